What follows belongs to an exercise in optimizing a design on an open flow for a short achievable clock period and few clock cycles; a production flow would make more cautious choices.
RTL that was checked went through simulation tests only; none was proved equivalent to the original.
Runs are listed by start time; runs that overlapped did not see each other's results, and the first one shown may already differ from the original design.
The series may have gaps, and a smaller design here may also do less where the tests do not look.
For runs 1, 7 and 9, only the layout was checked, not whether the RTL still works.
Power figures rest on the tool's default switching activity, not on a simulated workload.

[flow/config.mk]
export PLATFORM = sky130hd
export DESIGN_NAME = processor
export DESIGN_NICKNAME = processor
export VERILOG_FILES = /design/flow/design.v
export SDC_FILE = /design/flow/constraint.sdc
export NUM_CORES = 4
export LEC_CHECK = 0
export ABC_CLOCK_PERIOD_IN_PS = 2000
export CAP_MARGIN = 20
export CORE_MARGIN = 2
export CORE_UTILIZATION = 40
export SETUP_SLACK_MARGIN = 3.6
export SLEW_MARGIN = 20
[flow/constraint.sdc]
create_clock -name core_clock -period 6.5 [get_ports {clock}]
set_input_delay 1.3000 -clock core_clock [delete_from_list [all_inputs] [get_ports {clock}]]
set_output_delay 1.3000 -clock core_clock [all_outputs]
set_load 0.01 [all_outputs]
[flow/design.v]
package cpu_pkg;
	localparam int XLEN  = 32;
	localparam int REG_W = 5;
	localparam int PC_W  = 16;
	localparam logic [REG_W-1:0] RA_REG = 5'd31;   
	localparam logic [4:0] OP_RTYPE = 5'd0;
	localparam logic [4:0] OP_J     = 5'd1;
	localparam logic [4:0] OP_BNE   = 5'd2;
	localparam logic [4:0] OP_JAL   = 5'd3;
	localparam logic [4:0] OP_JR    = 5'd4;
	localparam logic [4:0] OP_ADDI  = 5'd5;
	localparam logic [4:0] OP_BLT   = 5'd6;
	localparam logic [4:0] OP_SW    = 5'd7;
	localparam logic [4:0] OP_LW    = 5'd8;
	localparam logic [4:0] ALU_ADD = 5'd0;
	localparam logic [4:0] ALU_SUB = 5'd1;
	localparam logic [4:0] ALU_AND = 5'd2;
	localparam logic [4:0] ALU_OR  = 5'd3;
	localparam logic [4:0] ALU_SLL = 5'd4;
	localparam logic [4:0] ALU_SRA = 5'd5;
	localparam int SEL_ADD  = 0;   
	localparam int SEL_AND  = 1;
	localparam int SEL_OR   = 2;
	localparam int SEL_SLL  = 3;
	localparam int SEL_SRA  = 4;
	localparam int SEL_LINK = 5;   
	localparam int SEL_LOAD = 6;   
	localparam int N_SEL    = 7;
endpackage
module alu (
	input  logic [cpu_pkg::XLEN-1:0]  a,
	input  logic [cpu_pkg::XLEN-1:0]  b,
	input  logic                      sub,
	input  logic [cpu_pkg::N_SEL-1:0] sel,
	input  logic [cpu_pkg::REG_W-1:0] shamt,
	input  logic [cpu_pkg::XLEN-1:0]  link,
	input  logic [cpu_pkg::XLEN-1:0]  load,
	output logic [cpu_pkg::XLEN-1:0]  result
);
	logic [cpu_pkg::XLEN-1:0] sum;
	logic [cpu_pkg::XLEN-1:0] sll_r;
	logic [cpu_pkg::XLEN-1:0] sra_r;
	prefix_add #(.W(cpu_pkg::XLEN)) u_add (
		.a   (a),
		.b   (sub ? ~b : b),
		.cin (sub),
		.sum (sum)
	);
	assign sll_r = a << shamt;
	assign sra_r = $signed(a) >>> shamt;
	assign result = ({cpu_pkg::XLEN{sel[cpu_pkg::SEL_ADD]}}  & sum)
	              | ({cpu_pkg::XLEN{sel[cpu_pkg::SEL_AND]}}  & (a & b))
	              | ({cpu_pkg::XLEN{sel[cpu_pkg::SEL_OR]}}   & (a | b))
	              | ({cpu_pkg::XLEN{sel[cpu_pkg::SEL_SLL]}}  & sll_r)
	              | ({cpu_pkg::XLEN{sel[cpu_pkg::SEL_SRA]}}  & sra_r)
	              | ({cpu_pkg::XLEN{sel[cpu_pkg::SEL_LINK]}} & link)
	              | ({cpu_pkg::XLEN{sel[cpu_pkg::SEL_LOAD]}} & load);
endmodule
module prefix_carry #(
	parameter int W = 32
) (
	input  logic [W-1:0] g0,
	input  logic [W-1:0] p0,
	output logic [W-1:0] co
);
	localparam int L = $clog2(W);
	for (genvar l = 0; l <= L; l++) begin : g_lvl
		logic [W-1:0] g;
		logic [W-1:0] t;
		if (l == 0) begin : g_in
			assign g = g0;
			assign t = p0;
		end else begin : g_merge
			localparam int D = 1 << (l - 1);
			assign g[D-1:0] = g_lvl[l-1].g[D-1:0];
			assign t[D-1:0] = g_lvl[l-1].t[D-1:0];
			assign g[W-1:D] = g_lvl[l-1].g[W-1:D] | (g_lvl[l-1].t[W-1:D] & g_lvl[l-1].g[W-1-D:0]);
			assign t[W-1:D] = g_lvl[l-1].t[W-1:D] & g_lvl[l-1].t[W-1-D:0];
		end
	end
	assign co = g_lvl[L].g;
endmodule
module prefix_add #(
	parameter int W = 32
) (
	input  logic [W-1:0] a,
	input  logic [W-1:0] b,
	input  logic         cin,
	output logic [W-1:0] sum
);
	logic [W-1:0] p;
	logic [W-1:0] g;
	logic [W-1:0] co;
	assign p = a ^ b;
	assign g = {a[W-1:1] & b[W-1:1], (a[0] & b[0]) | (p[0] & cin)};
	prefix_carry #(.W(W)) u_carry (
		.g0 (g),
		.p0 (p),
		.co (co)
	);
	assign sum = p ^ {co[W-2:0], cin};
endmodule
module prefix_less #(
	parameter int W = 32
) (
	input  logic [W-1:0] a,
	input  logic [W-1:0] b,
	output logic         less
);
	logic [W-1:0] nb;
	logic [W-1:0] co;
	assign nb = ~b;
	prefix_carry #(.W(W)) u_carry (
		.g0 ({a[W-1:1] & nb[W-1:1], a[0] | nb[0]}),
		.p0 (a ^ nb),
		.co (co)
	);
	assign less = !co[W-1];
endmodule
module pc_counter #(
	parameter int PC_W  = 16,
	parameter int BHT_W = 5,
	parameter int LP_N  = 4,   
	parameter int LP_W  = 4    
) (
	input  logic             clock,
	input  logic             rst_n,
	input  logic             stall,
	input  logic             redirect,
	input  logic [PC_W-1:0]  redirect_pc,
	input  logic [cpu_pkg::XLEN-1:0] q_imem,
	input  logic             upd_en,      
	input  logic [BHT_W-1:0] upd_idx,
	input  logic             upd_taken,
	input  logic             upd_back,
	input  logic [PC_W-1:0]  upd_pc,
	output logic [PC_W-1:0]  pc,
	output logic [PC_W-1:0]  pc1,
	output logic             pred_taken,
	output logic [PC_W-1:0]  alt_pc,      
	output logic [cpu_pkg::XLEN-1:0] address_imem
);
	localparam int N_BHT = 1 << BHT_W;
	logic [4:0]      opc;
	logic            is_jmp;
	logic            is_br;
	logic            is_jr;
	logic            back;
	logic [PC_W-1:0] br_tgt;
	logic [PC_W-1:0] jr_guess;
	logic [PC_W-1:0] pred_pc;
	logic [PC_W-1:0] ras;
	logic [1:0]      bht_ctr [N_BHT];
	logic            bht_vld [N_BHT];
	logic            bht_taken;
	logic [PC_W-1:0] lp_tag  [LP_N];
	logic            lp_vld  [LP_N];
	logic            lp_trv  [LP_N];   
	logic [LP_W-1:0] lp_trip [LP_N];
	logic [LP_W-1:0] lp_cur  [LP_N];
	logic [LP_N-1:0] lp_hit;
	logic [LP_N-1:0] lp_uhit;
	logic [$clog2(LP_N)-1:0] lp_next;
	logic            lp_use;
	logic            lp_taken;
	assign opc    = q_imem[31:27];
	assign is_jmp = (opc == cpu_pkg::OP_J) || (opc == cpu_pkg::OP_JAL);
	assign is_br  = (opc == cpu_pkg::OP_BNE) || (opc == cpu_pkg::OP_BLT);
	assign is_jr  = (opc == cpu_pkg::OP_JR);
	assign back   = q_imem[15];
	assign pc1          = pc + 1'b1;
	assign br_tgt       = pc1 + q_imem[15:0];
	assign jr_guess     = (q_imem[26:22] == cpu_pkg::RA_REG) ? ras : pc1;
	assign address_imem = cpu_pkg::XLEN'(pc);
	assign bht_taken  = bht_vld[pc[BHT_W-1:0]] ? bht_ctr[pc[BHT_W-1:0]][1] : back;
	always_comb begin
		lp_use   = 1'b0;
		lp_taken = 1'b0;
		for (int i = 0; i < LP_N; i++) begin
			lp_hit[i]  = lp_vld[i] && lp_tag[i] == pc;
			lp_uhit[i] = lp_vld[i] && lp_tag[i] == upd_pc;
			if (lp_hit[i] && lp_trv[i]) begin
				lp_use   = 1'b1;
				lp_taken = lp_cur[i] != lp_trip[i];
			end
		end
	end
	assign pred_taken = is_br && (back && lp_use ? lp_taken : bht_taken);
	always_comb begin
		pred_pc = pc1;
		alt_pc  = br_tgt;
		if (is_jmp) begin
			pred_pc = q_imem[15:0];
		end else if (pred_taken) begin
			pred_pc = br_tgt;
			alt_pc  = pc1;
		end else if (is_jr) begin
			pred_pc = jr_guess;
			alt_pc  = jr_guess;
		end
	end
	always_ff @(posedge clock) begin
		if (!rst_n) begin
			pc <= '0;
		end else if (redirect) begin
			pc <= redirect_pc;
		end else if (!stall) begin
			pc <= pred_pc;
		end
	end
	always_ff @(posedge clock) begin
		if (!rst_n) begin
			ras <= '0;
		end else if (opc == cpu_pkg::OP_JAL) begin
			ras <= pc1;
		end
	end
	for (genvar i = 0; i < N_BHT; i++) begin : g_bht
		always_ff @(posedge clock) begin
			if (!rst_n) begin
				bht_vld[i] <= 1'b0;
				bht_ctr[i] <= 2'd0;
			end else if (upd_en && upd_idx == BHT_W'(i)) begin
				bht_vld[i] <= 1'b1;
				if (!bht_vld[i]) begin
					bht_ctr[i] <= upd_taken ? (upd_back ? 2'd3 : 2'd2) : (upd_back ? 2'd1 : 2'd0);
				end else if (upd_taken) begin
					bht_ctr[i] <= (bht_ctr[i] == 2'd3) ? 2'd3 : bht_ctr[i] + 2'd1;
				end else begin
					bht_ctr[i] <= (bht_ctr[i] == 2'd0) ? 2'd0 : bht_ctr[i] - 2'd1;
				end
			end
		end
	end
	always_ff @(posedge clock) begin
		if (!rst_n) begin
			lp_next <= '0;
			for (int i = 0; i < LP_N; i++) begin
				lp_vld[i]  <= 1'b0;
				lp_trv[i]  <= 1'b0;
				lp_tag[i]  <= '0;
				lp_trip[i] <= '0;
				lp_cur[i]  <= '0;
			end
		end else if (upd_en && upd_back) begin
			if (lp_uhit == '0) begin
				lp_next          <= lp_next + 1'b1;
				lp_vld[lp_next]  <= 1'b1;
				lp_trv[lp_next]  <= !upd_taken;
				lp_tag[lp_next]  <= upd_pc;
				lp_trip[lp_next] <= '0;
				lp_cur[lp_next]  <= upd_taken ? LP_W'(1) : '0;
			end else begin
				for (int i = 0; i < LP_N; i++) begin
					if (lp_uhit[i]) begin
						if (upd_taken) begin
							if (lp_cur[i] != '1) begin
								lp_cur[i] <= lp_cur[i] + 1'b1;
							end
						end else begin
							lp_trv[i]  <= 1'b1;
							lp_trip[i] <= lp_cur[i];
							lp_cur[i]  <= '0;
						end
					end
				end
			end
		end
	end
endmodule
module hazard_ctrl (
	input  logic                      clock,
	input  logic                      rst_n,
	input  logic [cpu_pkg::XLEN-1:0]  q_imem,     
	input  logic                      d_valid,
	input  logic                      d_is_mem,
	input  logic                      d_writes,   
	input  logic [cpu_pkg::REG_W-1:0] d_dest,
	input  logic [cpu_pkg::REG_W-1:0] d_src_a,
	input  logic [cpu_pkg::REG_W-1:0] d_src_b,
	input  logic                      e_wen,
	input  logic [cpu_pkg::REG_W-1:0] e_dest,
	output logic                      fwd_e_a,
	output logic                      fwd_e_b,
	output logic                      fwd_w_a,
	output logic                      fwd_w_b,
	output logic                      stall
);
	logic [cpu_pkg::REG_W-1:0] n_src_a;
	logic [cpu_pkg::REG_W-1:0] n_src_b;
	assign stall = d_valid && d_is_mem && fwd_e_a;
	assign n_src_a = stall ? d_src_a : q_imem[21:17];
	assign n_src_b = stall ? d_src_b :
		((q_imem[31:27] == cpu_pkg::OP_RTYPE) ? q_imem[16:12] : q_imem[26:22]);
	always_ff @(posedge clock) begin
		if (!rst_n) begin
			fwd_e_a <= 1'b0;
			fwd_e_b <= 1'b0;
			fwd_w_a <= 1'b0;
			fwd_w_b <= 1'b0;
		end else begin
			fwd_e_a <= !stall && d_writes && d_dest == n_src_a;
			fwd_e_b <= !stall && d_writes && d_dest == n_src_b;
			fwd_w_a <= e_wen && e_dest == n_src_a;
			fwd_w_b <= e_wen && e_dest == n_src_b;
		end
	end
endmodule
module decode_stage #(
	parameter int PC_W  = 16
) (
	input  logic             clock,
	input  logic             rst_n,
	input  logic             stall,
	input  logic             redirect,
	input  logic [cpu_pkg::XLEN-1:0]  q_imem,
	input  logic [PC_W-1:0]  f_pc,
	input  logic [PC_W-1:0]  f_pc1,
	input  logic             f_pred_taken,
	input  logic [PC_W-1:0]  f_alt_pc,
	input  logic [cpu_pkg::XLEN-1:0]  data_read_reg_a,
	input  logic [cpu_pkg::XLEN-1:0]  data_read_reg_b,
	output logic [cpu_pkg::REG_W-1:0] ctrl_read_reg_a,
	output logic [cpu_pkg::REG_W-1:0] ctrl_read_reg_b,
	input  logic             fwd_e_a,
	input  logic             fwd_e_b,
	input  logic             fwd_w_a,
	input  logic             fwd_w_b,
	input  logic [cpu_pkg::XLEN-1:0]  e_result,
	input  logic [cpu_pkg::XLEN-1:0]  w_data,
	output logic             d_valid,
	output logic             d_is_mem,
	output logic             d_writes,
	output logic [cpu_pkg::REG_W-1:0] d_dest,
	output logic             e_valid,
	output logic             e_wen,
	output logic [cpu_pkg::REG_W-1:0] e_dest,
	output logic [cpu_pkg::XLEN-1:0]  e_a,
	output logic [cpu_pkg::XLEN-1:0]  e_b,
	output logic [cpu_pkg::XLEN-1:0]  e_addr,
	output logic             e_sub,
	output logic [cpu_pkg::N_SEL-1:0] e_sel,
	output logic [cpu_pkg::REG_W-1:0] e_shamt,
	output logic [PC_W-1:0]  e_pc1,
	output logic             e_is_sw,
	output logic             e_is_bne,
	output logic             e_is_blt,
	output logic             e_is_jr,
	output logic             e_back,
	output logic             e_pred_taken,
	output logic [PC_W-1:0]  e_alt_pc,
	output logic [PC_W-1:0]  e_pc
);
	logic [cpu_pkg::XLEN-1:0]  d_instr;
	logic [PC_W-1:0]  d_pc1;
	logic             d_pred_taken;
	logic [PC_W-1:0]  d_alt_pc;
	logic [PC_W-1:0]  d_pc;
	logic [cpu_pkg::REG_W-1:0] d_rb;
	logic [4:0]       opc;
	logic [cpu_pkg::REG_W-1:0] rd;
	logic [cpu_pkg::REG_W-1:0] rs;
	logic [4:0]       aluop;
	logic [cpu_pkg::XLEN-1:0]  imm;
	logic             is_r;
	logic             use_imm;
	logic             writes;
	logic [cpu_pkg::REG_W-1:0] dest;
	logic [cpu_pkg::N_SEL-1:0] sel;
	logic [cpu_pkg::XLEN-1:0]  a_val;
	logic [cpu_pkg::XLEN-1:0]  b_val;
	logic [cpu_pkg::XLEN-1:0]  base;
	logic [cpu_pkg::XLEN-1:0]  addr;
	always_ff @(posedge clock) begin
		if (!rst_n || redirect) begin
			d_valid <= 1'b0;
		end else if (!stall) begin
			d_valid <= 1'b1;
		end
	end
	always_ff @(posedge clock) begin
		if (!stall) begin
			d_instr      <= q_imem;
			d_pc1        <= f_pc1;
			d_pred_taken <= f_pred_taken;
			d_alt_pc     <= f_alt_pc;
			d_pc         <= f_pc;
			d_rb         <= (q_imem[31:27] == cpu_pkg::OP_RTYPE) ? q_imem[16:12] : q_imem[26:22];
		end
	end
	assign opc   = d_instr[31:27];
	assign rd    = d_instr[26:22];
	assign rs    = d_instr[21:17];
	assign aluop = d_instr[6:2];
	assign imm   = {{15{d_instr[16]}}, d_instr[16:0]};
	assign ctrl_read_reg_a = rs;
	assign ctrl_read_reg_b = d_rb;
	assign d_writes        = d_valid && writes;
	assign d_dest          = dest;
	assign is_r     = (opc == cpu_pkg::OP_RTYPE);
	assign use_imm  = (opc == cpu_pkg::OP_ADDI);
	assign d_is_mem = (opc == cpu_pkg::OP_LW) || (opc == cpu_pkg::OP_SW);
	assign dest     = (opc == cpu_pkg::OP_JAL) ? cpu_pkg::RA_REG : rd;
	assign writes   = (is_r || opc == cpu_pkg::OP_ADDI || opc == cpu_pkg::OP_LW ||
		opc == cpu_pkg::OP_JAL) && dest != '0;
	always_comb begin
		sel = '0;
		sel[cpu_pkg::SEL_ADD]  = (is_r && (aluop == cpu_pkg::ALU_ADD || aluop == cpu_pkg::ALU_SUB)) ||
			opc == cpu_pkg::OP_ADDI;
		sel[cpu_pkg::SEL_AND]  = is_r && aluop == cpu_pkg::ALU_AND;
		sel[cpu_pkg::SEL_OR]   = is_r && aluop == cpu_pkg::ALU_OR;
		sel[cpu_pkg::SEL_SLL]  = is_r && aluop == cpu_pkg::ALU_SLL;
		sel[cpu_pkg::SEL_SRA]  = is_r && aluop == cpu_pkg::ALU_SRA;
		sel[cpu_pkg::SEL_LINK] = opc == cpu_pkg::OP_JAL;
		sel[cpu_pkg::SEL_LOAD] = opc == cpu_pkg::OP_LW;
	end
	assign a_val = fwd_e_a ? e_result : (fwd_w_a ? w_data : data_read_reg_a);
	assign b_val = use_imm ? imm : (fwd_e_b ? e_result : (fwd_w_b ? w_data : data_read_reg_b));
	assign base  = fwd_w_a ? w_data : data_read_reg_a;
	prefix_add #(.W(cpu_pkg::XLEN)) u_agu (
		.a   (base),
		.b   (imm),
		.cin (1'b0),
		.sum (addr)
	);
	always_ff @(posedge clock) begin
		if (!rst_n || redirect || stall || !d_valid) begin
			e_valid  <= 1'b0;
			e_wen    <= 1'b0;
			e_sel    <= '0;
			e_is_sw  <= 1'b0;
			e_is_bne <= 1'b0;
			e_is_blt <= 1'b0;
			e_is_jr  <= 1'b0;
		end else begin
			e_valid  <= 1'b1;
			e_wen    <= writes;
			e_sel    <= sel;
			e_is_sw  <= opc == cpu_pkg::OP_SW;
			e_is_bne <= opc == cpu_pkg::OP_BNE;
			e_is_blt <= opc == cpu_pkg::OP_BLT;
			e_is_jr  <= opc == cpu_pkg::OP_JR;
		end
	end
	always_ff @(posedge clock) begin
		e_dest       <= dest;
		e_a          <= a_val;
		e_b          <= b_val;
		e_addr       <= addr;
		e_sub        <= is_r && aluop == cpu_pkg::ALU_SUB;
		e_shamt      <= d_instr[11:7];
		e_pc1        <= d_pc1;
		e_back       <= d_instr[15];
		e_pred_taken <= d_pred_taken;
		e_alt_pc     <= d_alt_pc;
		e_pc         <= d_pc;
	end
endmodule
module execute_stage #(
	parameter int PC_W = 16
) (
	input  logic [cpu_pkg::XLEN-1:0]  e_a,
	input  logic [cpu_pkg::XLEN-1:0]  e_b,
	input  logic [cpu_pkg::XLEN-1:0]  e_addr,
	input  logic             e_sub,
	input  logic [cpu_pkg::N_SEL-1:0] e_sel,
	input  logic [cpu_pkg::REG_W-1:0] e_shamt,
	input  logic [PC_W-1:0]  e_pc1,
	input  logic             e_is_sw,
	input  logic             e_is_bne,
	input  logic             e_is_blt,
	input  logic             e_is_jr,
	input  logic             e_pred_taken,
	input  logic [PC_W-1:0]  e_alt_pc,
	input  logic [cpu_pkg::XLEN-1:0]  q_dmem,
	output logic [cpu_pkg::XLEN-1:0]  e_result,
	output logic             br_resolved,
	output logic             br_taken,
	output logic             redirect,
	output logic [PC_W-1:0]  redirect_pc,
	output logic [cpu_pkg::XLEN-1:0]  address_dmem,
	output logic [cpu_pkg::XLEN-1:0]  data,
	output logic             wren
);
	logic not_equal;
	logic less_than;
	alu u_alu (
		.a      (e_a),
		.b      (e_b),
		.sub    (e_sub),
		.sel    (e_sel),
		.shamt  (e_shamt),
		.link   (cpu_pkg::XLEN'(e_pc1)),
		.load   (q_dmem),
		.result (e_result)
	);
	assign not_equal = (e_b != e_a);
	prefix_less #(.W(cpu_pkg::XLEN)) u_lt (
		.a    ({~e_b[cpu_pkg::XLEN-1], e_b[cpu_pkg::XLEN-2:0]}),
		.b    ({~e_a[cpu_pkg::XLEN-1], e_a[cpu_pkg::XLEN-2:0]}),
		.less (less_than)
	);
	assign br_resolved = e_is_bne || e_is_blt;   
	assign br_taken    = e_is_bne ? not_equal : less_than;
	assign redirect    = (e_is_bne && (not_equal ^ e_pred_taken)) ||
		(e_is_blt && (less_than ^ e_pred_taken)) ||
		(e_is_jr && e_b[PC_W-1:0] != e_alt_pc);
	assign redirect_pc = e_is_jr ? e_b[PC_W-1:0] : e_alt_pc;
	assign address_dmem = e_addr;
	assign data         = e_b;
	assign wren         = e_is_sw;
endmodule
module mem_wb_stage (
	input  logic             clock,
	input  logic             rst_n,
	input  logic             e_wen,
	input  logic [cpu_pkg::REG_W-1:0] e_dest,
	input  logic [cpu_pkg::XLEN-1:0]  e_result,
	output logic             reg_write_en,
	output logic [cpu_pkg::REG_W-1:0] reg_write_addr,
	output logic [cpu_pkg::XLEN-1:0]  reg_write_data
);
	always_ff @(posedge clock) begin
		if (!rst_n) begin
			reg_write_en <= 1'b0;
		end else begin
			reg_write_en <= e_wen;
		end
	end
	always_ff @(posedge clock) begin
		reg_write_addr <= e_dest;
		reg_write_data <= e_result;
	end
endmodule
module processor #(
	parameter int PC_W  = 16,
	parameter int BHT_W = 5
) (
	input  logic             clock,
	input  logic             rst_n,
	output logic [cpu_pkg::XLEN-1:0]  address_imem,
	input  logic [cpu_pkg::XLEN-1:0]  q_imem,
	output logic [cpu_pkg::XLEN-1:0]  address_dmem,
	output logic [cpu_pkg::XLEN-1:0]  data,
	output logic             wren,
	input  logic [cpu_pkg::XLEN-1:0]  q_dmem,
	output logic [cpu_pkg::REG_W-1:0] ctrl_read_reg_a,
	output logic [cpu_pkg::REG_W-1:0] ctrl_read_reg_b,
	input  logic [cpu_pkg::XLEN-1:0]  data_read_reg_a,
	input  logic [cpu_pkg::XLEN-1:0]  data_read_reg_b,
	output logic             reg_write_en,
	output logic [cpu_pkg::REG_W-1:0] reg_write_addr,
	output logic [cpu_pkg::XLEN-1:0]  reg_write_data
);
	logic             stall;
	logic             redirect;
	logic [PC_W-1:0]  redirect_pc;
	logic [PC_W-1:0]  f_pc;
	logic [PC_W-1:0]  f_pc1;
	logic             f_pred_taken;
	logic [PC_W-1:0]  f_alt_pc;
	logic             fwd_e_a;
	logic             fwd_e_b;
	logic             fwd_w_a;
	logic             fwd_w_b;
	logic             d_valid;
	logic             d_is_mem;
	logic             d_writes;
	logic [cpu_pkg::REG_W-1:0] d_dest;
	logic             e_valid;
	logic             e_wen;
	logic [cpu_pkg::REG_W-1:0] e_dest;
	logic [cpu_pkg::XLEN-1:0]  e_a;
	logic [cpu_pkg::XLEN-1:0]  e_b;
	logic [cpu_pkg::XLEN-1:0]  e_addr;
	logic             e_sub;
	logic [cpu_pkg::N_SEL-1:0] e_sel;
	logic [cpu_pkg::REG_W-1:0] e_shamt;
	logic [PC_W-1:0]  e_pc1;
	logic             e_is_sw;
	logic             e_is_bne;
	logic             e_is_blt;
	logic             e_is_jr;
	logic             e_back;
	logic             e_pred_taken;
	logic [PC_W-1:0]  e_alt_pc;
	logic [PC_W-1:0]  e_pc;
	logic [cpu_pkg::XLEN-1:0]  e_result;
	logic             br_resolved;
	logic             br_taken;
	pc_counter #(.PC_W(PC_W), .BHT_W(BHT_W)) u_fetch (
		.clock        (clock),
		.rst_n        (rst_n),
		.stall        (stall),
		.redirect     (redirect),
		.redirect_pc  (redirect_pc),
		.q_imem       (q_imem),
		.upd_en       (br_resolved),
		.upd_idx      (e_pc[BHT_W-1:0]),
		.upd_pc       (e_pc),
		.upd_taken    (br_taken),
		.upd_back     (e_back),
		.pc           (f_pc),
		.pc1          (f_pc1),
		.pred_taken   (f_pred_taken),
		.alt_pc       (f_alt_pc),
		.address_imem (address_imem)
	);
	hazard_ctrl u_hazard (
		.clock    (clock),
		.rst_n    (rst_n),
		.q_imem   (q_imem),
		.d_valid  (d_valid),
		.d_writes (d_writes),
		.d_dest   (d_dest),
		.d_is_mem (d_is_mem),
		.d_src_a  (ctrl_read_reg_a),
		.d_src_b  (ctrl_read_reg_b),
		.e_wen    (e_wen),
		.e_dest   (e_dest),
		.fwd_e_a  (fwd_e_a),
		.fwd_e_b  (fwd_e_b),
		.fwd_w_a  (fwd_w_a),
		.fwd_w_b  (fwd_w_b),
		.stall    (stall)
	);
	decode_stage #(.PC_W(PC_W)) u_decode (
		.clock           (clock),
		.rst_n           (rst_n),
		.stall           (stall),
		.redirect        (redirect),
		.q_imem          (q_imem),
		.f_pc            (f_pc),
		.f_pc1           (f_pc1),
		.f_pred_taken    (f_pred_taken),
		.f_alt_pc        (f_alt_pc),
		.data_read_reg_a (data_read_reg_a),
		.data_read_reg_b (data_read_reg_b),
		.ctrl_read_reg_a (ctrl_read_reg_a),
		.ctrl_read_reg_b (ctrl_read_reg_b),
		.fwd_e_a         (fwd_e_a),
		.fwd_e_b         (fwd_e_b),
		.fwd_w_a         (fwd_w_a),
		.fwd_w_b         (fwd_w_b),
		.e_result        (e_result),
		.w_data          (reg_write_data),
		.d_valid         (d_valid),
		.d_is_mem        (d_is_mem),
		.d_writes        (d_writes),
		.d_dest          (d_dest),
		.e_valid         (e_valid),
		.e_wen           (e_wen),
		.e_dest          (e_dest),
		.e_a             (e_a),
		.e_b             (e_b),
		.e_addr          (e_addr),
		.e_sub           (e_sub),
		.e_sel           (e_sel),
		.e_shamt         (e_shamt),
		.e_pc1           (e_pc1),
		.e_is_sw         (e_is_sw),
		.e_is_bne        (e_is_bne),
		.e_is_blt        (e_is_blt),
		.e_is_jr         (e_is_jr),
		.e_back          (e_back),
		.e_pred_taken    (e_pred_taken),
		.e_alt_pc        (e_alt_pc),
		.e_pc            (e_pc)
	);
	execute_stage #(.PC_W(PC_W)) u_execute (
		.e_a          (e_a),
		.e_b          (e_b),
		.e_addr       (e_addr),
		.e_sub        (e_sub),
		.e_sel        (e_sel),
		.e_shamt      (e_shamt),
		.e_pc1        (e_pc1),
		.e_is_sw      (e_is_sw),
		.e_is_bne     (e_is_bne),
		.e_is_blt     (e_is_blt),
		.e_is_jr      (e_is_jr),
		.e_pred_taken (e_pred_taken),
		.e_alt_pc     (e_alt_pc),
		.q_dmem       (q_dmem),
		.e_result     (e_result),
		.br_resolved  (br_resolved),
		.br_taken     (br_taken),
		.redirect     (redirect),
		.redirect_pc  (redirect_pc),
		.address_dmem (address_dmem),
		.data         (data),
		.wren         (wren)
	);
	mem_wb_stage u_mem_wb (
		.clock          (clock),
		.rst_n          (rst_n),
		.e_wen          (e_wen),
		.e_dest         (e_dest),
		.e_result       (e_result),
		.reg_write_en   (reg_write_en),
		.reg_write_addr (reg_write_addr),
		.reg_write_data (reg_write_data)
	);
endmodule
[flow/run.sh]
#!/bin/bash
# synth_recipe.tcl (not shown) runs the flow's synth.tcl, then flattens the netlist and writes it again
# the make line also repeats each setting of config.mk as NAME=value (left out here)
make -C /OpenROAD-flow-scripts/flow DESIGN_CONFIG=/design/flow/config.mk WORK_HOME=/design/flow/orfs CLKGATE_MAP_FILE= SYNTH_SCRIPT=/design/flow/synth_recipe.tcl finish
==> impl_metrics.csv, run 1 <==
group,metric,value,unit
critical_path,r2r_slack,2900,ps
synth,ys_types,88,
layout,layout.nets,4712,
run_status,status,"complete, no violations",
critical_path,cp-end-kind,"flip-flop",
critical_path,crit_chain,"clkinvlp_4 -> buf_4 -> nor3_4 -> buf_4 -> nand3_2 -> xor2_2 -> inv_1 -> ha_4 -> and2_1 -> o21ai_1 -> o21ai_2 -> o41ai_2 -> xnor2_1 -> mux2i_1 -> a211oi_2 -> a21o_1",
critical_path,worstPathArrival,4160,ps
clock_tree,cts_tree,"built",
power,p_int,6.98,mW
critical_path,critPathMaxFanout,5,
synth,synth.area.top_cells,"dfxtp_1 (23%), edfxtp_1 (14%), ha_1 (6.9%)",
power,power_frac_comb,26.6,%
critical_path,cp_common_cell,"buf_4",
clock_tree,hold_buffers,0,
clock_tree,cts_max_level,2,
timing,final-hold-violation-count,0,
route,vias,33129,
layout,layout_commonest_cell,"nor2_1",
layout,drive_above_1_share,29.7,%
layout,n_fill_cell,7179,
floorplanning,dieArea,0.0862,sq mm
timing,fmax,278,MHz
critical_path,required,7060,ps
route,drt_wl_total,141,mm
clock_tree,cts.sinks,532,
power,p_sw_share,31.2,%
global_route,antenna_found_initial,11,
route,wl_per_cell,25.5,um
timing,rsz0062_at_grt,"true",
clock_tree,cts_max_path_buffers,3,
critical_path,slowest_stage,"dfxtp_4",
critical_path,path_class,"reg -> reg",
layout,final_cell_mix,"nor2_1 (469), buf_4 (283), dfxtp_1 (282)",
power,power.switching,3.17,mW
timing,finClkSkew,32.1,ps
synth,synth_top_area_share,22.7,%
critical_path,cp_slowest_stage_delay,410,ps
route,drt-pass1-iter-count,8,
floorplanning,die_height,294,um
route,final_antenna_net_count,0,
synth,synth_area_per_cell,8.77,sq um
hold_path,hold_class,"reg -> reg",
clock_tree,cts_root_buffer,"clkbuf_16",
synth,async_flop_share,0,%
clock_tree,clk_pin_slew,60,ps
global_route,grt_pass1_wl,200,mm
power,p_clk_share,35.1,%
flow_run,maxCapViolCount,0,
layout,finish.instance_area,0.0472,sq mm
place,placed_cell_area,0.0373,sq mm
route,first_iter_violations,3446,
timing,fin_crit_sh,55.3,%
power,p_per_area,215,mW/mm^2
clock_tree,insertion_delay,670,ps
clock_tree,numCtsBuffers,60,
timing,tns,0,ps
timing,tightest_slew,1150,ps
floorplanning,core_area,0.0833,sq mm
floorplanning,row_count,106,
route,drc,0,
global_route,grt_overflow,0,
place,port_buffers,258,
timing,period_minus_slack,3600,ps
synth,yosys.area.top_type,"dfxtp_1",
synth,synth_area,0.0336,sq mm
timing,maxSlewHeadroom,22.8,%
power,p_seq_share,38.2,%
synth,ys.warnings.count,6,
floorplanning,initial_utilization,40.3,%
timing,setup_viol,0,
synth,synth_edf_count,151,
timing,fin_ws,2900,ps
power,p_leak,19.2,nW
synth,yosysSeqAreaShare,36.2,%
critical_path,start_kind,"flip-flop",
synth,synthCells,3826,
synth,ys.flop_type,"dfxtp_1",
floorplanning,die_w,294,um
power,vdd_drop_max,0.217,mV
place,gp_congestion,0.977,
place,hpwl,90.8,mm
layout,seq_area,0.0125,sq mm
global_route,grt_pass1_vias,31171,
layout,area_growth,40.8,%
place,preCtsSetupSlack,1650,ps
global_route,grt_max_degree,82,
timing,drv_slew,0,
layout,multi_input_area,0.0232,sq mm
global_route,grt_usage,30.8,%
floorplanning,num_io_pins,275,
synth,ys_ff_latch,532,
route,routed_via_density,5.99,
==> layer usage <==
metal  track usage [%]  vias to the layer above  share of wire, %  routed length, um
met5                 0                        -             0.028                 40
li1                  -                    14816                 -                  -
met4              19.6                        8               7.7              10800
met2              50.2                     1793                46              65000
met1              36.5                    15930                37              51800
met3              7.21                      582               9.3              13100
==> flip-flops by register name, indices dropped and copies added, names as in the netlist, 32 cells and up <==
signal,count
u_decode.d_instr,32
u_mem_wb.reg_write_data,32
u_fetch.bht_vld,32
u_decode.e_a,32
u_decode.e_b,32
u_fetch.lp_tag,64
u_decode.e_addr,32
u_fetch.bht_ctr,64
==> cell usage after synthesis (all sizes together) (20+ instances only) <==
library cell    n
xor2          151
buf            77
nor2b          32
and3           39
xnor2         124
mux2           42
o211ai         51
a211oi         44
nor2          519
mux4           64
nand2b         38
nand2         256
a22oi          72
nand4          36
dfxtp         381
nor4           42
inv           202
o31a           20
nand3          76
o21ai         171
clkbuf        162
o22ai          45
ha            186
mux2i         107
nor3           52
edfxtp        151
a21oi         296
and2           76
a21o           28
==> power by group through the flow <==
stage / Combinational, mW / Clock (mW) / Sequential (mW)
4_1_cts: 2.39 / 3.61 / 3.87
5_1_grt: 2.84 / 3.74 / 3.89
3_3_place_gp: 1.74 / 0 / 3.99
2_1_floorplan: 1.18 / 0 / 3.85
3_5_place_dp: 1.74 / 0 / 4.00
6_report: 2.70 / 3.57 / 3.88
==> worst max-delay path, delay by kind of cell, from the launching register on <==
family | cells | cell delay (ps)
mux | 1 | 170
compound gates | 5 | 960
xor+xnor | 2 | 410
flops | 1 | 410
fa+ha+maj | 1 | 260
buf+inv | 4 | 670
simple gates | 3 | 600
==> stage by stage <==
stage / power, mW / hold WS (ps) / std cells / util, %
2_1_floorplan: 5.03 / 323 / 3841 / -
3_3_place_gp: 5.74 / 324 / 4993 / 44.8
3_5_place_dp: 5.74 / 327 / 4993 / 44.8
4_1_cts: 9.87 / 328 / 5411 / 54.0
5_1_grt: 10.5 / 341 / 5525 / 56.7
6_report: 10.2 / 324 / 5529 / 56.7
==> area by class of cell <==
cell class              count  area share, %
inverters                 203           1.70
diodes                      5         0.0265
clock buffers              88           3.73
repair buffers            725           15.6
multi-input cells        2871           49.1
well taps                1080           2.86
clock inverters            25          0.609
flip-flops and latches    532           26.4
==> cells by family (layout without fill, tap and decap cells) <==
| logic type | Yosys count | after routing | synth area share (%) |
|---|---|---|---|
| muxes | 213 | 213 | 8.90 |
| xor gates and xnor gates | 275 | 275 | 7.18 |
| and+or+nand+nor | 1235 | 1238 | 17.1 |
| DFF | 532 | 532 | 36.2 |
| buffers and inverters | 442 | 1041 | 5.41 |
| AOI/OAI and AO/OA | 939 | 940 | 18.0 |
| other | 1 | 21 | 0.0112 |
| adders and majority gates | 189 | 189 | 7.11 |
==> path summary, 6_finish.rpt <==
check / startpoint / to / depth (start not counted)
worst min-delay path: u_decode.d_pc[15] / u_decode.e_pc[15] / 0
worst max-delay path: u_fetch.pc[0] / u_fetch.pc[15] / 16
worst min register to register: u_decode.d_pc[15] / u_decode.e_pc[15] / 0
worst max register to register: u_fetch.pc[0] / u_fetch.pc[15] / 16
==> what timing repair did <==
| action | in CTS | in global routing |
|---|---|---|
| pin swaps | 279 | 201 |
| setup buffers | 288 | 108 |
| gates resized for setup | 821 | 320 |
| endpoints found under the hold margin | 0 | 0 |
| gates cloned | 17 | 4 |
| endpoints found under the setup margin | 545 | 346 |
==> inputs of run 2 (changes only) <==
--- a/flow/design.v
+++ b/flow/design.v
@@ -42,7 +42,7 @@
 	logic [cpu_pkg::XLEN-1:0] sra_r;
 	prefix_add #(.W(cpu_pkg::XLEN)) u_add (
 		.a   (a),
-		.b   (sub ? ~b : b),
+		.b   (b),   
 		.cin (sub),
 		.sum (sum)
 	);
@@ -63,7 +63,7 @@
 	input  logic [W-1:0] p0,
 	output logic [W-1:0] co
 );
-	localparam int L = $clog2(W);
+	localparam int L = (W > 32) ? 6 : (W > 16) ? 5 : (W > 8) ? 4 : (W > 4) ? 3 : (W > 2) ? 2 : 1;
 	for (genvar l = 0; l <= L; l++) begin : g_lvl
 		logic [W-1:0] g;
 		logic [W-1:0] t;
@@ -121,7 +121,8 @@
 	parameter int PC_W  = 16,
 	parameter int BHT_W = 5,
 	parameter int LP_N  = 4,   
-	parameter int LP_W  = 4    
+	parameter int LP_W  = 4,   
+	parameter int LP_IW = 2    
 ) (
 	input  logic             clock,
 	input  logic             rst_n,
@@ -134,6 +135,8 @@
 	input  logic             upd_taken,
 	input  logic             upd_back,
 	input  logic [PC_W-1:0]  upd_pc,
+	input  logic [cpu_pkg::REG_W-1:0] d_const_reg,   
+	input  logic [PC_W-1:0]  d_const,
 	output logic [PC_W-1:0]  pc,
 	output logic [PC_W-1:0]  pc1,
 	output logic             pred_taken,
@@ -160,7 +163,7 @@
 	logic [LP_W-1:0] lp_cur  [LP_N];
 	logic [LP_N-1:0] lp_hit;
 	logic [LP_N-1:0] lp_uhit;
-	logic [$clog2(LP_N)-1:0] lp_next;
+	logic [LP_IW-1:0] lp_next;
 	logic            lp_use;
 	logic            lp_taken;
 	assign opc    = q_imem[31:27];
@@ -169,8 +172,14 @@
 	assign is_jr  = (opc == cpu_pkg::OP_JR);
 	assign back   = q_imem[15];
 	assign pc1          = pc + 1'b1;
-	assign br_tgt       = pc1 + q_imem[15:0];
-	assign jr_guess     = (q_imem[26:22] == cpu_pkg::RA_REG) ? ras : pc1;
+	assign jr_guess     = (q_imem[26:22] == cpu_pkg::RA_REG) ? ras :
+		((q_imem[26:22] == d_const_reg) ? d_const : pc1);
+	prefix_add #(.W(PC_W)) u_tgt (
+		.a   (pc),
+		.b   (q_imem[15:0]),
+		.cin (1'b1),
+		.sum (br_tgt)
+	);
 	assign address_imem = cpu_pkg::XLEN'(pc);
 	assign bht_taken  = bht_vld[pc[BHT_W-1:0]] ? bht_ctr[pc[BHT_W-1:0]][1] : back;
 	always_comb begin
@@ -332,6 +341,8 @@
 	output logic             d_is_mem,
 	output logic             d_writes,
 	output logic [cpu_pkg::REG_W-1:0] d_dest,
+	output logic [cpu_pkg::REG_W-1:0] d_const_reg,
+	output logic [PC_W-1:0]  d_const,
 	output logic             e_valid,
 	output logic             e_wen,
 	output logic [cpu_pkg::REG_W-1:0] e_dest,
@@ -364,6 +375,7 @@
 	logic [cpu_pkg::XLEN-1:0]  imm;
 	logic             is_r;
 	logic             use_imm;
+	logic             is_sub;
 	logic             writes;
 	logic [cpu_pkg::REG_W-1:0] dest;
 	logic [cpu_pkg::N_SEL-1:0] sel;
@@ -397,8 +409,11 @@
 	assign ctrl_read_reg_b = d_rb;
 	assign d_writes        = d_valid && writes;
 	assign d_dest          = dest;
+	assign d_const_reg     = (d_valid && opc == cpu_pkg::OP_ADDI && rs == '0) ? rd : '0;
+	assign d_const         = d_instr[PC_W-1:0];
 	assign is_r     = (opc == cpu_pkg::OP_RTYPE);
 	assign use_imm  = (opc == cpu_pkg::OP_ADDI);
+	assign is_sub   = is_r && aluop == cpu_pkg::ALU_SUB;
 	assign d_is_mem = (opc == cpu_pkg::OP_LW) || (opc == cpu_pkg::OP_SW);
 	assign dest     = (opc == cpu_pkg::OP_JAL) ? cpu_pkg::RA_REG : rd;
 	assign writes   = (is_r || opc == cpu_pkg::OP_ADDI || opc == cpu_pkg::OP_LW ||
@@ -415,7 +430,8 @@
 		sel[cpu_pkg::SEL_LOAD] = opc == cpu_pkg::OP_LW;
 	end
 	assign a_val = fwd_e_a ? e_result : (fwd_w_a ? w_data : data_read_reg_a);
-	assign b_val = use_imm ? imm : (fwd_e_b ? e_result : (fwd_w_b ? w_data : data_read_reg_b));
+	assign b_val = use_imm ? imm : ((fwd_e_b ? e_result : (fwd_w_b ? w_data : data_read_reg_b)) ^
+		{cpu_pkg::XLEN{is_sub}});
 	assign base  = fwd_w_a ? w_data : data_read_reg_a;
 	prefix_add #(.W(cpu_pkg::XLEN)) u_agu (
 		.a   (base),
@@ -447,7 +463,7 @@
 		e_a          <= a_val;
 		e_b          <= b_val;
 		e_addr       <= addr;
-		e_sub        <= is_r && aluop == cpu_pkg::ALU_SUB;
+		e_sub        <= is_sub;
 		e_shamt      <= d_instr[11:7];
 		e_pc1        <= d_pc1;
 		e_back       <= d_instr[15];
@@ -567,6 +583,8 @@
 	logic             d_is_mem;
 	logic             d_writes;
 	logic [cpu_pkg::REG_W-1:0] d_dest;
+	logic [cpu_pkg::REG_W-1:0] d_const_reg;
+	logic [PC_W-1:0]  d_const;
 	logic             e_valid;
 	logic             e_wen;
 	logic [cpu_pkg::REG_W-1:0] e_dest;
@@ -598,6 +616,8 @@
 		.upd_en       (br_resolved),
 		.upd_idx      (e_pc[BHT_W-1:0]),
 		.upd_pc       (e_pc),
+		.d_const_reg  (d_const_reg),
+		.d_const      (d_const),
 		.upd_taken    (br_taken),
 		.upd_back     (e_back),
 		.pc           (f_pc),
@@ -648,6 +668,8 @@
 		.d_is_mem        (d_is_mem),
 		.d_writes        (d_writes),
 		.d_dest          (d_dest),
+		.d_const_reg     (d_const_reg),
+		.d_const         (d_const),
 		.e_valid         (e_valid),
 		.e_wen           (e_wen),
 		.e_dest          (e_dest),
--- a/flow/config.mk
+++ b/flow/config.mk
@@ -5,7 +5,7 @@
 export SDC_FILE = /design/flow/constraint.sdc
 export NUM_CORES = 4
 export LEC_CHECK = 0
-export ABC_CLOCK_PERIOD_IN_PS = 2000
+export ABC_CLOCK_PERIOD_IN_PS = 1000
 export CAP_MARGIN = 20
 export CORE_MARGIN = 2
 export CORE_UTILIZATION = 40
==> run 2 against run 1 <==
Largest power group unchanged. Clock power up 6.7%. Routed wire length up 4.2%. Fmax down 0.85%. Clock skew up 30 ps. Register-to-register slack worse by 30 ps. Critical endpoint is now u_fetch.pc[7]. Critical path type unchanged. Cell count up 0.65%. Die area up 0.22%.
==> impl_metrics.csv, run 2 <==
group,metric,value,unit
run_status,status,"complete, no violations",
timing,drv_slew,0,
clock_tree,hold_buffers,0,
synth,synthCells,3874,
floorplanning,die_height,294,um
power,total_power,10.2,mW
route,final_antenna_net_count,0,
clock_tree,numCtsBuffers,61,
power,p_clk_share,37.4,%
timing,fin_crit_sh,55.8,%
synth,synth_area_per_cell,8.68,sq um
global_route,grt_usage,31.8,%
flow_run,maxCapViolCount,0,
synth,synth_top_area_share,22.7,%
route,drt_wl_total,147,mm
critical_path,path_class,"reg -> reg",
global_route,grt_max_degree,67,
timing,final-hold-violation-count,0,
power,power_frac_comb,25.2,%
power,p_leak,18.9,nW
synth,synth.area.top_cells,"dfxtp_1 (23%), edfxtp_1 (13%), nor2_1 (5.9%)",
critical_path,cp-end-kind,"flip-flop",
global_route,grt_pass1_vias,31691,
global_route,antenna_found_initial,13,
clock_tree,clk_pin_slew,70,ps
power,p_per_area,213,mW/mm^2
layout,biggestRegsByFlops,"u_fetch.bht_ctr: 64 flops, u_fetch.lp_tag: 64 flops",
layout,layout_commonest_cell,"nor2_1",
timing,setup_viol,0,
synth,synth_common_cells,"nor2_1 (528), dfxtp_1 (381), a21oi_1 (333)",
timing,fin_ws,2870,ps
global_route,grt_pass1_wl,207,mm
synth,ys_ff_latch,532,
critical_path,cp_slowest_stage_delay,450,ps
place,gp_congestion,0.984,
synth,synth_edf_count,151,
layout,drive_above_1_share,30.7,%
clock_tree,cts_max_path_buffers,3,
layout,final_cell_mix,"nor2_1 (481), buf_4 (281), dfxtp_1 (279)",
layout,n_fill_cell,7152,
synth,synth_area,0.0336,sq mm
route,drc,0,
power,vdd_drop_max,0.242,mV
critical_path,reg2regPathDepth,16,
layout,area_growth,42.0,%
layout,utilization,57.2,%
synth,ys.flop_type,"dfxtp_1",
clock_tree,cts_root_buffer,"clkbuf_16",
floorplanning,num_io_pins,275,
route,first_iter_violations,3867,
floorplanning,dieArea,0.0864,sq mm
floorplanning,row_count,106,
route,routed_via_density,6.11,
route,wl_per_cell,26.4,um
power,p_seq_share,37.4,%
synth,ys_types,97,
hold_path,min_delay_path_depth,0,
critical_path,required,7050,ps
power,power.switching,3.11,mW
synth,async_flop_share,0,%
critical_path,r2r_slack,2870,ps
critical_path,worstPathArrival,4170,ps
critical_path,crit_chain,"inv_4 -> ha_2 -> buf_12 -> nand3_1 -> nand3_1 -> a31o_2 -> a2111oi_4 -> nor3_4 -> o41a_1 -> buf_4 -> o21ai_4 -> buf_12 -> buf_4 -> mux2i_2 -> a211oi_1 -> o31a_1",
synth,yosysSeqAreaShare,36.2,%
power,p_sw_share,30.6,%
synth,yosysMostFrequentCell,"nor2_1",
place,preCtsSetupSlack,1730,ps
clock_tree,cts.sinks,532,
power,p_int,7.07,mW
timing,fmax,276,MHz
synth,ys.warnings.count,6,
critical_path,crit_start,"u_fetch.pc[0]",
critical_path,r2r-end,"u_fetch.pc[7]",
critical_path,r2r-start,"u_fetch.pc[0]",
timing,tightest_slew,1020,ps
layout,seq_area,0.0124,sq mm
critical_path,slowest_stage,"o41a_1",
layout,layout.nets,4716,
synth,yosys.area.top_type,"dfxtp_1",
timing,tns,0,ps
timing,period_minus_slack,3630,ps
floorplanning,initial_utilization,40.3,%
clock_tree,insertion_delay,690,ps
route,drt-pass1-iter-count,5,
clock_tree,cts_max_level,2,
global_route,grt_overflow,0,
route,vias,33985,
hold_path,hold_class,"reg -> reg",
place,hpwl,96.4,mm
timing,rsz0062_at_grt,"true",
clock_tree,cts_tree,"built",
place,port_buffers,258,
floorplanning,die_w,294,um
critical_path,critPathMaxFanout,17,
critical_path,critPathCapture,"u_fetch.pc[7]",
floorplanning,core_area,0.0834,sq mm
timing,finClkSkew,61.6,ps
timing,maxSlewHeadroom,31.0,%
layout,multi_input_area,0.0236,sq mm
critical_path,start_kind,"flip-flop",
run 2: critical path: cells and delay by family (launching register included):
kind,cells,cell delay [ps]
muxes,1,240
AOI/OAI and AO/OA,6,1620
DFF,1,410
buffers and inverters,5,700
adders and majority gates,1,220
and+or+nand+nor,3,290
run 2: worst min path at each step:
stage	start	to
floorplan	u_decode.d_alt_pc[0]	u_decode.e_alt_pc[0]
global placement	u_decode.d_pc[15]	u_decode.e_pc[15]
detailed placement	u_decode.d_alt_pc[3]	u_decode.e_alt_pc[3]
CTS	u_decode.d_pc1[6]	u_decode.e_pc1[6]
global route	u_decode.d_pred_taken	u_decode.e_pred_taken
finish	u_decode.d_pc1[6]	u_decode.e_pc1[6]
run 2: layer usage:
metal | up-vias | wire [um] | GRT usage, %
met5 | - | 27 | 0
met4 | 4 | 8910 | 16.3
met2 | 1900 | 65800 | 49.6
met1 | 16591 | 58000 | 41.9
li1 | 15060 | - | -
met3 | 430 | 14100 | 6.27
run 2: repair_timing:
action | CTS | global route
cloned | 15 | 11
resized for setup | 769 | 387
endpoints found under the hold margin | 0 | 0
pin swaps | 195 | 225
setup buffers | 227 | 147
endpoints found under the setup margin | 450 | 303
run 2: power by group through the flow:
stage / sequential, mW / combinational (mW) / clock (mW)
final: 3.81 / 2.56 / 3.81
after global routing: 3.82 / 2.68 / 3.98
after CTS: 3.80 / 2.24 / 3.84
after detailed placement: 3.91 / 1.76 / 0
after global placement: 3.91 / 1.76 / 0
after floorplan: 3.81 / 1.16 / 0
run 2: cell type report:
cell class / instances / area share (%)
inverters: 207 / 1.81
repair buffers: 714 / 15.1
multi-input cells: 2908 / 49.4
flip-flops and latches: 532 / 26.1
well taps: 1080 / 2.83
repair inverters: 2 / 0.0472
clock buffers: 82 / 3.64
clock inverters: 34 / 1.04
diodes: 6 / 0.0315
run 2: stage by stage:
| stage | hold slack (ps) | instance area [sq um] | cells |
|---|---|---|---|
| after global routing | 344 | 47700 | 5562 |
| final | 330 | 47700 | 5565 |
| after global placement | 324 | 37800 | 5043 |
| after detailed placement | 327 | 37800 | 5043 |
| after CTS | 333 | 44800 | 5401 |
| after floorplan | 323 | 34800 | 3889 |
run 2: logic make-up (layout without fill, tap and decap cells):
family | after synthesis | in the layout | synth area share (%)
adder cells (fa/ha/maj) | 160 | 160 | 6.04
multiplexers | 228 | 228 | 9.38
XOR/XNOR | 282 | 282 | 7.39
AND/OR/NAND/NOR | 1221 | 1221 | 16.5
buffers and inverters | 455 | 1039 | 5.44
flip-flops | 532 | 532 | 36.2
AO/OA/AOI/OAI | 995 | 1001 | 19.1
other | 1 | 22 | 0.0112
Testbench counts for the RTL of run 2, summed over its fixed seeds: cycles 163,252.
==> inputs of run 3 (changes only) <==
--- a/flow/design.v
+++ b/flow/design.v
@@ -19,42 +19,54 @@
 	localparam logic [4:0] ALU_SLL = 5'd4;
 	localparam logic [4:0] ALU_SRA = 5'd5;
 	localparam int SEL_ADD  = 0;   
-	localparam int SEL_AND  = 1;
-	localparam int SEL_OR   = 2;
-	localparam int SEL_SLL  = 3;
-	localparam int SEL_SRA  = 4;
-	localparam int SEL_LINK = 5;   
-	localparam int SEL_LOAD = 6;   
-	localparam int N_SEL    = 7;
+	localparam int SEL_SUB  = 1;   
+	localparam int SEL_AND  = 2;
+	localparam int SEL_OR   = 3;
+	localparam int SEL_SLL  = 4;
+	localparam int SEL_SRA  = 5;
+	localparam int SEL_LINK = 6;   
+	localparam int SEL_LOAD = 7;   
+	localparam int N_SEL    = 8;
 endpackage
 module alu (
 	input  logic [cpu_pkg::XLEN-1:0]  a,
 	input  logic [cpu_pkg::XLEN-1:0]  b,
-	input  logic                      sub,
 	input  logic [cpu_pkg::N_SEL-1:0] sel,
 	input  logic [cpu_pkg::REG_W-1:0] shamt,
 	input  logic [cpu_pkg::XLEN-1:0]  link,
 	input  logic [cpu_pkg::XLEN-1:0]  load,
+	output logic [cpu_pkg::XLEN-1:0]  sum,
+	output logic [cpu_pkg::XLEN-1:0]  dif,
+	output logic [cpu_pkg::XLEN-1:0]  rest,
 	output logic [cpu_pkg::XLEN-1:0]  result
 );
-	logic [cpu_pkg::XLEN-1:0] sum;
+	logic [cpu_pkg::XLEN-1:0] nsum;
 	logic [cpu_pkg::XLEN-1:0] sll_r;
 	logic [cpu_pkg::XLEN-1:0] sra_r;
 	prefix_add #(.W(cpu_pkg::XLEN)) u_add (
 		.a   (a),
-		.b   (b),   
-		.cin (sub),
+		.b   (b),
+		.cin (1'b0),
 		.sum (sum)
 	);
+	prefix_add #(.W(cpu_pkg::XLEN)) u_sub (
+		.a   (~a),
+		.b   (b),
+		.cin (1'b0),
+		.sum (nsum)
+	);
+	assign dif = ~nsum;
 	assign sll_r = a << shamt;
 	assign sra_r = $signed(a) >>> shamt;
-	assign result = ({cpu_pkg::XLEN{sel[cpu_pkg::SEL_ADD]}}  & sum)
-	              | ({cpu_pkg::XLEN{sel[cpu_pkg::SEL_AND]}}  & (a & b))
+	assign rest   = ({cpu_pkg::XLEN{sel[cpu_pkg::SEL_AND]}}  & (a & b))
 	              | ({cpu_pkg::XLEN{sel[cpu_pkg::SEL_OR]}}   & (a | b))
 	              | ({cpu_pkg::XLEN{sel[cpu_pkg::SEL_SLL]}}  & sll_r)
 	              | ({cpu_pkg::XLEN{sel[cpu_pkg::SEL_SRA]}}  & sra_r)
 	              | ({cpu_pkg::XLEN{sel[cpu_pkg::SEL_LINK]}} & link)
 	              | ({cpu_pkg::XLEN{sel[cpu_pkg::SEL_LOAD]}} & load);
+	assign result = ({cpu_pkg::XLEN{sel[cpu_pkg::SEL_ADD]}} & sum)
+	              | ({cpu_pkg::XLEN{sel[cpu_pkg::SEL_SUB]}} & dif)
+	              | rest;
 endmodule
 module prefix_carry #(
 	parameter int W = 32
@@ -117,6 +129,42 @@
 	);
 	assign less = !co[W-1];
 endmodule
+module addr_add (
+	input  logic [cpu_pkg::XLEN-1:0] base,
+	input  logic [16:0]              imm,
+	output logic [cpu_pkg::XLEN-1:0] addr
+);
+	logic [15:0] lo_co;
+	logic [15:0] lo_p;
+	logic [15:0] hi;
+	logic [15:0] hi_inc;
+	logic [15:0] hi_dec;
+	logic [15:0] inc_c;
+	logic [15:0] dec_c;
+	logic        c16;
+	assign lo_p = base[15:0] ^ imm[15:0];
+	prefix_carry #(.W(16)) u_lo (
+		.g0 (base[15:0] & imm[15:0]),
+		.p0 (lo_p),
+		.co (lo_co)
+	);
+	assign c16 = lo_co[15];
+	assign hi  = base[31:16];
+	prefix_carry #(.W(16)) u_inc (
+		.g0 ({15'd0, hi[0]}),
+		.p0 (hi),
+		.co (inc_c)
+	);
+	prefix_carry #(.W(16)) u_dec (
+		.g0 ({15'd0, !hi[0]}),
+		.p0 (~hi),
+		.co (dec_c)
+	);
+	assign hi_inc = hi ^ {inc_c[14:0], 1'b1};
+	assign hi_dec = hi ^ {dec_c[14:0], 1'b1};
+	assign addr[15:0]  = lo_p ^ {lo_co[14:0], 1'b0};
+	assign addr[31:16] = (c16 == imm[16]) ? hi : (c16 ? hi_inc : hi_dec);
+endmodule
 module pc_counter #(
 	parameter int PC_W  = 16,
 	parameter int BHT_W = 5,
@@ -130,11 +178,10 @@
 	input  logic             redirect,
 	input  logic [PC_W-1:0]  redirect_pc,
 	input  logic [cpu_pkg::XLEN-1:0] q_imem,
-	input  logic             upd_en,      
-	input  logic [BHT_W-1:0] upd_idx,
-	input  logic             upd_taken,
-	input  logic             upd_back,
-	input  logic [PC_W-1:0]  upd_pc,
+	input  logic             e_upd_en,    
+	input  logic             e_upd_taken,
+	input  logic             e_upd_back,
+	input  logic [PC_W-1:0]  e_upd_pc,
 	input  logic [cpu_pkg::REG_W-1:0] d_const_reg,   
 	input  logic [PC_W-1:0]  d_const,
 	output logic [PC_W-1:0]  pc,
@@ -156,6 +203,11 @@
 	logic [1:0]      bht_ctr [N_BHT];
 	logic            bht_vld [N_BHT];
 	logic            bht_taken;
+	logic             upd_en;
+	logic [BHT_W-1:0] upd_idx;
+	logic             upd_taken;
+	logic             upd_back;
+	logic [PC_W-1:0]  upd_pc;
 	logic [PC_W-1:0] lp_tag  [LP_N];
 	logic            lp_vld  [LP_N];
 	logic            lp_trv  [LP_N];   
@@ -217,6 +269,19 @@
 			pc <= pred_pc;
 		end
 	end
+	assign upd_idx = upd_pc[BHT_W-1:0];
+	always_ff @(posedge clock) begin
+		if (!rst_n) begin
+			upd_en <= 1'b0;
+		end else begin
+			upd_en <= e_upd_en;
+		end
+	end
+	always_ff @(posedge clock) begin
+		upd_taken <= e_upd_taken;
+		upd_back  <= e_upd_back;
+		upd_pc    <= e_upd_pc;
+	end
 	always_ff @(posedge clock) begin
 		if (!rst_n) begin
 			ras <= '0;
@@ -335,7 +400,9 @@
 	input  logic             fwd_e_b,
 	input  logic             fwd_w_a,
 	input  logic             fwd_w_b,
-	input  logic [cpu_pkg::XLEN-1:0]  e_result,
+	input  logic [cpu_pkg::XLEN-1:0]  e_sum,
+	input  logic [cpu_pkg::XLEN-1:0]  e_dif,
+	input  logic [cpu_pkg::XLEN-1:0]  e_rest,
 	input  logic [cpu_pkg::XLEN-1:0]  w_data,
 	output logic             d_valid,
 	output logic             d_is_mem,
@@ -349,8 +416,7 @@
 	output logic [cpu_pkg::XLEN-1:0]  e_a,
 	output logic [cpu_pkg::XLEN-1:0]  e_b,
 	output logic [cpu_pkg::XLEN-1:0]  e_addr,
-	output logic             e_sub,
-	output logic [cpu_pkg::N_SEL-1:0] e_sel,
+	output logic [cpu_pkg::N_SEL-1:0] e_sel,   
 	output logic [cpu_pkg::REG_W-1:0] e_shamt,
 	output logic [PC_W-1:0]  e_pc1,
 	output logic             e_is_sw,
@@ -420,8 +486,8 @@
 		opc == cpu_pkg::OP_JAL) && dest != '0;
 	always_comb begin
 		sel = '0;
-		sel[cpu_pkg::SEL_ADD]  = (is_r && (aluop == cpu_pkg::ALU_ADD || aluop == cpu_pkg::ALU_SUB)) ||
-			opc == cpu_pkg::OP_ADDI;
+		sel[cpu_pkg::SEL_ADD]  = (is_r && aluop == cpu_pkg::ALU_ADD) || opc == cpu_pkg::OP_ADDI;
+		sel[cpu_pkg::SEL_SUB]  = is_sub;
 		sel[cpu_pkg::SEL_AND]  = is_r && aluop == cpu_pkg::ALU_AND;
 		sel[cpu_pkg::SEL_OR]   = is_r && aluop == cpu_pkg::ALU_OR;
 		sel[cpu_pkg::SEL_SLL]  = is_r && aluop == cpu_pkg::ALU_SLL;
@@ -429,19 +495,34 @@
 		sel[cpu_pkg::SEL_LINK] = opc == cpu_pkg::OP_JAL;
 		sel[cpu_pkg::SEL_LOAD] = opc == cpu_pkg::OP_LW;
 	end
-	assign a_val = fwd_e_a ? e_result : (fwd_w_a ? w_data : data_read_reg_a);
-	assign b_val = use_imm ? imm : ((fwd_e_b ? e_result : (fwd_w_b ? w_data : data_read_reg_b)) ^
-		{cpu_pkg::XLEN{is_sub}});
+	function automatic logic [cpu_pkg::XLEN-1:0] pick(input logic fe, input logic fw,
+		input logic [cpu_pkg::N_SEL-1:0] es, input logic [cpu_pkg::XLEN-1:0] sum,
+		input logic [cpu_pkg::XLEN-1:0] dif, input logic [cpu_pkg::XLEN-1:0] rest,
+		input logic [cpu_pkg::XLEN-1:0] wd, input logic [cpu_pkg::XLEN-1:0] rf);
+		pick = ({cpu_pkg::XLEN{fe && es[cpu_pkg::SEL_ADD]}} & sum)
+		     | ({cpu_pkg::XLEN{fe && es[cpu_pkg::SEL_SUB]}} & dif)
+		     | ({cpu_pkg::XLEN{fe}} & rest)
+		     | ({cpu_pkg::XLEN{!fe && fw}} & wd)
+		     | ({cpu_pkg::XLEN{!fe && !fw}} & rf);
+	endfunction
+	assign a_val = pick(fwd_e_a, fwd_w_a, e_sel, e_sum, e_dif, e_rest, w_data, data_read_reg_a);
+	assign b_val = use_imm ? imm :
+		pick(fwd_e_b, fwd_w_b, e_sel, e_sum, e_dif, e_rest, w_data, data_read_reg_b);
 	assign base  = fwd_w_a ? w_data : data_read_reg_a;
-	prefix_add #(.W(cpu_pkg::XLEN)) u_agu (
-		.a   (base),
-		.b   (imm),
-		.cin (1'b0),
-		.sum (addr)
+	addr_add u_agu (
+		.base (base),
+		.imm  (d_instr[16:0]),
+		.addr (addr)
 	);
 	always_ff @(posedge clock) begin
 		if (!rst_n || redirect || stall || !d_valid) begin
 			e_valid  <= 1'b0;
+		end else begin
+			e_valid  <= 1'b1;
+		end
+	end
+	always_ff @(posedge clock) begin
+		if (!rst_n || stall || !d_valid) begin
 			e_wen    <= 1'b0;
 			e_sel    <= '0;
 			e_is_sw  <= 1'b0;
@@ -449,7 +530,6 @@
 			e_is_blt <= 1'b0;
 			e_is_jr  <= 1'b0;
 		end else begin
-			e_valid  <= 1'b1;
 			e_wen    <= writes;
 			e_sel    <= sel;
 			e_is_sw  <= opc == cpu_pkg::OP_SW;
@@ -463,7 +543,6 @@
 		e_a          <= a_val;
 		e_b          <= b_val;
 		e_addr       <= addr;
-		e_sub        <= is_sub;
 		e_shamt      <= d_instr[11:7];
 		e_pc1        <= d_pc1;
 		e_back       <= d_instr[15];
@@ -478,7 +557,7 @@
 	input  logic [cpu_pkg::XLEN-1:0]  e_a,
 	input  logic [cpu_pkg::XLEN-1:0]  e_b,
 	input  logic [cpu_pkg::XLEN-1:0]  e_addr,
-	input  logic             e_sub,
+	input  logic             e_valid,
 	input  logic [cpu_pkg::N_SEL-1:0] e_sel,
 	input  logic [cpu_pkg::REG_W-1:0] e_shamt,
 	input  logic [PC_W-1:0]  e_pc1,
@@ -490,6 +569,9 @@
 	input  logic [PC_W-1:0]  e_alt_pc,
 	input  logic [cpu_pkg::XLEN-1:0]  q_dmem,
 	output logic [cpu_pkg::XLEN-1:0]  e_result,
+	output logic [cpu_pkg::XLEN-1:0]  e_sum,
+	output logic [cpu_pkg::XLEN-1:0]  e_dif,
+	output logic [cpu_pkg::XLEN-1:0]  e_rest,
 	output logic             br_resolved,
 	output logic             br_taken,
 	output logic             redirect,
@@ -503,11 +585,13 @@
 	alu u_alu (
 		.a      (e_a),
 		.b      (e_b),
-		.sub    (e_sub),
 		.sel    (e_sel),
 		.shamt  (e_shamt),
 		.link   (cpu_pkg::XLEN'(e_pc1)),
 		.load   (q_dmem),
+		.sum    (e_sum),
+		.dif    (e_dif),
+		.rest   (e_rest),
 		.result (e_result)
 	);
 	assign not_equal = (e_b != e_a);
@@ -516,15 +600,15 @@
 		.b    ({~e_a[cpu_pkg::XLEN-1], e_a[cpu_pkg::XLEN-2:0]}),
 		.less (less_than)
 	);
-	assign br_resolved = e_is_bne || e_is_blt;   
+	assign br_resolved = e_valid && (e_is_bne || e_is_blt);
 	assign br_taken    = e_is_bne ? not_equal : less_than;
-	assign redirect    = (e_is_bne && (not_equal ^ e_pred_taken)) ||
+	assign redirect    = e_valid && ((e_is_bne && (not_equal ^ e_pred_taken)) ||
 		(e_is_blt && (less_than ^ e_pred_taken)) ||
-		(e_is_jr && e_b[PC_W-1:0] != e_alt_pc);
+		(e_is_jr && e_b[PC_W-1:0] != e_alt_pc));
 	assign redirect_pc = e_is_jr ? e_b[PC_W-1:0] : e_alt_pc;
 	assign address_dmem = e_addr;
 	assign data         = e_b;
-	assign wren         = e_is_sw;
+	assign wren         = e_valid && e_is_sw;
 endmodule
 module mem_wb_stage (
 	input  logic             clock,
@@ -591,7 +675,7 @@
 	logic [cpu_pkg::XLEN-1:0]  e_a;
 	logic [cpu_pkg::XLEN-1:0]  e_b;
 	logic [cpu_pkg::XLEN-1:0]  e_addr;
-	logic             e_sub;
+	logic             e_wen_v;
 	logic [cpu_pkg::N_SEL-1:0] e_sel;
 	logic [cpu_pkg::REG_W-1:0] e_shamt;
 	logic [PC_W-1:0]  e_pc1;
@@ -604,8 +688,12 @@
 	logic [PC_W-1:0]  e_alt_pc;
 	logic [PC_W-1:0]  e_pc;
 	logic [cpu_pkg::XLEN-1:0]  e_result;
+	logic [cpu_pkg::XLEN-1:0]  e_sum;
+	logic [cpu_pkg::XLEN-1:0]  e_dif;
+	logic [cpu_pkg::XLEN-1:0]  e_rest;
 	logic             br_resolved;
 	logic             br_taken;
+	assign e_wen_v = e_valid && e_wen;
 	pc_counter #(.PC_W(PC_W), .BHT_W(BHT_W)) u_fetch (
 		.clock        (clock),
 		.rst_n        (rst_n),
@@ -613,13 +701,12 @@
 		.redirect     (redirect),
 		.redirect_pc  (redirect_pc),
 		.q_imem       (q_imem),
-		.upd_en       (br_resolved),
-		.upd_idx      (e_pc[BHT_W-1:0]),
-		.upd_pc       (e_pc),
+		.e_upd_en     (br_resolved),
+		.e_upd_pc     (e_pc),
 		.d_const_reg  (d_const_reg),
 		.d_const      (d_const),
-		.upd_taken    (br_taken),
-		.upd_back     (e_back),
+		.e_upd_taken  (br_taken),
+		.e_upd_back   (e_back),
 		.pc           (f_pc),
 		.pc1          (f_pc1),
 		.pred_taken   (f_pred_taken),
@@ -636,7 +723,7 @@
 		.d_is_mem (d_is_mem),
 		.d_src_a  (ctrl_read_reg_a),
 		.d_src_b  (ctrl_read_reg_b),
-		.e_wen    (e_wen),
+		.e_wen    (e_wen_v),
 		.e_dest   (e_dest),
 		.fwd_e_a  (fwd_e_a),
 		.fwd_e_b  (fwd_e_b),
@@ -662,7 +749,9 @@
 		.fwd_e_b         (fwd_e_b),
 		.fwd_w_a         (fwd_w_a),
 		.fwd_w_b         (fwd_w_b),
-		.e_result        (e_result),
+		.e_sum           (e_sum),
+		.e_dif           (e_dif),
+		.e_rest          (e_rest),
 		.w_data          (reg_write_data),
 		.d_valid         (d_valid),
 		.d_is_mem        (d_is_mem),
@@ -676,7 +765,6 @@
 		.e_a             (e_a),
 		.e_b             (e_b),
 		.e_addr          (e_addr),
-		.e_sub           (e_sub),
 		.e_sel           (e_sel),
 		.e_shamt         (e_shamt),
 		.e_pc1           (e_pc1),
@@ -693,7 +781,7 @@
 		.e_a          (e_a),
 		.e_b          (e_b),
 		.e_addr       (e_addr),
-		.e_sub        (e_sub),
+		.e_valid      (e_valid),
 		.e_sel        (e_sel),
 		.e_shamt      (e_shamt),
 		.e_pc1        (e_pc1),
@@ -705,6 +793,9 @@
 		.e_alt_pc     (e_alt_pc),
 		.q_dmem       (q_dmem),
 		.e_result     (e_result),
+		.e_sum        (e_sum),
+		.e_dif        (e_dif),
+		.e_rest       (e_rest),
 		.br_resolved  (br_resolved),
 		.br_taken     (br_taken),
 		.redirect     (redirect),
@@ -716,7 +807,7 @@
 	mem_wb_stage u_mem_wb (
 		.clock          (clock),
 		.rst_n          (rst_n),
-		.e_wen          (e_wen),
+		.e_wen          (e_wen_v),
 		.e_dest         (e_dest),
 		.e_result       (e_result),
 		.reg_write_en   (reg_write_en),
==> run 3 against run 2 <==
Clock power decreased by 6.8%. Synthesized cell count increased by 2.8%. Setup slack improved by 71 ps. Clock skew decreased by 10 ps. Worst hold slack got worse by 4.2 ps. Area after synthesis increased by 3.8%. First-iteration DRC count decreased by 9.5%. Fmax increased by 2.0%. Cell area increased by 0.14%. Global-route usage decreased by 0.70 points. Sequential cell count increased by 20. Largest power group unchanged. Highest routed layer unchanged.
==> impl_metrics.csv, run 3 <==
group,metric,value,unit
run_status,status,"complete, no violations",
critical_path,crit_chain,"buf_6 -> mux2_4 -> ha_4 -> inv_2 -> fa_2 -> nor2b_1 -> o21a_1 -> o21ai_2 -> a211o_1 -> a21boi_2 -> a221oi_4 -> o21a_4 -> buf_6 -> or3_4 -> a21oi_2 -> xnor2_1",
critical_path,slowest_stage,"or3_4",
critical_path,cp-end-kind,"flip-flop",
synth,ys_ff_latch,552,
clock_tree,cts_tree,"built",
clock_tree,cts_root_buffer,"clkbuf_16",
power,vdd_drop_max,0.245,mV
global_route,grt_overflow,0,
synth,yosysSeqAreaShare,36.0,%
place,hpwl,97.7,mm
timing,final-hold-violation-count,0,
global_route,grt_max_degree,72,
floorplanning,dieArea,0.0896,sq mm
route,first_iter_violations,3501,
route,final_antenna_net_count,0,
critical_path,start_kind,"input pin",
synth,synth_top_area_share,23.0,%
route,wl_per_cell,25.9,um
floorplanning,row_count,108,
global_route,grt_usage,31.1,%
layout,multi_input_area,0.0240,sq mm
synth,synthCells,3983,
place,gp_congestion,1.00,
critical_path,critPathMaxFanout,5,
floorplanning,initial_utilization,40.3,%
route,drt-pass1-iter-count,6,
layout,utilization,55.2,%
layout,layout_commonest_cell,"nor2_1",
clock_tree,cts_max_path_buffers,3,
layout,layout.nets,4718,
timing,tightest_slew,1070,ps
timing,period_minus_slack,3550,ps
route,vias,34222,
hold_path,hold_class,"reg -> reg",
floorplanning,die_height,299,um
critical_path,cp_common_cell,"buf_6",
timing,fmax,281,MHz
synth,ys.warnings.count,6,
synth,async_flop_share,0,%
layout,finish.instance_area,0.0478,sq mm
layout,final_cell_mix,"nor2_1 (399), dfxtp_1 (301), nand2_1 (265)",
synth,yosysMostFrequentCell,"nor2_1",
synth,yosys.area.top_type,"dfxtp_1",
route,routed_via_density,6.05,
layout,drive_above_1_share,27.9,%
route,drc,0,
layout,seq_area,0.0128,sq mm
critical_path,path_class,"in -> reg",
global_route,antenna_found_initial,11,
floorplanning,die_w,299,um
global_route,grt_pass1_wl,212,mm
timing,setup_viol,0,
timing,rsz0062_at_grt,"true",
synth,synth_area_per_cell,8.76,sq um
power,p_leak,18.6,nW
timing,finClkSkew,51.6,ps
clock_tree,numCtsBuffers,61,
timing,maxSlewHeadroom,28.4,%
flow_run,maxCapViolCount,0,
place,placed_cell_area,0.0387,sq mm
clock_tree,cts_max_level,2,
global_route,grt_pass1_vias,32239,
critical_path,cp_slowest_stage_delay,360,ps
layout,n_fill_cell,7619,
synth,ys_types,93,
synth,synth.area.top_cells,"dfxtp_1 (23%), edfxtp_1 (13%), ha_1 (5.1%)",
synth,ys.flop_type,"dfxtp_1",
power,p_per_area,209,mW/mm^2
timing,fin_crit_sh,54.7,%
synth,synth_edf_count,151,
route,drt_wl_total,146,mm
clock_tree,cts.sinks,552,
floorplanning,core_area,0.0866,sq mm
clock_tree,insertion_delay,680,ps
synth,synth_common_cells,"nor2_1 (431), dfxtp_1 (401), nand2_1 (281)",
synth,synth_area,0.0349,sq mm
timing,drv_slew,0,
layout,area_growth,37.0,%
clock_tree,clk_pin_slew,60,ps
layout,instances_no_fill,5655,
floorplanning,num_io_pins,275,
place,placed_cells,5180,
timing,tns,0,ps
critical_path,worstPathArrival,4060,ps
critical_path,required,7010,ps
layout,biggestRegsByFlops,"u_fetch.bht_ctr: 64 flops, u_fetch.lp_tag: 64 flops",
place,port_buffers,258,
run 3: layout make-up:
cell class                 instances  share of cell area, %
multi-input combinational       2979                   50.2
tap                             1155                   3.02
clock buffer                      78                   3.48
inverter                         189                   1.71
timing repair buffer             659                   13.8
clock inverter                    38                  0.845
antenna                            5                 0.0262
sequential                       552                   26.9
run 3: path summary, 6_finish.rpt:
| path | startpoint | endpoint | slack, ps | cells after the start |
|---|---|---|---|---|
| hold reg to reg | u_decode.e_pc[8] | u_fetch.upd_pc[8] | 330 | 0 |
| hold / removal | u_decode.e_pc[8] | u_fetch.upd_pc[8] | 330 | 0 |
| setup reg to reg | u_decode.d_instr[1] | u_decode.e_addr[21] | 2970 | 13 |
| setup / recovery | data_read_reg_a[0] | u_decode.e_addr[21] | 2950 | 16 |
run 3: repair_timing:
action,4_1_cts,5_1_grt
setup buffers,258,80
hold buffers,0,0
setup endpoints to repair,476,308
cloned,13,2
pin swaps,211,183
resized for setup,774,290
run 3: through the flow:
step / worst slack (ps) / hold slack [ps] / power, mW
6_report: 2950 / 325 / 9.99
3_3_place_gp: 1470 / 310 / 5.76
2_1_floorplan: 2690 / 310 / 5.08
3_5_place_dp: 1440 / 312 / 5.77
4_1_cts: 3000 / 326 / 9.80
5_1_grt: 2850 / 329 / 10.3
run 3: kinds of logic after synthesis:
| group | count (synthesis) | synth area share [%] |
|---|---|---|
| multiplexers | 242 | 9.10 |
| AO/OA/AOI/OAI | 1036 | 20.0 |
| AND/OR/NAND/NOR | 1261 | 17.1 |
| buffers and inverters | 471 | 5.58 |
| adder cells (fa/ha/maj) | 146 | 5.32 |
| XOR/XNOR | 274 | 6.88 |
| other | 1 | 0.0107 |
| flip-flops | 552 | 36.0 |
run 3: power by group:
| part | internal [mW] | switching [mW] | total [mW] |
|---|---|---|---|
| registers | 3.72 | 0.229 | 3.95 |
| logic | 1.14 | 1.35 | 2.49 |
| clock network | 2.02 | 1.53 | 3.55 |
run 3: per-layer routing:
layer	track usage [%]	vias to the layer above	share of wire (%)
met3	6.44	506	8.5
li1	-	15368	-
met4	19.4	12	7.8
met2	51.5	1832	47
met1	36.9	16504	37
met5	0	-	0.055
run 3: worst max-delay path, delay by kind of cell:
kind | cells | cell delay, ps
xor gates and xnor gates | 1 | 70
muxes | 1 | 170
adders and majority gates | 2 | 470
and+or+nand+nor | 2 | 480
AOI/OAI and AO/OA | 7 | 1350
buffers and inverters | 3 | 220
Testbench counts for the RTL of run 3, summed over its fixed seeds: cycles 163,490.
==> inputs of run 4 (changes only) <==
--- a/flow/design.v
+++ b/flow/design.v
@@ -132,13 +132,15 @@
 module addr_add (
 	input  logic [cpu_pkg::XLEN-1:0] base,
 	input  logic [16:0]              imm,
-	output logic [cpu_pkg::XLEN-1:0] addr
+	output logic [15:0]              lo,
+	output logic [15:0]              hi,
+	output logic [15:0]              hi_inc,
+	output logic [15:0]              hi_dec,
+	output logic                     pick_inc,
+	output logic                     pick_dec
 );
 	logic [15:0] lo_co;
 	logic [15:0] lo_p;
-	logic [15:0] hi;
-	logic [15:0] hi_inc;
-	logic [15:0] hi_dec;
 	logic [15:0] inc_c;
 	logic [15:0] dec_c;
 	logic        c16;
@@ -162,8 +164,9 @@
 	);
 	assign hi_inc = hi ^ {inc_c[14:0], 1'b1};
 	assign hi_dec = hi ^ {dec_c[14:0], 1'b1};
-	assign addr[15:0]  = lo_p ^ {lo_co[14:0], 1'b0};
-	assign addr[31:16] = (c16 == imm[16]) ? hi : (c16 ? hi_inc : hi_dec);
+	assign lo       = lo_p ^ {lo_co[14:0], 1'b0};
+	assign pick_inc = c16 && !imm[16];
+	assign pick_dec = !c16 && imm[16];
 endmodule
 module pc_counter #(
 	parameter int PC_W  = 16,
@@ -415,7 +418,12 @@
 	output logic [cpu_pkg::REG_W-1:0] e_dest,
 	output logic [cpu_pkg::XLEN-1:0]  e_a,
 	output logic [cpu_pkg::XLEN-1:0]  e_b,
-	output logic [cpu_pkg::XLEN-1:0]  e_addr,
+	output logic [15:0]      e_addr_lo,
+	output logic [15:0]      e_addr_hi,
+	output logic [15:0]      e_addr_hi_inc,
+	output logic [15:0]      e_addr_hi_dec,
+	output logic             e_addr_pick_inc,
+	output logic             e_addr_pick_dec,
 	output logic [cpu_pkg::N_SEL-1:0] e_sel,   
 	output logic [cpu_pkg::REG_W-1:0] e_shamt,
 	output logic [PC_W-1:0]  e_pc1,
@@ -448,7 +456,12 @@
 	logic [cpu_pkg::XLEN-1:0]  a_val;
 	logic [cpu_pkg::XLEN-1:0]  b_val;
 	logic [cpu_pkg::XLEN-1:0]  base;
-	logic [cpu_pkg::XLEN-1:0]  addr;
+	logic [15:0]      addr_lo;
+	logic [15:0]      addr_hi;
+	logic [15:0]      addr_hi_inc;
+	logic [15:0]      addr_hi_dec;
+	logic             addr_pick_inc;
+	logic             addr_pick_dec;
 	always_ff @(posedge clock) begin
 		if (!rst_n || redirect) begin
 			d_valid <= 1'b0;
@@ -510,9 +523,14 @@
 		pick(fwd_e_b, fwd_w_b, e_sel, e_sum, e_dif, e_rest, w_data, data_read_reg_b);
 	assign base  = fwd_w_a ? w_data : data_read_reg_a;
 	addr_add u_agu (
-		.base (base),
-		.imm  (d_instr[16:0]),
-		.addr (addr)
+		.base     (base),
+		.imm      (d_instr[16:0]),
+		.lo       (addr_lo),
+		.hi       (addr_hi),
+		.hi_inc   (addr_hi_inc),
+		.hi_dec   (addr_hi_dec),
+		.pick_inc (addr_pick_inc),
+		.pick_dec (addr_pick_dec)
 	);
 	always_ff @(posedge clock) begin
 		if (!rst_n || redirect || stall || !d_valid) begin
@@ -542,7 +560,12 @@
 		e_dest       <= dest;
 		e_a          <= a_val;
 		e_b          <= b_val;
-		e_addr       <= addr;
+		e_addr_lo       <= addr_lo;
+		e_addr_hi       <= addr_hi;
+		e_addr_hi_inc   <= addr_hi_inc;
+		e_addr_hi_dec   <= addr_hi_dec;
+		e_addr_pick_inc <= addr_pick_inc;
+		e_addr_pick_dec <= addr_pick_dec;
 		e_shamt      <= d_instr[11:7];
 		e_pc1        <= d_pc1;
 		e_back       <= d_instr[15];
@@ -556,7 +579,12 @@
 ) (
 	input  logic [cpu_pkg::XLEN-1:0]  e_a,
 	input  logic [cpu_pkg::XLEN-1:0]  e_b,
-	input  logic [cpu_pkg::XLEN-1:0]  e_addr,
+	input  logic [15:0]      e_addr_lo,
+	input  logic [15:0]      e_addr_hi,
+	input  logic [15:0]      e_addr_hi_inc,
+	input  logic [15:0]      e_addr_hi_dec,
+	input  logic             e_addr_pick_inc,
+	input  logic             e_addr_pick_dec,
 	input  logic             e_valid,
 	input  logic [cpu_pkg::N_SEL-1:0] e_sel,
 	input  logic [cpu_pkg::REG_W-1:0] e_shamt,
@@ -606,7 +634,8 @@
 		(e_is_blt && (less_than ^ e_pred_taken)) ||
 		(e_is_jr && e_b[PC_W-1:0] != e_alt_pc));
 	assign redirect_pc = e_is_jr ? e_b[PC_W-1:0] : e_alt_pc;
-	assign address_dmem = e_addr;
+	assign address_dmem = {e_addr_pick_inc ? e_addr_hi_inc : (e_addr_pick_dec ? e_addr_hi_dec : e_addr_hi),
+		e_addr_lo};
 	assign data         = e_b;
 	assign wren         = e_valid && e_is_sw;
 endmodule
@@ -674,7 +703,12 @@
 	logic [cpu_pkg::REG_W-1:0] e_dest;
 	logic [cpu_pkg::XLEN-1:0]  e_a;
 	logic [cpu_pkg::XLEN-1:0]  e_b;
-	logic [cpu_pkg::XLEN-1:0]  e_addr;
+	logic [15:0]      e_addr_lo;
+	logic [15:0]      e_addr_hi;
+	logic [15:0]      e_addr_hi_inc;
+	logic [15:0]      e_addr_hi_dec;
+	logic             e_addr_pick_inc;
+	logic             e_addr_pick_dec;
 	logic             e_wen_v;
 	logic [cpu_pkg::N_SEL-1:0] e_sel;
 	logic [cpu_pkg::REG_W-1:0] e_shamt;
@@ -764,7 +798,12 @@
 		.e_dest          (e_dest),
 		.e_a             (e_a),
 		.e_b             (e_b),
-		.e_addr          (e_addr),
+		.e_addr_lo        (e_addr_lo),
+		.e_addr_hi        (e_addr_hi),
+		.e_addr_hi_inc    (e_addr_hi_inc),
+		.e_addr_hi_dec    (e_addr_hi_dec),
+		.e_addr_pick_inc  (e_addr_pick_inc),
+		.e_addr_pick_dec  (e_addr_pick_dec),
 		.e_sel           (e_sel),
 		.e_shamt         (e_shamt),
 		.e_pc1           (e_pc1),
@@ -780,7 +819,12 @@
 	execute_stage #(.PC_W(PC_W)) u_execute (
 		.e_a          (e_a),
 		.e_b          (e_b),
-		.e_addr       (e_addr),
+		.e_addr_lo     (e_addr_lo),
+		.e_addr_hi     (e_addr_hi),
+		.e_addr_hi_inc (e_addr_hi_inc),
+		.e_addr_hi_dec (e_addr_hi_dec),
+		.e_addr_pick_inc(e_addr_pick_inc),
+		.e_addr_pick_dec(e_addr_pick_dec),
 		.e_valid      (e_valid),
 		.e_sel        (e_sel),
 		.e_shamt      (e_shamt),
==> run 4 against run 3 <==
Cell count rose by 0.74%. Still clean. Critical path depth fell by 1. Sequential share of layout area rose by 1.4 points. Critical endpoint is now u_decode.e_a[31]. Sequential power rose by 6.6%. Largest power group is now the clock network. Largest cell class unchanged. Synthesized cell count rose by 1.6%. Area after synthesis rose by 2.1%. Highest routed layer unchanged. Via count rose by 0.87%.
==> impl_metrics.csv, run 4 <==
group,metric,value,unit
critical_path,cp-end-kind,"flip-flop",
timing,final-hold-violation-count,0,
clock_tree,insertion_delay,660,ps
layout,drive_above_1_share,26.5,%
route,drt-pass1-iter-count,9,
synth,ys.flop_type,"dfxtp_1",
route,drc,0,
timing,fin_ws,2890,ps
clock_tree,cts.sinks,585,
critical_path,cp_slowest_stage_delay,370,ps
floorplanning,row_count,109,
floorplanning,die_w,302,um
place,gp_congestion,1.01,
route,routed_via_density,6.06,
synth,synth_area,0.0356,sq mm
clock_tree,cts_max_level,3,
layout,layout.nets,4745,
synth,yosysSeqAreaShare,37.1,%
clock_tree,cts_max_path_buffers,3,
timing,rsz0062_at_grt,"true",
critical_path,slowest_stage,"dfxtp_4",
timing,tightest_slew,1210,ps
timing,fmax,277,MHz
synth,async_flop_share,0,%
synth,synth_top_area_share,24.4,%
critical_path,crit_family,"compound AO/OA/AOI/OAI gates",
route,drt_wl_total,149,mm
timing,fin_crit_sh,55.6,%
floorplanning,core_area,0.0884,sq mm
global_route,grt_pass1_vias,32464,
clock_tree,cts_root_buffer,"clkbuf_16",
synth,yosysMostFrequentCell,"dfxtp_1",
timing,period_minus_slack,3610,ps
timing,maxSlewHeadroom,19.4,%
floorplanning,die_height,302,um
layout,layout_commonest_cell,"nor2_1",
place,port_buffers,258,
critical_path,critPathMaxFanout,4,
global_route,grt_overflow,0,
synth,synth.area.top_cells,"dfxtp_1 (24%), edfxtp_1 (13%), ha_1 (5.1%)",
synth,yosys.area.top_type,"dfxtp_1",
power,total_power,11.0,mW
global_route,grt_pass1_wl,214,mm
timing,setup_viol,0,
critical_path,path_class,"reg -> reg",
timing,drv_slew,0,
clock_tree,numCtsBuffers,70,
power,vdd_drop_max,0.196,mV
critical_path,required,7030,ps
clock_tree,cts_tree,"built",
critical_path,crit_chain,"inv_4 -> ha_4 -> inv_6 -> a221oi_4 -> a2111oi_4 -> o211ai_1 -> a211oi_2 -> buf_4 -> o41ai_4 -> o31ai_2 -> buf_4 -> a221o_1 -> mux2i_1 -> a211o_1 -> mux2_4",
route,vias,34519,
critical_path,cp_num_buf_inv,4,
layout,final_cell_mix,"nor2_1 (374), dfxtp_1 (325), buf_4 (252)",
layout,instances_no_fill,5697,
timing,finClkSkew,26.7,ps
global_route,grt_usage,31.2,%
route,first_iter_violations,3844,
global_route,grt_max_degree,74,
critical_path,cp_common_cell,"buf_4",
synth,synth_common_cells,"dfxtp_1 (434), nor2_1 (397), a21oi_1 (315)",
clock_tree,hold_buffers,0,
place,placed_cells,5250,
synth,ys_types,94,
synth,ys.warnings.count,6,
floorplanning,dieArea,0.0915,sq mm
route,final_antenna_net_count,0,
synth,synth_edf_count,151,
layout,area_growth,34.5,%
floorplanning,num_io_pins,275,
floorplanning,initial_utilization,40.3,%
layout,biggestRegsByFlops,"u_fetch.bht_ctr: 64 flops, u_fetch.lp_tag: 64 flops",
route,wl_per_cell,26.1,um
synth,synthCells,4045,
clock_tree,clk_pin_slew,60,ps
timing,tns,0,ps
power,p_per_area,229,mW/mm^2
flow_run,maxCapViolCount,0,
place,preCtsSetupSlack,1830,ps
synth,ys_ff_latch,585,
run_status,status,"complete, no violations",
power,p_leak,18.8,nW
synth,synth_area_per_cell,8.81,sq um
critical_path,start_kind,"flip-flop",
place,hpwl,101,mm
critical_path,worstPathArrival,4150,ps
hold_path,hold_class,"reg -> reg",
global_route,antenna_found_initial,14,
==> run 4: cell types whose count changed in the layout (fill, tap and decap cells not counted), sizes merged, moves of 16 or more <==
cell / change
a21oi: +67
buf: -32
clkdlybuf4s50: -33
dfxtp: +33
inv: +56
mux2i: +18
nand2: -33
nand3: -30
nand3b: +16
nor2: -34
o211ai: +21
o21ai: +60
o311ai: -16
==> run 4: repair_timing <==
item                                    in CTS  in global routing
endpoints found under the hold margin        0                  0
setup buffers                              226                 71
gates resized for setup                    802                238
cloned                                      10                  3
endpoints found under the setup margin     448                279
pin swaps                                  185                153
==> run 4: worst paths after layout <==
path	cells after the start	end	slack, ps	start
max reg2reg	15	u_decode.e_a[31]	2890	u_decode.e_b[4]
min reg2reg	0	u_fetch.upd_pc[7]	320	u_decode.e_pc[7]
max	15	u_decode.e_a[31]	2890	u_decode.e_b[4]
min	0	u_fetch.upd_pc[7]	320	u_decode.e_pc[7]
==> run 4: kinds of logic (layout without fill, tap and decap cells) <==
| kind of cell | count (synthesis) | in the layout | synth area share, % |
|---|---|---|---|
| DFF | 585 | 585 | 37.1 |
| and+or+nand+nor | 1163 | 1167 | 15.7 |
| muxes | 265 | 265 | 9.64 |
| adders and majority gates | 148 | 148 | 5.28 |
| other | 1 | 23 | 0.0105 |
| AOI/OAI and AO/OA | 1079 | 1081 | 19.4 |
| buffers and inverters | 521 | 980 | 5.92 |
| xor gates and xnor gates | 283 | 283 | 6.96 |
==> run 4: area by class of cell <==
| cell class | count | area, sq um |
|---|---|---|
| antenna | 7 | 17.5 |
| clock buffer | 90 | 2030 |
| clock inverter | 40 | 484 |
| fill | 7865 | 40500 |
| inverter | 240 | 1020 |
| multi-input combinational | 2960 | 23500 |
| sequential | 585 | 13500 |
| tap | 1165 | 1460 |
| timing repair buffer | 608 | 5810 |
| timing repair inverter | 2 | 27.5 |
==> run 4: power by group <==
group / leakage, nW / internal (mW) / switching, mW
Sequential: 5.24 / 3.95 / 0.256
Combinational: 12.3 / 1.13 / 1.39
Clock: 1.21 / 2.46 / 1.77
==> run 4: per-stage QoR <==
stage,hold WS (ps),utilization (%),cell area [sq um]
after floorplan,310,-,36400
after global placement,310,44.7,39500
after detailed placement,312,44.7,39500
after CTS,316,52.3,46300
after global routing,328,54.2,47900
final,318,54.2,47900
==> run 4: metal layers <==
metal  vias to the layer above  share of wire, %  routed length [um]  global-route usage, %
met1                     16614                37               55600                   37.5
met3                       550               9.0               13300                   6.67
met5                         -             0.049                  73                      0
met4                        12               7.2               10700                   18.7
li1                      15391                 -                   -                      -
met2                      1952                46               68800                   51.5
Testbench counts for the RTL of run 4, summed over its fixed seeds: cycles 163,490.
==> inputs of run 5 (changes only) <==
--- a/flow/design.v
+++ b/flow/design.v
@@ -44,16 +44,16 @@
 	logic [cpu_pkg::XLEN-1:0] sll_r;
 	logic [cpu_pkg::XLEN-1:0] sra_r;
 	prefix_add #(.W(cpu_pkg::XLEN)) u_add (
-		.a   (a),
-		.b   (b),
-		.cin (1'b0),
-		.sum (sum)
+		.a    (a),
+		.b    (b),
+		.sum  (sum),
+		.cout ()
 	);
 	prefix_add #(.W(cpu_pkg::XLEN)) u_sub (
-		.a   (~a),
-		.b   (b),
-		.cin (1'b0),
-		.sum (nsum)
+		.a    (~a),
+		.b    (b),
+		.sum  (nsum),
+		.cout ()
 	);
 	assign dif = ~nsum;
 	assign sll_r = a << shamt;
@@ -69,7 +69,8 @@
 	              | rest;
 endmodule
 module prefix_carry #(
-	parameter int W = 32
+	parameter int W     = 32,
+	parameter int FIRST = 0   
 ) (
 	input  logic [W-1:0] g0,
 	input  logic [W-1:0] p0,
@@ -79,7 +80,7 @@
 	for (genvar l = 0; l <= L; l++) begin : g_lvl
 		logic [W-1:0] g;
 		logic [W-1:0] t;
-		if (l == 0) begin : g_in
+		if (l <= FIRST) begin : g_in
 			assign g = g0;
 			assign t = p0;
 		end else begin : g_merge
@@ -93,24 +94,35 @@
 	assign co = g_lvl[L].g;
 endmodule
 module prefix_add #(
-	parameter int W = 32
+	parameter int   W   = 32,
+	parameter logic CIN = 1'b0
 ) (
 	input  logic [W-1:0] a,
 	input  logic [W-1:0] b,
-	input  logic         cin,
-	output logic [W-1:0] sum
+	output logic [W-1:0] sum,
+	output logic         cout
 );
-	logic [W-1:0] p;
+	logic [W-1:0] x;
 	logic [W-1:0] g;
+	logic [W-1:0] t;
+	logic [W-1:0] g1;
+	logic [W-1:0] t1;
 	logic [W-1:0] co;
-	assign p = a ^ b;
-	assign g = {a[W-1:1] & b[W-1:1], (a[0] & b[0]) | (p[0] & cin)};
-	prefix_carry #(.W(W)) u_carry (
-		.g0 (g),
-		.p0 (p),
+	assign x = a ^ b;
+	assign g = a & b;
+	assign t = a | b;
+	assign g1[0] = CIN ? t[0] : g[0];
+	assign g1[1] = CIN ? (g[1] | (t[1] & a[0]) | (t[1] & b[0])) : (g[1] | ((t[1] & a[0]) & b[0]));
+	assign g1[W-1:2] = g[W-1:2] | (t[W-1:2] & g[W-2:1]);
+	assign t1[0] = t[0];
+	assign t1[W-1:1] = t[W-1:1] & t[W-2:0];
+	prefix_carry #(.W(W), .FIRST(1)) u_carry (
+		.g0 (g1),
+		.p0 (t1),
 		.co (co)
 	);
-	assign sum = p ^ {co[W-2:0], cin};
+	assign sum  = x ^ {co[W-2:0], CIN};
+	assign cout = co[W-1];
 endmodule
 module prefix_less #(
 	parameter int W = 32
@@ -124,7 +136,7 @@
 	assign nb = ~b;
 	prefix_carry #(.W(W)) u_carry (
 		.g0 ({a[W-1:1] & nb[W-1:1], a[0] | nb[0]}),
-		.p0 (a ^ nb),
+		.p0 (a | nb),
 		.co (co)
 	);
 	assign less = !co[W-1];
@@ -139,18 +151,15 @@
 	output logic                     pick_inc,
 	output logic                     pick_dec
 );
-	logic [15:0] lo_co;
-	logic [15:0] lo_p;
 	logic [15:0] inc_c;
 	logic [15:0] dec_c;
 	logic        c16;
-	assign lo_p = base[15:0] ^ imm[15:0];
-	prefix_carry #(.W(16)) u_lo (
-		.g0 (base[15:0] & imm[15:0]),
-		.p0 (lo_p),
-		.co (lo_co)
+	prefix_add #(.W(16)) u_lo (
+		.a    (base[15:0]),
+		.b    (imm[15:0]),
+		.sum  (lo),
+		.cout (c16)
 	);
-	assign c16 = lo_co[15];
 	assign hi  = base[31:16];
 	prefix_carry #(.W(16)) u_inc (
 		.g0 ({15'd0, hi[0]}),
@@ -164,7 +173,6 @@
 	);
 	assign hi_inc = hi ^ {inc_c[14:0], 1'b1};
 	assign hi_dec = hi ^ {dec_c[14:0], 1'b1};
-	assign lo       = lo_p ^ {lo_co[14:0], 1'b0};
 	assign pick_inc = c16 && !imm[16];
 	assign pick_dec = !c16 && imm[16];
 endmodule
@@ -229,11 +237,11 @@
 	assign pc1          = pc + 1'b1;
 	assign jr_guess     = (q_imem[26:22] == cpu_pkg::RA_REG) ? ras :
 		((q_imem[26:22] == d_const_reg) ? d_const : pc1);
-	prefix_add #(.W(PC_W)) u_tgt (
-		.a   (pc),
-		.b   (q_imem[15:0]),
-		.cin (1'b1),
-		.sum (br_tgt)
+	prefix_add #(.W(PC_W), .CIN(1'b1)) u_tgt (
+		.a    (pc),
+		.b    (q_imem[15:0]),
+		.sum  (br_tgt),
+		.cout ()
 	);
 	assign address_imem = cpu_pkg::XLEN'(pc);
 	assign bht_taken  = bht_vld[pc[BHT_W-1:0]] ? bht_ctr[pc[BHT_W-1:0]][1] : back;
@@ -355,33 +363,55 @@
 	input  logic [cpu_pkg::REG_W-1:0] d_dest,
 	input  logic [cpu_pkg::REG_W-1:0] d_src_a,
 	input  logic [cpu_pkg::REG_W-1:0] d_src_b,
+	input  logic                      d_sel_add,   
+	input  logic                      d_sel_sub,   
+	input  logic                      d_use_imm,   
 	input  logic                      e_wen,
 	input  logic [cpu_pkg::REG_W-1:0] e_dest,
 	output logic                      fwd_e_a,
 	output logic                      fwd_e_b,
 	output logic                      fwd_w_a,
 	output logic                      fwd_w_b,
+	output logic [4:0]                a_pick,   
+	output logic [5:0]                b_pick,   
 	output logic                      stall
 );
 	logic [cpu_pkg::REG_W-1:0] n_src_a;
 	logic [cpu_pkg::REG_W-1:0] n_src_b;
+	logic                      n_use_imm;
+	logic                      n_fe_a;
+	logic                      n_fe_b;
+	logic                      n_fw_a;
+	logic                      n_fw_b;
 	assign stall = d_valid && d_is_mem && fwd_e_a;
 	assign n_src_a = stall ? d_src_a : q_imem[21:17];
 	assign n_src_b = stall ? d_src_b :
 		((q_imem[31:27] == cpu_pkg::OP_RTYPE) ? q_imem[16:12] : q_imem[26:22]);
+	assign n_use_imm = stall ? d_use_imm : (q_imem[31:27] == cpu_pkg::OP_ADDI);
 	always_ff @(posedge clock) begin
 		if (!rst_n) begin
 			fwd_e_a <= 1'b0;
 			fwd_e_b <= 1'b0;
 			fwd_w_a <= 1'b0;
 			fwd_w_b <= 1'b0;
+			a_pick  <= '0;
+			b_pick  <= '0;
 		end else begin
-			fwd_e_a <= !stall && d_writes && d_dest == n_src_a;
-			fwd_e_b <= !stall && d_writes && d_dest == n_src_b;
-			fwd_w_a <= e_wen && e_dest == n_src_a;
-			fwd_w_b <= e_wen && e_dest == n_src_b;
+			fwd_e_a <= n_fe_a;
+			fwd_e_b <= n_fe_b;
+			fwd_w_a <= n_fw_a;
+			fwd_w_b <= n_fw_b;
+			a_pick  <= {!n_fe_a && !n_fw_a, !n_fe_a && n_fw_a, n_fe_a, n_fe_a && d_sel_sub,
+				n_fe_a && d_sel_add};
+			b_pick  <= {n_use_imm, !n_use_imm && !n_fe_b && !n_fw_b, !n_use_imm && !n_fe_b && n_fw_b,
+				!n_use_imm && n_fe_b, !n_use_imm && n_fe_b && d_sel_sub,
+				!n_use_imm && n_fe_b && d_sel_add};
 		end
 	end
+	assign n_fe_a = !stall && d_writes && d_dest == n_src_a;
+	assign n_fe_b = !stall && d_writes && d_dest == n_src_b;
+	assign n_fw_a = e_wen && e_dest == n_src_a;
+	assign n_fw_b = e_wen && e_dest == n_src_b;
 endmodule
 module decode_stage #(
 	parameter int PC_W  = 16
@@ -403,6 +433,8 @@
 	input  logic             fwd_e_b,
 	input  logic             fwd_w_a,
 	input  logic             fwd_w_b,
+	input  logic [4:0]       a_pick,
+	input  logic [5:0]       b_pick,
 	input  logic [cpu_pkg::XLEN-1:0]  e_sum,
 	input  logic [cpu_pkg::XLEN-1:0]  e_dif,
 	input  logic [cpu_pkg::XLEN-1:0]  e_rest,
@@ -411,6 +443,9 @@
 	output logic             d_is_mem,
 	output logic             d_writes,
 	output logic [cpu_pkg::REG_W-1:0] d_dest,
+	output logic             d_sel_add,
+	output logic             d_sel_sub,
+	output logic             d_use_imm,
 	output logic [cpu_pkg::REG_W-1:0] d_const_reg,
 	output logic [PC_W-1:0]  d_const,
 	output logic             e_valid,
@@ -488,6 +523,9 @@
 	assign ctrl_read_reg_b = d_rb;
 	assign d_writes        = d_valid && writes;
 	assign d_dest          = dest;
+	assign d_sel_add       = sel[cpu_pkg::SEL_ADD];
+	assign d_sel_sub       = sel[cpu_pkg::SEL_SUB];
+	assign d_use_imm       = use_imm;
 	assign d_const_reg     = (d_valid && opc == cpu_pkg::OP_ADDI && rs == '0) ? rd : '0;
 	assign d_const         = d_instr[PC_W-1:0];
 	assign is_r     = (opc == cpu_pkg::OP_RTYPE);
@@ -508,19 +546,17 @@
 		sel[cpu_pkg::SEL_LINK] = opc == cpu_pkg::OP_JAL;
 		sel[cpu_pkg::SEL_LOAD] = opc == cpu_pkg::OP_LW;
 	end
-	function automatic logic [cpu_pkg::XLEN-1:0] pick(input logic fe, input logic fw,
-		input logic [cpu_pkg::N_SEL-1:0] es, input logic [cpu_pkg::XLEN-1:0] sum,
-		input logic [cpu_pkg::XLEN-1:0] dif, input logic [cpu_pkg::XLEN-1:0] rest,
-		input logic [cpu_pkg::XLEN-1:0] wd, input logic [cpu_pkg::XLEN-1:0] rf);
-		pick = ({cpu_pkg::XLEN{fe && es[cpu_pkg::SEL_ADD]}} & sum)
-		     | ({cpu_pkg::XLEN{fe && es[cpu_pkg::SEL_SUB]}} & dif)
-		     | ({cpu_pkg::XLEN{fe}} & rest)
-		     | ({cpu_pkg::XLEN{!fe && fw}} & wd)
-		     | ({cpu_pkg::XLEN{!fe && !fw}} & rf);
-	endfunction
-	assign a_val = pick(fwd_e_a, fwd_w_a, e_sel, e_sum, e_dif, e_rest, w_data, data_read_reg_a);
-	assign b_val = use_imm ? imm :
-		pick(fwd_e_b, fwd_w_b, e_sel, e_sum, e_dif, e_rest, w_data, data_read_reg_b);
+	assign a_val = ({cpu_pkg::XLEN{a_pick[0]}} & e_sum)
+	             | ({cpu_pkg::XLEN{a_pick[1]}} & e_dif)
+	             | ({cpu_pkg::XLEN{a_pick[2]}} & e_rest)
+	             | ({cpu_pkg::XLEN{a_pick[3]}} & w_data)
+	             | ({cpu_pkg::XLEN{a_pick[4]}} & data_read_reg_a);
+	assign b_val = ({cpu_pkg::XLEN{b_pick[0]}} & e_sum)
+	             | ({cpu_pkg::XLEN{b_pick[1]}} & e_dif)
+	             | ({cpu_pkg::XLEN{b_pick[2]}} & e_rest)
+	             | ({cpu_pkg::XLEN{b_pick[3]}} & w_data)
+	             | ({cpu_pkg::XLEN{b_pick[4]}} & data_read_reg_b)
+	             | ({cpu_pkg::XLEN{b_pick[5]}} & imm);
 	assign base  = fwd_w_a ? w_data : data_read_reg_a;
 	addr_add u_agu (
 		.base     (base),
@@ -696,6 +732,11 @@
 	logic             d_is_mem;
 	logic             d_writes;
 	logic [cpu_pkg::REG_W-1:0] d_dest;
+	logic             d_sel_add;
+	logic             d_sel_sub;
+	logic             d_use_imm;
+	logic [4:0]       a_pick;
+	logic [5:0]       b_pick;
 	logic [cpu_pkg::REG_W-1:0] d_const_reg;
 	logic [PC_W-1:0]  d_const;
 	logic             e_valid;
@@ -749,6 +790,11 @@
 	);
 	hazard_ctrl u_hazard (
 		.clock    (clock),
+		.d_sel_add (d_sel_add),
+		.d_sel_sub (d_sel_sub),
+		.d_use_imm (d_use_imm),
+		.a_pick   (a_pick),
+		.b_pick   (b_pick),
 		.rst_n    (rst_n),
 		.q_imem   (q_imem),
 		.d_valid  (d_valid),
@@ -791,6 +837,11 @@
 		.d_is_mem        (d_is_mem),
 		.d_writes        (d_writes),
 		.d_dest          (d_dest),
+		.d_sel_add       (d_sel_add),
+		.d_sel_sub       (d_sel_sub),
+		.d_use_imm       (d_use_imm),
+		.a_pick          (a_pick),
+		.b_pick          (b_pick),
 		.d_const_reg     (d_const_reg),
 		.d_const         (d_const),
 		.e_valid         (e_valid),
==> run 5 against run 4 <==
Critical path type is now in -> reg. Cell count increased by 5.2%. Total power decreased by 2.6%. Critical path depth decreased by 2. Core utilization decreased by 0.18 points. Fmax increased by 4.4%. First-iteration DRC count increased by 27%. Combinational power about the same. Global-route usage increased by 1.6 points. Clock skew increased by 6.9 ps.
==> impl_metrics.csv, run 5 <==
group,metric,value,unit
run_status,status,"complete, no violations",
critical_path,required,6890,ps
timing,setup_viol,0,
layout,multi_input_area,0.0248,sq mm
timing,maxSlewHeadroom,24.2,%
floorplanning,dieArea,0.0955,sq mm
place,gp_congestion,1.03,
global_route,top_usage_layer,"met2",
floorplanning,die_w,309,um
timing,finClkSkew,33.6,ps
hold_path,min_delay_path_depth,0,
floorplanning,num_io_pins,275,
place,hpwl,113,mm
global_route,grtUsageMet3,8.10,%
synth,ys.flop_type,"dfxtp_1",
critical_path,r2r-end,"u_decode.d_alt_pc[2]",
timing,fmax,289,MHz
critical_path,start_kind,"input pin",
layout,layout_commonest_cell,"dfxtp_1",
critical_path,critPathMaxFanout,4,
synth,synth_edf_count,151,
floorplanning,die_height,309,um
synth,yosysMostFrequentCell,"dfxtp_1",
timing,period_minus_slack,3460,ps
hold_path,min_from,"u_decode.e_pc[6]",
critical_path,r2r_slack,3050,ps
critical_path,path_class,"in -> reg",
global_route,grt_usage,32.9,%
synth,ys.warnings.count,6,
critical_path,crit_start,"q_imem[5]",
synth,synth_area,0.0372,sq mm
timing,tns,0,ps
layout,seq_area,0.0137,sq mm
route,final_antenna_net_count,0,
critical_path,worstPathArrival,3860,ps
clock_tree,cts_tree,"built",
route,routed_via_density,6.22,
place,placed_cells,5537,
route,first_iter_violations,4891,
layout,instances_no_fill,5991,
critical_path,r2r-start,"u_fetch.pc[1]",
timing,final-hold-violation-count,0,
clock_tree,cts_root_buffer,"clkbuf_16",
power,vdd_drop_max,0.205,mV
synth,async_flop_share,0,%
floorplanning,core_area,0.0919,sq mm
synth,ys_ff_latch,593,
timing,tightest_slew,1140,ps
clock_tree,insertion_delay,650,ps
route,drc,0,
global_route,grt_max_degree,88,
synth,ys_types,94,
critical_path,cp-end-kind,"flip-flop",
layout,n_fill_cell,8252,
global_route,met2_usage,51.4,%
layout,area_growth,33.4,%
hold_path,hold_class,"reg -> reg",
clock_tree,numCtsBuffers,69,
power,p_leak,19.6,nW
global_route,grt_pass1_wl,233,mm
route,drt-pass1-iter-count,8,
clock_tree,cts_max_level,3,
global_route,antenna_found_initial,12,
synth,synth.area.top_cells,"dfxtp_1 (24%), edfxtp_1 (12%), ha_1 (6.9%)",
global_route,grt_pass1_vias,34409,
layout,biggestRegsByFlops,"u_fetch.bht_ctr: 64 flops, u_fetch.lp_tag: 64 flops",
clock_tree,cts.sinks,593,
synth,synth_top_area_share,23.8,%
layout,utilization,54.0,%
route,drt_wl_total,165,mm
synth,synth_area_per_cell,8.78,sq um
synth,yosys.area.top_type,"dfxtp_1",
power,p_per_area,215,mW/mm^2
clock_tree,cts_max_path_buffers,3,
floorplanning,row_count,111,
layout,drive_above_1_share,25.6,%
layout,final_cell_mix,"dfxtp_1 (331), nand2_1 (321), nor2_1 (316)",
flow_run,maxCapViolCount,0,
critical_path,reg2regPathDepth,16,
global_route,met1_usage,41.0,%
timing,fin_crit_sh,53.3,%
synth,yosysSeqAreaShare,36.0,%
route,vias,37268,
timing,rsz0062_at_grt,"true",
hold_path,holdPathEnd,"u_fetch.upd_pc[6]",
synth,synthCells,4239,
global_route,grt_overflow,0,
clock_tree,clk_pin_slew,70,ps
floorplanning,initial_utilization,40.5,%
layout,layout.nets,5025,
route,wl_per_cell,27.5,um
timing,drv_slew,0,
place,port_buffers,258,
synth,synth_common_cells,"dfxtp_1 (442), nor2_1 (346), nand2_1 (334)",
[run 5: changes by cell type in the layout (fill, tap and decap cells not counted), sizes merged, moves of 49 or more]
cell and change:
nand2 +85, a222oi +57, a221o +59, ha +60
nor2 -51, inv +69, nand3 +49
[run 5: how the worst max path moves through the flow]
stage / end / slack [ps] / cells after the start
2_1_floorplan: u_decode.d_alt_pc[15] / 2780 / 12
3_3_place_gp: u_decode.d_alt_pc[15] / 1730 / 13
3_5_place_dp: u_decode.d_alt_pc[15] / 1640 / 13
4_1_cts: u_decode.d_alt_pc[15] / 3040 / 14
5_1_grt: u_fetch.pc[5] / 2980 / 15
6_report: u_decode.d_alt_pc[15] / 3040 / 13
[run 5: timing repair]
action / 4_1_cts / 5_1_grt
gates cloned: 12 / 6
resized for setup: 787 / 351
pin swaps: 134 / 163
hold buffers: 0 / 0
endpoints found under the setup margin: 500 / 269
setup buffers: 213 / 95
[run 5: routing by layer]
layer,part of all wire [%],wire [um],up-vias
li1,-,-,16269
met1,37,61700,17856
met2,44,72200,2501
met3,11,18400,634
met4,7.5,12300,8
met5,0.034,56,-
[run 5: final cells by class]
| type | count | area share (%) |
|---|---|---|
| tap | 1243 | 3.13 |
| multi-input combinational | 3092 | 49.9 |
| clock buffer | 93 | 3.95 |
| antenna | 3 | 0.0151 |
| clock inverter | 32 | 0.663 |
| inverter | 306 | 2.48 |
| timing repair buffer | 626 | 12.2 |
| timing repair inverter | 3 | 0.0529 |
| sequential | 593 | 27.6 |
[run 5: cell families after synthesis]
group           Yosys count  synth area share, %
simple gates           1244                 15.9
compound gates         1106                 20.1
flops                   593                 36.0
buf+inv                 574                 6.23
xor+xnor                313                 7.37
fa+ha+maj               204                 6.86
mux                     204                 7.56
other cells               1               0.0101
[run 5: power breakdown]
group / switching, mW / total, mW / internal, mW / leakage, nW
clock: 1.72 / 3.99 / 2.27 / 1.11
sequential: 0.217 / 4.19 / 3.98 / 5.31
combinational: 1.43 / 2.49 / 1.06 / 13.1
[run 5: critical path, cell delays in order]
cell      delay (ps)
buf_4            120
ha_4             150
inv_1             70
a221oi_4         330
o41ai_4          160
a211oi_2         350
a221oi_2         100
buf_4            160
o31ai_4          300
mux2_4           340
or3_1            330
o21ai_2           70
a21oi_2           60
[run 5: stage by stage]
step           hold slack, ps  worst slack [ps]  area (sq um)  power (mW)
6_report                  317              3040         49700        10.7
3_5_place_dp              312              1640         41100        6.20
2_1_floorplan             310              2780         37800        5.41
5_1_grt                   329              2980         49700        11.0
3_3_place_gp              311              1730         41100        6.20
4_1_cts                   318              3040         47400        10.4
Testbench counts for the RTL of run 5, summed over its fixed seeds: cycles 163,490.
==> inputs of run 6 (changes only) <==
--- a/flow/design.v
+++ b/flow/design.v
@@ -193,6 +193,8 @@
 	input  logic             e_upd_taken,
 	input  logic             e_upd_back,
 	input  logic [PC_W-1:0]  e_upd_pc,
+	input  logic             e_upd_cnt_ok,   
+	input  logic [LP_W-1:0]  e_upd_cnt,
 	input  logic [cpu_pkg::REG_W-1:0] d_const_reg,   
 	input  logic [PC_W-1:0]  d_const,
 	output logic [PC_W-1:0]  pc,
@@ -219,6 +221,8 @@
 	logic             upd_taken;
 	logic             upd_back;
 	logic [PC_W-1:0]  upd_pc;
+	logic             upd_cnt_ok;
+	logic [LP_W-1:0]  upd_cnt;
 	logic [PC_W-1:0] lp_tag  [LP_N];
 	logic            lp_vld  [LP_N];
 	logic            lp_trv  [LP_N];   
@@ -292,6 +296,8 @@
 		upd_taken <= e_upd_taken;
 		upd_back  <= e_upd_back;
 		upd_pc    <= e_upd_pc;
+		upd_cnt_ok <= e_upd_cnt_ok;
+		upd_cnt    <= e_upd_cnt;
 	end
 	always_ff @(posedge clock) begin
 		if (!rst_n) begin
@@ -331,9 +337,9 @@
 			if (lp_uhit == '0) begin
 				lp_next          <= lp_next + 1'b1;
 				lp_vld[lp_next]  <= 1'b1;
-				lp_trv[lp_next]  <= !upd_taken;
+				lp_trv[lp_next]  <= !upd_taken || upd_cnt_ok;
 				lp_tag[lp_next]  <= upd_pc;
-				lp_trip[lp_next] <= '0;
+				lp_trip[lp_next] <= (upd_taken && upd_cnt_ok) ? upd_cnt : '0;
 				lp_cur[lp_next]  <= upd_taken ? LP_W'(1) : '0;
 			end else begin
 				for (int i = 0; i < LP_N; i++) begin
@@ -342,6 +348,10 @@
 							if (lp_cur[i] != '1) begin
 								lp_cur[i] <= lp_cur[i] + 1'b1;
 							end
+							if (upd_cnt_ok && {1'b0, lp_cur[i]} + {1'b0, upd_cnt} <= {1'b0, {LP_W{1'b1}}}) begin
+								lp_trv[i]  <= 1'b1;
+								lp_trip[i] <= lp_cur[i] + upd_cnt;
+							end
 						end else begin
 							lp_trv[i]  <= 1'b1;
 							lp_trip[i] <= lp_cur[i];
@@ -466,6 +476,8 @@
 	output logic             e_is_bne,
 	output logic             e_is_blt,
 	output logic             e_is_jr,
+	output logic             e_cnt_a,   
+	output logic             e_cnt_b,   
 	output logic             e_back,
 	output logic             e_pred_taken,
 	output logic [PC_W-1:0]  e_alt_pc,
@@ -608,6 +620,8 @@
 		e_pred_taken <= d_pred_taken;
 		e_alt_pc     <= d_alt_pc;
 		e_pc         <= d_pc;
+		e_cnt_a      <= opc == cpu_pkg::OP_BLT && rd == '0;
+		e_cnt_b      <= opc == cpu_pkg::OP_BNE && rs == '0;
 	end
 endmodule
 module execute_stage #(
@@ -629,6 +643,8 @@
 	input  logic             e_is_bne,
 	input  logic             e_is_blt,
 	input  logic             e_is_jr,
+	input  logic             e_cnt_a,
+	input  logic             e_cnt_b,
 	input  logic             e_pred_taken,
 	input  logic [PC_W-1:0]  e_alt_pc,
 	input  logic [cpu_pkg::XLEN-1:0]  q_dmem,
@@ -638,6 +654,8 @@
 	output logic [cpu_pkg::XLEN-1:0]  e_rest,
 	output logic             br_resolved,
 	output logic             br_taken,
+	output logic             cnt_ok,
+	output logic [3:0]       cnt,
 	output logic             redirect,
 	output logic [PC_W-1:0]  redirect_pc,
 	output logic [cpu_pkg::XLEN-1:0]  address_dmem,
@@ -664,6 +682,8 @@
 		.b    ({~e_a[cpu_pkg::XLEN-1], e_a[cpu_pkg::XLEN-2:0]}),
 		.less (less_than)
 	);
+	assign cnt_ok = (e_cnt_a && e_a[cpu_pkg::XLEN-1:4] == '0) || (e_cnt_b && e_b[cpu_pkg::XLEN-1:4] == '0);
+	assign cnt    = e_cnt_b ? e_b[3:0] : e_a[3:0];
 	assign br_resolved = e_valid && (e_is_bne || e_is_blt);
 	assign br_taken    = e_is_bne ? not_equal : less_than;
 	assign redirect    = e_valid && ((e_is_bne && (not_equal ^ e_pred_taken)) ||
@@ -758,6 +778,10 @@
 	logic             e_is_bne;
 	logic             e_is_blt;
 	logic             e_is_jr;
+	logic             e_cnt_a;
+	logic             e_cnt_b;
+	logic             cnt_ok;
+	logic [3:0]       cnt;
 	logic             e_back;
 	logic             e_pred_taken;
 	logic [PC_W-1:0]  e_alt_pc;
@@ -778,6 +802,8 @@
 		.q_imem       (q_imem),
 		.e_upd_en     (br_resolved),
 		.e_upd_pc     (e_pc),
+		.e_upd_cnt_ok (cnt_ok),
+		.e_upd_cnt    (cnt),
 		.d_const_reg  (d_const_reg),
 		.d_const      (d_const),
 		.e_upd_taken  (br_taken),
@@ -862,6 +888,8 @@
 		.e_is_bne        (e_is_bne),
 		.e_is_blt        (e_is_blt),
 		.e_is_jr         (e_is_jr),
+		.e_cnt_a         (e_cnt_a),
+		.e_cnt_b         (e_cnt_b),
 		.e_back          (e_back),
 		.e_pred_taken    (e_pred_taken),
 		.e_alt_pc        (e_alt_pc),
@@ -884,6 +912,10 @@
 		.e_is_bne     (e_is_bne),
 		.e_is_blt     (e_is_blt),
 		.e_is_jr      (e_is_jr),
+		.e_cnt_a      (e_cnt_a),
+		.e_cnt_b      (e_cnt_b),
+		.cnt_ok       (cnt_ok),
+		.cnt          (cnt),
 		.e_pred_taken (e_pred_taken),
 		.e_alt_pc     (e_alt_pc),
 		.q_dmem       (q_dmem),
==> run 6 against run 5 <==
Die area is 3.2% higher. First-iteration DRC count fell by 5.9%. Sequential share of layout area up 0.42 points. Clock-buffer cell count up 8. Setup slack improved by 25 ps. Area after synthesis up 3.3%. Cell area increased by 0.72%. Highest routed layer unchanged.
==> impl_metrics.csv, run 6 <==
group,metric,value,unit
route,drt_wl_total,169,mm
global_route,antenna_found_initial,8,
flow_run,maxCapViolCount,0,
place,hpwl,117,mm
clock_tree,cts_root_buffer,"clkbuf_16",
floorplanning,row_count,113,
route,vias,38148,
layout,layout_commonest_cell,"nor2_1",
timing,setup_viol,0,
critical_path,worstPathArrival,3960,ps
synth,synth_edf_count,167,
layout,layout.nets,5158,
timing,fmax,291,MHz
layout,finish.instance_area,0.0500,sq mm
route,drt-met1-wl,63.5,mm
power,p_leak,19.8,nW
synth,synth_top_area_share,22.5,%
synth,ys_ff_latch,600,
synth,ys.warnings.count,6,
critical_path,cp_num_buf_inv,3,
route,final_antenna_net_count,0,
critical_path,critPathMaxFanout,12,
critical_path,path_class,"reg -> reg",
place,placed_cells,5686,
synth,ys.flop_type,"dfxtp_1",
route,routed_via_density,6.22,
route,first_iter_violations,4602,
layout,n_fill_cell,8674,
global_route,grt_pass1_vias,36006,
critical_path,cp_slowest_stage_delay,540,ps
synth,synth_common_cells,"dfxtp_1 (433), nor2_1 (389), nand2_1 (342)",
floorplanning,die_height,314,um
timing,fin_crit_sh,52.9,%
power,p_per_area,218,mW/mm^2
floorplanning,dieArea,0.0986,sq mm
route,drc,0,
route,highest_layer,"met5",
critical_path,start_kind,"flip-flop",
floorplanning,initial_utilization,40.4,%
timing,finClkSkew,38.5,ps
synth,ys_types,98,
clock_tree,clk_pin_slew,60,ps
critical_path,slowest_stage,"dfxtp_2",
global_route,grt_usage,32.6,%
clock_tree,cts_max_level,3,
synth,yosysMostFrequentCell,"dfxtp_1",
route,drt-pass1-iter-count,8,
critical_path,cp-end-kind,"flip-flop",
critical_path,required,7020,ps
route,wl_per_cell,27.5,um
critical_path,cp_common_cell,"o211ai_1",
layout,final_cell_mix,"nor2_1 (371), nand2_1 (332), dfxtp_1 (318)",
floorplanning,die_w,314,um
timing,final-hold-violation-count,0,
run_status,status,"complete, no violations",
synth,async_flop_share,0,%
synth,synth_area_per_cell,8.78,sq um
clock_tree,insertion_delay,640,ps
synth,yosysSeqAreaShare,35.6,%
timing,period_minus_slack,3440,ps
layout,area_growth,30.1,%
place,placed_cell_area,0.0422,sq mm
global_route,grt_overflow,0,
power,vdd_drop_max,0.218,mV
place,port_buffers,258,
timing,finalHoldWorstSlack,319,ps
clock_tree,numCtsBuffers,71,
timing,drv_slew,0,
critical_path,crit_chain,"ha_1 -> inv_1 -> a21oi_2 -> o31ai_1 -> a221oi_2 -> buf_4 -> o211ai_1 -> o211ai_1 -> o21ai_4 -> buf_12 -> and3_2 -> a32o_1",
floorplanning,num_io_pins,275,
timing,rsz0062_at_grt,"true",
clock_tree,cts.sinks,600,
critical_path,crit_family,"compound AO/OA/AOI/OAI gates",
global_route,grt_max_degree,74,
layout,biggestRegsByFlops,"u_fetch.bht_ctr: 64 flops, u_fetch.lp_tag: 64 flops",
clock_tree,cts_max_path_buffers,3,
floorplanning,core_area,0.0952,sq mm
timing,maxSlewHeadroom,29.0,%
layout,drive_above_1_share,22.6,%
route,wl_met3,15.1,mm
hold_path,hold_class,"reg -> reg",
clock_tree,cts_tree,"built",
timing,tns,0,ps
synth,synth.area.top_cells,"dfxtp_1 (23%), edfxtp_1 (13%), ha_1 (7.2%)",
layout,utilization,52.6,%
synth,synth_area,0.0384,sq mm
synth,synthCells,4380,
layout,instances_no_fill,6129,
global_route,grt_pass1_wl,240,mm
synth,yosys.area.top_type,"dfxtp_1",
timing,tightest_slew,1060,ps
route,wl_met2,76.2,mm
place,gp_congestion,1.06,
## run 6: worst paths after layout
kind,from,end,slack [ps],depth (start not counted)
setup / recovery,u_decode.e_a[19],u_fetch.pc[9],3060,12
hold / removal,u_decode.d_pc[11],u_decode.e_pc[11],320,0
setup reg to reg,u_decode.e_a[19],u_fetch.pc[9],3060,12
hold reg to reg,u_decode.d_pc[11],u_decode.e_pc[11],320,0
## run 6: final cells by class
| cell class | instances | area, sq um | area share, % |
|---|---|---|---|
| inverters | 302 | 1240 | 2.47 |
| flip-flops and latches | 600 | 14000 | 28.0 |
| repair buffers | 600 | 5590 | 11.2 |
| clock inverters | 28 | 285 | 0.570 |
| clock buffers | 101 | 2060 | 4.12 |
| multi-input cells | 3229 | 25200 | 50.5 |
| well taps | 1265 | 1580 | 3.16 |
| diodes | 4 | 10.0 | 0.0200 |
## run 6: worst reg2reg max path, delay by kind of cell (launching register included)
family	cells	cell delay, ps
AND/OR/NAND/NOR	1	260
flip-flops	1	540
AO/OA/AOI/OAI	7	1620
buffers and inverters	3	470
adder cells (fa/ha/maj)	1	450
## run 6: metrics by stage
step,worst slack (ps),total power [mW]
final,3060,10.9
after global routing,3090,11.2
after CTS,3180,10.7
after detailed placement,1980,6.39
after global placement,1970,6.39
after floorplan,3030,5.56
## run 6: cells by family (layout without fill, tap and decap cells)
family                   Yosys count  count (layout)  synth area share, %
other                              1              20              0.00975
AO/OA/AOI/OAI                   1154            1160                 20.3
flip-flops                       600             600                 35.6
buffers and inverters            578            1031                 6.13
adder cells (fa/ha/maj)          224             224                 7.37
multiplexers                     199             199                 7.19
XOR/XNOR                         320             320                 7.29
AND/OR/NAND/NOR                 1304            1310                 16.1
## run 6: layer usage
metal | track usage (%) | vias to the layer above
li1 | - | 16760
met1 | 39.6 | 18433
met2 | 52.5 | 2317
met3 | 6.30 | 636
met4 | 22.3 | 2
met5 | 0 | -
## run 6: what timing repair did
action	CTS	global route
hold buffers	0	0
gates cloned	14	6
hold endpoints to repair	0	0
gates resized for setup	760	242
setup buffers	208	82
endpoints found under the setup margin	480	312
pin swaps	134	159
## run 6: power by group
part	total (mW)	leakage [nW]	switching [mW]	internal [mW]
registers	4.30	5.41	0.258	4.05
logic	2.54	13.2	1.47	1.07
clock network	4.06	1.16	1.68	2.38
Testbench counts for the RTL of run 6, summed over its fixed seeds: cycles 161,674.
==> inputs of run 7 (changes only) <==
--- a/flow/design.v
+++ b/flow/design.v
@@ -124,6 +124,20 @@
 	assign sum  = x ^ {co[W-2:0], CIN};
 	assign cout = co[W-1];
 endmodule
+module prefix_inc #(
+	parameter int W = 16
+) (
+	input  logic [W-1:0] a,
+	output logic [W-1:0] inc
+);
+	logic [W-1:0] co;
+	prefix_carry #(.W(W)) u_carry (
+		.g0 ({{(W-1){1'b0}}, a[0]}),
+		.p0 (a),
+		.co (co)
+	);
+	assign inc = a ^ {co[W-2:0], 1'b1};
+endmodule
 module prefix_less #(
 	parameter int W = 32
 ) (
@@ -200,7 +214,8 @@
 	output logic [PC_W-1:0]  pc,
 	output logic [PC_W-1:0]  pc1,
 	output logic             pred_taken,
-	output logic [PC_W-1:0]  alt_pc,      
+	output logic [PC_W-1:0]  br_tgt,      
+	output logic [PC_W-1:0]  jr_guess,    
 	output logic [cpu_pkg::XLEN-1:0] address_imem
 );
 	localparam int N_BHT = 1 << BHT_W;
@@ -209,8 +224,6 @@
 	logic            is_br;
 	logic            is_jr;
 	logic            back;
-	logic [PC_W-1:0] br_tgt;
-	logic [PC_W-1:0] jr_guess;
 	logic [PC_W-1:0] pred_pc;
 	logic [PC_W-1:0] ras;
 	logic [1:0]      bht_ctr [N_BHT];
@@ -238,7 +251,10 @@
 	assign is_br  = (opc == cpu_pkg::OP_BNE) || (opc == cpu_pkg::OP_BLT);
 	assign is_jr  = (opc == cpu_pkg::OP_JR);
 	assign back   = q_imem[15];
-	assign pc1          = pc + 1'b1;
+	prefix_inc #(.W(PC_W)) u_inc (
+		.a   (pc),
+		.inc (pc1)
+	);
 	assign jr_guess     = (q_imem[26:22] == cpu_pkg::RA_REG) ? ras :
 		((q_imem[26:22] == d_const_reg) ? d_const : pc1);
 	prefix_add #(.W(PC_W), .CIN(1'b1)) u_tgt (
@@ -262,19 +278,10 @@
 		end
 	end
 	assign pred_taken = is_br && (back && lp_use ? lp_taken : bht_taken);
-	always_comb begin
-		pred_pc = pc1;
-		alt_pc  = br_tgt;
-		if (is_jmp) begin
-			pred_pc = q_imem[15:0];
-		end else if (pred_taken) begin
-			pred_pc = br_tgt;
-			alt_pc  = pc1;
-		end else if (is_jr) begin
-			pred_pc = jr_guess;
-			alt_pc  = jr_guess;
-		end
-	end
+	assign pred_pc = ({PC_W{is_jmp}} & q_imem[15:0])
+	               | ({PC_W{pred_taken}} & br_tgt)
+	               | ({PC_W{is_jr}} & jr_guess)
+	               | ({PC_W{!is_jmp && !pred_taken && !is_jr}} & pc1);
 	always_ff @(posedge clock) begin
 		if (!rst_n) begin
 			pc <= '0;
@@ -434,7 +441,8 @@
 	input  logic [PC_W-1:0]  f_pc,
 	input  logic [PC_W-1:0]  f_pc1,
 	input  logic             f_pred_taken,
-	input  logic [PC_W-1:0]  f_alt_pc,
+	input  logic [PC_W-1:0]  f_br_tgt,
+	input  logic [PC_W-1:0]  f_jr_guess,
 	input  logic [cpu_pkg::XLEN-1:0]  data_read_reg_a,
 	input  logic [cpu_pkg::XLEN-1:0]  data_read_reg_b,
 	output logic [cpu_pkg::REG_W-1:0] ctrl_read_reg_a,
@@ -486,6 +494,8 @@
 	logic [cpu_pkg::XLEN-1:0]  d_instr;
 	logic [PC_W-1:0]  d_pc1;
 	logic             d_pred_taken;
+	logic [PC_W-1:0]  d_br_tgt;
+	logic [PC_W-1:0]  d_jr_guess;
 	logic [PC_W-1:0]  d_alt_pc;
 	logic [PC_W-1:0]  d_pc;
 	logic [cpu_pkg::REG_W-1:0] d_rb;
@@ -521,7 +531,8 @@
 			d_instr      <= q_imem;
 			d_pc1        <= f_pc1;
 			d_pred_taken <= f_pred_taken;
-			d_alt_pc     <= f_alt_pc;
+			d_br_tgt     <= f_br_tgt;
+			d_jr_guess   <= f_jr_guess;
 			d_pc         <= f_pc;
 			d_rb         <= (q_imem[31:27] == cpu_pkg::OP_RTYPE) ? q_imem[16:12] : q_imem[26:22];
 		end
@@ -531,6 +542,7 @@
 	assign rs    = d_instr[21:17];
 	assign aluop = d_instr[6:2];
 	assign imm   = {{15{d_instr[16]}}, d_instr[16:0]};
+	assign d_alt_pc = (opc == cpu_pkg::OP_JR) ? d_jr_guess : (d_pred_taken ? d_pc1 : d_br_tgt);
 	assign ctrl_read_reg_a = rs;
 	assign ctrl_read_reg_b = d_rb;
 	assign d_writes        = d_valid && writes;
@@ -743,7 +755,8 @@
 	logic [PC_W-1:0]  f_pc;
 	logic [PC_W-1:0]  f_pc1;
 	logic             f_pred_taken;
-	logic [PC_W-1:0]  f_alt_pc;
+	logic [PC_W-1:0]  f_br_tgt;
+	logic [PC_W-1:0]  f_jr_guess;
 	logic             fwd_e_a;
 	logic             fwd_e_b;
 	logic             fwd_w_a;
@@ -811,7 +824,8 @@
 		.pc           (f_pc),
 		.pc1          (f_pc1),
 		.pred_taken   (f_pred_taken),
-		.alt_pc       (f_alt_pc),
+		.br_tgt       (f_br_tgt),
+		.jr_guess     (f_jr_guess),
 		.address_imem (address_imem)
 	);
 	hazard_ctrl u_hazard (
@@ -846,7 +860,8 @@
 		.f_pc            (f_pc),
 		.f_pc1           (f_pc1),
 		.f_pred_taken    (f_pred_taken),
-		.f_alt_pc        (f_alt_pc),
+		.f_br_tgt        (f_br_tgt),
+		.f_jr_guess      (f_jr_guess),
 		.data_read_reg_a (data_read_reg_a),
 		.data_read_reg_b (data_read_reg_b),
 		.ctrl_read_reg_a (ctrl_read_reg_a),
==> flow/flow/run.sh (new file) <==
#!/bin/bash
# Layout flow: the standard flow, with the port buffers that global placement
# inserts made plain buffers (buf_4) instead of the delay cells picked by default.
# Every tool's output goes to a log file in this folder.
set -o pipefail
cp standard.sh standard_sh.txt
export BUFFER_PORTS_ARGS="-buffer_cell sky130_fd_sc_hd__buf_4"
echo "BUFFER_PORTS_ARGS=$BUFFER_PORTS_ARGS" > run_env.log
bash standard.sh > standard.log 2>&1
status=$?
echo "standard.sh exit $status" >> run_env.log
exit $status
==> flow/standard.sh (new file) <==
#!/bin/bash
# synth_recipe.tcl (not shown) runs the flow's synth.tcl, then flattens the netlist and writes it again
# the make line also repeats each setting of config.mk as NAME=value (left out here)
make -C /OpenROAD-flow-scripts/flow DESIGN_CONFIG=/design/flow/config.mk WORK_HOME=/design/flow/orfs CLKGATE_MAP_FILE= SYNTH_SCRIPT=/design/flow/synth_recipe.tcl "${@:-finish}"
removed: flow/run.sh
==> run 7 against run 6 <==
Critical path type unchanged. Largest cell class unchanged. Largest power group unchanged. Sequential share of layout area increased by 0.78 points. First-iteration DRC count increased by 10%. Highest routed layer unchanged. Cell count about the same. Register-to-register slack got worse by 50 ps. Global-route usage about the same. Critical path depth increased by 2. Combinational power decreased by 3%. Total power increased by 1.5%. Critical endpoint is now u_fetch.pc[15]. Non-clock buffer count decreased by 20. Fmax decreased by 1.3%. Core utilization decreased by 0.71 points. Cell area increased by 0.26%. Still clean.
==> impl_metrics.csv, run 7 <==
group,metric,value,unit
hold_path,hold_class,"reg -> reg",
synth,synth_area_per_cell,8.91,sq um
clock_tree,cts_max_path_buffers,3,
route,drc,0,
critical_path,cp-end-kind,"flip-flop",
floorplanning,dieArea,0.100,sq mm
power,p_per_area,221,mW/mm^2
global_route,antenna_found_initial,13,
timing,rsz0062_at_grt,"true",
synth,synth_area,0.0390,sq mm
layout,layout.nets,5146,
timing,final-hold-violation-count,0,
floorplanning,initial_utilization,40.3,%
route,final_antenna_net_count,0,
power,p_int,7.62,mW
route,first_iter_violations,5074,
floorplanning,num_io_pins,275,
floorplanning,core_area,0.0967,sq mm
layout,area_growth,28.5,%
clock_tree,clk_pin_slew,60,ps
layout,drive_above_1_share,27.2,%
synth,ys.flop_type,"dfxtp_1",
synth,synth.area.top_cells,"dfxtp_1 (22%), edfxtp_1 (14%), ha_1 (7.1%)",
layout,layout_commonest_cell,"buf_4",
power,power.switching,3.45,mW
place,port_buffers,258,
global_route,grt_max_degree,79,
critical_path,worstPathArrival,4040,ps
place,preCtsSetupSlack,1740,ps
timing,period_minus_slack,3480,ps
power,p_sw_share,31.1,%
layout,biggestRegsByFlops,"u_fetch.bht_ctr: 64 flops, u_fetch.lp_tag: 64 flops",
floorplanning,die_height,316,um
timing,tns,0,ps
route,vias,38119,
critical_path,start_kind,"flip-flop",
place,placed_cells,5722,
critical_path,path_class,"reg -> reg",
layout,instances_no_fill,6132,
timing,drv_slew,0,
flow_run,maxCapViolCount,0,
timing,setup_viol,0,
global_route,grt_pass1_vias,35302,
route,routed_via_density,6.22,
layout,final_cell_mix,"buf_4 (473), nor2_1 (360), dfxtp_1 (343)",
clock_tree,numCtsBuffers,72,
synth,yosys.area.top_type,"dfxtp_1",
place,gp_congestion,1.07,
clock_tree,cts_max_level,3,
timing,tightest_slew,1180,ps
synth,synth_edf_count,183,
synth,synth_common_cells,"dfxtp_1 (433), nor2_1 (377), nand2_1 (313)",
critical_path,required,7050,ps
clock_tree,cts_root_buffer,"clkbuf_16",
timing,fin_ws,3020,ps
floorplanning,die_w,316,um
synth,synthCells,4381,
clock_tree,cts.sinks,616,
synth,yosysSeqAreaShare,36.3,%
power,power_frac_comb,22.2,%
synth,ys_ff_latch,616,
clock_tree,insertion_delay,680,ps
power,p_clk_share,38.0,%
global_route,grt_overflow,0,
route,drt_wl_total,172,mm
layout,n_fill_cell,8853,
route,wl_per_cell,28.0,um
clock_tree,hold_buffers,0,
critical_path,critPathMaxFanout,6,
timing,fin_crit_sh,53.6,%
synth,ys_types,95,
timing,fmax,287,MHz
clock_tree,cts_tree,"built",
route,drt-pass1-iter-count,12,
power,vdd_drop_max,0.205,mV
synth,synth_top_area_share,22.2,%
global_route,grt_usage,32.6,%
global_route,grt_pass1_wl,240,mm
synth,yosysMostFrequentCell,"dfxtp_1",
synth,async_flop_share,0,%
timing,finClkSkew,50.9,ps
power,p_seq_share,39.7,%
place,hpwl,117,mm
floorplanning,row_count,114,
power,p_leak,19.8,nW
run_status,status,"complete, no violations",
timing,maxSlewHeadroom,20.9,%
synth,ys.warnings.count,6,
run 7: area by class of cell:
class                   count  area [sq um]  area share, %
clock buffers              98          2030           4.05
repair buffers            580          5180           10.3
diodes                      7          17.5         0.0349
repair inverters            3          33.8         0.0674
clock inverters            33           359          0.716
multi-input cells        3205         25200           50.3
inverters                 314          1280           2.55
flip-flops and latches    616         14400           28.8
well taps                1276          1600           3.18
run 7: power by group through the flow:
stage | Clock (mW) | Sequential, mW | Combinational, mW
after global placement | 0 | 4.52 | 1.84
after global routing | 4.39 | 4.41 | 2.58
after floorplan | 0 | 4.38 | 1.22
after CTS | 4.25 | 4.39 | 2.23
final | 4.21 | 4.40 | 2.46
after detailed placement | 0 | 4.52 | 1.85
run 7: repair_timing:
item | 4_1_cts | 5_1_grt
setup endpoints to repair | 484 | 269
setup buffers | 169 | 81
pin swaps | 124 | 155
hold endpoints to repair | 0 | 0
gates resized for setup | 513 | 280
gates cloned | 10 | 11
run 7: worst paths after layout:
check,from,endpoint,slack (ps),cells past startpoint
worst max register to register,u_decode.e_a[6],u_fetch.pc[15],3020,14
worst max-delay path,u_decode.e_a[6],u_fetch.pc[15],3020,14
worst min-delay path,u_decode.e_pc[10],u_fetch.upd_pc[10],320,0
worst min register to register,u_decode.e_pc[10],u_fetch.upd_pc[10],320,0
run 7: critical path: stages, from the launching register on:
cell and delay [ps]:
dfxtp_4 370, buf_6 120, ha_4 140, nor2_2 40, or3_4 360, nor3b_4 160
a211oi_4 640, o211ai_1 210, nor3_2 140, buf_4 180, mux2i_4 250, o21ai_4 130
buf_12 180, mux2_4 300, a311oi_2 180
run 7: through the flow:
stage | util [%] | hold WS (ps) | area (sq um) | power, mW
2_1_floorplan | - | 310 | 39500 | 5.60
3_3_place_gp | 43.7 | 310 | 42200 | 6.36
3_5_place_dp | 43.7 | 312 | 42200 | 6.37
4_1_cts | 49.8 | 320 | 48200 | 10.9
5_1_grt | 51.8 | 329 | 50100 | 11.4
6_report | 51.9 | 316 | 50100 | 11.1
run 7: cells by family after synthesis:
| family | share of synthesized area (%) |
|---|---|
| multiplexers | 8.05 |
| flip-flops | 36.3 |
| other | 0.00961 |
| AND/OR/NAND/NOR | 15.8 |
| AO/OA/AOI/OAI | 19.2 |
| adder cells (fa/ha/maj) | 7.26 |
| buffers and inverters | 6.15 |
| XOR/XNOR | 7.25 |
run 7: per-layer routing:
layer | wire length, um | share of wire [%] | global-route usage, %
met1 | 62500 | 36 | 39.0
met2 | 77200 | 45 | 51.6
met3 | 17600 | 10 | 8.40
met4 | 14300 | 8.3 | 22.1
met5 | 95 | 0.055 | 0
==> inputs of run 8 (changes only) <==
--- a/flow/design.v
+++ b/flow/design.v
@@ -35,11 +35,11 @@
 	input  logic [cpu_pkg::REG_W-1:0] shamt,
 	input  logic [cpu_pkg::XLEN-1:0]  link,
 	input  logic [cpu_pkg::XLEN-1:0]  load,
-	output logic [cpu_pkg::XLEN-1:0]  sum,
-	output logic [cpu_pkg::XLEN-1:0]  dif,
-	output logic [cpu_pkg::XLEN-1:0]  rest,
+	output logic [cpu_pkg::N_SEL*cpu_pkg::XLEN-1:0] parts,
 	output logic [cpu_pkg::XLEN-1:0]  result
 );
+	logic [cpu_pkg::XLEN-1:0] sum;
+	logic [cpu_pkg::XLEN-1:0] dif;
 	logic [cpu_pkg::XLEN-1:0] nsum;
 	logic [cpu_pkg::XLEN-1:0] sll_r;
 	logic [cpu_pkg::XLEN-1:0] sra_r;
@@ -58,15 +58,23 @@
 	assign dif = ~nsum;
 	assign sll_r = a << shamt;
 	assign sra_r = $signed(a) >>> shamt;
-	assign rest   = ({cpu_pkg::XLEN{sel[cpu_pkg::SEL_AND]}}  & (a & b))
-	              | ({cpu_pkg::XLEN{sel[cpu_pkg::SEL_OR]}}   & (a | b))
-	              | ({cpu_pkg::XLEN{sel[cpu_pkg::SEL_SLL]}}  & sll_r)
-	              | ({cpu_pkg::XLEN{sel[cpu_pkg::SEL_SRA]}}  & sra_r)
-	              | ({cpu_pkg::XLEN{sel[cpu_pkg::SEL_LINK]}} & link)
-	              | ({cpu_pkg::XLEN{sel[cpu_pkg::SEL_LOAD]}} & load);
-	assign result = ({cpu_pkg::XLEN{sel[cpu_pkg::SEL_ADD]}} & sum)
-	              | ({cpu_pkg::XLEN{sel[cpu_pkg::SEL_SUB]}} & dif)
-	              | rest;
+	always_comb begin
+		parts = '0;
+		parts[cpu_pkg::SEL_ADD*cpu_pkg::XLEN +: cpu_pkg::XLEN]  = sum;
+		parts[cpu_pkg::SEL_SUB*cpu_pkg::XLEN +: cpu_pkg::XLEN]  = dif;
+		parts[cpu_pkg::SEL_AND*cpu_pkg::XLEN +: cpu_pkg::XLEN]  = a & b;
+		parts[cpu_pkg::SEL_OR*cpu_pkg::XLEN +: cpu_pkg::XLEN]   = a | b;
+		parts[cpu_pkg::SEL_SLL*cpu_pkg::XLEN +: cpu_pkg::XLEN]  = sll_r;
+		parts[cpu_pkg::SEL_SRA*cpu_pkg::XLEN +: cpu_pkg::XLEN]  = sra_r;
+		parts[cpu_pkg::SEL_LINK*cpu_pkg::XLEN +: cpu_pkg::XLEN] = link;
+		parts[cpu_pkg::SEL_LOAD*cpu_pkg::XLEN +: cpu_pkg::XLEN] = load;
+	end
+	always_comb begin
+		result = '0;
+		for (int k = 0; k < cpu_pkg::N_SEL; k++) begin
+			result = result | ({cpu_pkg::XLEN{sel[k]}} & parts[k*cpu_pkg::XLEN +: cpu_pkg::XLEN]);
+		end
+	end
 endmodule
 module prefix_carry #(
 	parameter int W     = 32,
@@ -246,6 +254,11 @@
 	logic [LP_IW-1:0] lp_next;
 	logic            lp_use;
 	logic            lp_taken;
+	logic            lk_valid;
+	logic            lk_bht_known;
+	logic            lk_bht_taken;
+	logic            lk_lp_use;
+	logic            lk_lp_taken;
 	assign opc    = q_imem[31:27];
 	assign is_jmp = (opc == cpu_pkg::OP_J) || (opc == cpu_pkg::OP_JAL);
 	assign is_br  = (opc == cpu_pkg::OP_BNE) || (opc == cpu_pkg::OP_BLT);
@@ -264,12 +277,11 @@
 		.cout ()
 	);
 	assign address_imem = cpu_pkg::XLEN'(pc);
-	assign bht_taken  = bht_vld[pc[BHT_W-1:0]] ? bht_ctr[pc[BHT_W-1:0]][1] : back;
 	always_comb begin
 		lp_use   = 1'b0;
 		lp_taken = 1'b0;
 		for (int i = 0; i < LP_N; i++) begin
-			lp_hit[i]  = lp_vld[i] && lp_tag[i] == pc;
+			lp_hit[i]  = lp_vld[i] && lp_tag[i] == pc1;
 			lp_uhit[i] = lp_vld[i] && lp_tag[i] == upd_pc;
 			if (lp_hit[i] && lp_trv[i]) begin
 				lp_use   = 1'b1;
@@ -277,7 +289,33 @@
 			end
 		end
 	end
-	assign pred_taken = is_br && (back && lp_use ? lp_taken : bht_taken);
+	always_ff @(posedge clock) begin
+		if (!rst_n) begin
+			lk_valid <= 1'b0;
+		end else if (redirect || !stall) begin
+			lk_valid <= !redirect && !is_jmp && !pred_taken && !is_jr;
+		end
+	end
+	always_ff @(posedge clock) begin
+		if (redirect || !stall) begin
+			lk_bht_known <= bht_vld[pc1[BHT_W-1:0]];
+			lk_bht_taken <= bht_ctr[pc1[BHT_W-1:0]][1];
+			lk_lp_use    <= lp_use;
+			lk_lp_taken  <= lp_taken;
+		end
+	end
+	always_comb begin
+		if (!lk_valid) begin
+			bht_taken = back;
+		end else if (back && lk_lp_use) begin
+			bht_taken = lk_lp_taken;
+		end else if (lk_bht_known) begin
+			bht_taken = lk_bht_taken;
+		end else begin
+			bht_taken = back;
+		end
+	end
+	assign pred_taken = is_br && bht_taken;
 	assign pred_pc = ({PC_W{is_jmp}} & q_imem[15:0])
 	               | ({PC_W{pred_taken}} & br_tgt)
 	               | ({PC_W{is_jr}} & jr_guess)
@@ -380,8 +418,7 @@
 	input  logic [cpu_pkg::REG_W-1:0] d_dest,
 	input  logic [cpu_pkg::REG_W-1:0] d_src_a,
 	input  logic [cpu_pkg::REG_W-1:0] d_src_b,
-	input  logic                      d_sel_add,   
-	input  logic                      d_sel_sub,   
+	input  logic [cpu_pkg::N_SEL-1:0] d_sel,       
 	input  logic                      d_use_imm,   
 	input  logic                      e_wen,
 	input  logic [cpu_pkg::REG_W-1:0] e_dest,
@@ -389,8 +426,8 @@
 	output logic                      fwd_e_b,
 	output logic                      fwd_w_a,
 	output logic                      fwd_w_b,
-	output logic [4:0]                a_pick,   
-	output logic [5:0]                b_pick,   
+	output logic [cpu_pkg::N_SEL+1:0] a_pick,   
+	output logic [cpu_pkg::N_SEL+2:0] b_pick,   
 	output logic                      stall
 );
 	logic [cpu_pkg::REG_W-1:0] n_src_a;
@@ -418,11 +455,9 @@
 			fwd_e_b <= n_fe_b;
 			fwd_w_a <= n_fw_a;
 			fwd_w_b <= n_fw_b;
-			a_pick  <= {!n_fe_a && !n_fw_a, !n_fe_a && n_fw_a, n_fe_a, n_fe_a && d_sel_sub,
-				n_fe_a && d_sel_add};
+			a_pick  <= {!n_fe_a && !n_fw_a, !n_fe_a && n_fw_a, {cpu_pkg::N_SEL{n_fe_a}} & d_sel};
 			b_pick  <= {n_use_imm, !n_use_imm && !n_fe_b && !n_fw_b, !n_use_imm && !n_fe_b && n_fw_b,
-				!n_use_imm && n_fe_b, !n_use_imm && n_fe_b && d_sel_sub,
-				!n_use_imm && n_fe_b && d_sel_add};
+				{cpu_pkg::N_SEL{!n_use_imm && n_fe_b}} & d_sel};
 		end
 	end
 	assign n_fe_a = !stall && d_writes && d_dest == n_src_a;
@@ -451,18 +486,15 @@
 	input  logic             fwd_e_b,
 	input  logic             fwd_w_a,
 	input  logic             fwd_w_b,
-	input  logic [4:0]       a_pick,
-	input  logic [5:0]       b_pick,
-	input  logic [cpu_pkg::XLEN-1:0]  e_sum,
-	input  logic [cpu_pkg::XLEN-1:0]  e_dif,
-	input  logic [cpu_pkg::XLEN-1:0]  e_rest,
+	input  logic [cpu_pkg::N_SEL+1:0] a_pick,   
+	input  logic [cpu_pkg::N_SEL+2:0] b_pick,   
+	input  logic [cpu_pkg::N_SEL*cpu_pkg::XLEN-1:0] e_parts,
 	input  logic [cpu_pkg::XLEN-1:0]  w_data,
 	output logic             d_valid,
 	output logic             d_is_mem,
 	output logic             d_writes,
 	output logic [cpu_pkg::REG_W-1:0] d_dest,
-	output logic             d_sel_add,
-	output logic             d_sel_sub,
+	output logic [cpu_pkg::N_SEL-1:0] d_sel,
 	output logic             d_use_imm,
 	output logic [cpu_pkg::REG_W-1:0] d_const_reg,
 	output logic [PC_W-1:0]  d_const,
@@ -547,8 +579,7 @@
 	assign ctrl_read_reg_b = d_rb;
 	assign d_writes        = d_valid && writes;
 	assign d_dest          = dest;
-	assign d_sel_add       = sel[cpu_pkg::SEL_ADD];
-	assign d_sel_sub       = sel[cpu_pkg::SEL_SUB];
+	assign d_sel           = sel;
 	assign d_use_imm       = use_imm;
 	assign d_const_reg     = (d_valid && opc == cpu_pkg::OP_ADDI && rs == '0) ? rd : '0;
 	assign d_const         = d_instr[PC_W-1:0];
@@ -570,17 +601,17 @@
 		sel[cpu_pkg::SEL_LINK] = opc == cpu_pkg::OP_JAL;
 		sel[cpu_pkg::SEL_LOAD] = opc == cpu_pkg::OP_LW;
 	end
-	assign a_val = ({cpu_pkg::XLEN{a_pick[0]}} & e_sum)
-	             | ({cpu_pkg::XLEN{a_pick[1]}} & e_dif)
-	             | ({cpu_pkg::XLEN{a_pick[2]}} & e_rest)
-	             | ({cpu_pkg::XLEN{a_pick[3]}} & w_data)
-	             | ({cpu_pkg::XLEN{a_pick[4]}} & data_read_reg_a);
-	assign b_val = ({cpu_pkg::XLEN{b_pick[0]}} & e_sum)
-	             | ({cpu_pkg::XLEN{b_pick[1]}} & e_dif)
-	             | ({cpu_pkg::XLEN{b_pick[2]}} & e_rest)
-	             | ({cpu_pkg::XLEN{b_pick[3]}} & w_data)
-	             | ({cpu_pkg::XLEN{b_pick[4]}} & data_read_reg_b)
-	             | ({cpu_pkg::XLEN{b_pick[5]}} & imm);
+	always_comb begin
+		a_val = ({cpu_pkg::XLEN{a_pick[cpu_pkg::N_SEL]}} & w_data)
+		      | ({cpu_pkg::XLEN{a_pick[cpu_pkg::N_SEL+1]}} & data_read_reg_a);
+		b_val = ({cpu_pkg::XLEN{b_pick[cpu_pkg::N_SEL]}} & w_data)
+		      | ({cpu_pkg::XLEN{b_pick[cpu_pkg::N_SEL+1]}} & data_read_reg_b)
+		      | ({cpu_pkg::XLEN{b_pick[cpu_pkg::N_SEL+2]}} & imm);
+		for (int k = 0; k < cpu_pkg::N_SEL; k++) begin
+			a_val = a_val | ({cpu_pkg::XLEN{a_pick[k]}} & e_parts[k*cpu_pkg::XLEN +: cpu_pkg::XLEN]);
+			b_val = b_val | ({cpu_pkg::XLEN{b_pick[k]}} & e_parts[k*cpu_pkg::XLEN +: cpu_pkg::XLEN]);
+		end
+	end
 	assign base  = fwd_w_a ? w_data : data_read_reg_a;
 	addr_add u_agu (
 		.base     (base),
@@ -661,9 +692,7 @@
 	input  logic [PC_W-1:0]  e_alt_pc,
 	input  logic [cpu_pkg::XLEN-1:0]  q_dmem,
 	output logic [cpu_pkg::XLEN-1:0]  e_result,
-	output logic [cpu_pkg::XLEN-1:0]  e_sum,
-	output logic [cpu_pkg::XLEN-1:0]  e_dif,
-	output logic [cpu_pkg::XLEN-1:0]  e_rest,
+	output logic [cpu_pkg::N_SEL*cpu_pkg::XLEN-1:0] e_parts,
 	output logic             br_resolved,
 	output logic             br_taken,
 	output logic             cnt_ok,
@@ -683,9 +712,7 @@
 		.shamt  (e_shamt),
 		.link   (cpu_pkg::XLEN'(e_pc1)),
 		.load   (q_dmem),
-		.sum    (e_sum),
-		.dif    (e_dif),
-		.rest   (e_rest),
+		.parts  (e_parts),
 		.result (e_result)
 	);
 	assign not_equal = (e_b != e_a);
@@ -765,11 +792,10 @@
 	logic             d_is_mem;
 	logic             d_writes;
 	logic [cpu_pkg::REG_W-1:0] d_dest;
-	logic             d_sel_add;
-	logic             d_sel_sub;
+	logic [cpu_pkg::N_SEL-1:0] d_sel;
 	logic             d_use_imm;
-	logic [4:0]       a_pick;
-	logic [5:0]       b_pick;
+	logic [cpu_pkg::N_SEL+1:0] a_pick;
+	logic [cpu_pkg::N_SEL+2:0] b_pick;
 	logic [cpu_pkg::REG_W-1:0] d_const_reg;
 	logic [PC_W-1:0]  d_const;
 	logic             e_valid;
@@ -800,9 +826,7 @@
 	logic [PC_W-1:0]  e_alt_pc;
 	logic [PC_W-1:0]  e_pc;
 	logic [cpu_pkg::XLEN-1:0]  e_result;
-	logic [cpu_pkg::XLEN-1:0]  e_sum;
-	logic [cpu_pkg::XLEN-1:0]  e_dif;
-	logic [cpu_pkg::XLEN-1:0]  e_rest;
+	logic [cpu_pkg::N_SEL*cpu_pkg::XLEN-1:0] e_parts;
 	logic             br_resolved;
 	logic             br_taken;
 	assign e_wen_v = e_valid && e_wen;
@@ -830,8 +854,7 @@
 	);
 	hazard_ctrl u_hazard (
 		.clock    (clock),
-		.d_sel_add (d_sel_add),
-		.d_sel_sub (d_sel_sub),
+		.d_sel     (d_sel),
 		.d_use_imm (d_use_imm),
 		.a_pick   (a_pick),
 		.b_pick   (b_pick),
@@ -870,16 +893,13 @@
 		.fwd_e_b         (fwd_e_b),
 		.fwd_w_a         (fwd_w_a),
 		.fwd_w_b         (fwd_w_b),
-		.e_sum           (e_sum),
-		.e_dif           (e_dif),
-		.e_rest          (e_rest),
+		.e_parts         (e_parts),
 		.w_data          (reg_write_data),
 		.d_valid         (d_valid),
 		.d_is_mem        (d_is_mem),
 		.d_writes        (d_writes),
 		.d_dest          (d_dest),
-		.d_sel_add       (d_sel_add),
-		.d_sel_sub       (d_sel_sub),
+		.d_sel           (d_sel),
 		.d_use_imm       (d_use_imm),
 		.a_pick          (a_pick),
 		.b_pick          (b_pick),
@@ -935,9 +955,7 @@
 		.e_alt_pc     (e_alt_pc),
 		.q_dmem       (q_dmem),
 		.e_result     (e_result),
-		.e_sum        (e_sum),
-		.e_dif        (e_dif),
-		.e_rest       (e_rest),
+		.e_parts      (e_parts),
 		.br_resolved  (br_resolved),
 		.br_taken     (br_taken),
 		.redirect     (redirect),
==> run 8 against run 7 <==
Setup slack improved by 280 ps. Via count rose by 11%. Cell count grew 8.5%. Area after synthesis rose by 5.8%. Critical path type is now in -> reg. Largest cell class unchanged.
==> impl_metrics.csv, run 8 <==
group,metric,value,unit
critical_path,r2r-end,"u_mem_wb.reg_write_data[30]",
place,port_buffers,258,
power,p_int,8.38,mW
place,placed_cells,6214,
synth,ys_ff_latch,632,
global_route,grt_overflow,0,
critical_path,crit_start,"q_imem[2]",
floorplanning,die_w,325,um
synth,ys.flop_type,"dfxtp_1",
critical_path,critPathCapture,"u_fetch.pc[15]",
critical_path,required,7110,ps
timing,tightest_slew,1210,ps
route,drc,0,
timing,maxSlewHeadroom,18.4,%
clock_tree,cts_tree,"built",
timing,drv_slew,0,
synth,synthAdderAreaFrac,6.86,%
synth,ys.warnings.count,7,
synth,synth_xor_area_share,6.89,%
critical_path,start_kind,"input pin",
critical_path,reg2regPathDepth,13,
place,hpwl,130,mm
power,p_seq_share,36.7,%
route,routed_via_density,6.33,
power,p_sw_share,32.2,%
global_route,grt_usage,34.2,%
timing,period_minus_slack,3210,ps
clock_tree,cts_root_buffer,"clkbuf_16",
clock_tree,numCtsBuffers,76,
route,final_antenna_net_count,0,
place,gp_congestion,1.05,
layout,finish.instance_area,0.0532,sq mm
power,p_per_area,232,mW/mm^2
route,wl_per_cell,28.7,um
route,first_iter_violations,5959,
place,preCtsSetupSlack,1910,ps
clock_tree,cts.sinks,632,
timing,final-hold-violation-count,0,
clock_tree,cts_max_level,3,
clock_tree,insertion_delay,690,ps
synth,synth_edf_count,187,
timing,tns,0,ps
floorplanning,die_height,325,um
timing,setup_viol,0,
critical_path,r2r-start,"u_decode.e_b[1]",
synth,synth-compound-area-share,23.3,%
timing,finClkSkew,45.6,ps
timing,fin_crit_sh,49.3,%
power,vdd_drop_max,0.206,mV
power,p_clk_share,38.4,%
critical_path,r2r_slack,3350,ps
timing,rsz0062_at_grt,"true",
layout,n_fill_cell,9364,
clock_tree,clk_pin_slew,60,ps
hold_path,min_delay_path_depth,0,
power,total_power,12.4,mW
global_route,grt_pass1_wl,270,mm
synth,ys_types,117,
global_route,grt_pass1_vias,39502,
flow_run,maxCapViolCount,0,
layout,final_cell_mix,"buf_4 (539), nand2_1 (491), nor2_1 (421)",
floorplanning,dieArea,0.106,sq mm
run_status,status,"complete, no violations",
synth,async_flop_share,0,%
synth,synth.area.top_cells,"dfxtp_1 (22%), edfxtp_1 (14%), ha_1 (6.7%)",
power,power.switching,3.97,mW
layout,layout_commonest_cell,"buf_4",
route,drt_wl_total,191,mm
synth,synth_top_area_share,21.6,%
layout,area_growth,28.9,%
critical_path,worstPathArrival,3820,ps
critical_path,critPathMaxFanout,4,
global_route,antenna_found_initial,7,
route,drt-pass1-iter-count,10,
synth,synthCells,4800,
floorplanning,row_count,117,
synth,yosys.area.top_type,"dfxtp_1",
layout,instances_no_fill,6653,
critical_path,cp-end-kind,"flip-flop",
timing,fin_ws,3290,ps
synth,synth_common_cells,"nand2_1 (503), nor2_1 (450), dfxtp_1 (445)",
power,p_leak,21.0,nW
synth,synth_simple_gate_area_share,16.6,%
clock_tree,hold_buffers,0,
global_route,grt_max_degree,77,
synth,synth_area,0.0413,sq mm
place,placed_cell_area,0.0446,sq mm
layout,biggestRegsByFlops,"u_fetch.bht_ctr: 64 flops, u_fetch.lp_tag: 64 flops",
hold_path,hold_class,"reg -> reg",
synth,yosysMostFrequentCell,"nand2_1",
power,power_frac_comb,24.9,%
floorplanning,core_area,0.102,sq mm
layout,drive_above_1_share,25.8,%
synth,yosysSeqAreaShare,35.2,%
clock_tree,cts_max_path_buffers,3,
synth,synth_area_per_cell,8.60,sq um
layout,layout.nets,5577,
timing,fmax,312,MHz
floorplanning,num_io_pins,275,
route,vias,42122,
synth,synthMuxAreaShare,5.25,%
synth,synth_comb_area_leader,"compound AO/OA/AOI/OAI gates",
critical_path,path_class,"in -> reg",
floorplanning,initial_utilization,40.5,%
-- run 8: cell types whose count changed after synthesis, sizes merged, moves of 30 or more --
cell / delta
nand2: +191
a221o: +70
o22ai: +34
clkbuf: +41
nor2: +74
a22oi: +79
xor2: -35
a21boi: +40
a211oi: +52
o21ai: -37
a21oi: -30
a221oi: +38
mux4: -47
-- run 8: power by group through the flow --
stage          clock network, mW  registers, mW  logic [mW]
6_report                    4.74           4.53        3.08
5_1_grt                     4.93           4.54        3.21
4_1_cts                     4.77           4.52        2.77
3_5_place_dp                   0           4.64        2.30
3_3_place_gp                   0           4.64        2.30
2_1_floorplan                  0           4.50        1.51
-- run 8: layout make-up --
cell class | instances | area, sq um | area share, %
flip-flops and latches | 632 | 14800 | 27.8
diodes | 2 | 5.00 | 0.00940
repair buffers | 620 | 5320 | 10.0
well taps | 1368 | 1710 | 3.22
clock buffers | 102 | 2180 | 4.10
clock inverters | 36 | 579 | 1.09
inverters | 297 | 1210 | 2.27
multi-input cells | 3596 | 27400 | 51.5
-- run 8: through the flow --
stage,hold WS (ps),util [%]
after floorplan,310,-
after global placement,310,43.7
after detailed placement,312,43.7
after CTS,325,50.2
after global routing,331,52.2
final,325,52.2
-- run 8: logic make-up after synthesis --
kind of cell               Yosys count
and+or+nand+nor                   1486
AOI/OAI and AO/OA                 1351
DFF                                632
buffers and inverters              592
xor gates and xnor gates           317
adders and majority gates          224
muxes                              197
other                                1
-- run 8: worst min path at each step --
stage,from,endpoint
final,u_decode.e_pc[13],u_fetch.upd_pc[13]
after global routing,u_decode.e_pc[0],u_fetch.upd_pc[0]
after CTS,u_decode.e_pc[2],u_fetch.upd_pc[2]
after detailed placement,u_decode.e_pc[15],u_fetch.upd_pc[15]
after global placement,u_decode.e_pc[6],u_fetch.upd_pc[6]
after floorplan,u_decode.e_back,u_fetch.upd_back
-- run 8: worst max-delay path, cell delays in order --
cell	delay (ps)
buf_8	100
ha_4	160
o311a_1	380
o41a_1	380
a211o_1	320
a311oi_2	250
o211a_1	210
nor2_4	50
a211o_1	280
a31oi_1	180
o221a_1	200
-- run 8: layer usage --
metal	wire length (um)	vias up	GRT usage, %
li1	-	18308	-
met2	82000	2800	52.4
met1	71600	20201	42.4
met3	21400	803	9.21
met4	15700	10	21.8
met5	60	-	0
-- run 8: what timing repair did --
action,in CTS,in global routing
endpoints found under the setup margin,455,248
endpoints found under the hold margin,0,0
cloned,9,6
setup buffers,179,105
pin swaps,115,128
resized for setup,567,251
Testbench counts for the RTL of run 8, summed over its fixed seeds: cycles 163,392.
==> inputs of run 9 (changes only) <==
--- a/flow/design.v
+++ b/flow/design.v
@@ -292,17 +292,15 @@
 	always_ff @(posedge clock) begin
 		if (!rst_n) begin
 			lk_valid <= 1'b0;
-		end else if (redirect || !stall) begin
-			lk_valid <= !redirect && !is_jmp && !pred_taken && !is_jr;
+		end else begin
+			lk_valid <= !redirect && !stall && !is_jmp && !pred_taken && !is_jr;
 		end
 	end
 	always_ff @(posedge clock) begin
-		if (redirect || !stall) begin
-			lk_bht_known <= bht_vld[pc1[BHT_W-1:0]];
-			lk_bht_taken <= bht_ctr[pc1[BHT_W-1:0]][1];
-			lk_lp_use    <= lp_use;
-			lk_lp_taken  <= lp_taken;
-		end
+		lk_bht_known <= bht_vld[pc1[BHT_W-1:0]];
+		lk_bht_taken <= bht_ctr[pc1[BHT_W-1:0]][1];
+		lk_lp_use    <= lp_use;
+		lk_lp_taken  <= lp_taken;
 	end
 	always_comb begin
 		if (!lk_valid) begin
--- a/flow/config.mk
+++ b/flow/config.mk
@@ -9,5 +9,5 @@
 export CAP_MARGIN = 20
 export CORE_MARGIN = 2
 export CORE_UTILIZATION = 40
-export SETUP_SLACK_MARGIN = 3.6
+export SETUP_SLACK_MARGIN = 3.3
 export SLEW_MARGIN = 20
==> run 9 against run 8 <==
Setup slack got worse by 79 ps. Total power fell by 1.4%. Cell count is 2.4% lower. Core utilization is 3.8 points lower. Clock-buffer cell count is 2 higher. Sequential cell count stayed put.
==> impl_metrics.csv, run 9 <==
group,metric,value,unit
critical_path,r2r_slack,3210,ps
timing,drv_slew,0,
synth,synthMuxAreaShare,6.63,%
timing,final-hold-violation-count,0,
critical_path,crit_start,"u_decode.e_b[10]",
global_route,grt_max_degree,83,
floorplanning,row_count,118,
floorplanning,dieArea,0.106,sq mm
synth,yosys.area.top_type,"dfxtp_1",
hold_path,min_delay_path_depth,0,
synth,synth_top_area_share,21.7,%
route,drc,0,
global_route,antenna_found_initial,10,
clock_tree,clk_pin_slew,70,ps
critical_path,path_class,"reg -> reg",
critical_path,start_kind,"flip-flop",
synth,ys_types,105,
route,vias,41326,
floorplanning,core_area,0.103,sq mm
route,routed_via_density,6.36,
power,p_clk_share,35.9,%
global_route,grt_usage,35.5,%
critical_path,slowest_stage,"dfxtp_4",
synth,ys.warnings.count,7,
timing,finClkSkew,31.1,ps
hold_path,min_from,"u_decode.e_pc[7]",
timing,fin_crit_sh,50.6,%
power,vdd_drop_max,0.191,mV
timing,rsz0062_at_grt,"true",
critical_path,critPathMaxFanout,6,
power,p_sw_share,35.0,%
synth,yosysMostFrequentCell,"nor2_1",
floorplanning,initial_utilization,40.2,%
synth,ys.flop_type,"dfxtp_1",
synth,yosysSeqAreaShare,34.9,%
layout,layout.nets,5396,
critical_path,cp_common_cell,"inv_1",
timing,tns,0,ps
route,drt-pass1-iter-count,14,
clock_tree,cts_max_level,3,
floorplanning,die_height,326,um
synth,synth_xor_area_share,6.71,%
layout,layout_commonest_cell,"nor2_1",
clock_tree,cts.sinks,632,
place,placed_cell_area,0.0446,sq mm
power,p_leak,19.6,nW
power,power_frac_comb,26.2,%
route,final_antenna_net_count,0,
synth,synth-compound-area-share,22.5,%
synth,async_flop_share,0,%
synth,synth_area,0.0414,sq mm
synth,synthCells,4812,
timing,fmax,304,MHz
critical_path,crit_chain,"buf_6 -> inv_1 -> ha_2 -> inv_1 -> nand2_2 -> a2111o_1 -> a21boi_4 -> o41a_4 -> o21ai_4 -> buf_12 -> a2111oi_4 -> mux2i_1 -> a221o_1",
place,port_buffers,258,
floorplanning,die_w,326,um
synth,synth_simple_gate_area_share,16.6,%
synth,synth_common_cells,"nor2_1 (498), nand2_1 (480), dfxtp_1 (449)",
global_route,grt_pass1_wl,277,mm
power,power.switching,4.27,mW
global_route,grt_pass1_vias,38809,
route,first_iter_violations,5469,
layout,drive_above_1_share,19.3,%
clock_tree,cts_max_path_buffers,3,
flow_run,maxCapViolCount,0,
synth,synth_area_per_cell,8.61,sq um
synth,synthAdderAreaFrac,6.80,%
power,p_per_area,244,mW/mm^2
critical_path,worstPathArrival,3870,ps
route,wl_per_cell,30.3,um
clock_tree,cts_root_buffer,"clkbuf_16",
power,p_int,7.92,mW
clock_tree,cts_tree,"built",
critical_path,cp-end-kind,"flip-flop",
critical_path,reg2regPathDepth,13,
timing,period_minus_slack,3290,ps
floorplanning,num_io_pins,275,
place,hpwl,139,mm
clock_tree,numCtsBuffers,74,
run_status,status,"complete, no violations",
timing,finalHoldWorstSlack,320,ps
layout,n_fill_cell,9838,
layout,area_growth,20.4,%
power,p_seq_share,37.9,%
clock_tree,insertion_delay,700,ps
timing,maxSlewHeadroom,15.7,%
timing,tightest_slew,1250,ps
global_route,grt_overflow,0,
layout,final_cell_mix,"nor2_1 (490), nand2_1 (474), buf_4 (405)",
route,drt_wl_total,197,mm
layout,finish.instance_area,0.0499,sq mm
synth,synth_comb_area_leader,"compound AO/OA/AOI/OAI gates",
timing,setup_viol,0,
critical_path,cp_slowest_stage_delay,430,ps
place,gp_congestion,1.07,
critical_path,r2r-end,"u_decode.e_b[31]",
critical_path,r2r-start,"u_decode.e_b[10]",
critical_path,required,7090,ps
layout,biggestRegsByFlops,"u_fetch.bht_ctr: 64 flops, u_fetch.lp_tag: 64 flops",
synth,ys_ff_latch,632,
critical_path,critPathCapture,"u_decode.e_b[31]",
synth,synth_edf_count,183,
synth,synth.area.top_cells,"dfxtp_1 (22%), edfxtp_1 (13%), ha_1 (6.6%)",
hold_path,hold_class,"reg -> reg",
run 9: cell count changes in the layout (fill, tap and decap cells not counted), moves of 23 or more:
cell / delta
mux4_2: +38
and2_1: -41
nor2_1: +69
and3_1: +48
ha_4: -33
a21oi_1: +49
o21ai_2: -23
inv_1: +35
buf_4: -134
ha_1: +28
o21ai_1: -25
inv_2: -23
run 9: worst max-delay path: cells and delay by family, from the launching register on:
family	cells	cell delay, ps
DFF	1	430
buffers and inverters	4	570
and+or+nand+nor	1	140
AOI/OAI and AO/OA	6	1650
adders and majority gates	1	240
muxes	1	140
run 9: power by group through the flow:
stage	Combinational, mW	Sequential, mW	Clock (mW)
global placement	2.74	4.69	0
detailed placement	2.74	4.70	0
CTS	2.92	4.61	4.41
finish	3.20	4.61	4.38
floorplan	1.74	4.54	0
global route	3.35	4.62	4.56
run 9: how the worst min path moves through the flow:
stage                              end  slack, ps
finish               u_fetch.upd_pc[7]        320
global route        u_fetch.upd_pc[15]        330
CTS                  u_fetch.upd_pc[7]        330
detailed placement   u_fetch.upd_pc[0]        310
global placement     u_fetch.upd_pc[9]        310
floorplan             u_fetch.upd_back        310
run 9: area by class of cell:
cell class,instances,area [sq um],area share (%)
Multi-Input combinational cell,3596,26200,52.5
Sequential cell,632,14700,29.5
Timing Repair Buffer,440,3600,7.21
Clock buffer,104,2150,4.30
Tap cell,1380,1730,3.46
Inverter,298,1160,2.32
Clock inverter,34,354,0.710
Antenna cell,8,20.0,0.0401
Timing Repair inverter,1,5.00,0.0100
run 9: kinds of logic (layout without fill, tap and decap cells):
logic type	after synthesis	in the layout
compound gates	1322	1323
xor+xnor	316	316
fa+ha+maj	223	223
buf+inv	600	877
flops	632	632
mux	209	209
other cells	1	24
simple gates	1509	1509
run 9: what timing repair did:
action,4_1_cts,5_1_grt
setup endpoints to repair,331,197
gates resized for setup,297,173
pin swaps,36,47
setup buffers,44,56
gates cloned,5,0
hold buffers,0,0
run 9: metrics by stage:
stage	util [%]	power [mW]	worst slack (ps)	instances
6_report	48.3	12.2	3210	6493
3_5_place_dp	43.2	7.44	2030	6241
4_1_cts	47.2	11.9	3150	6428
3_3_place_gp	43.2	7.44	2020	6240
5_1_grt	48.3	12.5	3180	6485
2_1_floorplan	-	6.28	2990	4827
run 9: routing by layer:
layer | global-route usage [%] | part of all wire [%]
met5 | 0.0444 | 0.027
met3 | 11.1 | 12
met4 | 22.7 | 7.6
met1 | 43.0 | 37
met2 | 54.7 | 44
==> inputs of run 10 (changes only) <==
--- a/flow/design.v
+++ b/flow/design.v
@@ -292,15 +292,17 @@
 	always_ff @(posedge clock) begin
 		if (!rst_n) begin
 			lk_valid <= 1'b0;
-		end else begin
-			lk_valid <= !redirect && !stall && !is_jmp && !pred_taken && !is_jr;
+		end else if (redirect || !stall) begin
+			lk_valid <= !redirect && !is_jmp && !pred_taken && !is_jr;
 		end
 	end
 	always_ff @(posedge clock) begin
-		lk_bht_known <= bht_vld[pc1[BHT_W-1:0]];
-		lk_bht_taken <= bht_ctr[pc1[BHT_W-1:0]][1];
-		lk_lp_use    <= lp_use;
-		lk_lp_taken  <= lp_taken;
+		if (redirect || !stall) begin
+			lk_bht_known <= bht_vld[pc1[BHT_W-1:0]];
+			lk_bht_taken <= bht_ctr[pc1[BHT_W-1:0]][1];
+			lk_lp_use    <= lp_use;
+			lk_lp_taken  <= lp_taken;
+		end
 	end
 	always_comb begin
 		if (!lk_valid) begin
==> run 10 against run 9 <==
Global-route usage is 1.8 points lower. Sequential power is 0.9% lower. Area after synthesis is 0.42% lower. Non-clock buffer count is 23 higher. Largest power group unchanged. Largest cell class unchanged.
==> impl_metrics.csv, run 10 <==
group,metric,value,unit
run_status,status,"complete, no violations",
synth,synth_xor_area_share,6.89,%
clock_tree,cts.sinks,632,
synth,yosysSeqAreaShare,35.2,%
critical_path,cp_common_cell,"a211o_1",
critical_path,cp_slowest_stage_delay,380,ps
synth,ys.flop_type,"dfxtp_1",
critical_path,cp-end-kind,"flip-flop",
synth,synth_common_cells,"nand2_1 (503), nor2_1 (450), dfxtp_1 (445)",
clock_tree,hold_buffers,0,
clock_tree,cts_root_buffer,"clkbuf_16",
timing,drv_slew,0,
synth,synthCells,4800,
synth,async_flop_share,0,%
timing,setup_viol,0,
route,vias,40810,
route,drt_wl_total,187,mm
route,final_antenna_net_count,0,
clock_tree,cts_max_path_buffers,3,
synth,ys.warnings.count,7,
synth,yosysMostFrequentCell,"nand2_1",
floorplanning,die_w,325,um
synth,synth-compound-area-share,23.3,%
floorplanning,core_area,0.102,sq mm
synth,synthAdderAreaFrac,6.86,%
power,p_per_area,233,mW/mm^2
synth,synth_area_per_cell,8.60,sq um
layout,drive_above_1_share,19.4,%
timing,fin_crit_sh,50.3,%
timing,rsz0062_at_grt,"true",
critical_path,crit_chain,"buf_12 -> ha_4 -> o311a_4 -> o41a_1 -> a211o_1 -> a311oi_4 -> o211a_1 -> nor2_2 -> a211o_1 -> a31oi_1 -> o221a_1",
synth,synth_top_area_share,21.6,%
power,vdd_drop_max,0.215,mV
global_route,grt_pass1_vias,37937,
route,wl_per_cell,28.9,um
critical_path,required,7100,ps
global_route,grt_pass1_wl,264,mm
synth,ys_ff_latch,632,
timing,tns,0,ps
timing,tightest_slew,1200,ps
timing,maxSlewHeadroom,19.8,%
global_route,grt_usage,33.7,%
synth,synthMuxAreaShare,5.25,%
synth,yosys.area.top_type,"dfxtp_1",
route,routed_via_density,6.29,
power,p_leak,19.6,nW
route,drt-pass1-iter-count,9,
synth,synth.area.top_cells,"dfxtp_1 (22%), edfxtp_1 (14%), ha_1 (6.7%)",
layout,layout.nets,5415,
layout,biggestRegsByFlops,"u_fetch.bht_ctr: 64 flops, u_fetch.lp_tag: 64 flops",
critical_path,cp_num_buf_inv,1,
synth,synth_comb_area_leader,"compound AO/OA/AOI/OAI gates",
clock_tree,cts_tree,"built",
critical_path,start_kind,"input pin",
floorplanning,row_count,117,
power,total_power,11.6,mW
floorplanning,initial_utilization,40.5,%
floorplanning,die_height,325,um
route,drc,0,
timing,fmax,306,MHz
synth,ys_types,117,
critical_path,worstPathArrival,3870,ps
flow_run,maxCapViolCount,0,
floorplanning,num_io_pins,275,
timing,final-hold-violation-count,0,
place,port_buffers,258,
synth,synth_area,0.0413,sq mm
place,gp_congestion,1.03,
timing,finClkSkew,40.1,ps
clock_tree,insertion_delay,680,ps
layout,final_cell_mix,"nand2_1 (496), nor2_1 (441), buf_4 (436)",
synth,synth_simple_gate_area_share,16.6,%
layout,layout_commonest_cell,"nand2_1",
clock_tree,clk_pin_slew,60,ps
global_route,antenna_found_initial,9,
layout,area_growth,20.6,%
synth,synth_edf_count,187,
route,first_iter_violations,5443,
timing,period_minus_slack,3270,ps
clock_tree,cts_max_level,3,
critical_path,crit_family,"compound AO/OA/AOI/OAI gates",
global_route,grt_overflow,0,
critical_path,critPathMaxFanout,5,
critical_path,slowest_stage,"o311a_4",
critical_path,path_class,"in -> reg",
floorplanning,dieArea,0.106,sq mm
hold_path,hold_class,"reg -> reg",
clock_tree,numCtsBuffers,75,
place,hpwl,134,mm
global_route,grt_max_degree,66,
[run 10: changes by cell type in the layout (fill, tap and decap cells not counted), sizes merged, moves of 14 or more]
cell	delta
o2111ai	-14
nor4	-15
nand2	+24
a21oi	-42
mux2	+15
and3	-50
buf	+20
and2	+45
xnor2	+14
nor2	-48
o21ai	+34
inv	-14
mux4	-38
nor3	-16
[run 10: per-stage QoR]
stage / hold WS (ps) / cells / cell area, sq um / worst slack [ps] / util (%)
finish: 325 / 6492 / 49800 / 3230 / 48.8
global route: 328 / 6490 / 49800 / 3130 / 48.8
CTS: 327 / 6394 / 48000 / 3190 / 47.0
detailed placement: 312 / 6225 / 44400 / 1930 / 43.5
global placement: 311 / 6225 / 44400 / 1940 / 43.5
floorplan: 310 / 4815 / 41400 / 2950 / -
[run 10: power by group]
part           switching, mW  internal, mW
sequential             0.296          4.27
clock                   1.87          2.48
combinational           1.63          1.03
total                   3.79          7.78
[run 10: metal layers]
metal | vias to the layer above | track usage, % | wire [um]
li1 | 17994 | - | -
met1 | 19578 | 41.5 | 70700
met2 | 2579 | 52.8 | 83100
met3 | 655 | 8.43 | 19500
met4 | 4 | 20.7 | 13900
met5 | - | 0 | 42
[run 10: path summary, 6_finish.rpt]
path,startpoint,cells past startpoint,slack (ps),end
setup / recovery,q_imem[2],11,3230,u_fetch.pc[15]
hold / removal,u_decode.e_pc[4],0,320,u_fetch.upd_pc[4]
setup reg to reg,u_decode.e_b[15],14,3260,u_mem_wb.reg_write_data[27]
hold reg to reg,u_decode.e_pc[4],0,320,u_fetch.upd_pc[4]
[run 10: cell type report]
class,instances,area [sq um]
fill,9724,52300
multi-input combinational,3592,25900
sequential,632,14800
timing repair buffer,463,3730
clock buffer,98,2030
tap,1368,1710
inverter,297,1160
clock inverter,39,455
antenna,3,7.51
[run 10: timing repair]
item,in CTS,in global routing
gates resized for setup,220,237
pin swaps,21,60
gates cloned,2,2
setup buffers,30,93
endpoints found under the setup margin,306,157
[run 10: cells by family after synthesis]
kind of cell,Yosys count
DFF,632
adders and majority gates,224
AOI/OAI and AO/OA,1351
and+or+nand+nor,1486
xor gates and xnor gates,317
muxes,197
other,1
buffers and inverters,592
Testbench counts for the RTL of run 10, summed over its fixed seeds: cycles 163,392.
==> inputs of run 11 (changes only) <==
--- a/flow/design.v
+++ b/flow/design.v
@@ -215,6 +215,8 @@
 	input  logic             e_upd_taken,
 	input  logic             e_upd_back,
 	input  logic [PC_W-1:0]  e_upd_pc,
+	input  logic [PC_W-1:0]  e_upd_pcm1,    
+	input  logic             e_loop_pend,   
 	input  logic             e_upd_cnt_ok,   
 	input  logic [LP_W-1:0]  e_upd_cnt,
 	input  logic [cpu_pkg::REG_W-1:0] d_const_reg,   
@@ -242,9 +244,11 @@
 	logic             upd_taken;
 	logic             upd_back;
 	logic [PC_W-1:0]  upd_pc;
+	logic [PC_W-1:0]  upd_pcm1;
 	logic             upd_cnt_ok;
 	logic [LP_W-1:0]  upd_cnt;
 	logic [PC_W-1:0] lp_tag  [LP_N];
+	logic [PC_W-1:0] lp_tagm1 [LP_N];   
 	logic            lp_vld  [LP_N];
 	logic            lp_trv  [LP_N];   
 	logic [LP_W-1:0] lp_trip [LP_N];
@@ -255,8 +259,8 @@
 	logic            lp_use;
 	logic            lp_taken;
 	logic            lk_valid;
-	logic            lk_bht_known;
-	logic            lk_bht_taken;
+	logic            pend_e;
+	logic            pend_u;
 	logic            lk_lp_use;
 	logic            lk_lp_taken;
 	assign opc    = q_imem[31:27];
@@ -277,56 +281,57 @@
 		.cout ()
 	);
 	assign address_imem = cpu_pkg::XLEN'(pc);
+	assign pend_e = e_loop_pend && e_upd_pcm1 == pc;
+	assign pend_u = upd_en && upd_back && upd_taken && upd_pcm1 == pc;
 	always_comb begin
 		lp_use   = 1'b0;
 		lp_taken = 1'b0;
 		for (int i = 0; i < LP_N; i++) begin
-			lp_hit[i]  = lp_vld[i] && lp_tag[i] == pc1;
+			lp_hit[i]  = lp_vld[i] && lp_tagm1[i] == pc;
 			lp_uhit[i] = lp_vld[i] && lp_tag[i] == upd_pc;
 			if (lp_hit[i] && lp_trv[i]) begin
-				lp_use   = 1'b1;
-				lp_taken = lp_cur[i] != lp_trip[i];
+				lp_use = 1'b1;
+				if (pend_e && pend_u) begin
+					lp_taken = lp_cur[i] + LP_W'(2) != lp_trip[i];
+				end else if (pend_e || pend_u) begin
+					lp_taken = lp_cur[i] + LP_W'(1) != lp_trip[i];
+				end else begin
+					lp_taken = lp_cur[i] != lp_trip[i];
+				end
 			end
 		end
 	end
 	always_ff @(posedge clock) begin
 		if (!rst_n) begin
 			lk_valid <= 1'b0;
-		end else if (redirect || !stall) begin
-			lk_valid <= !redirect && !is_jmp && !pred_taken && !is_jr;
+		end else begin
+			lk_valid <= !redirect && !stall && !is_jmp && !pred_taken && !is_jr;
 		end
 	end
 	always_ff @(posedge clock) begin
-		if (redirect || !stall) begin
-			lk_bht_known <= bht_vld[pc1[BHT_W-1:0]];
-			lk_bht_taken <= bht_ctr[pc1[BHT_W-1:0]][1];
-			lk_lp_use    <= lp_use;
-			lk_lp_taken  <= lp_taken;
-		end
+		lk_lp_use   <= lp_use;
+		lk_lp_taken <= lp_taken;
 	end
 	always_comb begin
-		if (!lk_valid) begin
-			bht_taken = back;
-		end else if (back && lk_lp_use) begin
+		if (lk_valid && back && lk_lp_use) begin
 			bht_taken = lk_lp_taken;
-		end else if (lk_bht_known) begin
-			bht_taken = lk_bht_taken;
+		end else if (bht_vld[pc[BHT_W-1:0]]) begin
+			bht_taken = bht_ctr[pc[BHT_W-1:0]][1];
 		end else begin
 			bht_taken = back;
 		end
 	end
 	assign pred_taken = is_br && bht_taken;
-	assign pred_pc = ({PC_W{is_jmp}} & q_imem[15:0])
-	               | ({PC_W{pred_taken}} & br_tgt)
-	               | ({PC_W{is_jr}} & jr_guess)
-	               | ({PC_W{!is_jmp && !pred_taken && !is_jr}} & pc1);
+	assign pred_pc = ({PC_W{stall}} & pc)
+	               | ({PC_W{!stall && is_jmp}} & q_imem[15:0])
+	               | ({PC_W{!stall && pred_taken}} & br_tgt)
+	               | ({PC_W{!stall && is_jr}} & jr_guess)
+	               | ({PC_W{!stall && !is_jmp && !pred_taken && !is_jr}} & pc1);
 	always_ff @(posedge clock) begin
 		if (!rst_n) begin
 			pc <= '0;
-		end else if (redirect) begin
-			pc <= redirect_pc;
-		end else if (!stall) begin
-			pc <= pred_pc;
+		end else begin
+			pc <= redirect ? redirect_pc : pred_pc;
 		end
 	end
 	assign upd_idx = upd_pc[BHT_W-1:0];
@@ -341,6 +346,7 @@
 		upd_taken <= e_upd_taken;
 		upd_back  <= e_upd_back;
 		upd_pc    <= e_upd_pc;
+		upd_pcm1  <= e_upd_pcm1;
 		upd_cnt_ok <= e_upd_cnt_ok;
 		upd_cnt    <= e_upd_cnt;
 	end
@@ -375,6 +381,7 @@
 				lp_vld[i]  <= 1'b0;
 				lp_trv[i]  <= 1'b0;
 				lp_tag[i]  <= '0;
+				lp_tagm1[i] <= '0;
 				lp_trip[i] <= '0;
 				lp_cur[i]  <= '0;
 			end
@@ -384,6 +391,7 @@
 				lp_vld[lp_next]  <= 1'b1;
 				lp_trv[lp_next]  <= !upd_taken || upd_cnt_ok;
 				lp_tag[lp_next]  <= upd_pc;
+				lp_tagm1[lp_next] <= upd_pcm1;
 				lp_trip[lp_next] <= (upd_taken && upd_cnt_ok) ? upd_cnt : '0;
 				lp_cur[lp_next]  <= upd_taken ? LP_W'(1) : '0;
 			end else begin
@@ -521,7 +529,8 @@
 	output logic             e_back,
 	output logic             e_pred_taken,
 	output logic [PC_W-1:0]  e_alt_pc,
-	output logic [PC_W-1:0]  e_pc
+	output logic [PC_W-1:0]  e_pc,
+	output logic [PC_W-1:0]  e_pcm1   
 );
 	logic [cpu_pkg::XLEN-1:0]  d_instr;
 	logic [PC_W-1:0]  d_pc1;
@@ -530,6 +539,7 @@
 	logic [PC_W-1:0]  d_jr_guess;
 	logic [PC_W-1:0]  d_alt_pc;
 	logic [PC_W-1:0]  d_pc;
+	logic [PC_W-1:0]  d_pcm1;
 	logic [cpu_pkg::REG_W-1:0] d_rb;
 	logic [4:0]       opc;
 	logic [cpu_pkg::REG_W-1:0] rd;
@@ -575,6 +585,12 @@
 	assign aluop = d_instr[6:2];
 	assign imm   = {{15{d_instr[16]}}, d_instr[16:0]};
 	assign d_alt_pc = (opc == cpu_pkg::OP_JR) ? d_jr_guess : (d_pred_taken ? d_pc1 : d_br_tgt);
+	prefix_add #(.W(PC_W)) u_pcm1 (
+		.a    (d_pc),
+		.b    ('1),
+		.sum  (d_pcm1),
+		.cout ()
+	);
 	assign ctrl_read_reg_a = rs;
 	assign ctrl_read_reg_b = d_rb;
 	assign d_writes        = d_valid && writes;
@@ -663,6 +679,7 @@
 		e_pred_taken <= d_pred_taken;
 		e_alt_pc     <= d_alt_pc;
 		e_pc         <= d_pc;
+		e_pcm1       <= d_pcm1;
 		e_cnt_a      <= opc == cpu_pkg::OP_BLT && rd == '0;
 		e_cnt_b      <= opc == cpu_pkg::OP_BNE && rs == '0;
 	end
@@ -825,6 +842,7 @@
 	logic             e_pred_taken;
 	logic [PC_W-1:0]  e_alt_pc;
 	logic [PC_W-1:0]  e_pc;
+	logic [PC_W-1:0]  e_pcm1;
 	logic [cpu_pkg::XLEN-1:0]  e_result;
 	logic [cpu_pkg::N_SEL*cpu_pkg::XLEN-1:0] e_parts;
 	logic             br_resolved;
@@ -839,7 +857,9 @@
 		.q_imem       (q_imem),
 		.e_upd_en     (br_resolved),
 		.e_upd_pc     (e_pc),
+		.e_upd_pcm1   (e_pcm1),
 		.e_upd_cnt_ok (cnt_ok),
+		.e_loop_pend  (e_valid && (e_is_bne || e_is_blt) && e_back && e_pred_taken),
 		.e_upd_cnt    (cnt),
 		.d_const_reg  (d_const_reg),
 		.d_const      (d_const),
@@ -928,7 +948,8 @@
 		.e_back          (e_back),
 		.e_pred_taken    (e_pred_taken),
 		.e_alt_pc        (e_alt_pc),
-		.e_pc            (e_pc)
+		.e_pc            (e_pc),
+		.e_pcm1          (e_pcm1)
 	);
 	execute_stage #(.PC_W(PC_W)) u_execute (
 		.e_a          (e_a),
==> flow/config.mk (replaced) <==
export PLATFORM = sky130hd
export DESIGN_NAME = processor
export DESIGN_NICKNAME = processor
export VERILOG_FILES = /design/flow/design.v
export SDC_FILE = /design/flow/constraint.sdc
export NUM_CORES = 4
export LEC_CHECK = 0
export ABC_CLOCK_PERIOD_IN_PS = 2000
export CAP_MARGIN = 20
export CORE_MARGIN = 2
export CORE_UTILIZATION = 40
export SETUP_SLACK_MARGIN = 3.6
export SLEW_MARGIN = 20
==> run 11 against run 10 <==
Still clean on timing, DRC and antenna. Sequential cell count increased by 94. Routed wire length grew 15%. Non-clock buffer count is 108 higher. Critical path depth increased by 8. Sequential share of layout area up 0.94 points. Clock skew grew 2.4 ps. Setup slack lost 340 ps. Cell area increased by 13%. First-iteration DRC count up 8.8%. Die area rose by 8.9%. Combinational power rose by 82%. Sequential power is 21% higher.
==> impl_metrics.csv, run 11 <==
group,metric,value,unit
floorplanning,initial_utilization,40.2,%
critical_path,r2r-end,"u_fetch.pc[13]",
synth,yosysSeqAreaShare,37.8,%
layout,instances_no_fill,6988,
route,drc,0,
floorplanning,num_io_pins,275,
critical_path,path_class,"reg -> reg",
global_route,grtUsageMet3,10.9,%
synth,ys_types,100,
timing,drv_slew,0,
power,p_clk_share,32.5,%
global_route,grt_usage,35.5,%
timing,setup_viol,0,
floorplanning,die_height,339,um
layout,finish.instance_area,0.0564,sq mm
critical_path,r2r_slack,2890,ps
synth,synthMuxAreaShare,5.69,%
timing,fmax,277,MHz
place,preCtsSetupSlack,2060,ps
global_route,grt_overflow,0,
synth,synth_common_cells,"dfxtp_1 (479), nor2_1 (476), nand2_1 (356)",
synth,synth_xor_area_share,7.08,%
route,vias,44521,
floorplanning,dieArea,0.115,sq mm
synth,ys.warnings.count,7,
layout,layout_commonest_cell,"buf_4",
place,gp_congestion,1.07,
layout,drive_above_1_share,22.6,%
clock_tree,cts_max_level,3,
synth,synthAdderAreaFrac,6.50,%
clock_tree,hold_buffers,0,
clock_tree,cts_max_path_buffers,3,
synth,synth-compound-area-share,21.2,%
synth,synth_area_per_cell,8.88,sq um
global_route,grt_max_degree,65,
route,final_antenna_net_count,0,
place,port_buffers,258,
layout,final_cell_mix,"buf_4 (469), nor2_1 (458), dfxtp_1 (387)",
layout,layout.nets,5776,
hold_path,hold_class,"reg -> reg",
layout,area_growth,25.4,%
synth,synth_edf_count,247,
timing,period_minus_slack,3610,ps
run_status,status,"complete, no violations",
power,p_leak,22.1,nW
critical_path,critPathMaxFanout,5,
route,wl_per_cell,30.7,um
critical_path,critPathCapture,"u_fetch.pc[13]",
clock_tree,clk_pin_slew,60,ps
critical_path,worstPathArrival,4170,ps
clock_tree,cts_root_buffer,"clkbuf_16",
synth,synth_comb_area_leader,"compound AO/OA/AOI/OAI gates",
layout,utilization,50.4,%
timing,tns,0,ps
synth,yosysMostFrequentCell,"dfxtp_1",
route,drt-pass1-iter-count,12,
synth,synth_simple_gate_area_share,16.3,%
route,first_iter_violations,5923,
timing,rsz0062_at_grt,"true",
timing,fin_ws,2890,ps
critical_path,reg2regPathDepth,19,
place,placed_cell_area,0.0487,sq mm
synth,synth_top_area_share,21.3,%
clock_tree,cts.sinks,726,
clock_tree,numCtsBuffers,84,
hold_path,min_from,"u_decode.e_pc[8]",
synth,ys_ff_latch,726,
synth,synthCells,5066,
floorplanning,die_w,339,um
flow_run,maxCapViolCount,0,
power,vdd_drop_max,0.344,mV
critical_path,crit_start,"u_decode.e_a[1]",
global_route,met1_usage,43.1,%
global_route,grt_pass1_vias,41313,
synth,yosys.area.top_type,"dfxtp_1",
place,placed_cells,6587,
power,p_per_area,272,mW/mm^2
global_route,met2_usage,54.6,%
critical_path,cp-end-kind,"flip-flop",
synth,ys.flop_type,"dfxtp_1",
place,hpwl,147,mm
timing,maxSlewHeadroom,19.8,%
synth,async_flop_share,0,%
critical_path,required,7060,ps
power,power_frac_comb,31.5,%
power,power.switching,5.46,mW
route,routed_via_density,6.37,
global_route,grt_pass1_wl,300,mm
clock_tree,cts_tree,"built",
route,drt_wl_total,215,mm
power,p_sw_share,35.6,%
power,p_seq_share,36.0,%
timing,fin_crit_sh,55.5,%
critical_path,r2r-start,"u_decode.e_a[1]",
synth,synth.area.top_cells,"dfxtp_1 (21%), edfxtp_1 (16%), ha_1 (6.3%)",
floorplanning,core_area,0.112,sq mm
timing,final-hold-violation-count,0,
timing,tightest_slew,1200,ps
power,p_int,9.88,mW
clock_tree,insertion_delay,710,ps
floorplanning,row_count,123,
layout,biggestRegsByFlops,"u_fetch.bht_ctr: 64 flops, u_fetch.lp_tag: 64 flops, u_fetch.lp_tagm1: 64 flops",
timing,finClkSkew,42.5,ps
global_route,top_usage_layer,"met2",
critical_path,start_kind,"flip-flop",
synth,synth_area,0.0450,sq mm
global_route,antenna_found_initial,9,
## run 11: how the worst min path moves through the flow
stage / endpoint / slack [ps] / cells past startpoint
after detailed placement: u_fetch.upd_pc[5] / 310 / 0
after floorplan: u_fetch.upd_pc[0] / 310 / 0
after CTS: u_fetch.upd_pc[8] / 330 / 0
final: u_fetch.upd_pc[8] / 330 / 0
after global routing: u_fetch.upd_pc[5] / 330 / 0
after global placement: u_fetch.upd_pc[8] / 310 / 0
## run 11: timing repair
item / CTS / global route
cloned: 12 / 4
setup endpoints to repair: 534 / 284
endpoints found under the hold margin: 0 / 0
gates resized for setup: 473 / 165
setup buffers: 163 / 65
pin swaps: 108 / 87
## run 11: worst max-delay path: stages, from the launching register on
cell	delay, ps
dfxtp_4	370
inv_4	50
buf_6	100
buf_6	100
buf_6	100
buf_6	110
ha_4	170
o21bai_4	170
a211oi_2	280
o31ai_2	140
a21o_1	200
a211o_1	350
a21oi_4	330
nor2_4	60
a311oi_4	320
buf_6	190
buf_8	140
buf_6	110
buf_16	110
a31oi_1	80
## run 11: cells by family after synthesis
kind of cell | after synthesis
AOI/OAI and AO/OA | 1372
other | 1
xor gates and xnor gates | 364
muxes | 222
DFF | 726
adders and majority gates | 232
and+or+nand+nor | 1529
buffers and inverters | 620
## run 11: power groups by stage
stage | clock [mW] | combinational, mW | sequential (mW)
3_3_place_gp | 0 | 3.70 | 5.64
6_report | 4.98 | 4.83 | 5.52
3_5_place_dp | 0 | 3.68 | 5.65
5_1_grt | 5.20 | 5.03 | 5.55
2_1_floorplan | 0 | 2.47 | 5.37
4_1_cts | 5.02 | 4.44 | 5.51
## run 11: through the flow
step | hold slack, ps | total power [mW]
after global routing | 331 | 15.8
after floorplan | 310 | 7.84
after CTS | 327 | 15.0
after global placement | 312 | 9.34
final | 326 | 15.3
after detailed placement | 313 | 9.33
## run 11: layout make-up
cell class | count | area, sq um
fill | 10448 | 55600
multi-input combinational | 3739 | 28200
sequential | 726 | 17300
timing repair buffer | 571 | 5090
clock buffer | 124 | 2500
tap | 1500 | 1880
inverter | 294 | 1170
clock inverter | 30 | 349
timing repair inverter | 1 | 16.3
antenna | 3 | 7.51
## run 11: metal layers
| layer | vias up | wire, um | part of all wire, % |
|---|---|---|---|
| met1 | 21577 | 80300 | 37 |
| li1 | 19223 | - | - |
| met5 | - | 79 | 0.037 |
| met3 | 773 | 24000 | 11 |
| met2 | 2936 | 93400 | 44 |
| met4 | 12 | 16900 | 7.9 |
Testbench counts for the RTL of run 11, summed over its fixed seeds: cycles 161,384.

## port drivers added, routing unchanged
Ports are ideal in the flow. The routed layouts listed here were re-timed in OpenROAD. Step 1 (the two cells are an assumption about what drives the block):
set clk [get_ports {clock}]
set_driving_cell -lib_cell sky130_fd_sc_hd__clkbuf_16 $clk
set_driving_cell -lib_cell sky130_fd_sc_hd__buf_2 [delete_from_list [all_inputs] $clk]
Step 2 also shifts input and output timing later by t, the mid clock arrival at the registers, as if the neighbouring blocks saw the same clock. Slacks: ideal ports / drivers / drivers and shift; pairs: ideal ports / drivers.
| run | t (ns) | slack for setup (ns) | worst hold slack (ns) | worst data-port slew with drivers (ns) | cell pins on the clock port's net |
|---|---|---|---|---|---|
| run 1 | 0.716 | 2.905 / 2.905 / 2.274 | 0.324 / 0.324 / 0.324 | 0.13 | 1 |
| run 2 | 0.722 | 2.874 / 2.874 / 2.383 | 0.330 / 0.330 / 0.330 | 0.14 | 1 |
| run 3 | 0.720 | 2.945 / 2.972 / 2.252 | 0.325 / 0.325 / 0.325 | 0.11 | 1 |
| run 4 | 0.718 | 2.885 / 2.885 / 2.481 | 0.318 / 0.318 / 0.318 | 0.12 | 1 |
| run 5 | 0.695 | 3.038 / 3.018 / 2.323 | 0.317 / 0.317 / 0.317 | 0.17 | 1 |
| run 6 | 0.690 | 3.063 / 3.063 / 2.630 | 0.319 / 0.319 / 0.319 | 0.12 | 1 |
| run 7 | 0.720 | 3.017 / 3.017 / 2.564 | 0.316 / 0.316 / 0.316 | 0.13 | 1 |
| run 8 | 0.734 | 3.292 / 3.322 / 2.587 | 0.325 / 0.325 / 0.325 | 0.10 | 1 |
| run 9 | 0.760 | 3.213 / 3.213 / 2.501 | 0.320 / 0.320 / 0.320 | 0.17 | 1 |
| run 10 | 0.734 | 3.233 / 3.256 / 2.523 | 0.325 / 0.325 / 0.325 | 0.16 | 1 |
| run 11 | 0.762 | 2.891 / 2.891 / 2.790 | 0.326 / 0.326 / 0.326 | 0.08 | 1 |
After both steps setup and hold are still met in every run listed. The setup slack of run 5, which loses most, moves by -0.020 ns with the drivers and by -0.715 ns with both steps.
